From an optimization exercise on the open Yosys and OpenROAD flow, aimed at small area and a short achievable clock period; shortcuts taken in it are not production practice.
RTL that was checked went through simulation tests only; none was proved equivalent to the original.
The runs stand in the order in which they began. Some may have run side by side, so a run need not build on the results above it, and the first need not be the original design.
Some runs may be left out. An edit can pass the tests and still lose a function that they never use.
Function not checked in runs 3, 4, 8, 14 and 16: the RTL went through the layout flow alone.
Power and IR drop assume default switching activity.

**flow/run.sh**
```bash
#!/bin/bash
# synth_recipe.tcl (not shown) runs the flow's synth.tcl, then flattens the netlist and writes it again
# the make line also repeats each setting of config.mk as NAME=value (left out here)
make -C /OpenROAD-flow-scripts/flow DESIGN_CONFIG=/design/flow/config.mk WORK_HOME=/design/flow/orfs CLKGATE_MAP_FILE= SYNTH_SCRIPT=/design/flow/synth_recipe.tcl finish
```
**flow/config.mk**
```make
export PLATFORM = sky130hd
export DESIGN_NAME = icache_assoc_prefetch
export DESIGN_NICKNAME = icache_assoc_prefetch
export VERILOG_FILES = /design/flow/design.v
export SDC_FILE = /design/flow/constraint.sdc
export NUM_CORES = 4
export LEC_CHECK = 0
export CAP_MARGIN = 20
export CORE_MARGIN = 2
export CORE_UTILIZATION = 40
export SLEW_MARGIN = 20
```
**flow/constraint.sdc**
```tcl
create_clock -name core_clock -period 12.5 [get_ports {clock}]
set_input_delay 2.5000 -clock core_clock [delete_from_list [all_inputs] [get_ports {clock}]]
set_output_delay 2.5000 -clock core_clock [all_outputs]
set_load 0.01 [all_outputs]
```
**flow/design.v**
```verilog
module icache_assoc_prefetch #(
    parameter int NUM_SETS       = 16,
    parameter int NUM_WAYS       = 2,
    parameter int PREFETCH_DEPTH = 4,
    parameter int NUM_MSHR       = 4
) (
    input  logic        clock,
    input  logic        reset,
    input  logic        squash,
    input  logic [3:0]  Imem2proc_response,
    input  logic [63:0] Imem2proc_data,
    input  logic [3:0]  Imem2proc_tag,
    input  logic [31:0] proc2Icache_addr,
    input  logic        early_branch_valid,
    input  logic [12:0] early_branch_target,
    output logic [1:0]  proc2Imem_command,
    output logic [31:0] proc2Imem_addr,
    output logic [63:0] Icache_data_out,
    output logic        Icache_valid_out
);
    localparam int IDX_W  = $clog2(NUM_SETS);
    localparam int TAG_W  = 13 - IDX_W;
    localparam int WAY_W  = (NUM_WAYS > 1) ? $clog2(NUM_WAYS) : 1;
    localparam int MSHR_W = (NUM_MSHR > 1) ? $clog2(NUM_MSHR) : 1;
    localparam logic [1:0] BUS_NONE = 2'd0;
    localparam logic [1:0] BUS_LOAD = 2'd1;
    typedef logic [NUM_WAYS-1:0][WAY_W-1:0] ages_t;
    logic [NUM_WAYS-1:0] valid_q [NUM_SETS];
    logic [TAG_W-1:0]    tag_q   [NUM_SETS][NUM_WAYS];
    logic [63:0]         data_q  [NUM_SETS][NUM_WAYS];
    ages_t               age_q   [NUM_SETS];
    logic [NUM_MSHR-1:0] mv_q;
    logic [12:0]         mba_q   [NUM_MSHR];
    logic [3:0]          mtag_q  [NUM_MSHR];
    logic [12:0]         last_ba_q, last_ba_d;
    logic [12:0]         ba;
    logic [12:0]         cand [PREFETCH_DEPTH];
    logic [PREFETCH_DEPTH-1:0] cand_hit, cand_inm;
    logic                sel_found;
    logic [12:0]         sel_ba;
    logic [IDX_W-1:0]    dem_idx;
    logic                dem_hit;
    logic [WAY_W-1:0]    dem_way;
    logic                free_found;
    logic [MSHR_W-1:0]   free_idx;
    logic                fill_hit;
    logic [MSHR_W-1:0]   fill_e;
    logic [12:0]         fill_ba;
    logic [IDX_W-1:0]    fill_idx;
    logic [TAG_W-1:0]    fill_tag;
    logic [WAY_W-1:0]    fill_way;
    logic                fill_found;
    logic                issue, alloc;
    ages_t               hit_age_d, fill_age_d, fill_base;
    function automatic logic [NUM_WAYS*WAY_W-1:0] touch(input logic [NUM_WAYS*WAY_W-1:0] a,
                                                         input logic [WAY_W-1:0] w);
        logic [NUM_WAYS*WAY_W-1:0] r;
        r = a;
        for (int k = 0; k < NUM_WAYS; k++)
            if (a[k*WAY_W +: WAY_W] < a[w*WAY_W +: WAY_W])
                r[k*WAY_W +: WAY_W] = a[k*WAY_W +: WAY_W] + 1'b1;
        r[w*WAY_W +: WAY_W] = '0;
        touch = r;
    endfunction
    always_comb begin
        ba = proc2Icache_addr[15:3];
        for (int i = 0; i < PREFETCH_DEPTH; i++) begin
            if (i == 0)
                cand[i] = ba;
            else if (early_branch_valid)
                cand[i] = early_branch_target + 13'(i - 1);
            else
                cand[i] = ba + 13'(i);
        end
    end
    always_comb begin
        cand_hit  = '0;
        cand_inm  = '0;
        sel_found = 1'b0;
        sel_ba    = cand[0];
        for (int i = 0; i < PREFETCH_DEPTH; i++) begin
            for (int w = 0; w < NUM_WAYS; w++)
                if (valid_q[cand[i][IDX_W-1:0]][w] &&
                    tag_q[cand[i][IDX_W-1:0]][w] == cand[i][12:IDX_W])
                    cand_hit[i] = 1'b1;
            for (int m = 0; m < NUM_MSHR; m++)
                if (mv_q[m] && mba_q[m] == cand[i])
                    cand_inm[i] = 1'b1;
            if (!sel_found && !cand_hit[i] && !cand_inm[i]) begin
                sel_found = 1'b1;
                sel_ba    = cand[i];
            end
        end
    end
    always_comb begin
        dem_idx    = ba[IDX_W-1:0];
        dem_hit    = 1'b0;
        dem_way    = '0;
        free_found = 1'b0;
        free_idx   = '0;
        for (int w = 0; w < NUM_WAYS; w++)
            if (!dem_hit && valid_q[dem_idx][w] &&
                tag_q[dem_idx][w] == ba[12:IDX_W]) begin
                dem_hit = 1'b1;
                dem_way = WAY_W'(w);
            end
        for (int m = 0; m < NUM_MSHR; m++)
            if (!free_found && !mv_q[m]) begin
                free_found = 1'b1;
                free_idx   = MSHR_W'(m);
            end
    end
    always_comb begin
        fill_hit   = 1'b0;
        fill_e     = '0;
        for (int m = 0; m < NUM_MSHR; m++)
            if (!fill_hit && Imem2proc_tag != 4'd0 && mv_q[m] &&
                mtag_q[m] == Imem2proc_tag) begin
                fill_hit = 1'b1;
                fill_e   = MSHR_W'(m);
            end
        fill_ba    = mba_q[fill_e];
        fill_idx   = fill_ba[IDX_W-1:0];
        fill_tag   = fill_ba[12:IDX_W];
        fill_found = 1'b0;
        fill_way   = '0;
        for (int w = 0; w < NUM_WAYS; w++)
            if (!fill_found && valid_q[fill_idx][w] && tag_q[fill_idx][w] == fill_tag) begin
                fill_found = 1'b1;
                fill_way   = WAY_W'(w);
            end
        for (int w = 0; w < NUM_WAYS; w++)
            if (!fill_found && !valid_q[fill_idx][w]) begin
                fill_found = 1'b1;
                fill_way   = WAY_W'(w);
            end
        for (int w = 0; w < NUM_WAYS; w++)
            if (!fill_found && age_q[fill_idx][w] == WAY_W'(NUM_WAYS - 1)) begin
                fill_found = 1'b1;
                fill_way   = WAY_W'(w);
            end
    end
    always_comb begin
        hit_age_d = age_q[dem_idx];
        if (dem_hit) hit_age_d = touch(age_q[dem_idx], dem_way);
        fill_base = (dem_hit && fill_idx == dem_idx) ? hit_age_d : age_q[fill_idx];
        fill_age_d = touch(fill_base, fill_way);
    end
    assign issue     = sel_found && free_found && (ba == last_ba_q);
    assign alloc     = issue && (Imem2proc_response != 4'd0);
    assign last_ba_d = squash ? '1 : ba;
    assign proc2Imem_command = issue ? BUS_LOAD : BUS_NONE;
    assign proc2Imem_addr    = {16'b0, sel_ba, 3'b0};
    assign Icache_valid_out  = dem_hit;
    assign Icache_data_out   = dem_hit ? data_q[dem_idx][dem_way] : 64'd0;
    always_ff @(posedge clock or posedge reset) begin
        if (reset) begin
            for (int s = 0; s < NUM_SETS; s++) begin
                valid_q[s] <= '0;
                for (int w = 0; w < NUM_WAYS; w++)
                    age_q[s][w] <= WAY_W'(w);
            end
            for (int m = 0; m < NUM_MSHR; m++) begin
                mba_q[m]  <= '0;
                mtag_q[m] <= '0;
            end
            mv_q      <= '0;
            last_ba_q <= '1;
        end else begin
            last_ba_q <= last_ba_d;
            if (dem_hit)
                age_q[dem_idx] <= hit_age_d;
            if (fill_hit) begin
                valid_q[fill_idx][fill_way] <= 1'b1;
                age_q[fill_idx]             <= fill_age_d;
                mv_q[fill_e]                <= 1'b0;
            end
            if (alloc) begin
                mv_q[free_idx]   <= 1'b1;
                mba_q[free_idx]  <= sel_ba;
                mtag_q[free_idx] <= Imem2proc_response;
            end
        end
    end
    always_ff @(posedge clock) begin
        if (fill_hit) begin
            tag_q[fill_idx][fill_way]  <= fill_tag;
            data_q[fill_idx][fill_way] <= Imem2proc_data;
        end
    end
endmodule
```
==> metrics.md, run 1 <==
| Metric | Value |
|---|---|
| Via count | `68795` |
| Slew @ Worst Pin | `between 1000 and 1500 ps` |
| Maximum VDD drop | `about 0.00015 V` |
| Flops & latches, synth | `2485` |
| Area after DPL | `~120000 um^2` |
| Initial antenna violation count | `23` |
| Worst slew margin | `between 10% and 20%` |
| Crit path DAT | `around 9400 ps` |
| GRT Total Usage | `about 24%` |
| Max Fclk | `84.2 MHz` |
| Hold buffer count at cts | `0` |
| Pre-CTS setup slack | `715 ps` |
| Synthesized cell area | `between 100000 and 150000 um^2` |
| GR Overflow Total | `0` |
| Ports | `220` |
| Total negative slack | `0 ps` |
| Gp weighted congestion | `slightly below 1` |
| Post-route ant nets | `0` |
| Dominant synthesized flop cell | `edfxtp_1` |
| H-tree levels | `4` |
| Largest net degree at the start of global routing | `80` |
| Die Width | `~540 um` |
| Commonest non-fill, non-tap cell in the layout | `edfxtp_1` |
| Leakage | `40.9 nW` |
| Post-layout util | `between 40% and 50%` |
| DRC | `0` |
| Starting Density | `a little over 40%` |
| Root Buffer | `clkbuf_16` |
| Final setup viols | `0` |
| Via density | `approximately 6.3` |
| Post-route cell area | `approximately 130000 um^2` |
| Most frequent cells in the layout | `edfxtp_1, mux4_2, nand2_1` |
| Floorplan row count | `between 150 and 200` |
| CTS Sinks | `2485` |
| CP max FO | `50` |
| Worst Setup End Kind | `output pin` |
| First-pass GRT wire length | `506 mm` |
| Routed wire per std cell | `approximately 33 um` |
| Die height | `~540 um` |
| Area growth syn-to-layout | `13.3%` |
| # port buffers | `180` |
| Pwr/cell area | `between 100 and 150 nW/um^2` |
| Fin crit share | `95.1%` |
| Syn. warnings | `6` |
| Unrepaired setup endpoints after global routing | `no` |
| CTS buffer count | `approximately 250` |
| Type of the worst setup path | `in2out` |
| CTS clk-pin slew, worst paths | `60 ps` |
| Status | `timing/DRC/antenna clean` |
| DIE AREA | `between 200000 and 300000 um^2` |
| Final Critical Period | `~12000 ps` |
| Max Root-Sink Buffers | `4` |
| CTS tree | `built` |
| Yosys cell types | `roughly 110` |
| CP required | `approximately 10000 ps` |
| Count of pins over their slew limit | `0` |
| Vias in the first global route | `between 60000 and 70000` |
| DRT Wirelength | `357 mm` |
| Crit start category | `input pin` |
| Fraction of layout cells with a size suffix above 1 | `roughly a quarter` |
| Post-synth EDFFs | `2336` |
| Hold Path Class | `reg2reg` |
| TritonRoute pass-1 iters | `8` |
| Worst Slack Setup Final | `~620 ps` |
| Total power | `about 18 mW` |
| Fill cells | `about 24000` |
| Post-Syn Instances | `roughly 6700` |
| Final Hold Vio Count | `0` |
| Core area | `about 280000 um^2` |
| Async SR Flop Fraction | `under 10%` |
| Clock latency on the worst-skew pair | `950 ps` |
| Avg Cell Area, Syn | `17.0 um^2` |
| Post-detail-place hpwl | `a little over 200 mm` |
| Setup bufs post-CTS | `0` |
| Max-Cap Viols | `0` |
| Seq/Total Area, Yosys | `around two thirds` |
| FF/Latch Area | `73900 um^2` |
| Multi-input logic area | `around 37000 um^2` |
| Worst Clk Skew | `112 ps` |
| Post-cts repair resize count | `0` |
| Nets | `~7000` |
| Initial DRC count | `9375` |
-- flip-flops by register name, indices dropped and copies added (netlist names) --
register,flops
last_ba_q,13
valid_q,32
age_q,32
mba_q,52
mtag_q,16
mv_q,4
data_q,2048
tag_q,288
-- cell families (layout without fill, tap and decap cells) --
group,after synthesis,in the layout,synth area share (%)
AO/OA/AOI/OAI,767,767,5.03
XOR/XNOR,363,363,2.80
adder cells (fa/ha/maj),9,9,0.0991
buffers and inverters,564,968,2.73
flip-flops,2485,2485,65.1
multiplexers,1074,1074,18.4
other,1,26,0.00330
AND/OR/NAND/NOR,1427,1427,5.88
-- layout make-up --
class                   instances  area share [%]
diodes                          6          0.0117
well taps                    3743            3.64
clock buffers                 299            5.06
multi-input cells            3660            28.8
clock inverters               151            1.17
inverters                      36           0.116
repair buffers                482            3.81
flip-flops and latches       2485            57.4
-- final timing paths --
path | depth (start not counted) | slack [ps] | to | from
worst max-delay path | 17 | 620 | proc2Imem_addr[13] | early_branch_target[0]
worst min-delay path | 1 | 520 | mtag_q[2][3]$_DFFE_PP0P_ | mtag_q[2][3]$_DFFE_PP0P_
worst max register to register | 14 | 4660 | data_q[8][9]$_DFFE_PP_ | mv_q[2]$_DFF_PP0_
worst min register to register | 1 | 520 | mtag_q[2][3]$_DFFE_PP0P_ | mtag_q[2][3]$_DFFE_PP0P_
max in group asynchronous | 3 | 8940 | mtag_q[2][2]$_DFFE_PP0P_ | reset
min in group asynchronous | 2 | 2320 | age_q[7][0]$_DFF_PP0_ | reset
-- metal layers --
layer	share of wire, %	vias to the layer above	GRT usage, %	routed length [um]
met1	40	36227	33.9	142000
met2	45	4115	37.6	162000
met5	0.028	-	0	99
met3	10	849	5.14	36200
li1	-	27588	-	-
met4	4.6	16	9.70	16200
-- Yosys cell counts (all sizes together) (112+ instances only) --
| master | number | area (um^2) |
|---|---|---|
| a21oi | 115 | 598 |
| and3 | 112 | 701 |
| buf | 330 | 2220 |
| clkbuf | 198 | 743 |
| dfrtp | 120 | 3000 |
| edfxtp | 2336 | 70100 |
| mux2i | 201 | 2100 |
| mux4 | 795 | 17900 |
| nand2 | 678 | 2550 |
| nand3 | 147 | 748 |
| nor2 | 191 | 722 |
| xnor2 | 265 | 2320 |
-- worst max-delay path: stages --
cell             delay, ps
clkdlybuf4s50_1        840
or2b_1                 630
and2_4                 940
buf_4                  460
mux4_2                 560
nand2_1                 80
and3_1                 170
a31oi_1                 70
xnor2_1                170
nor3_1                 590
nand4_1                310
a41oi_2                320
nand2_1                220
buf_4                  260
mux2_2                 290
o21ai_2                300
clkdlybuf4s50_1        610
-- stage by stage --
step,std cells,hold WS [ps]
finish,10862,523
global route,10859,533
CTS,10854,523
detailed placement,10404,504
global placement,10404,497
floorplan,6709,480
-- power by group --
group / internal, mW / switching [mW]
registers: 9.10 / 0.0150
clock network: 4.27 / 3.15
logic: 0.431 / 0.891
total: 13.8 / 4.06
==> inputs of run 2 (changes only) <==
--- a/flow/config.mk
+++ b/flow/config.mk
@@ -5,7 +5,9 @@
 export SDC_FILE = /design/flow/constraint.sdc
 export NUM_CORES = 4
 export LEC_CHECK = 0
+export ABC_CLOCK_PERIOD_IN_PS = 6000
 export CAP_MARGIN = 20
 export CORE_MARGIN = 2
 export CORE_UTILIZATION = 40
+export SETUP_SLACK_MARGIN = 5
 export SLEW_MARGIN = 20
==> run 2 against run 1 <==
Net effect:
- synthesized cell count unchanged
- setup slack improved by 2200 ps
- final cell count up 4.2%
- flip-flop and latch count unchanged
- final area is 7.5% higher
- global-route usage up 2.6 points
- sequential power about the same
- critical path depth increased by 3
- area after synthesis unchanged
- routed wire length up 12%
- clock-buffer cell count up 45
- sequential share of layout area shrank 4.0 points
- largest cell class unchanged
==> metrics.md, run 2 <==
| Metric | Value |
|---|---|
| Async SR Flop Fraction | `roughly 6.0%` |
| Sw Share | `between 20% and 30%` |
| Max-Cap Viols | `0` |
| Post-detail-place hpwl | `208 mm` |
| Worst Setup End Kind | `output pin` |
| Count of pins over their slew limit | `0` |
| CTS clk-pin slew, worst paths | `~50 ps` |
| Initial DRC count | `roughly 11000` |
| Leading area contributor after synthesis | `edfxtp_1` |
| Area after DPL | `~120000 um^2` |
| Total power | `approximately 18 mW` |
| CTS tree | `built` |
| Initial antenna violation count | `37` |
| Worst-path cell chain | `buf_16 > buf_16 > mux4_2 > mux4_2 > xnor2_4 > o2111ai_2 > nor4_4 > buf_4 > nor2b_4 > buf_12 > buf_16 > buf_12 > buf_8 > buf_16 > mux4_2 > mux4_2 > nor2_4 > a311oi_2 > buf_4 > buf_6` |
| Routed wire per std cell | `between 30 and 40 um` |
| Vias in the first global route | `slightly above 70000` |
| Gp weighted congestion | `about 0.93` |
| Synthesized cell area | `114000 um^2` |
| Seq/Total Area, Yosys | `65.1%` |
| DIE AREA | `about 290000 um^2` |
| H-tree levels | `5` |
| Fin crit share | `slightly below 80%` |
| Slowest cell delay on critical path | `between 600 and 700 ps` |
| Post-route ant nets | `0` |
| DRT Wirelength | `~400 mm` |
| Via count | `72629` |
| Hold Path Class | `reg2reg` |
| Post-layout util | `a little under 50%` |
| Most frequent cells in the layout | `edfxtp_1, mux4_2, nand2_1` |
| Max reg flops | `around 2000` |
| Worst slew margin | `roughly 25%` |
| Final Hold Vio Count | `0` |
| Top post-synthesis cells by area | `edfxtp_1, mux4_2, dfrtp_1` |
| P_sw | `4.34 mW` |
| Nets | `7500` |
| Floorplan row count | `approximately 200` |
| Ports | `220` |
| Largest register by flop count | `data_q` |
| Cell with the most instances after synthesis | `edfxtp_1` |
| CP required | `about 10000 ps` |
| Largest net degree at the start of global routing | `around 120` |
| Pwr/cell area | `between 100 and 150 nW/um^2` |
| Starting Density | `around two fifths` |
| Commonest non-fill, non-tap cell in the layout | `edfxtp_1` |
| Final Critical Period | `between 9000 and 10000 ps` |
| Reg2reg setup slack | `around 6500 ps` |
| CTS buffer count | `around 270` |
| Worst Clk Skew | `82.1 ps` |
| Die height | `around 540 um` |
| Maximum VDD drop | `0.000162 V` |
| Slowest CP cell | `mux4_2` |
| Unrepaired setup endpoints after global routing | `yes` |
| Post-synth top area share | `about 60%` |
| Yosys cell types | `around 110` |
| Clock Power Share | `about two fifths` |
| Hold buffer count at cts | `0` |
| DRC | `0` |
| Final setup viols | `0` |
| Core area | `~280000 um^2` |
| Top Registers | `data_q x2048, tag_q x288, mba_q x52` |
| Flops & latches, synth | `2485` |
| Total negative slack | `0 ps` |
| Max Fclk | `103 MHz` |
| TritonRoute pass-1 iters | `9` |
| Type of the worst setup path | `in2out` |
| Post-Syn Instances | `approximately 6700` |
| Die Width | `roughly 540 um` |
| Dominant synthesized flop cell | `edfxtp_1` |
| # port buffers | `180` |
| Crit start category | `input pin` |
| Avg Cell Area, Syn | `between 15 and 20 um^2` |
| Logic pwr share | `under 10%` |
| Fraction of layout cells with a size suffix above 1 | `about a third` |
| Syn. warnings | `6` |
| CTS Sinks | `2485` |
| Sequential power share | `between 40% and 50%` |
| Max Root-Sink Buffers | `4` |
| Via density | `~6.4` |
| Root Buffer | `clkbuf_16` |
| Post-route cell area | `around 140000 um^2` |
| Post-synth EDFFs | `2336` |
| GR Overflow Total | `0` |
| Status | `timing/DRC/antenna clean` |
| Synth top cells by count | `edfxtp_1, mux4_2, nand2_1` |
| Area growth syn-to-layout | `21.8%` |
| GRT Total Usage | `between 20% and 30%` |
| Internal | `~14 mW` |
| Leakage | `about 45 nW` |
| First-pass GRT wire length | `between 500 and 600 mm` |
| CP max FO | `7` |
| Clock latency on the worst-skew pair | `890 ps` |
| Slew @ Worst Pin | `1130 ps` |
| Crit path DAT | `7210 ps` |
[run 2: cell count changes in the layout (fill, tap and decap cells not counted), moves of 29 or more]
cell | previous run | this run
buf_4 | 235 | 405
clkdlybuf4s50_1 | 173 | 78
buf_6 | 1 | 85
buf_16 | 0 | 80
nor2_1 | 164 | 87
buf_12 | 65 | 139
nor2_4 | 21 | 72
buf_2 | 2 | 49
a311oi_1 | 84 | 42
clkbuf_16 | 253 | 288
a311oi_2 | 1 | 30
[run 2: final timing paths]
kind,startpoint,endpoint,cells past startpoint
max in group asynchronous,reset,age_q[3][0]$_DFF_PP0_,3
worst min register to register,mtag_q[3][0]$_DFFE_PP0P_,mtag_q[3][0]$_DFFE_PP0P_,1
worst min-delay path,mtag_q[3][0]$_DFFE_PP0P_,mtag_q[3][0]$_DFFE_PP0P_,1
worst max register to register,mv_q[1]$_DFF_PP0_,data_q[22][13]$_DFFE_PP_,20
worst max-delay path,proc2Icache_addr[3],Icache_data_out[59],20
min in group asynchronous,reset,mba_q[2][4]$_DFFE_PP0P_,2
[run 2: per-layer routing]
| metal | vias to the layer above | part of all wire (%) | global-route usage, % |
|---|---|---|---|
| met5 | - | 0.050 | 0 |
| met4 | 32 | 5.2 | 12.0 |
| met3 | 1054 | 12 | 7.48 |
| met2 | 4792 | 45 | 40.5 |
| met1 | 38153 | 39 | 36.8 |
| li1 | 28598 | - | - |
[run 2: critical path, delay by kind of cell]
family	cells	cell delay (ps)
AO/OA/AOI/OAI	2	230
multiplexers	4	2070
buffers and inverters	10	1600
AND/OR/NAND/NOR	3	490
XOR/XNOR	1	280
[run 2: cells by family (layout without fill, tap and decap cells)]
| group | Yosys count | in the layout | synth area share (%) |
|---|---|---|---|
| muxes | 1074 | 1077 | 18.4 |
| and+or+nand+nor | 1427 | 1429 | 5.88 |
| adders and majority gates | 9 | 9 | 0.0991 |
| buffers and inverters | 564 | 1408 | 2.73 |
| xor gates and xnor gates | 363 | 363 | 2.80 |
| other | 1 | 29 | 0.00330 |
| AOI/OAI and AO/OA | 767 | 772 | 5.03 |
| DFF | 2485 | 2485 | 65.1 |
[run 2: through the flow]
stage          hold WS, ps  cells  worst slack (ps)
5_1_grt                539  11310              2790
6_report               529  11315              2790
3_5_place_dp           518  10404              1400
3_3_place_gp           505  10403              1440
2_1_floorplan          494   6709              3340
4_1_cts                532  11205              2860
[run 2: repair_timing]
item,4_1_cts,5_1_grt
setup buffers,260,87
endpoints found under the setup margin,2542,1908
gates resized for setup,859,185
cloned,78,13
pin swaps,138,98
[run 2: power groups by stage]
stage	sequential [mW]	combinational, mW	clock, mW
after floorplan	9.28	0.848	0
after global placement	9.29	1.31	0
after detailed placement	9.29	1.33	0
after CTS	9.12	1.57	7.62
after global routing	9.11	1.71	7.94
final	9.12	1.67	7.53
[run 2: area by class of cell]
| type | count | area [um^2] |
|---|---|---|
| Clock inverter | 119 | 938 |
| Antenna cell | 9 | 22.5 |
| Clock buffer | 344 | 7180 |
| Inverter | 36 | 183 |
| Timing Repair Buffer | 908 | 11500 |
| Timing Repair inverter | 1 | 16.3 |
| Fill cell | 23066 | 144000 |
| Tap cell | 3743 | 4680 |
| Multi-Input combinational cell | 3670 | 39900 |
| Sequential cell | 2485 | 73900 |
==> inputs of run 3 (changes only) <==
==> flow/design.v (replaced) <==
module icache_assoc_prefetch #(
    parameter int NUM_SETS       = 16,
    parameter int NUM_WAYS       = 2,
    parameter int PREFETCH_DEPTH = 4,
    parameter int NUM_MSHR       = 4
) (
    input  logic        clock,
    input  logic        reset,
    input  logic        squash,
    input  logic [3:0]  Imem2proc_response,
    input  logic [63:0] Imem2proc_data,
    input  logic [3:0]  Imem2proc_tag,
    input  logic [31:0] proc2Icache_addr,
    input  logic        early_branch_valid,
    input  logic [12:0] early_branch_target,
    output logic [1:0]  proc2Imem_command,
    output logic [31:0] proc2Imem_addr,
    output logic [63:0] Icache_data_out,
    output logic        Icache_valid_out
);
    logic [15:0]  st_x, st_y;
    logic [8:0]   tag0_q [16];
    logic [8:0]   tag1_q [16];
    logic [63:0]  data0_q [16];
    logic [63:0]  data1_q [16];
    logic [3:0]   mv_q;
    logic [12:0]  mba_q  [4];
    logic [3:0]   mtag_q [4];
    logic [12:0]  last_ba_q;
    logic [12:0]  ba;
    logic [3:0]   idx;
    logic [8:0]   tg;
    logic [15:0]  v0, v1;
    logic [15:0]  dec;
    assign ba  = proc2Icache_addr[15:3];
    assign idx = ba[3:0];
    assign tg  = ba[12:4];
    assign v1  = st_x;
    assign v0  = st_x | st_y;
    always_comb
        for (int s = 0; s < 16; s++) dec[s] = (idx == 4'(s));
    logic [8:0]  rt0, rt1;
    logic        rv0, rv1;
    logic [63:0] rd0, rd1;
    logic        hw0, hw1, dem_hit;
    always_comb begin
        rt0 = '0; rt1 = '0; rv0 = 1'b0; rv1 = 1'b0; rd0 = '0; rd1 = '0;
        for (int s = 0; s < 16; s++) begin
            rt0 = rt0 | ({9{dec[s]}} & tag0_q[s]);
            rt1 = rt1 | ({9{dec[s]}} & tag1_q[s]);
            rv0 = rv0 | (dec[s] & v0[s]);
            rv1 = rv1 | (dec[s] & v1[s]);
            rd0 = rd0 | ({64{dec[s]}} & data0_q[s]);
            rd1 = rd1 | ({64{dec[s]}} & data1_q[s]);
        end
    end
    assign hw0     = rv0 && (rt0 == tg);
    assign hw1     = rv1 && (rt1 == tg);
    assign dem_hit = hw0 | hw1;
    logic        ebv;
    logic [3:0]  qi;
    logic [8:0]  pt, pt1;
    logic [15:0] hp, hp1;
    logic [3:0]  pres;         
    logic [3:0]  inm_j;        
    logic        inm0;         
    assign ebv = early_branch_valid;
    assign qi  = ebv ? early_branch_target[3:0]  : idx;
    assign pt  = ebv ? early_branch_target[12:4] : tg;
    assign pt1 = pt + 9'd1;
    always_comb begin
        for (int s = 0; s < 16; s++) begin
            hp[s]  = (v0[s] && tag0_q[s] == pt)  || (v1[s] && tag1_q[s] == pt);
            hp1[s] = (v0[s] && tag0_q[s] == pt1) || (v1[s] && tag1_q[s] == pt1);
        end
    end
    always_comb begin
        for (int j = 0; j < 4; j++) begin
            pres[j] = 1'b0;
            for (int s = 0; s < 16; s++)
                if (qi == 4'(s))
                    pres[j] = ((s + j) >= 16) ? hp1[(s + j) % 16] : hp[(s + j) % 16];
        end
    end
    always_comb begin
        inm0 = 1'b0;
        for (int j = 0; j < 4; j++) inm_j[j] = 1'b0;
        for (int m = 0; m < 4; m++) begin
            if (mv_q[m] && mba_q[m] == ba) inm0 = 1'b1;
            for (int j = 0; j < 4; j++)
                if (mv_q[m] && mba_q[m][3:0] == qi + 4'(j) &&
                    mba_q[m][12:4] == ((mba_q[m][3:0] < 4'(j)) ? pt1 : pt))
                    inm_j[j] = 1'b1;
        end
    end
    logic [3:0]  cov;
    logic [12:0] c1, c2, c3;
    assign cov[0] = dem_hit | inm0;
    assign cov[1] = ebv ? (pres[0] | inm_j[0]) : (pres[1] | inm_j[1]);
    assign cov[2] = ebv ? (pres[1] | inm_j[1]) : (pres[2] | inm_j[2]);
    assign cov[3] = ebv ? (pres[2] | inm_j[2]) : (pres[3] | inm_j[3]);
    assign c1 = ebv ? early_branch_target           : ba + 13'd1;
    assign c2 = ebv ? early_branch_target + 13'd1   : ba + 13'd2;
    assign c3 = ebv ? early_branch_target + 13'd2   : ba + 13'd3;
    logic [12:0] sel_ba;
    always_comb begin
        if (!cov[0])      sel_ba = ba;
        else if (!cov[1]) sel_ba = c1;
        else if (!cov[2]) sel_ba = c2;
        else              sel_ba = c3;
    end
    logic       free_found;
    logic [3:0] free_oh;
    assign free_found = ~&mv_q;
    assign free_oh[0] = ~mv_q[0];
    assign free_oh[1] = mv_q[0] & ~mv_q[1];
    assign free_oh[2] = &mv_q[1:0] & ~mv_q[2];
    assign free_oh[3] = &mv_q[2:0] & ~mv_q[3];
    logic issue, alloc;
    assign issue = ~&cov && free_found && (ba == last_ba_q);
    assign alloc = issue && (Imem2proc_response != 4'd0);
    assign proc2Imem_command = {1'b0, issue};
    assign proc2Imem_addr    = {16'b0, sel_ba, 3'b0};
    assign Icache_valid_out  = dem_hit;
    assign Icache_data_out   = hw1 ? rd1 : rd0;
    logic [3:0]  fh;
    logic [15:0] fset;
    logic [8:0]  fill_tag;
    always_comb begin
        fset = '0;
        fill_tag = '0;
        for (int m = 0; m < 4; m++) begin
            fh[m] = mv_q[m] && (mtag_q[m] == Imem2proc_tag);
            fill_tag = fill_tag | ({9{fh[m]}} & mba_q[m][12:4]);
            for (int s = 0; s < 16; s++)
                if (fh[m] && mba_q[m][3:0] == 4'(s)) fset[s] = 1'b1;
        end
    end
    logic [15:0] we0, we1;
    assign we1 = fset & st_y;
    assign we0 = fset & ~st_y;
    always_ff @(posedge clock or posedge reset) begin
        if (reset) begin
            st_x      <= '0;
            st_y      <= '0;
            mv_q      <= '0;
            last_ba_q <= '1;
        end else begin
            last_ba_q <= squash ? 13'h1fff : ba;
            for (int s = 0; s < 16; s++) begin
                if (fset[s]) begin
                    st_x[s] <= st_x[s] | st_y[s];
                    st_y[s] <= ~st_y[s];
                end else if (dec[s] && dem_hit) begin
                    st_y[s] <= ~hw1;
                end
            end
            for (int m = 0; m < 4; m++)
                mv_q[m] <= (mv_q[m] & ~fh[m]) | (alloc & free_oh[m]);
        end
    end
    always_ff @(posedge clock) begin
        for (int m = 0; m < 4; m++)
            if (alloc && free_oh[m]) begin
                mba_q[m]  <= sel_ba;
                mtag_q[m] <= Imem2proc_response;
            end
        for (int s = 0; s < 16; s++) begin
            if (we0[s]) begin
                tag0_q[s]  <= fill_tag;
                data0_q[s] <= Imem2proc_data;
            end
            if (we1[s]) begin
                tag1_q[s]  <= fill_tag;
                data1_q[s] <= Imem2proc_data;
            end
        end
    end
endmodule
==> run 3 against run 2 <==
Net effect:
- clock-buffer cell count fell by 52
- core utilization fell by 0.44 points
- die area fell by 11%
- area after synthesis fell by 11%
- critical endpoint is now proc2Imem_command[0]
- fmax rose by 5.4%
- sequential share of layout area rose by 6.9 points
- hold slack improved by 80 ps
- flip-flop and latch count fell by 32
==> metrics.md, run 3 <==
| Metric | Value |
|---|---|
| GRT Total Usage | `about 28%` |
| Fin crit share | `73.7%` |
| Dominant synthesized flop cell | `edfxtp_1` |
| Reg2reg setup slack | `7000 ps` |
| Final setup viols | `0` |
| CTS Sinks | `roughly 2500` |
| CP max FO | `7` |
| Async SR Flop Fraction | `~2%` |
| Max Fclk | `roughly 110 MHz` |
| Slowest cell delay on critical path | `600 ps` |
| H-tree levels | `4` |
| CP required | `10000 ps` |
| Via count | `~70000` |
| Top post-synthesis cells by area | `edfxtp_1, a22oi_1, xnor2_1` |
| Largest net degree at the start of global routing | `between 100 and 150` |
| Crit start category | `input pin` |
| Area after DPL | `108000 um^2` |
| Avg Cell Area, Syn | `around 16 um^2` |
| Fill cells | `approximately 21000` |
| Post-route ant nets | `0` |
| Worst reg2reg path startpoint | `mba_q[0][3]$_DFFE_PP_` |
| # port buffers | `180` |
| Gp weighted congestion | `0.974` |
| Initial antenna violation count | `23` |
| Most frequent cells in the layout | `edfxtp_1, a22oi_1, xnor2_1` |
| CTS tree | `built` |
| Post-layout util | `approximately 49%` |
| GR Overflow Total | `0` |
| Worst slew margin | `19.6%` |
| Cell mode on critical path | `buf_4` |
| FF/Latch Area | `73400 um^2` |
| Type of the worst setup path | `in2out` |
| Status | `timing/DRC/antenna clean` |
| Post-detail-place hpwl | `183 mm` |
| Top Registers | `data0_q x1024, data1_q x1024` |
| Commonest non-fill, non-tap cell in the layout | `edfxtp_1` |
| DRC | `0` |
| Floorplan row count | `~180` |
| Maximum VDD drop | `between 0.0001 and 0.00015 V` |
| Routed wl met2 | `between 150 and 200 mm` |
| TritonRoute pass-1 iters | `7` |
| Final Hold Vio Count | `0` |
| Critical path buffer and inverter count | `7` |
| Flops & latches, synth | `around 2500` |
| DIE AREA | `about 260000 um^2` |
| Die height | `506 um` |
| DR top layer | `met5` |
| Nets | `roughly 7000` |
| Total power | `17.7 mW` |
| Worst Setup End Kind | `output pin` |
| Fraction of layout cells with a size suffix above 1 | `between 20% and 30%` |
| Area growth syn-to-layout | `21.0%` |
| Final Critical Period | `a little over 9000 ps` |
| Routed wl met3 | `between 40 and 50 mm` |
| Max-Cap Viols | `0` |
| Worst-path cell chain | `dlygate4sd2_1 > buf_6 > mux2i_4 > buf_4 > buf_12 > buf_4 > xnor2_1 > nor4_2 > o2111ai_2 > a211oi_1 > a2111oi_0 > o211ai_1 > o31ai_4 > buf_4 > or4_4 > o31a_4 > buf_6` |
| DRT Wirelength | `~370 mm` |
| Seq/Total Area, Yosys | `73.0%` |
| WHS Path Cells | `1` |
| Count of pins over their slew limit | `0` |
| Synthesized cell area | `101000 um^2` |
| Synth top cells by count | `edfxtp_1, a22oi_1, xnor2_1` |
| Core area | `around 250000 um^2` |
| Post-synth top area share | `71.8%` |
| Post-Syn Instances | `between 6000 and 7000` |
| Post-synth EDFFs | `2404` |
| Clock latency on the worst-skew pair | `920 ps` |
| Leakage | `around 39 nW` |
| CTS clk-pin slew, worst paths | `60 ps` |
| Die Width | `approximately 510 um` |
| Ports | `220` |
| Syn. warnings | `7` |
| Routed wire per std cell | `~35 um` |
| Vias in the first global route | `roughly 64000` |
| Hold Path Class | `reg2reg` |
| Hold_sp | `st_x[12]$_DFFE_PP0P_` |
| Min-Delay Endpoint | `st_x[12]$_DFFE_PP0P_` |
| CTS buffer count | `roughly 240` |
| Cell with the most instances after synthesis | `edfxtp_1` |
| Pwr/cell area | `about 150 nW/um^2` |
| Via density | `6.46` |
| Slew @ Worst Pin | `1210 ps` |
| Slowest CP cell | `or4_4` |
| Crit path DAT | `6710 ps` |
| RR Endpoint | `mtag_q[1][3]$_DFFE_PP_` |
| Worst Reg2Reg Path Length in Cells | `13` |
| First-pass GRT wire length | `between 500 and 600 mm` |
| Yosys cell types | `97` |
| Leading area contributor after synthesis | `edfxtp_1` |
| Initial DRC count | `10926` |
| Starting Density | `40.1%` |
| Multi-input logic area | `roughly 28000 um^2` |
| DRT met1 WL | `about 140 mm` |
| Cell family with most CP delay | `compound AO/OA/AOI/OAI gates` |
| Root Buffer | `clkbuf_16` |
| Worst Clk Skew | `roughly 97 ps` |
| Total negative slack | `0 ps` |
| Post-route cell area | `approximately 120000 um^2` |
| Max Root-Sink Buffers | `3` |
| Unrepaired setup endpoints after global routing | `yes` |
==> run 3: cell count changes after synthesis, sizes merged, moves of 172 or more <==
cell   change
mux4     -788
a22oi    +705
nand2    -458
xnor2    +187
a22o     +172
mux2i    -172
==> run 3: cell families (layout without fill, tap and decap cells) <==
kind of cell / count (synthesis) / after routing / synth area share (%)
AO/OA/AOI/OAI: 1659 / 1660 / 12.5
other: 1 / 29 / 0.00373
AND/OR/NAND/NOR: 1206 / 1210 / 6.19
buffers and inverters: 500 / 1161 / 2.19
adder cells (fa/ha/maj): 16 / 16 / 0.199
multiplexers: 47 / 47 / 0.675
flip-flops: 2453 / 2453 / 73.0
XOR/XNOR: 598 / 598 / 5.27
==> run 3: area by class of cell <==
| cell class | instances | share of cell area [%] |
|---|---|---|
| Sequential cell | 2453 | 60.3 |
| Multi-Input combinational cell | 3551 | 23.1 |
| Timing Repair Buffer | 682 | 6.49 |
| Clock buffer | 292 | 5.14 |
| Tap cell | 3348 | 3.44 |
| Clock inverter | 156 | 1.38 |
| Inverter | 31 | 0.134 |
| Antenna cell | 9 | 0.0185 |
==> run 3: power by group <==
group	internal (mW)	switching (mW)	leakage (nW)	total, mW
logic	0.494	0.858	12.3	1.35
registers	9.05	0.0417	22.6	9.09
clock network	4.09	3.19	3.85	7.28
total	13.6	4.09	38.7	17.7
==> run 3: repair_timing <==
item | in CTS | in global routing
endpoints found under the setup margin | 173 | 79
cloned | 36 | 0
pin swaps | 107 | 46
hold buffers | 0 | 0
setup buffers | 246 | 37
resized for setup | 803 | 132
==> run 3: per-layer routing <==
metal,up-vias,global-route usage (%)
met5,-,0
met4,14,9.98
met3,802,5.49
met2,4868,44.0
met1,35141,38.9
li1,27195,-
==> run 3: how the worst max path moves through the flow <==
stage                           startpoint              endpoint  depth (start not counted)
CTS                    proc2Icache_addr[4]  proc2Imem_command[0]                         18
floorplan               early_branch_valid     proc2Imem_addr[5]                         20
detailed placement  early_branch_target[5]     proc2Imem_addr[5]                         19
global route        early_branch_target[5]  proc2Imem_command[0]                         17
global placement    early_branch_target[5]    proc2Imem_addr[15]                         19
finish              early_branch_target[5]  proc2Imem_command[0]                         17
==> run 3: per-stage QoR <==
stage,std cells,hold slack (ps),setup slack [ps]
6_report,10522,609,3290
5_1_grt,10517,604,3260
4_1_cts,10474,590,3500
3_5_place_dp,9744,574,1190
3_3_place_gp,9738,573,1240
2_1_floorplan,6499,496,3890
==> inputs of run 4 (changes only) <==
--- a/flow/config.mk
+++ b/flow/config.mk
@@ -5,7 +5,7 @@
 export SDC_FILE = /design/flow/constraint.sdc
 export NUM_CORES = 4
 export LEC_CHECK = 0
-export ABC_CLOCK_PERIOD_IN_PS = 6000
+export ABC_CLOCK_PERIOD_IN_PS = 2500
 export CAP_MARGIN = 20
 export CORE_MARGIN = 2
 export CORE_UTILIZATION = 40
==> run 4 against run 3 <==
Net effect:
- clock power about the same
- highest routed layer unchanged
- still clean on timing, DRC and antenna
- die area did not move
- area after synthesis did not move
- via count is the same
- setup slack is the same
==> metrics.md, run 4 <==
| Metric | Value |
|---|---|
| Max-Cap Viols | `0` |
| Synthesized cell area | `101000 um^2` |
| Max Root-Sink Buffers | `3` |
| Synth top cells by count | `edfxtp_1, a22oi_1, xnor2_1` |
| # port buffers | `180` |
| DIE AREA | `between 200000 and 300000 um^2` |
| GRT Total Usage | `around 28%` |
| Logic pwr share | `between 7 and 8%` |
| DRT Wirelength | `~370 mm` |
| Fraction of layout cells with a size suffix above 1 | `between 20% and 30%` |
| Dominant synthesized flop cell | `edfxtp_1` |
| CTS Sinks | `around 2500` |
| Crit path DAT | `between 6000 and 7000 ps` |
| Post-route ant nets | `0` |
| Crit start category | `input pin` |
| H-tree levels | `4` |
| Post-synth EDFFs | `approximately 2400` |
| Most frequent cells in the layout | `edfxtp_1, a22oi_1, xnor2_1` |
| Count of pins over their slew limit | `0` |
| Largest net degree at the start of global routing | `115` |
| Die Width | `between 500 and 600 um` |
| CTS tree | `built` |
| Commonest non-fill, non-tap cell in the layout | `edfxtp_1` |
| Post-Syn Instances | `6480` |
| Slowest cell delay on critical path | `~600 ps` |
| Worst Setup End Kind | `output pin` |
| Flops & latches, synth | `around 2500` |
| Yosys cell types | `97` |
| CP max FO | `7` |
| Ports | `220` |
| Simple-Gate Fraction of Synth Area | `between 6 and 7%` |
| Final Hold Vio Count | `0` |
| Floorplan row count | `between 150 and 200` |
| CP required | `roughly 10000 ps` |
| First-pass GRT wire length | `510 mm` |
| Compound-gate portion of the synthesized area | `between 10% and 20%` |
| Initial DRC count | `10926` |
| Top Registers | `data0_q x1024, data1_q x1024` |
| Hold buffer count at cts | `0` |
| Leakage | `38.7 nW` |
| Avg Cell Area, Syn | `15.5 um^2` |
| Die height | `just over 500 um` |
| Nets | `between 7000 and 8000` |
| Async SR Flop Fraction | `roughly 2%` |
| Synthesized-area fraction occupied by xor and xnor cells | `5.27%` |
| Adder and majority gate portion of the synthesized area | `less than 1%` |
| Via count | `between 60000 and 70000` |
| Gp weighted congestion | `slightly below 1` |
| Maximum VDD drop | `0.000149 V` |
| Post-synth top area share | `71.8%` |
| Initial antenna violation count | `23` |
| Fin crit share | `73.7%` |
| Status | `timing/DRC/antenna clean` |
| CTS clk-pin slew, worst paths | `~60 ps` |
| Leading area contributor after synthesis | `edfxtp_1` |
| Hold Path Class | `reg2reg` |
| Worst slew margin | `between 10% and 20%` |
| Sw Share | `23.1%` |
| Fill cells | `between 20000 and 25000` |
| Slowest CP cell | `or4_4` |
| Multi-input logic area | `about 28000 um^2` |
| Root Buffer | `clkbuf_16` |
| Max Fclk | `around 110 MHz` |
| Clock latency on the worst-skew pair | `920 ps` |
| Sequential power share | `between 50% and 60%` |
| Clock Power Share | `41.1%` |
| TritonRoute pass-1 iters | `7` |
| Post-synthesis mux area share | `0.675%` |
| Total negative slack | `0 ps` |
| Internal | `about 14 mW` |
| Area growth syn-to-layout | `21.0%` |
| Seq/Total Area, Yosys | `around 73%` |
| Main combinational cell family by area after synthesis | `compound AO/OA/AOI/OAI gates` |
| Core area | `251000 um^2` |
| DRC | `0` |
| FF/Latch Area | `73400 um^2` |
| Unrepaired setup endpoints after global routing | `yes` |
| Worst Slack Setup Final | `3290 ps` |
| GR Overflow Total | `0` |
| Final Critical Period | `9210 ps` |
| P_sw | `about 4.1 mW` |
| Final setup viols | `0` |
| Slew @ Worst Pin | `between 1000 and 1500 ps` |
| Cell mode on critical path | `buf_4` |
| CTS buffer count | `about 240` |
| Routed wire per std cell | `around 35 um` |
| Top post-synthesis cells by area | `edfxtp_1, a22oi_1, xnor2_1` |
| Post-detail-place hpwl | `183 mm` |
| Starting Density | `around 40%` |
| Via density | `~6.5` |
| Type of the worst setup path | `in2out` |
| Worst Clk Skew | `slightly below 100 ps` |
| Vias in the first global route | `64479` |
| Cell with the most instances after synthesis | `edfxtp_1` |
| Pwr/cell area | `roughly 150 nW/um^2` |
| Pre-CTS setup slack | `between 1000 and 1500 ps` |
| Worst-path cell chain | `dlygate4sd2_1 > buf_6 > mux2i_4 > buf_4 > buf_12 > buf_4 > xnor2_1 > nor4_2 > o2111ai_2 > a211oi_1 > a2111oi_0 > o211ai_1 > o31ai_4 > buf_4 > or4_4 > o31a_4 > buf_6` |
| Syn. warnings | `7` |
run 4: cell counts after synthesis:
Identical to the previous run, type by type.
run 4: per-stage QoR:
step	area (um^2)	std cells	hold slack (ps)	util [%]	power [mW]
final	122000	10522	609	48.6	17.7
after global routing	122000	10517	604	48.6	18.1
after CTS	121000	10474	590	48.1	17.7
after detailed placement	108000	9744	574	43.0	10.4
after global placement	108000	9738	573	43.0	10.4
after floorplan	102000	6499	496	-	9.89
run 4: what timing repair did:
item	in CTS	in global routing
resized for setup	803	132
setup buffers	246	37
endpoints found under the setup margin	173	79
pin swaps	107	46
cloned	36	0
hold endpoints to repair	0	0
run 4: worst max-delay path, delay by kind of cell:
family,cells,cell delay [ps]
simple gates,2,1020
buf+inv,7,1230
xor+xnor,1,90
compound gates,6,1670
mux,1,190
run 4: routing by layer:
metal	routed length, um	global-route usage (%)	up-vias	part of all wire, %
met5	105	0	-	0.028
met4	15100	9.98	14	4.1
met3	42800	5.49	802	12
met2	170000	44.0	4868	46
met1	142000	38.9	35141	38
li1	-	-	27195	-
run 4: cells by family after synthesis:
kind of cell,after synthesis
compound gates,1659
xor+xnor,598
fa+ha+maj,16
buf+inv,500
flops,2453
mux,47
other cells,1
simple gates,1206
run 4: final cells by class:
type	instances	share of cell area [%]
tap	3348	3.44
sequential	2453	60.3
clock inverter	156	1.38
timing repair buffer	682	6.49
inverter	31	0.134
clock buffer	292	5.14
antenna	9	0.0185
multi-input combinational	3551	23.1
run 4: power by group through the flow:
stage	logic (mW)	registers [mW]	clock network [mW]
after floorplan	0.655	9.24	0
after global placement	1.12	9.26	0
after detailed placement	1.13	9.26	0
after CTS	1.29	9.09	7.33
after global routing	1.41	9.09	7.64
final	1.35	9.09	7.28
run 4: path summary, 6_finish.rpt:
| kind | from | endpoint | slack (ps) | cells past startpoint |
|---|---|---|---|---|
| max | early_branch_target[5] | proc2Imem_command[0] | 3290 | 17 |
| min | st_x[12]$_DFFE_PP0P_ | st_x[12]$_DFFE_PP0P_ | 610 | 1 |
| min reg2reg | st_x[12]$_DFFE_PP0P_ | st_x[12]$_DFFE_PP0P_ | 610 | 1 |
| min in group asynchronous | reset | mv_q[1]$_DFF_PP0_ | 2180 | 3 |
| max reg2reg | mba_q[0][3]$_DFFE_PP_ | mtag_q[1][3]$_DFFE_PP_ | 7000 | 13 |
| max in group asynchronous | reset | st_y[2]$_DFFE_PP0P_ | 9700 | 3 |
==> inputs of run 5 (changes only) <==
--- a/flow/design.v
+++ b/flow/design.v
@@ -58,47 +58,56 @@
     assign hw1     = rv1 && (rt1 == tg);
     assign dem_hit = hw0 | hw1;
     logic        ebv;
-    logic [3:0]  qi;
     logic [8:0]  pt, pt1;
-    logic [15:0] hp, hp1;
-    logic [3:0]  pres;         
-    logic [3:0]  inm_j;        
-    logic        inm0;         
+    logic [15:0] hp;
+    logic [2:0]  hp1;
+    logic [3:0]  ci [4];
+    logic [15:0] dci [4];
+    logic [3:0]  pres, inm;
     assign ebv = early_branch_valid;
-    assign qi  = ebv ? early_branch_target[3:0]  : idx;
     assign pt  = ebv ? early_branch_target[12:4] : tg;
     assign pt1 = pt + 9'd1;
     always_comb begin
-        for (int s = 0; s < 16; s++) begin
+        for (int s = 0; s < 16; s++)
             hp[s]  = (v0[s] && tag0_q[s] == pt)  || (v1[s] && tag1_q[s] == pt);
+        for (int s = 0; s < 3; s++)
             hp1[s] = (v0[s] && tag0_q[s] == pt1) || (v1[s] && tag1_q[s] == pt1);
-        end
     end
     always_comb begin
-        for (int j = 0; j < 4; j++) begin
-            pres[j] = 1'b0;
-            for (int s = 0; s < 16; s++)
-                if (qi == 4'(s))
-                    pres[j] = ((s + j) >= 16) ? hp1[(s + j) % 16] : hp[(s + j) % 16];
+        for (int k = 1; k < 4; k++) begin
+            ci[k] = ebv ? early_branch_target[3:0] + 4'(k - 1) : idx + 4'(k);
+            for (int s = 0; s < 16; s++) dci[k][s] = (ci[k] == 4'(s));
         end
+        ci[0] = idx; dci[0] = dec;
     end
     always_comb begin
-        inm0 = 1'b0;
-        for (int j = 0; j < 4; j++) inm_j[j] = 1'b0;
+        pres = '0;
+        for (int k = 1; k < 4; k++)
+            for (int s = 0; s < 16; s++)
+                if (s < 3) begin
+                    if (dci[k][s] && (( ebv && s < k - 1) || (!ebv && s < k)) && hp1[s]) pres[k] = 1'b1;
+                    if (dci[k][s] && !(( ebv && s < k - 1) || (!ebv && s < k)) && hp[s]) pres[k] = 1'b1;
+                end else begin
+                    if (dci[k][s] && hp[s]) pres[k] = 1'b1;
+                end
+    end
+    always_comb begin
+        inm = '0;
         for (int m = 0; m < 4; m++) begin
-            if (mv_q[m] && mba_q[m] == ba) inm0 = 1'b1;
-            for (int j = 0; j < 4; j++)
-                if (mv_q[m] && mba_q[m][3:0] == qi + 4'(j) &&
-                    mba_q[m][12:4] == ((mba_q[m][3:0] < 4'(j)) ? pt1 : pt))
-                    inm_j[j] = 1'b1;
+            if (mv_q[m] && mba_q[m] == ba) inm[0] = 1'b1;
+            for (int k = 1; k < 4; k++)
+                if (mv_q[m] && mba_q[m][3:0] == ci[k] &&
+                    mba_q[m][12:4] == (((ebv && mba_q[m][3:0] < 4'(k - 1)) ||
+                                        (!ebv && mba_q[m][3:0] < 4'(k))) ? pt1 : pt))
+                    inm[k] = 1'b1;
         end
     end
     logic [3:0]  cov;
     logic [12:0] c1, c2, c3;
-    assign cov[0] = dem_hit | inm0;
-    assign cov[1] = ebv ? (pres[0] | inm_j[0]) : (pres[1] | inm_j[1]);
-    assign cov[2] = ebv ? (pres[1] | inm_j[1]) : (pres[2] | inm_j[2]);
-    assign cov[3] = ebv ? (pres[2] | inm_j[2]) : (pres[3] | inm_j[3]);
+    assign cov[0] = dem_hit | inm[0];
+    assign cov[1] = pres[1] | inm[1];
+    assign cov[2] = pres[2] | inm[2];
+    assign cov[3] = pres[3] | inm[3];
     assign c1 = ebv ? early_branch_target           : ba + 13'd1;
     assign c2 = ebv ? early_branch_target + 13'd1   : ba + 13'd2;
     assign c3 = ebv ? early_branch_target + 13'd2   : ba + 13'd3;
--- a/flow/config.mk
+++ b/flow/config.mk
@@ -5,9 +5,11 @@
 export SDC_FILE = /design/flow/constraint.sdc
 export NUM_CORES = 4
 export LEC_CHECK = 0
-export ABC_CLOCK_PERIOD_IN_PS = 2500
 export CAP_MARGIN = 20
 export CORE_MARGIN = 2
 export CORE_UTILIZATION = 40
+export CTS_BUF_LIST = sky130_fd_sc_hd__clkbuf_8
+export CTS_CLUSTER_DIAMETER = 60
+export CTS_CLUSTER_SIZE = 16
 export SETUP_SLACK_MARGIN = 5
 export SLEW_MARGIN = 20
==> run 5 against run 4 <==
Net effect:
- highest routed layer unchanged
- critical endpoint is now Icache_data_out[59]
- final cell count fell by 1.5%
- combinational power decreased by 6%
- clock skew is 18 ps higher
- sequential share of layout area increased by 2.7 points
- register-to-register slack got worse by 180 ps
==> metrics.md, run 5 <==
| Metric | Value |
|---|---|
| Status | `timing/DRC/antenna clean` |
| Area after DPL | `about 110000 um^2` |
| Root Buffer | `clkbuf_8` |
| CP max FO | `6` |
| Slew @ Worst Pin | `1270 ps` |
| Initial DRC count | `10993` |
| Max Root-Sink Buffers | `3` |
| Post-synthesis mux area share | `roughly 1.1%` |
| CP required | `10000 ps` |
| GRT Total Usage | `between 20 and 30%` |
| Vias in the first global route | `roughly 64000` |
| Crit path DAT | `~6700 ps` |
| WHS Path Cells | `1` |
| Worst Reg2Reg Path Length in Cells | `18` |
| Fraction of layout cells with a size suffix above 1 | `a little under a fifth` |
| Pre-CTS setup slack | `between 1000 and 1500 ps` |
| Worst Setup End Kind | `output pin` |
| Routed wire per std cell | `roughly 36 um` |
| Critical path buffer and inverter count | `13` |
| Final Hold Vio Count | `0` |
| Commonest non-fill, non-tap cell in the layout | `edfxtp_1` |
| Max Fclk | `109 MHz` |
| Post-synth EDFFs | `~2400` |
| Synth top cells by count | `edfxtp_1, a22oi_1, xnor2_1` |
| Ports | `220` |
| Pwr/cell area | `roughly 120 nW/um^2` |
| Placed Cells | `9793` |
| Top post-synthesis cells by area | `edfxtp_1, a22oi_1, xnor2_1` |
| # port buffers | `180` |
| Core area | `between 200000 and 300000 um^2` |
| Total power | `14.4 mW` |
| Max-Cap Viols | `0` |
| Die height | `between 500 and 600 um` |
| Area growth syn-to-layout | `16.0%` |
| Floorplan row count | `between 150 and 200` |
| Unrepaired setup endpoints after global routing | `yes` |
| Most frequent cells in the layout | `edfxtp_1, a22oi_1, xnor2_1` |
| Synthesized-area fraction occupied by xor and xnor cells | `5.19%` |
| DRT Wirelength | `~370 mm` |
| Hold Path Class | `reg2reg` |
| Slowest CP cell | `a222oi_1` |
| Cell mode on critical path | `buf_6` |
| Post-route cell area | `117000 um^2` |
| Via count | `around 67000` |
| Cell family with most CP delay | `buffers and inverters` |
| Final hold slack | `around 540 ps` |
| Post-layout util | `46.5%` |
| Adder and majority gate portion of the synthesized area | `0.124%` |
| CTS Sinks | `between 2000 and 2500` |
| Maximum VDD drop | `0.0000935 V` |
| Post-detail-place hpwl | `approximately 180 mm` |
| DRC | `0` |
| Post-route ant nets | `0` |
| Hold buffer count at cts | `0` |
| Yosys cell types | `about 100` |
| Worst slew margin | `15.4%` |
| Crit start category | `input pin` |
| CTS buffer count | `180` |
| Slowest cell delay on critical path | `between 900 and 1000 ps` |
| Worst-path cell chain | `buf_12 > clkinvlp_4 > buf_12 > ha_4 > buf_6 > a222oi_1 > mux4_2 > nand2_2 > xor2_2 > nor3_2 > nand3_4 > buf_4 > buf_6 > buf_6 > buf_16 > buf_8 > buf_12 > buf_16 > buf_6 > nor3_4 > a21oi_4 > buf_6` |
| Post-synth top area share | `71.8%` |
| Total negative slack | `0 ps` |
| Syn. warnings | `9` |
| GR Overflow Total | `0` |
| Leakage | `36.4 nW` |
| Largest net degree at the start of global routing | `approximately 120` |
| Type of the worst setup path | `in2out` |
| Final setup viols | `0` |
| Main combinational cell family by area after synthesis | `compound AO/OA/AOI/OAI gates` |
| Simple-Gate Fraction of Synth Area | `under 10%` |
| Flops & latches, synth | `2453` |
| H-tree levels | `4` |
| TritonRoute pass-1 iters | `8` |
| Starting Density | `roughly 40%` |
| Die Width | `approximately 500 um` |
| Seq/Total Area, Yosys | `about 73%` |
| Nets | `7085` |
| Cell with the most instances after synthesis | `edfxtp_1` |
| CTS clk-pin slew, worst paths | `roughly 80 ps` |
| Async SR Flop Fraction | `under 10%` |
| Worst Clk Skew | `between 100 and 150 ps` |
| Post-Syn Instances | `between 6000 and 7000` |
| Dominant synthesized flop cell | `edfxtp_1` |
| Count of pins over their slew limit | `0` |
| Clock latency on the worst-skew pair | `between 1000 and 1500 ps` |
| Fin cells | `between 10000 and 15000` |
| Gp weighted congestion | `0.944` |
| Leading area contributor after synthesis | `edfxtp_1` |
| First-pass GRT wire length | `about 510 mm` |
| Fin crit share | `73.7%` |
| Avg Cell Area, Syn | `15.4 um^2` |
| Compound-gate portion of the synthesized area | `a little under an eighth` |
| DIE AREA | `255000 um^2` |
| CTS tree | `built` |
| Via density | `between 6 and 7` |
| Stages on the worst setup path | `22` |
| Worst Slack Setup Final | `roughly 3300 ps` |
| Fill cells | `about 21000` |
| Initial antenna violation count | `23` |
| Synthesized cell area | `101000 um^2` |
| Final Critical Period | `9210 ps` |
| Top Registers | `data0_q x1024, data1_q x1024` |
run 5: changes by cell type after synthesis, moves of 43 or more:
cell,delta
a22oi_1,-65
o21ai_0,+61
a22o_1,-53
mux2i_1,+51
a222oi_1,+48
buf_2,+45
nor2_1,+43
run 5: metal layers:
layer | vias up | track usage [%] | wire length, um
met1 | 34837 | 38.8 | 142000
met2 | 4791 | 44.0 | 168000
met4 | 16 | 10.5 | 16300
met3 | 885 | 6.09 | 45200
met5 | - | 0 | 111
li1 | 26873 | - | -
run 5: worst register-to-register path: stages (launching register included):
cell and delay, ps:
edfxtp_1 730, a2111oi_4 710, a21boi_0 300, xor2_1 120
nand4_1 150, or4b_4 190, nor2_1 50, or3b_2 450
nor4_2 300, buf_4 190, o211ai_1 100, buf_4 190
buf_4 150, nand4b_1 180, buf_4 150, buf_4 90
buf_4 80, and4_1 360, and2_1 800
run 5: path summary, 6_finish.rpt:
path | start | endpoint | slack [ps]
min reg2reg | st_x[5]$_DFFE_PP0P_ | st_x[5]$_DFFE_PP0P_ | 540
max | proc2Icache_addr[4] | Icache_data_out[59] | 3290
min | st_x[5]$_DFFE_PP0P_ | st_x[5]$_DFFE_PP0P_ | 540
max reg2reg | mba_q[1][0]$_DFFE_PP_ | mtag_q[2][0]$_DFFE_PP_ | 6820
max in group asynchronous | reset | st_y[5]$_DFFE_PP0P_ | 9790
min in group asynchronous | reset | mv_q[1]$_DFF_PP0_ | 2060
run 5: final cells by class:
type / instances / area [um^2] / share of cell area (%)
Antenna cell: 9 / 22.5 / 0.0193
Clock buffer: 182 / 2500 / 2.15
Clock inverter: 57 / 549 / 0.471
Inverter: 28 / 136 / 0.117
Multi-Input combinational cell: 3605 / 28100 / 24.1
Sequential cell: 2453 / 73400 / 63.0
Tap cell: 3348 / 4190 / 3.59
Timing Repair Buffer: 686 / 7660 / 6.57
run 5: kinds of logic (layout without fill, tap and decap cells):
group	after synthesis	after routing
other cells	1	29
buf+inv	494	953
flops	2453	2453
fa+ha+maj	10	10
xor+xnor	583	583
mux	98	98
compound gates	1586	1586
simple gates	1305	1308
run 5: what timing repair did:
| item | in CTS | in global routing |
|---|---|---|
| pin swaps | 126 | 62 |
| gates resized for setup | 907 | 86 |
| setup buffers | 246 | 45 |
| gates cloned | 33 | 1 |
| setup endpoints to repair | 147 | 79 |
run 5: power breakdown:
| group | internal [mW] | switching, mW | leakage [nW] |
|---|---|---|---|
| registers | 9.01 | 0.0179 | 22.4 |
| clock network | 1.43 | 2.64 | 1.63 |
| logic | 0.463 | 0.812 | 12.4 |
| total | 10.9 | 3.47 | 36.4 |
==> inputs of run 6 (changes only) <==
--- a/flow/config.mk
+++ b/flow/config.mk
@@ -7,7 +7,7 @@
 export LEC_CHECK = 0
 export CAP_MARGIN = 20
 export CORE_MARGIN = 2
-export CORE_UTILIZATION = 40
+export CORE_UTILIZATION = 65
 export CTS_BUF_LIST = sky130_fd_sc_hd__clkbuf_8
 export CTS_CLUSTER_DIAMETER = 60
 export CTS_CLUSTER_SIZE = 16
==> run 6 against run 5 <==
Net effect:
- synthesized cell count unchanged
- hold slack better by 47 ps
- die area down 38%
- clock skew down 40 ps
- fmax up 1.0%
- routed wire length down 3.4%
- final area down 0.79%
- power down 0.29%
==> metrics.md, run 6 <==
| Metric | Value |
|---|---|
| Status | `timing/DRC/antenna clean` |
| Cell with the most instances after synthesis | `edfxtp_1` |
| Synth top cells by count | `edfxtp_1, a22oi_1, xnor2_1` |
| Type of the worst setup path | `in2out` |
| Unrepaired setup endpoints after global routing | `yes` |
| Avg Cell Area, Syn | `15.4 um^2` |
| Core area | `154000 um^2` |
| H-tree levels | `4` |
| Die height | `between 300 and 400 um` |
| First-pass GRT wire length | `between 400 and 500 mm` |
| Most frequent cells in the layout | `edfxtp_1, a22oi_1, xnor2_1` |
| # port buffers | `180` |
| Nets | `7110` |
| Ports | `220` |
| Slew @ Worst Pin | `1250 ps` |
| Syn. warnings | `9` |
| Async SR Flop Fraction | `about 2%` |
| Leakage | `between 30 and 40 nW` |
| Final Critical Period | `9120 ps` |
| Count of pins over their slew limit | `0` |
| Floorplan row count | `about 140` |
| CP max FO | `15` |
| Worst slew margin | `between 10% and 20%` |
| Final hold slack | `between 500 and 600 ps` |
| Dominant synthesized flop cell | `edfxtp_1` |
| Crit start category | `input pin` |
| Initial antenna violation count | `12` |
| TritonRoute pass-1 iters | `8` |
| Starting Density | `between 60% and 70%` |
| CTS clk-pin slew, worst paths | `around 100 ps` |
| Worst Setup End Kind | `output pin` |
| Root Buffer | `clkbuf_8` |
| Maximum VDD drop | `between 0.0001 and 0.00015 V` |
| Max Root-Sink Buffers | `3` |
| Fraction of layout cells with a size suffix above 1 | `19.4%` |
| Largest net degree at the start of global routing | `approximately 130` |
| Max Fclk | `approximately 110 MHz` |
| CTS buffer count | `179` |
| Via count | `~69000` |
| Leading area contributor after synthesis | `edfxtp_1` |
| Crit path DAT | `approximately 6600 ps` |
| CTS Sinks | `~2500` |
| Flops & latches, synth | `about 2500` |
| CTS tree | `built` |
| Hold Path Class | `reg2reg` |
| Post-detail-place hpwl | `185 mm` |
| Top post-synthesis cells by area | `edfxtp_1, a22oi_1, xnor2_1` |
| Top Registers | `data0_q x1024, data1_q x1024` |
| Post-Syn Instances | `approximately 6500` |
| Post-synth top area share | `between 70% and 80%` |
| Final Hold Vio Count | `0` |
| Via density | `approximately 7.6` |
| Fin crit share | `between 70% and 80%` |
| CP required | `roughly 10000 ps` |
| GR Overflow Total | `0` |
| DIE AREA | `roughly 160000 um^2` |
| DRC | `0` |
| DRT Wirelength | `approximately 360 mm` |
| Pwr/cell area | `124 nW/um^2` |
| Vias in the first global route | `65120` |
| Seq/Total Area, Yosys | `between 70% and 80%` |
| Initial DRC count | `around 12000` |
| Clock latency on the worst-skew pair | `between 1000 and 1500 ps` |
| Yosys cell types | `99` |
| Total negative slack | `0 ps` |
| Final setup viols | `0` |
| Post-synth EDFFs | `2404` |
| Area growth syn-to-layout | `15.0%` |
| Post-route ant nets | `0` |
| Gp weighted congestion | `1.00` |
| Synthesized cell area | `about 100000 um^2` |
| Worst Clk Skew | `75.2 ps` |
| Routed wire per std cell | `39.6 um` |
| Hold buffer count at cts | `0` |
| Die Width | `397 um` |
| Commonest non-fill, non-tap cell in the layout | `edfxtp_1` |
| Max-Cap Viols | `0` |
| GRT Total Usage | `45.2%` |
run 6: changes by cell type in the layout (fill, tap and decap cells not counted), moves of 5 or more:
cell and delta:
a22oi_1 -5, a21oi_4 -9, buf_6 +15, a21oi_2 +12, nor4_1 -14, clkinv_4 -5
nor4_4 +10, xnor2_1 -5, a22oi_2 +5
run 6: path summary, 6_finish.rpt:
path	start	to	slack, ps	cells after the start
hold / removal	st_x[5]$_DFFE_PP0P_	st_x[5]$_DFFE_PP0P_	580	1
setup reg to reg	mtag_q[1][0]$_DFFE_PP_	data1_q[14][30]$_DFFE_PP_	6810	9
min in group asynchronous	reset	mv_q[2]$_DFF_PP0_	2020	3
max in group asynchronous	reset	st_x[1]$_DFFE_PP0P_	9780	3
setup / recovery	early_branch_valid	proc2Imem_addr[9]	3380	19
hold reg to reg	st_x[5]$_DFFE_PP0P_	st_x[5]$_DFFE_PP0P_	580	1
run 6: kinds of logic after synthesis:
family,synth area share [%]
XOR/XNOR,5.19
flip-flops,73.0
buffers and inverters,2.09
adder cells (fa/ha/maj),0.124
other,0.00373
AND/OR/NAND/NOR,6.62
AO/OA/AOI/OAI,11.8
multiplexers,1.11
run 6: layout make-up:
class                   instances  area, um^2
flip-flops and latches       2453       73400
clock buffers                 179        2460
repair buffers                710        7960
well taps                    2044        2560
inverters                      28         139
fillers                      9166       38200
diodes                          7        17.5
multi-input cells            3607       28500
clock inverters                56         574
run 6: worst max-delay path, stage by stage:
cell and delay (ps):
buf_16 130, buf_4 180, mux2i_4 360, buf_6 300, xnor2_1 130, nor4_2 670
nand3_2 270, a21boi_1 310, a2111oi_4 80, nand4b_1 280, nor4_4 60, buf_6 160
mux2i_4 210, buf_4 140, nand4_1 100, xnor2_1 200, a22oi_2 100, o2bb2ai_4 240
buf_6 140
run 6: stage by stage:
stage | std cells | power (mW) | instance area, um^2 | utilization, % | worst slack, ps
finish | 9084 | 14.3 | 116000 | 75.2 | 3380
detailed placement | 8494 | 10.3 | 106000 | 68.7 | 1190
global placement | 8493 | 10.2 | 106000 | 68.7 | 1180
global route | 9083 | 14.6 | 116000 | 75.2 | 3370
floorplan | 6549 | 9.79 | 101000 | - | 3950
CTS | 9005 | 14.2 | 114000 | 74.3 | 3550
run 6: report_power, final:
part | switching (mW) | internal [mW]
logic | 0.834 | 0.483
clock network | 2.56 | 1.44
registers | 0.0177 | 9.01
run 6: what timing repair did:
action,in CTS,in global routing
setup buffers,244,69
endpoints found under the setup margin,147,79
resized for setup,882,187
pin swaps,135,79
gates cloned,32,3
run 6: per-layer routing:
| layer | GRT usage (%) | vias to the layer above | part of all wire, % |
|---|---|---|---|
| met5 | 0.242 | - | 0.038 |
| met4 | 25.3 | 14 | 6.7 |
| met3 | 12.0 | 1275 | 16 |
| met2 | 67.2 | 6779 | 44 |
| met1 | 61.4 | 33841 | 33 |
| li1 | - | 26960 | - |
==> inputs of run 7 (changes only) <==
--- a/flow/config.mk
+++ b/flow/config.mk
@@ -7,7 +7,7 @@
 export LEC_CHECK = 0
 export CAP_MARGIN = 20
 export CORE_MARGIN = 2
-export CORE_UTILIZATION = 65
+export CORE_UTILIZATION = 80
 export CTS_BUF_LIST = sky130_fd_sc_hd__clkbuf_8
 export CTS_CLUSTER_DIAMETER = 60
 export CTS_CLUSTER_SIZE = 16
==> run 7 against run 6 <==
Net effect:
- the run now fails in global routing (5_1_grt)
- area after synthesis unchanged
- synthesized cell count is the same
==> metrics.md, run 7 <==
| Metric | Value |
|---|---|
| Post-detail-place hpwl | `~190 mm` |
| Post-synth EDFFs | `2404` |
| Leading area contributor after synthesis | `edfxtp_1` |
| Die Width | `~360 um` |
| GRT Total Usage | `between 80 and 90%` |
| Starting Density | `about four fifths` |
| Placed Cells | `around 8100` |
| # port buffers | `180` |
| Grt repair worst endpoint | `proc2Imem_addr[12]` |
| Max Root-Sink Buffers | `3` |
| CTS buffer count | `approximately 180` |
| Worst EP Category | `top-level output` |
| Pre-CTS setup slack | `1560 ps` |
| Synth top cells by count | `edfxtp_1, a22oi_1, xnor2_1` |
| Synthesized cell area | `a little over 100000 um^2` |
| Cell with the most instances after synthesis | `edfxtp_1` |
| CTS Sinks | `~2500` |
| H-tree levels | `4` |
| Ports | `220` |
| Async SR Flop Fraction | `2.00%` |
| Dominant synthesized flop cell | `edfxtp_1` |
| GR Overflow Total | `roughly 250` |
| Avg Cell Area, Syn | `~15 um^2` |
| Die height | `approximately 360 um` |
| Area after DPL | `roughly 110000 um^2` |
| Initial antenna violation count | `just under 60` |
| Floorplan row count | `between 100 and 150` |
| Post-Syn Instances | `approximately 6500` |
| Yosys cell types | `between 90 and 100` |
| Error msg | `[ERROR GRT-0232] Routing congestion too high. Check the congestion heatmap in the GUI.` |
| Syn. warnings | `9` |
| Post-synth top area share | `a little under three quarters` |
| Flops & latches, synth | `2453` |
| Seq/Total Area, Yosys | `between 70% and 80%` |
| Status | `stopped before the end` |
| Root Buffer | `clkbuf_8` |
| Gp weighted congestion | `~1.1` |
| Stop stage | `global routing (5_1_grt)` |
| Top post-synthesis cells by area | `edfxtp_1, a22oi_1, xnor2_1` |
| Hold buffer count at cts | `0` |
| Largest net degree at the start of global routing | `around 120` |
-- run 7: cell counts after synthesis --
No cell type changed its count.
-- run 7: cells by family after synthesis --
kind of cell    after synthesis  share of synthesized area [%]
compound gates             1586                           11.8
buf+inv                     494                           2.09
other cells                   1                        0.00373
xor+xnor                    583                           5.19
flops                      2453                           73.0
fa+ha+maj                    10                          0.124
mux                          98                           1.11
simple gates               1305                           6.62
-- run 7: routing by layer --
layer / GRT overflow / GRT usage [%]
met3: 19 / 80.5
met2: 91 / 95.0
met5: 3 / 60.2
met1: 18 / 87.0
met4: 117 / 83.4
-- run 7: timing repair --
item	4_1_cts
endpoints found under the hold margin	0
pin swaps	149
gates cloned	33
resized for setup	852
setup buffers	235
endpoints found under the setup margin	147
-- run 7: how the worst min path moves through the flow --
stage / endpoint / slack, ps / depth (start not counted)
after floorplan: st_y[5]$_DFFE_PP0P_ / 480 / 1
after global placement: st_x[5]$_DFFE_PP0P_ / 530 / 1
after detailed placement: st_x[5]$_DFFE_PP0P_ / 540 / 1
after CTS: st_x[5]$_DFFE_PP0P_ / 570 / 1
-- run 7: power groups by stage --
| stage | registers (mW) | clock network [mW] | logic, mW |
|---|---|---|---|
| CTS | 9.03 | 3.96 | 1.23 |
| floorplan | 9.20 | 0 | 0.583 |
| global placement | 9.21 | 0 | 1.00 |
| detailed placement | 9.22 | 0 | 1.04 |
==> inputs of run 8 (changes only) <==
--- a/flow/design.v
+++ b/flow/design.v
@@ -58,27 +58,28 @@
     assign hw1     = rv1 && (rt1 == tg);
     assign dem_hit = hw0 | hw1;
     logic        ebv;
-    logic [8:0]  pt, pt1;
+    logic [8:0]  pt;
     logic [15:0] hp;
     logic [2:0]  hp1;
-    logic [3:0]  ci [4];
     logic [15:0] dci [4];
     logic [3:0]  pres, inm;
     assign ebv = early_branch_valid;
     assign pt  = ebv ? early_branch_target[12:4] : tg;
-    assign pt1 = pt + 9'd1;
     always_comb begin
         for (int s = 0; s < 16; s++)
             hp[s]  = (v0[s] && tag0_q[s] == pt)  || (v1[s] && tag1_q[s] == pt);
         for (int s = 0; s < 3; s++)
-            hp1[s] = (v0[s] && tag0_q[s] == pt1) || (v1[s] && tag1_q[s] == pt1);
+            hp1[s] = (v0[s] && tag0_q[s] - 9'd1 == pt) || (v1[s] && tag1_q[s] - 9'd1 == pt);
     end
+    logic [15:0] edec;
+    logic [3:0]  eidx;
+    assign eidx = early_branch_target[3:0];
     always_comb begin
-        for (int k = 1; k < 4; k++) begin
-            ci[k] = ebv ? early_branch_target[3:0] + 4'(k - 1) : idx + 4'(k);
-            for (int s = 0; s < 16; s++) dci[k][s] = (ci[k] == 4'(s));
-        end
-        ci[0] = idx; dci[0] = dec;
+        for (int s = 0; s < 16; s++) edec[s] = (eidx == 4'(s));
+        for (int k = 1; k < 4; k++)
+            for (int s = 0; s < 16; s++)
+                dci[k][s] = ebv ? edec[(s - k + 17) % 16] : dec[(s - k + 16) % 16];
+        dci[0] = dec;
     end
     always_comb begin
         pres = '0;
@@ -96,9 +97,10 @@
         for (int m = 0; m < 4; m++) begin
             if (mv_q[m] && mba_q[m] == ba) inm[0] = 1'b1;
             for (int k = 1; k < 4; k++)
-                if (mv_q[m] && mba_q[m][3:0] == ci[k] &&
-                    mba_q[m][12:4] == (((ebv && mba_q[m][3:0] < 4'(k - 1)) ||
-                                        (!ebv && mba_q[m][3:0] < 4'(k))) ? pt1 : pt))
+                if (mv_q[m] &&
+                    (ebv ? mba_q[m][3:0] - 4'(k - 1) : mba_q[m][3:0] - 4'(k)) == (ebv ? eidx : idx) &&
+                    (((ebv && mba_q[m][3:0] < 4'(k - 1)) ||
+                      (!ebv && mba_q[m][3:0] < 4'(k))) ? mba_q[m][12:4] - 9'd1 : mba_q[m][12:4]) == pt)
                     inm[k] = 1'b1;
         end
     end
@@ -131,7 +133,7 @@
     assign proc2Imem_command = {1'b0, issue};
     assign proc2Imem_addr    = {16'b0, sel_ba, 3'b0};
     assign Icache_valid_out  = dem_hit;
-    assign Icache_data_out   = hw1 ? rd1 : rd0;
+    assign Icache_data_out   = {hw0 ? rd0[63:32] : rd1[63:32], hw1 ? rd1[31:0] : rd0[31:0]};
     logic [3:0]  fh;
     logic [15:0] fset;
     logic [8:0]  fill_tag;
--- a/flow/config.mk
+++ b/flow/config.mk
@@ -7,7 +7,7 @@
 export LEC_CHECK = 0
 export CAP_MARGIN = 20
 export CORE_MARGIN = 2
-export CORE_UTILIZATION = 80
+export CORE_UTILIZATION = 65
 export CTS_BUF_LIST = sky130_fd_sc_hd__clkbuf_8
 export CTS_CLUSTER_DIAMETER = 60
 export CTS_CLUSTER_SIZE = 16
==> run 8 against run 7 <==
Net effect:
- now clean on timing, DRC and antenna
- area after synthesis rose by 1.6%
- synthesized cell count increased by 1.8%
==> metrics.md, run 8 <==
| Metric | Value |
|---|---|
| Status | `timing/DRC/antenna clean` |
| Commonest non-fill, non-tap cell in the layout | `edfxtp_1` |
| CTS Sinks | `approximately 2500` |
| Area growth syn-to-layout | `14.7%` |
| Routed wire per std cell | `between 40 and 50 um` |
| Pre-CTS setup slack | `around 1500 ps` |
| H-tree levels | `4` |
| Worst reg2reg path startpoint | `mba_q[3][4]$_DFFE_PP_` |
| Slowest cell delay on critical path | `roughly 1100 ps` |
| Worst Setup End Kind | `output pin` |
| Worst Slack Setup Final | `about 3300 ps` |
| Maximum VDD drop | `between 0.0001 and 0.00015 V` |
| Leakage | `roughly 37 nW` |
| Post-route cell area | `roughly 120000 um^2` |
| # port buffers | `180` |
| Min-Delay Endpoint | `st_x[11]$_DFFE_PP0P_` |
| M1 GR Usage | `61.1%` |
| First-pass GRT wire length | `slightly above 500 mm` |
| Via count | `roughly 71000` |
| Via density | `just under 8` |
| DRC | `0` |
| Clock latency on the worst-skew pair | `just over 1000 ps` |
| Hold Path Class | `reg2reg` |
| TritonRoute pass-1 iters | `8` |
| Flops & latches, synth | `2453` |
| CP max FO | `7` |
| Post-route ant nets | `0` |
| Post-Syn Instances | `6649` |
| Crit start category | `input pin` |
| Nets | `roughly 7200` |
| Post-detail-place hpwl | `around 180 mm` |
| Met3 Use GR | `12.7%` |
| Yosys cell types | `95` |
| RR Endpoint | `mba_q[0][0]$_DFFE_PP_` |
| Post-synth EDFFs | `2404` |
| Unrepaired setup endpoints after global routing | `yes` |
| Post-layout util | `between 70% and 80%` |
| Seq/Total Area, Yosys | `between 70% and 80%` |
| DIE AREA | `160000 um^2` |
| Critical path buffer and inverter count | `8` |
| Initial antenna violation count | `32` |
| Hold_sp | `st_x[11]$_DFFE_PP0P_` |
| Slowest CP cell | `a222oi_1` |
| Count of pins over their slew limit | `0` |
| GRT Total Usage | `between 40% and 50%` |
| Type of the worst setup path | `in2out` |
| Synth top cells by count | `edfxtp_1, a22oi_1, xnor2_1` |
| Cell with the most instances after synthesis | `edfxtp_1` |
| Area after DPL | `roughly 110000 um^2` |
| Final Critical Period | `9160 ps` |
| Met2 usage | `between 60% and 70%` |
| Worst Clk Skew | `62.6 ps` |
| Cell family with most CP delay | `compound AO/OA/AOI/OAI gates` |
| Gp weighted congestion | `0.991` |
| Total power | `approximately 14 mW` |
| Avg Cell Area, Syn | `15.4 um^2` |
| Top post-synthesis cells by area | `edfxtp_1, a22oi_1, xnor2_1` |
| Final setup viols | `0` |
| Reg2reg setup slack | `6690 ps` |
| Die height | `around 400 um` |
| Die Width | `between 400 and 500 um` |
| Async SR Flop Fraction | `approximately 2%` |
| Fraction of layout cells with a size suffix above 1 | `a little under a fifth` |
| Hold buffer count at cts | `0` |
| Fill cells | `~9400` |
| DRT Wirelength | `between 300 and 400 mm` |
| Most frequent cells in the layout | `edfxtp_1, a22oi_1, xnor2_1` |
| Floorplan row count | `~150` |
| CP required | `roughly 10000 ps` |
| Worst slew margin | `9.22%` |
| Slew @ Worst Pin | `approximately 1400 ps` |
| Final hold slack | `slightly below 600 ps` |
| Max-Cap Viols | `0` |
| Cell mode on critical path | `buf_12` |
| Pwr/cell area | `123 nW/um^2` |
| Initial DRC count | `between 10000 and 15000` |
| CTS clk-pin slew, worst paths | `approximately 80 ps` |
| Syn. warnings | `8` |
| Ports | `220` |
| WHS Path Cells | `1` |
| Total negative slack | `0 ps` |
| Fin cells | `9192` |
| Gr busiest metal | `met2` |
| Max Root-Sink Buffers | `3` |
| Starting Density | `between 60% and 70%` |
| Top Registers | `data0_q x1024, data1_q x1024` |
| Worst Reg2Reg Path Length in Cells | `18` |
| Largest net degree at the start of global routing | `128` |
| Crit path DAT | `between 6000 and 7000 ps` |
| Leading area contributor after synthesis | `edfxtp_1` |
| GR Overflow Total | `0` |
| Worst-path cell chain | `buf_12 > inv_8 > ha_4 > buf_12 > a222oi_1 > mux4_2 > a21boi_4 > xnor2_2 > nor4_4 > buf_6 > and3b_2 > buf_12 > buf_4 > clkinv_8 > mux2i_4 > buf_6` |
| CTS buffer count | `185` |
| Root Buffer | `clkbuf_8` |
| Final Hold Vio Count | `0` |
| Max Fclk | `approximately 110 MHz` |
| CTS tree | `built` |
| Core area | `about 160000 um^2` |
| Placed Cells | `approximately 8600` |
| Post-synth top area share | `between 70% and 80%` |
| Dominant synthesized flop cell | `edfxtp_1` |
| Synthesized cell area | `between 100000 and 150000 um^2` |
| Fin crit share | `73.3%` |
| Vias in the first global route | `66377` |
[run 8: repair_timing]
item / in CTS / in global routing
pin swaps: 149 / 53
setup buffers: 224 / 47
gates resized for setup: 919 / 114
setup endpoints to repair: 147 / 79
cloned: 58 / 1
hold endpoints to repair: 0 / 0
[run 8: cell type report]
type	count	area, um^2	share of cell area, %
clock inverters	60	571	0.487
multi-input cells	3698	29800	25.4
clock buffers	187	2570	2.20
diodes	25	62.6	0.0534
inverters	54	236	0.202
repair buffers	657	7940	6.78
flip-flops and latches	2453	73400	62.7
well taps	2058	2570	2.20
[run 8: worst max path at each step]
| stage | slack [ps] | endpoint | start | cells after the start |
|---|---|---|---|---|
| 5_1_grt | 3430 | proc2Imem_addr[7] | proc2Icache_addr[4] | 19 |
| 2_1_floorplan | 4450 | proc2Imem_addr[7] | proc2Icache_addr[4] | 17 |
| 3_5_place_dp | 1530 | proc2Imem_addr[7] | proc2Icache_addr[4] | 13 |
| 4_1_cts | 3780 | proc2Imem_addr[9] | early_branch_valid | 18 |
| 6_report | 3340 | proc2Imem_addr[5] | proc2Icache_addr[4] | 16 |
| 3_3_place_gp | 1510 | proc2Imem_addr[7] | proc2Icache_addr[4] | 13 |
[run 8: cells by family after synthesis]
group,synth area share (%)
other,0.00367
xor gates and xnor gates,5.26
and+or+nand+nor,6.54
DFF,71.9
adders and majority gates,0.649
buffers and inverters,2.31
muxes,0.939
AOI/OAI and AO/OA,12.4
[run 8: layer usage]
metal,share of wire (%),routed length (um)
met1,33,124000
met5,0.075,276
met2,44,161000
met3,16,57300
met4,7.5,27600
[run 8: report_power, final]
group	switching [mW]	internal [mW]
Clock	2.61	1.48
Sequential	0.0184	9.01
Combinational	0.804	0.470
==> inputs of run 9 (changes only) <==
--- a/flow/design.v
+++ b/flow/design.v
@@ -58,18 +58,19 @@
     assign hw1     = rv1 && (rt1 == tg);
     assign dem_hit = hw0 | hw1;
     logic        ebv;
-    logic [8:0]  pt;
+    logic [8:0]  pt, pt1;
     logic [15:0] hp;
     logic [2:0]  hp1;
     logic [15:0] dci [4];
     logic [3:0]  pres, inm;
     assign ebv = early_branch_valid;
     assign pt  = ebv ? early_branch_target[12:4] : tg;
+    assign pt1 = ebv ? early_branch_target[12:4] + 9'd1 : tg + 9'd1;
     always_comb begin
         for (int s = 0; s < 16; s++)
             hp[s]  = (v0[s] && tag0_q[s] == pt)  || (v1[s] && tag1_q[s] == pt);
         for (int s = 0; s < 3; s++)
-            hp1[s] = (v0[s] && tag0_q[s] - 9'd1 == pt) || (v1[s] && tag1_q[s] - 9'd1 == pt);
+            hp1[s] = (v0[s] && tag0_q[s] == pt1) || (v1[s] && tag1_q[s] == pt1);
     end
     logic [15:0] edec;
     logic [3:0]  eidx;
@@ -99,8 +100,8 @@
             for (int k = 1; k < 4; k++)
                 if (mv_q[m] &&
                     (ebv ? mba_q[m][3:0] - 4'(k - 1) : mba_q[m][3:0] - 4'(k)) == (ebv ? eidx : idx) &&
-                    (((ebv && mba_q[m][3:0] < 4'(k - 1)) ||
-                      (!ebv && mba_q[m][3:0] < 4'(k))) ? mba_q[m][12:4] - 9'd1 : mba_q[m][12:4]) == pt)
+                    mba_q[m][12:4] == (((ebv && mba_q[m][3:0] < 4'(k - 1)) ||
+                                        (!ebv && mba_q[m][3:0] < 4'(k))) ? pt1 : pt))
                     inm[k] = 1'b1;
         end
     end
==> run 9 against run 8 <==
Net effect:
- now fails the layout checks on max-slew violations
- final cell count fell by 0.84%
- fmax increased by 2.9%
- power down 0.49%
- critical path type unchanged
- largest cell class unchanged
==> metrics.md, run 9 <==
| Metric | Value |
|---|---|
| Die Width | `approximately 400 um` |
| Floorplan row count | `approximately 140` |
| Nets | `about 7000` |
| Hold Path Class | `reg2reg` |
| Via density | `roughly 7.5` |
| Post-synth EDFFs | `between 2000 and 2500` |
| Cell with the most instances after synthesis | `edfxtp_1` |
| Final Hold Vio Count | `0` |
| Largest net degree at the start of global routing | `131` |
| Post-detail-place hpwl | `178 mm` |
| Async SR Flop Fraction | `under 10%` |
| Root Buffer | `clkbuf_8` |
| Maximum VDD drop | `roughly 0.00013 V` |
| Worst Clk Skew | `between 70 and 80 ps` |
| Initial antenna violation count | `25` |
| Leakage | `around 37 nW` |
| Via count | `68501` |
| TritonRoute pass-1 iters | `7` |
| Slew @ Worst Pin | `~1500 ps` |
| Avg Cell Area, Syn | `approximately 15 um^2` |
| Count of pins over their slew limit | `42` |
| Post-route ant nets | `0` |
| Layout check faults | `max-slew violations` |
| Final Critical Period | `just under 9000 ps` |
| Worst Reg2Reg Path Length in Cells | `10` |
| Ports | `220` |
| Commonest non-fill, non-tap cell in the layout | `edfxtp_1` |
| Gp weighted congestion | `~1.0` |
| GR Overflow Total | `0` |
| Fin crit share | `between 70% and 80%` |
| H-tree levels | `4` |
| Clock latency on the worst-skew pair | `1000 ps` |
| Core area | `155000 um^2` |
| Syn. warnings | `8` |
| Unrepaired setup endpoints after global routing | `yes` |
| Worst Setup SP | `proc2Icache_addr[15]` |
| Total negative slack | `0 ps` |
| Top post-synthesis cells by area | `edfxtp_1, a22oi_1, xnor2_1` |
| CTS Sinks | `around 2500` |
| Synthesized cell area | `101000 um^2` |
| RR Endpoint | `data1_q[4][13]$_DFFE_PP_` |
| Vias in the first global route | `between 60000 and 70000` |
| Yosys cell types | `94` |
| DRC | `0` |
| DIE AREA | `~160000 um^2` |
| CTS clk-pin slew, worst paths | `approximately 90 ps` |
| Area growth syn-to-layout | `15.1%` |
| GRT Total Usage | `roughly 45%` |
| Max Root-Sink Buffers | `3` |
| First-pass GRT wire length | `between 400 and 500 mm` |
| Die height | `~400 um` |
| Flops & latches, synth | `2453` |
| DRT Wirelength | `355 mm` |
| Dominant synthesized flop cell | `edfxtp_1` |
| Worst Setup End Kind | `output pin` |
| Post-synth top area share | `71.2%` |
| CP max FO | `10` |
| Pwr/cell area | `123 nW/um^2` |
| Routed wire per std cell | `about 39 um` |
| Synth top cells by count | `edfxtp_1, a22oi_1, xnor2_1` |
| Worst reg2reg path startpoint | `mtag_q[1][1]$_DFFE_PP_` |
| Max-Cap Viols | `0` |
| # port buffers | `180` |
| Max Fclk | `112 MHz` |
| Initial DRC count | `about 11000` |
| Post-Syn Instances | `roughly 6600` |
| CTS tree | `built` |
| Seq/Total Area, Yosys | `72.4%` |
| Final hold slack | `around 620 ps` |
| Most frequent cells in the layout | `edfxtp_1, a22oi_1, xnor2_1` |
| CP required | `approximately 10000 ps` |
| Type of the worst setup path | `in2out` |
| Status | `failed layout checks` |
| Reg2reg setup slack | `6820 ps` |
| Top Registers | `data0_q x1024, data1_q x1024` |
| Final setup viols | `0` |
| Worst slew margin | `-1.85%` |
| Crit start category | `input pin` |
| Starting Density | `approximately two thirds` |
| CTS buffer count | `around 180` |
| Hold_sp | `st_x[8]$_DFFE_PP0P_` |
| Crit path DAT | `6410 ps` |
| Leading area contributor after synthesis | `edfxtp_1` |
| Hold buffer count at cts | `0` |
| CP Capture Point | `proc2Imem_addr[12]` |
| Fraction of layout cells with a size suffix above 1 | `19.0%` |
[run 9: report_power, final]
group | total (mW) | switching [mW] | internal, mW
clock | 3.98 | 2.56 | 1.42
combinational | 1.32 | 0.826 | 0.491
sequential | 9.03 | 0.0165 | 9.01
[run 9: final cells by class]
cell class | instances | area [um^2]
clock inverters | 53 | 467
diodes | 14 | 35.0
multi-input cells | 3642 | 29600
flip-flops and latches | 2453 | 73400
clock buffers | 186 | 2560
inverters | 42 | 200
fillers | 9220 | 37800
repair buffers | 681 | 7940
well taps | 2044 | 2560
[run 9: layer usage]
metal | GRT usage (%) | vias to the layer above | part of all wire (%)
met5 | 0 | - | 0.039
met1 | 58.4 | 33897 | 33
met3 | 12.4 | 1355 | 15
met2 | 66.5 | 6011 | 44
met4 | 28.5 | 20 | 7.5
li1 | - | 27218 | -
[run 9: stage by stage]
step	utilization [%]	setup WS [ps]	cells	instance area (um^2)	power, mW
floorplan	-	3670	6605	103000	9.82
global placement	69.3	1550	8527	107000	10.3
detailed placement	69.3	1500	8528	107000	10.3
CTS	74.7	3740	9039	115000	14.2
global route	75.5	3600	9112	117000	14.6
finish	75.5	3590	9115	117000	14.3
[run 9: how the worst min path moves through the flow]
stage                                 to  slack, ps  cells after the start
finish               st_x[8]$_DFFE_PP0P_        620                      1
global placement     st_x[8]$_DFFE_PP0P_        560                      1
floorplan           st_x[15]$_DFFE_PP0P_        470                      1
CTS                  st_x[8]$_DFFE_PP0P_        580                      1
global route         st_x[8]$_DFFE_PP0P_        600                      1
detailed placement   st_x[8]$_DFFE_PP0P_        570                      1
[run 9: logic make-up after synthesis]
family / after synthesis / share of synthesized area (%)
multiplexers: 47 / 0.527
XOR/XNOR: 618 / 5.54
AO/OA/AOI/OAI: 1689 / 12.5
AND/OR/NAND/NOR: 1222 / 6.34
flip-flops: 2453 / 72.4
other: 1 / 0.00370
buffers and inverters: 511 / 2.10
adder cells (fa/ha/maj): 45 / 0.555
[run 9: timing repair]
| item | in CTS | in global routing |
|---|---|---|
| pin swaps | 109 | 73 |
| hold endpoints to repair | 0 | 0 |
| setup buffers | 246 | 56 |
| endpoints found under the setup margin | 147 | 79 |
| gates cloned | 26 | 5 |
| resized for setup | 899 | 154 |
[run 9: worst max-delay path: stages]
cell and delay (ps):
clkdlybuf4s50_1 480, mux2i_4 190, buf_12 200, buf_16 250
xnor2_1 210, nor4_4 110, nand3_1 140, nand2_1 90
a2111oi_1 560, nand4_1 180, buf_6 210, nor3_4 280
buf_6 150, a2111oi_4 60, xor2_1 170, a32o_1 270
a21o_1 170, buf_2 150
==> inputs of run 10 (changes only) <==
--- a/flow/config.mk
+++ b/flow/config.mk
@@ -7,7 +7,7 @@
 export LEC_CHECK = 0
 export CAP_MARGIN = 20
 export CORE_MARGIN = 2
-export CORE_UTILIZATION = 65
+export CORE_UTILIZATION = 55
 export CTS_BUF_LIST = sky130_fd_sc_hd__clkbuf_8
 export CTS_CLUSTER_DIAMETER = 60
 export CTS_CLUSTER_SIZE = 16
==> run 10 against run 9 <==
Net effect:
- now clean on timing, DRC and antenna
- routed wire length up 6.8%
- fmax down 0.34%
- critical endpoint unchanged
- non-clock buffer count up 14
- largest cell class unchanged
- flip-flop and latch count unchanged
==> metrics.md, run 10 <==
| Metric | Value |
|---|---|
| Top Registers | `data0_q x1024, data1_q x1024` |
| Final Hold Vio Count | `0` |
| Crit path DAT | `6440 ps` |
| CP max FO | `19` |
| Routed wire per std cell | `approximately 40 um` |
| Post-detail-place hpwl | `between 150 and 200 mm` |
| CTS tree | `built` |
| Initial antenna violation count | `22` |
| Unrepaired setup endpoints after global routing | `yes` |
| Hold Path Class | `reg2reg` |
| Post-layout util | `between 60% and 70%` |
| Fin cells | `9558` |
| Met2 usage | `62.2%` |
| Slew @ Worst Pin | `around 1300 ps` |
| DRT Wirelength | `379 mm` |
| Maximum VDD drop | `roughly 0.00011 V` |
| First-pass GRT wire length | `between 500 and 600 mm` |
| Worst Clk Skew | `about 42 ps` |
| Gr busiest metal | `met2` |
| Worst Slack Setup Final | `between 3000 and 4000 ps` |
| Starting Density | `55.4%` |
| TritonRoute pass-1 iters | `6` |
| Root Buffer | `clkbuf_8` |
| Most frequent cells in the layout | `edfxtp_1, a22oi_1, xnor2_1` |
| Worst Setup End Kind | `output pin` |
| Nets | `around 7200` |
| Gp weighted congestion | `1.00` |
| Avg Cell Area, Syn | `15.4 um^2` |
| Commonest non-fill, non-tap cell in the layout | `edfxtp_1` |
| Fraction of layout cells with a size suffix above 1 | `between 10% and 20%` |
| Vias in the first global route | `roughly 64000` |
| Leakage | `~37 nW` |
| Area growth syn-to-layout | `16.0%` |
| Met3 Use GR | `approximately 7.4%` |
| Reg2reg setup slack | `a little under 7000 ps` |
| Yosys cell types | `94` |
| Max Root-Sink Buffers | `3` |
| Via density | `around 7.1` |
| Core area | `between 150000 and 200000 um^2` |
| Async SR Flop Fraction | `between 1.5 and 2%` |
| Post-synth top area share | `between 70% and 80%` |
| GRT Total Usage | `40.1%` |
| Count of pins over their slew limit | `0` |
| CTS buffer count | `approximately 180` |
| Post-synth EDFFs | `between 2000 and 2500` |
| Leading area contributor after synthesis | `edfxtp_1` |
| Final Critical Period | `8940 ps` |
| CTS clk-pin slew, worst paths | `about 100 ps` |
| M1 GR Usage | `a little over half` |
| Post-Syn Instances | `6586` |
| Max Fclk | `approximately 110 MHz` |
| Floorplan row count | `between 150 and 200` |
| Fin crit share | `between 70 and 80%` |
| Total power | `between 10 and 15 mW` |
| Worst slew margin | `between 15 and 20%` |
| Initial DRC count | `10483` |
| Post-route ant nets | `0` |
| DIE AREA | `roughly 190000 um^2` |
| Pwr/cell area | `123 nW/um^2` |
| Clock latency on the worst-skew pair | `1010 ps` |
| Dominant synthesized flop cell | `edfxtp_1` |
| Type of the worst setup path | `in2out` |
| Seq/Total Area, Yosys | `between 70% and 80%` |
| Total negative slack | `0 ps` |
| Pre-CTS setup slack | `approximately 1400 ps` |
| H-tree levels | `4` |
| Largest net degree at the start of global routing | `115` |
| Syn. warnings | `8` |
| Placed Cells | `between 8000 and 9000` |
| Flops & latches, synth | `around 2500` |
| Top post-synthesis cells by area | `edfxtp_1, a22oi_1, xnor2_1` |
| Ports | `between 200 and 250` |
| Crit start category | `input pin` |
| Max-Cap Viols | `0` |
| Die height | `around 430 um` |
| Via count | `roughly 70000` |
| Final setup viols | `0` |
| GR Overflow Total | `0` |
| Status | `timing/DRC/antenna clean` |
| Synth top cells by count | `edfxtp_1, a22oi_1, xnor2_1` |
| DRC | `0` |
| Synthesized cell area | `approximately 100000 um^2` |
| # port buffers | `180` |
| Cell with the most instances after synthesis | `edfxtp_1` |
| CP required | `around 10000 ps` |
| Die Width | `around 430 um` |
| CTS Sinks | `between 2000 and 2500` |
run 10: final cells by class:
cell class	count	area, um^2
diodes	13	32.5
clock buffers	185	2550
clock inverters	60	500
fillers	13352	65400
inverters	42	205
multi-input cells	3646	29700
flip-flops and latches	2453	73400
well taps	2464	3080
repair buffers	695	8170
run 10: repair_timing:
action | CTS | global route
setup endpoints to repair | 147 | 79
pin swaps | 123 | 67
hold buffers | 0 | 0
setup buffers | 227 | 68
resized for setup | 849 | 166
gates cloned | 35 | 6
run 10: stage by stage:
| step | cell area (um^2) | hold slack, ps |
|---|---|---|
| after floorplan | 103000 | 473 |
| after global placement | 108000 | 549 |
| after detailed placement | 108000 | 558 |
| after CTS | 116000 | 581 |
| after global routing | 118000 | 618 |
| final | 118000 | 603 |
run 10: power breakdown:
part           switching [mW]  total (mW)  internal [mW]
Sequential             0.0169        9.03           9.01
Clock                    2.61        4.05           1.44
Combinational           0.841        1.34          0.502
Total                    3.47        14.4           10.9
run 10: routing by layer:
layer  wire length, um  vias up
met5                54        -
met4             22300       10
met3             42000      969
met2            174000     4801
met1            141000    35063
li1                  -    27298
run 10: logic make-up (layout without fill, tap and decap cells):
family	Yosys count	in the layout	share of synthesized area (%)
other	1	33	0.00370
buffers and inverters	511	982	2.10
XOR/XNOR	618	618	5.54
adder cells (fa/ha/maj)	45	45	0.555
multiplexers	47	47	0.527
AO/OA/AOI/OAI	1689	1689	12.5
flip-flops	2453	2453	72.4
AND/OR/NAND/NOR	1222	1227	6.34
run 10: critical path: stages:
cell and delay [ps]:
bufbuf_16 250, buf_4 170, mux2i_4 240, buf_6 210, buf_12 230, xnor2_2 130, nor4_2 490, nand3_1 220
o2111ai_1 360, nor3_2 120, nand3_1 160, a2111oi_4 70, buf_6 170, buf_4 170, a2111oi_4 200, xor2_1 100
a32o_1 270, a21o_1 170, buf_2 140
run 10: final timing paths:
check	from	to	cells past startpoint
setup / recovery	early_branch_valid	proc2Imem_addr[12]	19
hold / removal	st_x[13]$_DFFE_PP0P_	st_x[13]$_DFFE_PP0P_	1
setup reg to reg	mba_q[3][1]$_DFFE_PP_	mtag_q[1][0]$_DFFE_PP_	16
hold reg to reg	st_x[13]$_DFFE_PP0P_	st_x[13]$_DFFE_PP0P_	1
max in group asynchronous	reset	st_x[15]$_DFFE_PP0P_	3
min in group asynchronous	reset	mv_q[2]$_DFF_PP0_	3
==> inputs of run 11 (changes only) <==
--- a/flow/config.mk
+++ b/flow/config.mk
@@ -5,11 +5,11 @@
 export SDC_FILE = /design/flow/constraint.sdc
 export NUM_CORES = 4
 export LEC_CHECK = 0
-export CAP_MARGIN = 20
+export CAP_MARGIN = 30
 export CORE_MARGIN = 2
-export CORE_UTILIZATION = 55
+export CORE_UTILIZATION = 65
 export CTS_BUF_LIST = sky130_fd_sc_hd__clkbuf_8
 export CTS_CLUSTER_DIAMETER = 60
 export CTS_CLUSTER_SIZE = 16
 export SETUP_SLACK_MARGIN = 5
-export SLEW_MARGIN = 20
+export SLEW_MARGIN = 40
==> run 11 against run 10 <==
Net effect:
- still clean
- first-iteration DRC count up 14%
- non-clock buffer count down 11
- critical path depth down 1
- hold slack worse by 5.9 ps
- area after synthesis unchanged
- clock power about the same
- via count up 1.2%
- synthesized cell count unchanged
- die area down 15%
- setup slack worse by 30 ps
- critical endpoint is now proc2Imem_addr[14]
- largest cell class unchanged
==> metrics.md, run 11 <==
| Metric | Value |
|---|---|
| Status | `timing/DRC/antenna clean` |
| Synth top cells by count | `edfxtp_1, a22oi_1, xnor2_1` |
| Floorplan row count | `roughly 140` |
| Die height | `between 300 and 400 um` |
| Nets | `7170` |
| Cell with the most instances after synthesis | `edfxtp_1` |
| Largest net degree at the start of global routing | `110` |
| Type of the worst setup path | `in2out` |
| Crit start category | `input pin` |
| Worst Setup End Kind | `output pin` |
| Root Buffer | `clkbuf_8` |
| Post-detail-place hpwl | `around 180 mm` |
| WHS Path Cells | `1` |
| RR Endpoint | `mba_q[0][4]$_DFFE_PP_` |
| Slowest CP cell | `xnor2_1` |
| Async SR Flop Fraction | `2.00%` |
| Synthesized cell area | `approximately 100000 um^2` |
| TritonRoute pass-1 iters | `10` |
| Post-synth EDFFs | `roughly 2400` |
| Final hold slack | `around 600 ps` |
| Leading area contributor after synthesis | `edfxtp_1` |
| GR Overflow Total | `0` |
| Unrepaired setup endpoints after global routing | `yes` |
| Post-route ant nets | `0` |
| Worst-path cell chain | `buf_16 > mux2i_4 > buf_4 > buf_12 > xnor2_1 > nor4_4 > nand4_1 > nand4_1 > a311oi_2 > nand4_1 > nor2_4 > buf_12 > buf_4 > mux2i_4 > nor4b_1 > a211o_1 > a21oi_4 > buf_2` |
| Slowest cell delay on critical path | `~470 ps` |
| CTS tree | `built` |
| Yosys cell types | `94` |
| Initial antenna violation count | `29` |
| Via density | `7.57` |
| Pwr/cell area | `~120 nW/um^2` |
| CTS clk-pin slew, worst paths | `90 ps` |
| Hold Path Class | `reg2reg` |
| Worst Clk Skew | `83.9 ps` |
| Max Root-Sink Buffers | `3` |
| Top Registers | `data0_q x1024, data1_q x1024` |
| Placed Cells | `between 8000 and 9000` |
| Slew @ Worst Pin | `957 ps` |
| Vias in the first global route | `about 65000` |
| Max-Cap Viols | `0` |
| Area growth syn-to-layout | `14.8%` |
| Crit path DAT | `~6500 ps` |
| Worst reg2reg path startpoint | `mba_q[1][1]$_DFFE_PP_` |
| Commonest non-fill, non-tap cell in the layout | `edfxtp_1` |
| CTS Sinks | `approximately 2500` |
| Via count | `roughly 70000` |
| Final setup viols | `0` |
| Gp weighted congestion | `~1.0` |
| Min-Delay Endpoint | `st_x[8]$_DFFE_PP0P_` |
| DRT Wirelength | `around 360 mm` |
| Routed wire per std cell | `just under 40 um` |
| DIE AREA | `around 160000 um^2` |
| Leakage | `between 30 and 40 nW` |
| Ports | `220` |
| Cell mode on critical path | `nand4_1` |
| Fraction of layout cells with a size suffix above 1 | `between 10% and 20%` |
| Count of pins over their slew limit | `0` |
| First-pass GRT wire length | `around 490 mm` |
| Reg2reg setup slack | `7110 ps` |
| Max Fclk | `about 110 MHz` |
| Final Hold Vio Count | `0` |
| Avg Cell Area, Syn | `~15 um^2` |
| DRC | `0` |
| Hold buffer count at cts | `0` |
| # port buffers | `180` |
| Fill cells | `around 9000` |
| Worst slew margin | `between 30% and 40%` |
| GRT Total Usage | `between 40% and 50%` |
| Area after DPL | `between 100000 and 150000 um^2` |
| Starting Density | `~66%` |
| CP required | `around 10000 ps` |
| Syn. warnings | `8` |
| Most frequent cells in the layout | `edfxtp_1, a22oi_1, xnor2_1` |
| Total negative slack | `0 ps` |
| Seq/Total Area, Yosys | `between 70 and 80%` |
| CP max FO | `39` |
| Hold_sp | `st_x[8]$_DFFE_PP0P_` |
| Clock latency on the worst-skew pair | `roughly 1000 ps` |
| Post-route cell area | `approximately 120000 um^2` |
| Fin crit share | `71.7%` |
| CTS buffer count | `182` |
| H-tree levels | `4` |
| Post-synth top area share | `71.2%` |
| Worst Reg2Reg Path Length in Cells | `19` |
| Post-Syn Instances | `between 6000 and 7000` |
| Fin cells | `around 9000` |
| Die Width | `between 300 and 400 um` |
| Total power | `around 14 mW` |
| Initial DRC count | `11906` |
| Core area | `between 150000 and 200000 um^2` |
| Top post-synthesis cells by area | `edfxtp_1, a22oi_1, xnor2_1` |
| Dominant synthesized flop cell | `edfxtp_1` |
| Final Critical Period | `roughly 9000 ps` |
| Maximum VDD drop | `around 0.00012 V` |
| Flops & latches, synth | `roughly 2500` |
run 11: cell counts after synthesis:
No cell type changed its count.
run 11: timing repair:
item | CTS | global route
gates cloned | 29 | 5
setup buffers | 203 | 65
resized for setup | 687 | 203
setup endpoints to repair | 147 | 79
pin swaps | 69 | 65
run 11: routing by layer:
layer	up-vias	share of wire [%]	global-route usage (%)
met4	30	7.1	25.9
met3	1328	15	11.2
met1	34118	33	59.1
li1	27223	-	-
met5	-	0.055	0
met2	6268	45	67.3
run 11: worst max-delay path by stage:
stage | from | end | slack, ps | depth (start not counted)
floorplan | early_branch_valid | proc2Imem_addr[12] | 3670 | 22
global placement | proc2Icache_addr[8] | proc2Imem_addr[14] | 1550 | 17
detailed placement | early_branch_valid | proc2Imem_addr[7] | 1670 | 15
CTS | proc2Icache_addr[3] | proc2Imem_addr[15] | 3690 | 18
global route | proc2Icache_addr[7] | proc2Imem_addr[14] | 3520 | 23
finish | early_branch_valid | proc2Imem_addr[14] | 3530 | 18
run 11: logic make-up (layout without fill, tap and decap cells):
group	after synthesis	count (layout)	synth area share (%)
AND/OR/NAND/NOR	1222	1222	6.34
flip-flops	2453	2453	72.4
other	1	34	0.00370
adder cells (fa/ha/maj)	45	45	0.555
buffers and inverters	511	963	2.10
AO/OA/AOI/OAI	1689	1689	12.5
XOR/XNOR	618	618	5.54
multiplexers	47	47	0.527
run 11: critical path, delay by kind of cell:
family,cells,cell delay (ps)
compound gates,3,840
xor+xnor,1,470
simple gates,6,1230
mux,2,430
buf+inv,6,890
run 11: per-stage QoR:
step | utilization [%] | setup slack (ps)
3_5_place_dp | 69.8 | 1670
3_3_place_gp | 69.3 | 1550
4_1_cts | 74.6 | 3690
2_1_floorplan | - | 3670
6_report | 75.4 | 3530
5_1_grt | 75.3 | 3520
run 11: power breakdown:
group	switching (mW)	internal, mW	total, mW
Combinational	0.812	0.469	1.28
Sequential	0.0167	9.01	9.02
Clock	2.58	1.48	4.06
Total	3.41	11.0	14.4
run 11: area by class of cell:
class                      count  area (um^2)  area share [%]
clock inverter                53          597           0.512
inverter                      42          188           0.161
timing repair buffer         684         7850            6.74
tap                         2044         2560            2.20
clock buffer                 184         2530            2.17
multi-input combinational   3641        29300            25.2
sequential                  2453        73400            63.0
antenna                       14         35.0          0.0301
==> inputs of run 12 (changes only) <==
--- a/flow/config.mk
+++ b/flow/config.mk
@@ -7,7 +7,7 @@
 export LEC_CHECK = 0
 export CAP_MARGIN = 30
 export CORE_MARGIN = 2
-export CORE_UTILIZATION = 65
+export CORE_UTILIZATION = 70
 export CTS_BUF_LIST = sky130_fd_sc_hd__clkbuf_8
 export CTS_CLUSTER_DIAMETER = 60
 export CTS_CLUSTER_SIZE = 16
==> run 12 against run 11 <==
Net effect:
- still clean on timing, DRC and antenna
- power hardly changed
- non-clock buffer count is 71 higher
- setup slack lost 480 ps
==> metrics.md, run 12 <==
| Metric | Value |
|---|---|
| TritonRoute pass-1 iters | `19` |
| Worst reg2reg path startpoint | `mba_q[1][1]$_DFFE_PP_` |
| Async SR Flop Fraction | `roughly 2.0%` |
| Critical path buffer and inverter count | `10` |
| Cell mode on critical path | `buf_12` |
| Count of pins over their slew limit | `0` |
| Total negative slack | `0 ps` |
| Pwr/cell area | `around 120 nW/um^2` |
| Die height | `385 um` |
| Leading area contributor after synthesis | `edfxtp_1` |
| H-tree levels | `4` |
| Core area | `roughly 140000 um^2` |
| Worst Setup End Kind | `output pin` |
| Post-route cell area | `117000 um^2` |
| Routed wire per std cell | `40.3 um` |
| Area growth syn-to-layout | `15.6%` |
| Worst Setup SP | `proc2Icache_addr[3]` |
| Post-route ant nets | `0` |
| Slowest CP cell | `a221oi_2` |
| Simple-Gate Fraction of Synth Area | `approximately 6.3%` |
| DIE AREA | `around 150000 um^2` |
| Die Width | `just under 400 um` |
| CTS clk-pin slew, worst paths | `approximately 100 ps` |
| Final Hold Vio Count | `0` |
| Synth top cells by count | `edfxtp_1, a22oi_1, xnor2_1` |
| Hold_sp | `st_y[15]$_DFFE_PP0P_` |
| Root Buffer | `clkbuf_8` |
| Fin crit share | `75.5%` |
| Main combinational cell family by area after synthesis | `compound AO/OA/AOI/OAI gates` |
| Status | `timing/DRC/antenna clean` |
| Seq/Total Area, Yosys | `just over 70%` |
| Final Critical Period | `approximately 9400 ps` |
| Adder and majority gate portion of the synthesized area | `less than 1%` |
| Via density | `around 7.9` |
| Unrepaired setup endpoints after global routing | `yes` |
| Final setup viols | `0` |
| Initial antenna violation count | `28` |
| Max Root-Sink Buffers | `3` |
| Gp weighted congestion | `1.07` |
| Top Registers | `data0_q x1024, data1_q x1024` |
| Vias in the first global route | `just under 70000` |
| Compound-gate portion of the synthesized area | `approximately an eighth` |
| Floorplan row count | `between 100 and 150` |
| Avg Cell Area, Syn | `between 15 and 20 um^2` |
| Cell with the most instances after synthesis | `edfxtp_1` |
| Via count | `slightly above 70000` |
| CP required | `about 10000 ps` |
| Initial DRC count | `about 14000` |
| Flops & latches, synth | `between 2000 and 2500` |
| Synthesized-area fraction occupied by xor and xnor cells | `roughly 5.5%` |
| Worst slew margin | `about 33%` |
| Dominant synthesized flop cell | `edfxtp_1` |
| Type of the worst setup path | `in2out` |
| Largest net degree at the start of global routing | `~120` |
| Slew @ Worst Pin | `between 1000 and 1500 ps` |
| Leakage | `37.8 nW` |
| Starting Density | `a little over two thirds` |
| Post-synth top area share | `just over 70%` |
| CTS tree | `built` |
| Commonest non-fill, non-tap cell in the layout | `edfxtp_1` |
| Most frequent cells in the layout | `edfxtp_1, a22oi_1, xnor2_1` |
| Syn. warnings | `8` |
| Max Fclk | `about 110 MHz` |
| Multi-input logic area | `29600 um^2` |
| Crit start category | `input pin` |
| Top post-synthesis cells by area | `edfxtp_1, a22oi_1, xnor2_1` |
| Worst Clk Skew | `between 70 and 80 ps` |
| Nets | `around 7200` |
| CTS Sinks | `~2500` |
| Area after DPL | `108000 um^2` |
| FF/Latch Area | `73400 um^2` |
| Post-synthesis mux area share | `less than 1%` |
| GR Overflow Total | `0` |
| Post-detail-place hpwl | `~190 mm` |
| Ports | `220` |
| Hold Path Class | `reg2reg` |
| Max-Cap Viols | `0` |
| Clock latency on the worst-skew pair | `just over 1000 ps` |
| Fill cells | `7022` |
| Yosys cell types | `between 90 and 100` |
| Final hold slack | `between 600 and 700 ps` |
| Crit path DAT | `just under 7000 ps` |
| DRC | `0` |
| CP max FO | `7` |
| Maximum VDD drop | `0.000132 V` |
| Fraction of layout cells with a size suffix above 1 | `20.6%` |
| GRT Total Usage | `between 40% and 50%` |
| Synthesized cell area | `between 100000 and 150000 um^2` |
| CTS buffer count | `180` |
| Total power | `roughly 14 mW` |
| Slowest cell delay on critical path | `between 800 and 900 ps` |
| DRT Wirelength | `roughly 360 mm` |
| Post-synth EDFFs | `~2400` |
| # port buffers | `180` |
| Post-Syn Instances | `6586` |
| First-pass GRT wire length | `between 500 and 600 mm` |
| Cell family with most CP delay | `buffers and inverters` |
| Worst-path cell chain | `buf_12 > inv_8 > ha_4 > buf_12 > buf_16 > a221oi_2 > a31oi_1 > mux2i_1 > nand3_1 > xor2_1 > or4_4 > nor4bb_4 > buf_6 > buf_4 > buf_12 > buf_16 > buf_12 > nor3_2 > a21oi_4 > buf_6` |
-- run 12: worst register-to-register path, cell delays in order, from the launching register on --
cell      delay (ps)
edfxtp_1         560
inv_1            230
ha_1             310
nand2_1          110
a211o_1          440
mux2i_1          190
xnor2_1          150
nand3_1          200
nor4_2           120
a2111o_2         480
buf_12           160
nor3_4           340
buf_4            210
nor3_4            50
o22ai_1          110
buf_4            200
o41a_2           240
and4bb_2         630
-- run 12: path summary, 6_finish.rpt --
kind,endpoint,slack (ps),cells after the start
worst max register to register,mba_q[3][2]$_DFFE_PP_,7420,17
worst min-delay path,st_y[15]$_DFFE_PP0P_,600,1
min in group asynchronous,st_y[15]$_DFFE_PP0P_,1980,3
worst min register to register,st_y[15]$_DFFE_PP0P_,600,1
worst max-delay path,Icache_data_out[0],3060,20
max in group asynchronous,st_x[11]$_DFFE_PP0P_,10080,3
-- run 12: cell type report --
type,count,area share (%)
Sequential cell,2453,62.6
Multi-Input combinational cell,3643,25.2
Timing Repair Buffer,755,7.37
Clock buffer,184,2.16
Tap cell,1903,2.03
Clock inverter,50,0.418
Inverter,42,0.163
Antenna cell,16,0.0341
-- run 12: repair_timing --
| action | 4_1_cts | 5_1_grt |
|---|---|---|
| setup buffers | 248 | 66 |
| hold buffers | 0 | 0 |
| gates cloned | 31 | 0 |
| setup endpoints to repair | 150 | 79 |
| endpoints found under the hold margin | 0 | 0 |
| pin swaps | 104 | 66 |
| resized for setup | 789 | 147 |
-- run 12: cells by family (layout without fill, tap and decap cells) --
family          count (synthesis)  in the layout
xor+xnor                      618            618
mux                            47             47
fa+ha+maj                      45             45
flops                        2453           2453
buf+inv                       511           1031
other cells                     1             36
compound gates               1689           1689
simple gates                 1222           1224
-- run 12: routing by layer --
layer	up-vias	global-route usage (%)	routed length (um)
met1	34245	63.1	113000
met4	24	32.0	28000
met3	1712	16.9	63200
li1	27363	-	-
met2	7843	71.9	160000
met5	-	0	142
-- run 12: stage by stage --
step	util [%]	setup WS [ps]	std cells
2_1_floorplan	-	3670	6605
3_3_place_gp	74.5	1420	8410
5_1_grt	81.6	3190	9040
4_1_cts	80.9	3550	8958
3_5_place_dp	75.2	1450	8445
6_report	81.7	3060	9046
-- run 12: power by group --
part           switching (mW)  total [mW]  leakage, nW  internal [mW]
clock network            2.56        4.00         1.59           1.44
logic                   0.850        1.35         13.8          0.498
registers              0.0153        9.02         22.4           9.01
total                    3.42        14.4         37.8           10.9
==> inputs of run 13 (changes only) <==
==> flow/flow/run.sh (new file) <==
#!/bin/bash
# Standard ORFS layout with two placement tweaks:
#  - port buffers are plain buffers instead of the delay cells buffer_ports picks
#  - delay cells are kept out of placement and timing repair
# Synthesis runs first with the standard flow's configuration unchanged.
set -euo pipefail
cd "$(dirname "$0")/.."
bash standard.sh synth > flow_synth.log 2>&1
cat >> config.mk <<'EOF'
export DONT_USE_CELLS = sky130_fd_sc_hd__clkdlybuf4s15_1 sky130_fd_sc_hd__clkdlybuf4s15_2 sky130_fd_sc_hd__clkdlybuf4s18_1 sky130_fd_sc_hd__clkdlybuf4s18_2 sky130_fd_sc_hd__clkdlybuf4s25_1 sky130_fd_sc_hd__clkdlybuf4s25_2 sky130_fd_sc_hd__clkdlybuf4s50_1 sky130_fd_sc_hd__clkdlybuf4s50_2 sky130_fd_sc_hd__dlygate4sd1_1 sky130_fd_sc_hd__dlygate4sd2_1 sky130_fd_sc_hd__dlygate4sd3_1 sky130_fd_sc_hd__dlymetal6s2s_1 sky130_fd_sc_hd__dlymetal6s4s_1 sky130_fd_sc_hd__dlymetal6s6s_1
export BUFFER_PORTS_ARGS = -buffer_cell sky130_fd_sc_hd__buf_4
EOF
bash standard.sh finish > flow_finish.log 2>&1
==> flow/standard.sh (new file) <==
#!/bin/bash
# synth_recipe.tcl (not shown) runs the flow's synth.tcl, then flattens the netlist and writes it again
# the make line also repeats each setting of config.mk as NAME=value (left out here)
make -C /OpenROAD-flow-scripts/flow DESIGN_CONFIG=/design/flow/config.mk WORK_HOME=/design/flow/orfs CLKGATE_MAP_FILE= SYNTH_SCRIPT=/design/flow/synth_recipe.tcl "${@:-finish}"
--- a/flow/config.mk
+++ b/flow/config.mk
@@ -7,9 +7,11 @@
 export LEC_CHECK = 0
 export CAP_MARGIN = 30
 export CORE_MARGIN = 2
-export CORE_UTILIZATION = 70
+export CORE_UTILIZATION = 65
 export CTS_BUF_LIST = sky130_fd_sc_hd__clkbuf_8
 export CTS_CLUSTER_DIAMETER = 60
 export CTS_CLUSTER_SIZE = 16
 export SETUP_SLACK_MARGIN = 5
 export SLEW_MARGIN = 40
+export DONT_USE_CELLS = sky130_fd_sc_hd__clkdlybuf4s15_1 sky130_fd_sc_hd__clkdlybuf4s15_2 sky130_fd_sc_hd__clkdlybuf4s18_1 sky130_fd_sc_hd__clkdlybuf4s18_2 sky130_fd_sc_hd__clkdlybuf4s25_1 sky130_fd_sc_hd__clkdlybuf4s25_2 sky130_fd_sc_hd__clkdlybuf4s50_1 sky130_fd_sc_hd__clkdlybuf4s50_2 sky130_fd_sc_hd__dlygate4sd1_1 sky130_fd_sc_hd__dlygate4sd2_1 sky130_fd_sc_hd__dlygate4sd3_1 sky130_fd_sc_hd__dlymetal6s2s_1 sky130_fd_sc_hd__dlymetal6s4s_1 sky130_fd_sc_hd__dlymetal6s6s_1
+export BUFFER_PORTS_ARGS = -buffer_cell sky130_fd_sc_hd__buf_4
removed: flow/run.sh
==> run 13 against run 12 <==
Net effect:
- power hardly changed
- routed wire length is 0.14% higher
- setup slack better by 140 ps
- combinational power shrank 4%
- critical endpoint is now mba_q[2][0]$_DFFE_PP_
- via count down 2.1%
- largest power group unchanged
==> metrics.md, run 13 <==
| Metric | Value |
|---|---|
| Flops & latches, synth | `roughly 2500` |
| Worst reg2reg path startpoint | `mba_q[1][1]$_DFFE_PP_` |
| Die height | `399 um` |
| Post-synth top area share | `between 70% and 80%` |
| CP required | `around 13000 ps` |
| Fill cells | `between 9000 and 10000` |
| Max-Cap Viols | `0` |
| Ports | `220` |
| WHS Path Cells | `1` |
| Cell family with most CP delay | `buffers and inverters` |
| Hold Path Class | `reg2reg` |
| Min-Delay Endpoint | `st_x[3]$_DFFE_PP0P_` |
| TritonRoute pass-1 iters | `9` |
| DIE AREA | `about 160000 um^2` |
| Avg Cell Area, Syn | `approximately 15 um^2` |
| Die Width | `between 300 and 400 um` |
| Total negative slack | `0 ps` |
| Worst slew margin | `approximately 34%` |
| Cell mode on critical path | `buf_1` |
| Routed wire per std cell | `~40 um` |
| Initial DRC count | `12403` |
| Final Hold Vio Count | `0` |
| Post-detail-place hpwl | `193 mm` |
| Core area | `between 150000 and 200000 um^2` |
| Worst Reg2Reg Path Length in Cells | `56` |
| Final hold slack | `roughly 620 ps` |
| Hold_sp | `st_x[3]$_DFFE_PP0P_` |
| Synthesized cell area | `101000 um^2` |
| GR Overflow Total | `0` |
| Post-synth EDFFs | `approximately 2400` |
| Unrepaired setup endpoints after global routing | `yes` |
| Via count | `~70000` |
| Nets | `7215` |
| RR Endpoint | `mba_q[2][0]$_DFFE_PP_` |
| Leakage | `36.7 nW` |
| Maximum VDD drop | `about 0.00014 V` |
| CP max FO | `7` |
| Max Fclk | `~110 MHz` |
| Yosys cell types | `between 90 and 100` |
| Crit path DAT | `a little over 10000 ps` |
| GRT Total Usage | `45.5%` |
| Async SR Flop Fraction | `2.00%` |
| Floorplan row count | `~140` |
| Count of pins over their slew limit | `0` |
| CTS tree | `built` |
| Max Root-Sink Buffers | `3` |
| H-tree levels | `4` |
| Top Registers | `data0_q x1024, data1_q x1024` |
| Worst Setup End Kind | `register` |
| Gp weighted congestion | `1.01` |
| Initial antenna violation count | `33` |
| Vias in the first global route | `between 60000 and 70000` |
| Leading area contributor after synthesis | `edfxtp_1` |
| Placed Cells | `about 8500` |
| Area after DPL | `~110000 um^2` |
| Fin cells | `around 9200` |
| Reg2reg setup slack | `between 4000 and 5000 ps` |
| Slew @ Worst Pin | `between 900 and 1000 ps` |
| Area growth syn-to-layout | `14.0%` |
| Clock latency on the worst-skew pair | `~990 ps` |
| CTS Sinks | `~2500` |
| DRC | `0` |
| Post-route cell area | `116000 um^2` |
| DRT Wirelength | `around 370 mm` |
| Starting Density | `between 60% and 70%` |
| Post-Syn Instances | `approximately 6600` |
| Worst Clk Skew | `53.6 ps` |
| Cell with the most instances after synthesis | `edfxtp_1` |
| Dominant synthesized flop cell | `edfxtp_1` |
| First-pass GRT wire length | `500 mm` |
| Most frequent cells in the layout | `edfxtp_1, a22oi_1, xnor2_1` |
| Top post-synthesis cells by area | `edfxtp_1, a22oi_1, xnor2_1` |
| Hold buffer count at cts | `0` |
| Type of the worst setup path | `in2reg` |
| Final Critical Period | `between 9000 and 10000 ps` |
| CTS buffer count | `between 150 and 200` |
| Final setup viols | `0` |
| Crit start category | `input pin` |
| Seq/Total Area, Yosys | `72.4%` |
| Root Buffer | `clkbuf_8` |
| Largest net degree at the start of global routing | `77` |
| Slowest CP cell | `a222oi_1` |
| Slowest cell delay on critical path | `650 ps` |
| Status | `timing/DRC/antenna clean` |
| # port buffers | `180` |
| Synth top cells by count | `edfxtp_1, a22oi_1, xnor2_1` |
| Commonest non-fill, non-tap cell in the layout | `edfxtp_1` |
| Critical path buffer and inverter count | `47` |
| Post-route ant nets | `0` |
| Pwr/cell area | `approximately 120 nW/um^2` |
| Via density | `around 7.6` |
| CTS clk-pin slew, worst paths | `around 90 ps` |
| Syn. warnings | `8` |
| Fraction of layout cells with a size suffix above 1 | `between 10% and 20%` |
| Fin crit share | `74.4%` |
[run 13: cell counts after synthesis]
No cell type changed its count.
[run 13: per-stage QoR]
step / setup WS [ps] / power, mW / utilization (%)
6_report: 3200 / 14.4 / 74.8
3_3_place_gp: 1980 / 10.2 / 68.7
2_1_floorplan: 3690 / 9.82 / -
5_1_grt: 3160 / 14.6 / 74.8
4_1_cts: 3630 / 14.2 / 73.8
3_5_place_dp: 1900 / 10.3 / 69.3
[run 13: report_power, final]
group          internal [mW]  switching, mW  total (mW)
sequential              9.00         0.0178        9.02
combinational          0.462          0.838        1.30
clock                   1.43           2.60        4.03
[run 13: cells by family after synthesis]
group,Yosys count,synth area share (%)
other,1,0.00370
XOR/XNOR,618,5.54
AND/OR/NAND/NOR,1222,6.34
AO/OA/AOI/OAI,1689,12.5
adder cells (fa/ha/maj),45,0.555
flip-flops,2453,72.4
multiplexers,47,0.527
buffers and inverters,511,2.10
[run 13: worst reg2reg max path, delay by kind of cell (launching register included)]
| kind | cells | cell delay (ps) |
|---|---|---|
| AOI/OAI and AO/OA | 3 | 460 |
| adders and majority gates | 1 | 290 |
| xor gates and xnor gates | 1 | 100 |
| DFF | 1 | 540 |
| and+or+nand+nor | 6 | 1560 |
| buffers and inverters | 45 | 5040 |
[run 13: how the worst max path moves through the flow]
stage / from / to / slack, ps / cells after the start
2_1_floorplan: early_branch_valid / proc2Imem_addr[12] / 3690 / 22
6_report: proc2Icache_addr[4] / mba_q[2][0]$_DFFE_PP_ / 3200 / 56
3_3_place_gp: early_branch_valid / proc2Imem_addr[15] / 1980 / 18
4_1_cts: proc2Icache_addr[5] / proc2Imem_addr[12] / 3630 / 17
3_5_place_dp: early_branch_valid / proc2Imem_addr[14] / 1900 / 18
5_1_grt: proc2Icache_addr[4] / mba_q[2][0]$_DFFE_PP_ / 3160 / 57
[run 13: what timing repair did]
item	4_1_cts	5_1_grt
setup buffers	256	63
gates resized for setup	376	219
gates cloned	33	4
endpoints found under the hold margin	0	0
setup endpoints to repair	147	83
pin swaps	67	67
[run 13: layout make-up]
type / count / area (um^2) / area share, %
Multi-Input combinational cell: 3651 / 29200 / 25.3
Sequential cell: 2453 / 73400 / 63.5
Clock buffer: 184 / 2530 / 2.19
Clock inverter: 58 / 561 / 0.485
Tap cell: 2044 / 2560 / 2.21
Timing Repair Buffer: 718 / 7080 / 6.12
Inverter: 42 / 200 / 0.173
Antenna cell: 17 / 42.5 / 0.0368
[run 13: layer usage]
layer / share of wire (%) / routed length, um / track usage [%] / vias up
met5: 0.050 / 183 / 0 / -
met4: 7.0 / 25500 / 26.4 / 22
met3: 15 / 55800 / 12.8 / 1367
met2: 44 / 162000 / 68.0 / 6541
met1: 33 / 121000 / 60.5 / 34382
li1: - / - / - / 27369
==> inputs of run 14 (changes only) <==
--- a/flow/design.v
+++ b/flow/design.v
@@ -111,9 +111,9 @@
     assign cov[1] = pres[1] | inm[1];
     assign cov[2] = pres[2] | inm[2];
     assign cov[3] = pres[3] | inm[3];
-    assign c1 = ebv ? early_branch_target           : ba + 13'd1;
-    assign c2 = ebv ? early_branch_target + 13'd1   : ba + 13'd2;
-    assign c3 = ebv ? early_branch_target + 13'd2   : ba + 13'd3;
+    assign c1 = ebv ? early_branch_target           : last_ba_q + 13'd1;
+    assign c2 = ebv ? early_branch_target + 13'd1   : last_ba_q + 13'd2;
+    assign c3 = ebv ? early_branch_target + 13'd2   : last_ba_q + 13'd3;
     logic [12:0] sel_ba;
     always_comb begin
         if (!cov[0])      sel_ba = ba;
==> flow/run.sh (new file) <==
#!/bin/bash
# synth_recipe.tcl (not shown) runs the flow's synth.tcl, then flattens the netlist and writes it again
# the make line also repeats each setting of config.mk as NAME=value (left out here)
make -C /OpenROAD-flow-scripts/flow DESIGN_CONFIG=/design/flow/config.mk WORK_HOME=/design/flow/orfs CLKGATE_MAP_FILE= SYNTH_SCRIPT=/design/flow/synth_recipe.tcl finish
==> flow/config.mk (replaced) <==
export PLATFORM = sky130hd
export DESIGN_NAME = icache_assoc_prefetch
export DESIGN_NICKNAME = icache_assoc_prefetch
export VERILOG_FILES = /design/flow/design.v
export SDC_FILE = /design/flow/constraint.sdc
export NUM_CORES = 4
export LEC_CHECK = 0
export CAP_MARGIN = 30
export CORE_MARGIN = 2
export CORE_UTILIZATION = 65
export CTS_BUF_LIST = sky130_fd_sc_hd__clkbuf_8
export CTS_CLUSTER_DIAMETER = 60
export CTS_CLUSTER_SIZE = 16
export SETUP_SLACK_MARGIN = 5
export SLEW_MARGIN = 40
removed: flow/flow/run.sh
removed: flow/standard.sh
==> run 14 against run 13 <==
Net effect:
- synthesized cell count is 1.2% higher
- power is 1.0% higher
- area after synthesis is 0.99% higher
- clock power hardly changed
- via count is 4.5% higher
- first-iteration DRC count is 9.3% higher
- clock-buffer cell count is 2 lower
- flip-flop and latch count stayed put
- global-route usage is 1.7 points higher
- largest power group unchanged
- sequential share of layout area is 2.3 points lower
==> metrics.md, run 14 <==
| Metric | Value |
|---|---|
| # port buffers | `180` |
| Pwr/cell area | `121 nW/um^2` |
| Total negative slack | `0 ps` |
| CTS buffer count | `180` |
| Internal | `11.0 mW` |
| Cell mode on critical path | `buf_6` |
| Final setup viols | `0` |
| CTS tree | `built` |
| Post-layout util | `roughly 77%` |
| Via count | `72825` |
| Gp weighted congestion | `1.07` |
| GRT Total Usage | `a little under half` |
| DRC | `0` |
| Area growth syn-to-layout | `17.1%` |
| First-pass GRT wire length | `about 520 mm` |
| Die Width | `~400 um` |
| Avg Cell Area, Syn | `roughly 15 um^2` |
| P_sw | `between 3 and 4 mW` |
| Initial DRC count | `~14000` |
| DIE AREA | `roughly 160000 um^2` |
| CP required | `roughly 10000 ps` |
| Commonest non-fill, non-tap cell in the layout | `edfxtp_1` |
| Hold buffer count at cts | `0` |
| Post-detail-place hpwl | `196 mm` |
| Type of the worst setup path | `in2out` |
| Die height | `401 um` |
| Crit path DAT | `~6500 ps` |
| Worst Setup End Kind | `output pin` |
| Synthesized cell area | `102000 um^2` |
| Post-route ant nets | `0` |
| Async SR Flop Fraction | `2.00%` |
| Post-synth EDFFs | `around 2400` |
| Post-Syn Instances | `between 6000 and 7000` |
| Clock Power Share | `approximately 28%` |
| Leading area contributor after synthesis | `edfxtp_1` |
| Ports | `220` |
| Slew @ Worst Pin | `972 ps` |
| Placed Cells | `about 8700` |
| Syn. warnings | `8` |
| CP max FO | `11` |
| Starting Density | `between 60% and 70%` |
| Core area | `approximately 160000 um^2` |
| CTS clk-pin slew, worst paths | `roughly 100 ps` |
| Initial antenna violation count | `35` |
| Clock latency on the worst-skew pair | `around 1000 ps` |
| Worst-path cell chain | `buf_6 > buf_12 > mux2i_4 > buf_12 > buf_12 > buf_16 > xnor2_4 > nor4_1 > nand4_1 > nand4_1 > nor4_2 > buf_4 > nand4_2 > buf_6 > nor2_4 > buf_6 > buf_6 > mux2i_4 > buf_6 > nand2_2 > xor2_2 > o21ai_4 > buf_6` |
| Crit start category | `input pin` |
| GR Overflow Total | `0` |
| Fraction of layout cells with a size suffix above 1 | `between 20% and 30%` |
| Unrepaired setup endpoints after global routing | `yes` |
| Fill cells | `about 9000` |
| Max-Cap Viols | `0` |
| Worst Clk Skew | `roughly 65 ps` |
| Seq/Total Area, Yosys | `just over 70%` |
| Final Critical Period | `8990 ps` |
| Status | `timing/DRC/antenna clean` |
| Root Buffer | `clkbuf_8` |
| Vias in the first global route | `around 68000` |
| Total power | `roughly 15 mW` |
| Sw Share | `between 20% and 30%` |
| Leakage | `~38 nW` |
| Fin cells | `around 9300` |
| Maximum VDD drop | `around 0.00013 V` |
| TritonRoute pass-1 iters | `12` |
| Cell with the most instances after synthesis | `edfxtp_1` |
| Post-synth top area share | `slightly above 70%` |
| Max Fclk | `111 MHz` |
| Routed wire per std cell | `between 40 and 50 um` |
| Nets | `between 7000 and 8000` |
| Yosys cell types | `122` |
| Most frequent cells in the layout | `edfxtp_1, a22oi_1, xnor2_1` |
| Flops & latches, synth | `about 2500` |
| Slowest cell delay on critical path | `between 500 and 600 ps` |
| Synth top cells by count | `edfxtp_1, a22oi_1, xnor2_1` |
| Worst slew margin | `35.1%` |
| Dominant synthesized flop cell | `edfxtp_1` |
| Floorplan row count | `roughly 150` |
| Area after DPL | `108000 um^2` |
| Sequential power share | `around 62%` |
| Post-route cell area | `120000 um^2` |
| Logic pwr share | `10.1%` |
| Count of pins over their slew limit | `0` |
| Top Registers | `data0_q x1024, data1_q x1024` |
| Hold Path Class | `reg2reg` |
| H-tree levels | `4` |
| Via density | `about 7.8` |
| DRT Wirelength | `386 mm` |
| Top post-synthesis cells by area | `edfxtp_1, a22oi_1, xnor2_1` |
| Largest net degree at the start of global routing | `between 70 and 80` |
| CTS Sinks | `~2500` |
| Max Root-Sink Buffers | `3` |
| Final Hold Vio Count | `0` |
| Slowest CP cell | `xnor2_4` |
| Fin crit share | `72.0%` |
==> run 14: cell count changes after synthesis, moves of 17 or more <==
cell / before / now
a211oi_1: 42 / 25
a21oi_1: 182 / 157
a32oi_1: 6 / 27
clkbuf_1: 297 / 252
mux2_2: 12 / 31
nand3_1: 305 / 261
nand4_1: 144 / 195
nor2_1: 169 / 246
xnor2_1: 442 / 470
xor2_1: 161 / 100
==> run 14: worst max-delay path: cells and delay by family <==
family	cells	cell delay, ps
xor+xnor	2	850
simple gates	7	1090
compound gates	1	110
mux	2	310
buf+inv	11	1600
==> run 14: routing by layer <==
| metal | part of all wire [%] | up-vias | global-route usage (%) | wire (um) |
|---|---|---|---|---|
| met3 | 17 | 1654 | 16.4 | 64900 |
| met2 | 43 | 7414 | 68.0 | 166000 |
| met1 | 32 | 35796 | 62.0 | 125000 |
| met5 | 0.20 | - | 2.05 | 759 |
| met4 | 7.7 | 36 | 28.6 | 29900 |
| li1 | - | 27925 | - | - |
==> run 14: cell type report <==
type                       instances  area, um^2  share of cell area, %
clock inverter                    56         549                  0.458
inverter                          46         195                  0.163
sequential                      2453       73400                   61.2
timing repair buffer             788        9490                   7.91
tap                             2058        2570                   2.15
multi-input combinational       3745       31200                   26.0
antenna                           17        42.5                 0.0355
clock buffer                     182        2500                   2.09
==> run 14: final timing paths <==
kind	start	slack, ps	end	cells after the start
worst min register to register	st_x[12]$_DFFE_PP0P_	540	st_x[12]$_DFFE_PP0P_	1
worst max register to register	mtag_q[1][1]$_DFFE_PP_	7260	data1_q[4][6]$_DFFE_PP_	9
max in group asynchronous	reset	9910	st_x[1]$_DFFE_PP0P_	3
worst max-delay path	proc2Icache_addr[13]	3510	proc2Imem_addr[15]	23
worst min-delay path	st_x[12]$_DFFE_PP0P_	540	st_x[12]$_DFFE_PP0P_	1
min in group asynchronous	reset	2060	mv_q[2]$_DFF_PP0_	3
==> run 14: per-stage QoR <==
stage | hold slack [ps] | setup slack, ps
after floorplan | 472 | 3780
after global placement | 496 | 1690
after detailed placement | 515 | 1700
after CTS | 536 | 3820
after global routing | 562 | 3500
final | 540 | 3510
==> run 14: cells by family (layout without fill, tap and decap cells) <==
logic type / after synthesis / after routing / share of synthesized area, %
AOI/OAI and AO/OA: 1649 / 1649 / 12.2
xor gates and xnor gates: 590 / 590 / 5.27
adders and majority gates: 42 / 42 / 0.513
buffers and inverters: 489 / 1072 / 2.18
DFF: 2453 / 2453 / 71.7
muxes: 74 / 74 / 0.914
other: 1 / 37 / 0.00366
and+or+nand+nor: 1369 / 1370 / 7.21
==> run 14: power by group through the flow <==
| stage | combinational, mW | clock [mW] | sequential (mW) |
|---|---|---|---|
| floorplan | 0.587 | 0 | 9.20 |
| global placement | 1.03 | 0 | 9.21 |
| detailed placement | 1.05 | 0 | 9.21 |
| CTS | 1.32 | 3.98 | 9.03 |
| global route | 1.49 | 4.26 | 9.03 |
| finish | 1.46 | 4.01 | 9.02 |
==> run 14: repair_timing <==
item	4_1_cts	5_1_grt
endpoints found under the setup margin	105	79
gates resized for setup	1184	170
pin swaps	131	91
setup buffers	234	104
cloned	58	3
==> inputs of run 15 (changes only) <==
--- a/flow/design.v
+++ b/flow/design.v
@@ -111,9 +111,9 @@
     assign cov[1] = pres[1] | inm[1];
     assign cov[2] = pres[2] | inm[2];
     assign cov[3] = pres[3] | inm[3];
-    assign c1 = ebv ? early_branch_target           : last_ba_q + 13'd1;
-    assign c2 = ebv ? early_branch_target + 13'd1   : last_ba_q + 13'd2;
-    assign c3 = ebv ? early_branch_target + 13'd2   : last_ba_q + 13'd3;
+    assign c1 = ebv ? early_branch_target           : ba + 13'd1;
+    assign c2 = ebv ? early_branch_target + 13'd1   : ba + 13'd2;
+    assign c3 = ebv ? early_branch_target + 13'd2   : ba + 13'd3;
     logic [12:0] sel_ba;
     always_comb begin
         if (!cov[0])      sel_ba = ba;
--- a/flow/config.mk
+++ b/flow/config.mk
@@ -11,5 +11,6 @@
 export CTS_BUF_LIST = sky130_fd_sc_hd__clkbuf_8
 export CTS_CLUSTER_DIAMETER = 60
 export CTS_CLUSTER_SIZE = 16
+export GPL_TIMING_DRIVEN = 0
 export SETUP_SLACK_MARGIN = 5
 export SLEW_MARGIN = 40
==> run 15 against run 14 <==
Net effect:
- the flow now stops in global routing (5_1_grt)
- synthesized cell count is 1.2% lower
- area after synthesis down 0.98%
==> metrics.md, run 15 <==
| Metric | Value |
|---|---|
| Die height | `~400 um` |
| Yosys cell types | `between 90 and 100` |
| Post-detail-place hpwl | `~360 mm` |
| Flops & latches, synth | `2453` |
| Starting Density | `65.6%` |
| Gp weighted congestion | `1.11` |
| Status | `stopped before the end` |
| Post-synth EDFFs | `between 2000 and 2500` |
| Syn. warnings | `8` |
| H-tree levels | `4` |
| CTS Sinks | `~2500` |
| First-pass GRT wire length | `849 mm` |
| Stop stage | `global routing (5_1_grt)` |
| Post-Syn Instances | `approximately 6600` |
| Synth top cells by count | `edfxtp_1, a22oi_1, xnor2_1` |
| Largest net degree at the start of global routing | `36` |
| Die Width | `between 300 and 400 um` |
| GR Overflow Total | `between 60 and 70` |
| Error msg | `[ERROR GRT-0116] Global routing finished with congestion. Check the congestion regions in the DRC Viewer.` |
| Ports | `220` |
| Floorplan row count | `144` |
| GRT Total Usage | `between 80% and 90%` |
| Vias in the first global route | `approximately 90000` |
| Top post-synthesis cells by area | `edfxtp_1, a22oi_1, xnor2_1` |
| Max Root-Sink Buffers | `3` |
| Post-synth top area share | `71.2%` |
| Synthesized cell area | `slightly above 100000 um^2` |
| # port buffers | `~170` |
| Root Buffer | `clkbuf_8` |
| Cell with the most instances after synthesis | `edfxtp_1` |
| Dominant synthesized flop cell | `edfxtp_1` |
| Leading area contributor after synthesis | `edfxtp_1` |
| CTS buffer count | `186` |
| Avg Cell Area, Syn | `15.4 um^2` |
| Hold buffer count at cts | `0` |
| Seq/Total Area, Yosys | `72.4%` |
| Async SR Flop Fraction | `~2.0%` |
| Placed Cells | `roughly 9000` |
| Pre-CTS setup slack | `roughly 47 ps` |
run 15: cell count changes after synthesis, sizes merged, moves of 15 or more:
cell,delta
xor2,+60
mux2,-21
nand3,+44
nor2,-78
a211oi,+17
a22oi,+15
o21ai,-15
xnor2,-36
clkbuf,+45
a32oi,-21
nand4,-54
buf,-19
a21oi,+25
run 15: per-stage QoR:
step	instance area (um^2)	utilization (%)	total power, mW
2_1_floorplan	103000	-	9.82
3_3_place_gp	108000	69.6	10.4
3_5_place_dp	116000	74.8	10.6
4_1_cts	123000	79.5	14.6
run 15: repair_timing:
action,in CTS
setup buffers,179
gates cloned,13
gates resized for setup,859
endpoints found under the setup margin,213
pin swaps,100
run 15: power groups by stage:
stage | Clock, mW | Combinational (mW) | Sequential [mW]
2_1_floorplan | 0 | 0.618 | 9.20
3_3_place_gp | 0 | 1.24 | 9.21
3_5_place_dp | 0 | 1.34 | 9.21
4_1_cts | 4.14 | 1.46 | 9.02
run 15: worst min path at each step:
stage | to | slack (ps) | depth (start not counted)
2_1_floorplan | st_x[15]$_DFFE_PP0P_ | 470 | 1
3_3_place_gp | st_x[15]$_DFFE_PP0P_ | 520 | 1
3_5_place_dp | st_x[15]$_DFFE_PP0P_ | 530 | 1
4_1_cts | st_x[15]$_DFFE_PP0P_ | 550 | 1
run 15: cells by family after synthesis:
group           Yosys count  share of synthesized area [%]
mux                      47                          0.527
simple gates           1222                           6.34
flops                  2453                           72.4
xor+xnor                618                           5.54
fa+ha+maj                45                          0.555
other cells               1                        0.00370
compound gates         1689                           12.5
buf+inv                 511                           2.10
run 15: metal layers:
metal  GRT usage (%)  GRT overflow
met1            80.5             3
met2            91.6            27
met3            70.9             2
met4            78.0            32
met5            53.7             0
==> inputs of run 16 (changes only) <==
--- a/flow/design.v
+++ b/flow/design.v
@@ -134,7 +134,14 @@
     assign proc2Imem_command = {1'b0, issue};
     assign proc2Imem_addr    = {16'b0, sel_ba, 3'b0};
     assign Icache_valid_out  = dem_hit;
-    assign Icache_data_out   = {hw0 ? rd0[63:32] : rd1[63:32], hw1 ? rd1[31:0] : rd0[31:0]};
+    logic [3:0] wsel;
+    assign wsel[0] = hw1;
+    assign wsel[1] = ~hw0;
+    assign wsel[2] = hw1 | ~rv0;
+    assign wsel[3] = ~hw0 & rv1;
+    always_comb
+        for (int q = 0; q < 4; q++)
+            Icache_data_out[q*16 +: 16] = wsel[q] ? rd1[q*16 +: 16] : rd0[q*16 +: 16];
     logic [3:0]  fh;
     logic [15:0] fset;
     logic [8:0]  fill_tag;
--- a/flow/config.mk
+++ b/flow/config.mk
@@ -11,6 +11,5 @@
 export CTS_BUF_LIST = sky130_fd_sc_hd__clkbuf_8
 export CTS_CLUSTER_DIAMETER = 60
 export CTS_CLUSTER_SIZE = 16
-export GPL_TIMING_DRIVEN = 0
 export SETUP_SLACK_MARGIN = 5
 export SLEW_MARGIN = 40
==> run 16 against run 15 <==
Net effect:
- the run now finishes clean
- area after synthesis fell by 0.49%
- synthesized cell count fell by 1.4%
==> metrics.md, run 16 <==
| Metric | Value |
|---|---|
| Multi-input logic area | `28600 um^2` |
| Via density | `7.60` |
| P_sw | `about 3.4 mW` |
| Placed Cells | `8481` |
| Sequential power share | `between 60 and 70%` |
| Async SR Flop Fraction | `2.00%` |
| Final Hold Vio Count | `0` |
| # port buffers | `180` |
| GRT Total Usage | `44.5%` |
| Sw Share | `about a quarter` |
| Reg2reg setup slack | `7200 ps` |
| Fin cells | `just over 9000` |
| Die Width | `398 um` |
| Post-detail-place hpwl | `about 180 mm` |
| Worst Setup End Kind | `output pin` |
| Type of the worst setup path | `in2out` |
| TritonRoute pass-1 iters | `12` |
| H-tree levels | `4` |
| CP required | `about 10000 ps` |
| Internal | `11.0 mW` |
| Commonest non-fill, non-tap cell in the layout | `edfxtp_1` |
| Maximum VDD drop | `0.000147 V` |
| Clock Power Share | `between 20% and 30%` |
| Clock latency on the worst-skew pair | `between 1000 and 1500 ps` |
| Cell with the most instances after synthesis | `edfxtp_1` |
| Worst reg2reg path startpoint | `mba_q[3][2]$_DFFE_PP_` |
| Nets | `around 7200` |
| Worst Slack Setup Final | `~3500 ps` |
| Hold Path Class | `reg2reg` |
| Slew @ Worst Pin | `about 940 ps` |
| RR Endpoint | `mba_q[1][11]$_DFFE_PP_` |
| Yosys cell types | `99` |
| FF/Latch Area | `73400 um^2` |
| Min-Delay Endpoint | `st_y[11]$_DFFE_PP0P_` |
| Avg Cell Area, Syn | `between 15 and 20 um^2` |
| Initial DRC count | `between 10000 and 15000` |
| GR Overflow Total | `0` |
| Fraction of layout cells with a size suffix above 1 | `approximately a fifth` |
| Post-Syn Instances | `~6500` |
| Post-synth EDFFs | `about 2400` |
| CTS tree | `built` |
| Core area | `between 150000 and 200000 um^2` |
| Vias in the first global route | `between 60000 and 70000` |
| Leakage | `around 38 nW` |
| Worst slew margin | `37.6%` |
| CTS clk-pin slew, worst paths | `~100 ps` |
| Fill cells | `a little over 9000` |
| Status | `timing/DRC/antenna clean` |
| Routed wire per std cell | `39.0 um` |
| Worst Reg2Reg Path Length in Cells | `22` |
| Top post-synthesis cells by area | `edfxtp_1, a22oi_1, xnor2_1` |
| Syn. warnings | `8` |
| CTS buffer count | `181` |
| Post-route ant nets | `0` |
| CP max FO | `8` |
| Post-synth top area share | `between 70% and 80%` |
| DIE AREA | `158000 um^2` |
| Max Fclk | `111 MHz` |
| DRC | `0` |
| Max Root-Sink Buffers | `3` |
| Final Critical Period | `9030 ps` |
| Initial antenna violation count | `19` |
| Die height | `~400 um` |
| Worst Clk Skew | `slightly below 80 ps` |
| Top Registers | `data0_q x1024, data1_q x1024` |
| Synth top cells by count | `edfxtp_1, a22oi_1, xnor2_1` |
| Crit path DAT | `between 6000 and 7000 ps` |
| Root Buffer | `clkbuf_8` |
| Hold_sp | `st_y[11]$_DFFE_PP0P_` |
| Via count | `approximately 70000` |
| Total negative slack | `0 ps` |
| Area growth syn-to-layout | `15.6%` |
| DRT Wirelength | `355 mm` |
| Seq/Total Area, Yosys | `around 73%` |
| Leading area contributor after synthesis | `edfxtp_1` |
| Hold buffer count at cts | `0` |
| Fin crit share | `72.2%` |
| Dominant synthesized flop cell | `edfxtp_1` |
| Crit start category | `input pin` |
| Logic pwr share | `a little under a tenth` |
| Gp weighted congestion | `approximately 1` |
| Unrepaired setup endpoints after global routing | `yes` |
| Most frequent cells in the layout | `edfxtp_1, a22oi_1, xnor2_1` |
| Pre-CTS setup slack | `1480 ps` |
| CTS Sinks | `approximately 2500` |
| Count of pins over their slew limit | `0` |
| Largest net degree at the start of global routing | `95` |
| Floorplan row count | `~140` |
| Synthesized cell area | `101000 um^2` |
| Final setup viols | `0` |
| Starting Density | `around two thirds` |
| Flops & latches, synth | `2453` |
| Pwr/cell area | `124 nW/um^2` |
| WHS Path Cells | `1` |
| Max-Cap Viols | `0` |
| Ports | `220` |
| First-pass GRT wire length | `about 490 mm` |
run 16: changes by cell type after synthesis, moves of 13 or more:
cell      previous run  this run
a21boi_0             1        16
nand3_1            305       248
a222oi_1            17        54
a22oi_1            742       701
xnor2_1            442       418
nor2_1             169       202
clkbuf_1           297       267
o21ai_0             76        91
a221oi_1           214       201
a31oi_1             19        32
a211oi_1            42        25
nor3_1             109        92
nand2_1            176       200
run 16: power groups by stage:
stage | Combinational (mW) | Sequential [mW] | Clock, mW
after floorplan | 0.635 | 9.21 | 0
after global placement | 1.07 | 9.22 | 0
after detailed placement | 1.09 | 9.22 | 0
after CTS | 1.30 | 9.03 | 4.02
after global routing | 1.42 | 9.03 | 4.30
final | 1.38 | 9.03 | 4.02
run 16: logic make-up (layout without fill, tap and decap cells):
group | Yosys count | in the layout | share of synthesized area (%)
adder cells (fa/ha/maj) | 45 | 45 | 0.558
AND/OR/NAND/NOR | 1190 | 1194 | 6.14
AO/OA/AOI/OAI | 1648 | 1648 | 12.3
buffers and inverters | 499 | 1026 | 2.14
other | 1 | 30 | 0.00372
multiplexers | 59 | 59 | 0.781
XOR/XNOR | 598 | 598 | 5.32
flip-flops | 2453 | 2453 | 72.7
run 16: layer usage:
layer	up-vias	GRT usage (%)	routed length, um
li1	27018	-	-
met1	34369	61.7	121000
met2	6519	65.9	157000
met3	1194	12.6	56600
met4	14	21.0	20700
met5	-	0	78
run 16: worst max-delay path by stage:
stage | to | from | slack (ps)
floorplan | proc2Imem_addr[13] | early_branch_valid | 3660
global placement | proc2Imem_addr[7] | proc2Icache_addr[4] | 1520
detailed placement | proc2Imem_addr[7] | proc2Icache_addr[4] | 1480
CTS | proc2Imem_addr[13] | early_branch_valid | 3690
global route | proc2Imem_addr[13] | early_branch_valid | 3480
finish | proc2Imem_addr[13] | early_branch_target[0] | 3470
run 16: critical path: stages:
cell and delay, ps:
clkdlybuf4s18_2 390, inv_1 250, ha_1 260, nand2_1 230, nor2_1 100, a21oi_2 280, o22ai_1 180, nor4_2 490
o2111ai_2 230, nor3_4 280, buf_12 190, mux2_4 330, nor3b_2 180, xor2_1 100, a211o_4 370, buf_6 130
run 16: metrics by stage:
stage                     utilization [%]  instance area [um^2]  hold slack (ps)  power, mW
after global routing                 75.6                117000              584       14.7
after floorplan                         -                103000              475       9.85
after CTS                            75.0                116000              577       14.3
after detailed placement             69.5                107000              551       10.3
final                                75.6                117000              586       14.4
after global placement               69.1                107000              532       10.3
run 16: area by class of cell:
class / instances / area share [%]
diodes: 10 / 0.0214
clock buffers: 183 / 2.16
clock inverters: 48 / 0.476
inverters: 40 / 0.146
multi-input cells: 3564 / 24.6
flip-flops and latches: 2453 / 62.9
well taps: 2044 / 2.19
repair buffers: 755 / 7.51
run 16: what timing repair did:
item,CTS,global route
resized for setup,811,151
setup buffers,271,61
setup endpoints to repair,143,79
endpoints found under the hold margin,0,0
cloned,34,3
pin swaps,98,39
==> inputs of run 17 (changes only) <==
--- a/flow/design.v
+++ b/flow/design.v
@@ -134,14 +134,7 @@
     assign proc2Imem_command = {1'b0, issue};
     assign proc2Imem_addr    = {16'b0, sel_ba, 3'b0};
     assign Icache_valid_out  = dem_hit;
-    logic [3:0] wsel;
-    assign wsel[0] = hw1;
-    assign wsel[1] = ~hw0;
-    assign wsel[2] = hw1 | ~rv0;
-    assign wsel[3] = ~hw0 & rv1;
-    always_comb
-        for (int q = 0; q < 4; q++)
-            Icache_data_out[q*16 +: 16] = wsel[q] ? rd1[q*16 +: 16] : rd0[q*16 +: 16];
+    assign Icache_data_out   = {hw0 ? rd0[63:32] : rd1[63:32], hw1 ? rd1[31:0] : rd0[31:0]};
     logic [3:0]  fh;
     logic [15:0] fset;
     logic [8:0]  fill_tag;
--- a/flow/config.mk
+++ b/flow/config.mk
@@ -11,5 +11,6 @@
 export CTS_BUF_LIST = sky130_fd_sc_hd__clkbuf_8
 export CTS_CLUSTER_DIAMETER = 60
 export CTS_CLUSTER_SIZE = 16
+export PLACE_DENSITY = 0.7
 export SETUP_SLACK_MARGIN = 5
 export SLEW_MARGIN = 40
==> run 17 against run 16 <==
Net effect:
- still clean on timing, DRC and antenna
- final area down 0.15%
- combinational power down 7%
- sequential power about the same
- setup slack gained 61 ps
- via count is 0.21% lower
- fmax rose by 0.68%
- synthesized cell count grew 1.4%
- power shrank 0.47%
- first-iteration DRC count is 11% lower
- die area increased by 0.48%
- routed wire length about the same
- critical endpoint is now proc2Imem_addr[14]
==> metrics.md, run 17 <==
| Metric | Value |
|---|---|
| Final Critical Period | `8970 ps` |
| Initial DRC count | `11906` |
| Root Buffer | `clkbuf_8` |
| Status | `timing/DRC/antenna clean` |
| Worst slew margin | `36.0%` |
| Vias in the first global route | `roughly 65000` |
| Floorplan row count | `144` |
| Dominant synthesized flop cell | `edfxtp_1` |
| Worst Setup End Kind | `output pin` |
| Post-route ant nets | `0` |
| Synth top cells by count | `edfxtp_1, a22oi_1, xnor2_1` |
| Fill cells | `9190` |
| Max-Cap Viols | `0` |
| Die Width | `about 400 um` |
| GR Overflow Total | `0` |
| H-tree levels | `4` |
| Pwr/cell area | `123 nW/um^2` |
| Crit start category | `input pin` |
| CP max FO | `39` |
| CTS Sinks | `~2500` |
| Routed wire per std cell | `about 39 um` |
| Async SR Flop Fraction | `between 1.5 and 2%` |
| DRC | `0` |
| Final Hold Vio Count | `0` |
| Crit path DAT | `6470 ps` |
| Gp weighted congestion | `around 1.0` |
| Synthesized cell area | `101000 um^2` |
| Clock Power Share | `28.3%` |
| Avg Cell Area, Syn | `about 15 um^2` |
| Sw Share | `between 20% and 30%` |
| Sequential power share | `about 63%` |
| Cell with the most instances after synthesis | `edfxtp_1` |
| Maximum VDD drop | `approximately 0.00012 V` |
| Max Root-Sink Buffers | `3` |
| CTS tree | `built` |
| Nets | `7170` |
| Fraction of layout cells with a size suffix above 1 | `~20%` |
| Top post-synthesis cells by area | `edfxtp_1, a22oi_1, xnor2_1` |
| Area growth syn-to-layout | `14.8%` |
| Leakage | `37.2 nW` |
| GRT Total Usage | `between 40% and 50%` |
| Post-synth top area share | `around 71%` |
| CP required | `10000 ps` |
| Most frequent cells in the layout | `edfxtp_1, a22oi_1, xnor2_1` |
| Commonest non-fill, non-tap cell in the layout | `edfxtp_1` |
| Yosys cell types | `between 90 and 100` |
| Die height | `approximately 400 um` |
| Ports | `between 200 and 250` |
| Initial antenna violation count | `29` |
| Logic pwr share | `8.9%` |
| Via density | `7.57` |
| Internal | `about 11 mW` |
| Post-synth EDFFs | `approximately 2400` |
| DRT Wirelength | `about 360 mm` |
| Max Fclk | `about 110 MHz` |
| Post-detail-place hpwl | `185 mm` |
| Final hold slack | `approximately 600 ps` |
| Flops & latches, synth | `about 2500` |
| CTS buffer count | `approximately 180` |
| Total negative slack | `0 ps` |
| Hold Path Class | `reg2reg` |
| Slew @ Worst Pin | `957 ps` |
| Unrepaired setup endpoints after global routing | `yes` |
| Type of the worst setup path | `in2out` |
| Post-Syn Instances | `between 6000 and 7000` |
| Clock latency on the worst-skew pair | `approximately 1000 ps` |
| Core area | `approximately 150000 um^2` |
| Largest net degree at the start of global routing | `between 100 and 150` |
| Via count | `68967` |
| Worst Clk Skew | `about 84 ps` |
| First-pass GRT wire length | `between 400 and 500 mm` |
| P_sw | `3.41 mW` |
| Syn. warnings | `8` |
| Fin crit share | `a little over 70%` |
| Count of pins over their slew limit | `0` |
| Starting Density | `between 60% and 70%` |
| Final setup viols | `0` |
| Top Registers | `data0_q x1024, data1_q x1024` |
| CTS clk-pin slew, worst paths | `90 ps` |
| # port buffers | `180` |
| DIE AREA | `about 160000 um^2` |
| TritonRoute pass-1 iters | `10` |
| Seq/Total Area, Yosys | `72.4%` |
| Leading area contributor after synthesis | `edfxtp_1` |
run 17: cell count changes after synthesis, sizes merged, moves of 24 or more:
| cell | previous run | this run |
|---|---|---|
| a222oi | 54 | 17 |
| a22oi | 702 | 743 |
| clkbuf | 267 | 297 |
| nand2 | 200 | 176 |
| nand3 | 249 | 305 |
| nor2 | 202 | 170 |
run 17: critical path: stages:
cell      delay, ps
buf_16          130
mux2i_4         190
buf_4           160
buf_12          190
xnor2_1         470
nor4_4          140
nand4_1         130
nand4_1         340
a311oi_2        360
nand4_1         280
nor2_4          270
buf_12          140
buf_4           120
mux2i_4         240
nor4b_1          70
a211o_1         310
a21oi_4         170
buf_2           150
run 17: what timing repair did:
action	in CTS	in global routing
endpoints found under the setup margin	147	79
hold buffers	0	0
pin swaps	69	65
setup buffers	203	65
hold endpoints to repair	0	0
resized for setup	687	203
cloned	29	5
run 17: worst paths after layout:
kind,from,end,slack (ps),cells past startpoint
worst min register to register,st_x[8]$_DFFE_PP0P_,st_x[8]$_DFFE_PP0P_,600,1
min in group asynchronous,reset,mv_q[1]$_DFF_PP0_,1920,3
worst max-delay path,early_branch_valid,proc2Imem_addr[14],3530,18
worst max register to register,mba_q[1][1]$_DFFE_PP_,mba_q[0][4]$_DFFE_PP_,7110,19
max in group asynchronous,reset,st_x[5]$_DFFE_PP0P_,10000,3
worst min-delay path,st_x[8]$_DFFE_PP0P_,st_x[8]$_DFFE_PP0P_,600,1
run 17: power groups by stage:
stage	logic, mW	registers (mW)	clock network (mW)
floorplan	0.618	9.20	0
global placement	1.04	9.21	0
detailed placement	1.06	9.21	0
CTS	1.20	9.03	4.06
global route	1.32	9.02	4.33
finish	1.28	9.02	4.06
run 17: area by class of cell:
| type | count | area [um^2] | area share, % |
|---|---|---|---|
| clock inverter | 53 | 597 | 0.512 |
| multi-input combinational | 3641 | 29300 | 25.2 |
| timing repair buffer | 684 | 7850 | 6.74 |
| tap | 2044 | 2560 | 2.20 |
| antenna | 14 | 35.0 | 0.0301 |
| inverter | 42 | 188 | 0.161 |
| clock buffer | 184 | 2530 | 2.17 |
| sequential | 2453 | 73400 | 63.0 |
run 17: per-stage QoR:
| stage | area (um^2) | cells | total power [mW] | utilization [%] | setup slack (ps) |
|---|---|---|---|---|---|
| 3_3_place_gp | 107000 | 8527 | 10.3 | 69.3 | 1550 |
| 5_1_grt | 116000 | 9109 | 14.7 | 75.3 | 3520 |
| 2_1_floorplan | 103000 | 6605 | 9.82 | - | 3670 |
| 6_report | 116000 | 9115 | 14.4 | 75.4 | 3530 |
| 4_1_cts | 115000 | 9028 | 14.3 | 74.6 | 3690 |
| 3_5_place_dp | 108000 | 8559 | 10.3 | 69.8 | 1670 |
run 17: kinds of logic (layout without fill, tap and decap cells):
logic type / after synthesis / after routing / share of synthesized area (%)
simple gates: 1222 / 1222 / 6.34
xor+xnor: 618 / 618 / 5.54
flops: 2453 / 2453 / 72.4
mux: 47 / 47 / 0.527
other cells: 1 / 34 / 0.00370
buf+inv: 511 / 963 / 2.10
compound gates: 1689 / 1689 / 12.5
fa+ha+maj: 45 / 45 / 0.555
run 17: per-layer routing:
| layer | vias up | routed length [um] | track usage (%) |
|---|---|---|---|
| li1 | 27223 | - | - |
| met3 | 1328 | 52100 | 11.2 |
| met5 | - | 196 | 0 |
| met4 | 30 | 25400 | 25.9 |
| met2 | 6268 | 159000 | 67.3 |
| met1 | 34118 | 119000 | 59.1 |
==> inputs of run 18 (changes only) <==
--- a/flow/config.mk
+++ b/flow/config.mk
@@ -7,10 +7,9 @@
 export LEC_CHECK = 0
 export CAP_MARGIN = 30
 export CORE_MARGIN = 2
-export CORE_UTILIZATION = 65
+export CORE_UTILIZATION = 60
 export CTS_BUF_LIST = sky130_fd_sc_hd__clkbuf_8
 export CTS_CLUSTER_DIAMETER = 60
 export CTS_CLUSTER_SIZE = 16
-export PLACE_DENSITY = 0.7
 export SETUP_SLACK_MARGIN = 5
 export SLEW_MARGIN = 40
==> run 18 against run 17 <==
Net effect:
- largest cell class unchanged
- critical path depth fell by 1
- routed wire length rose by 3.4%
- register-to-register slack improved by 20 ps
- final area rose by 0.93%
- highest routed layer unchanged
- sequential share of layout area fell by 0.58 points
- core utilization fell by 5.2 points
- via count fell by 0.12%
- power fell by 0.23%
- first-iteration DRC count fell by 6.6%
- synthesized cell count did not move
- die area rose by 8.2%
- hold slack got worse by 16 ps
- critical path type unchanged
==> metrics.md, run 18 <==
| Metric | Value |
|---|---|
| Unrepaired setup endpoints after global routing | `yes` |
| Post-detail-place hpwl | `around 190 mm` |
| Via density | `7.39` |
| GR Overflow Total | `0` |
| Crit path DAT | `6580 ps` |
| Syn. warnings | `8` |
| Via count | `68882` |
| Avg Cell Area, Syn | `approximately 15 um^2` |
| DRT Wirelength | `roughly 370 mm` |
| GRT Total Usage | `41.7%` |
| Status | `timing/DRC/antenna clean` |
| Fin crit share | `between 70 and 80%` |
| Final Critical Period | `9080 ps` |
| CTS buffer count | `180` |
| Most frequent cells in the layout | `edfxtp_1, a22oi_1, xnor2_1` |
| Max-Cap Viols | `0` |
| Leading area contributor after synthesis | `edfxtp_1` |
| Cell with the most instances after synthesis | `edfxtp_1` |
| TritonRoute pass-1 iters | `9` |
| Maximum VDD drop | `between 0.0001 and 0.00015 V` |
| Commonest non-fill, non-tap cell in the layout | `edfxtp_1` |
| Ports | `220` |
| Initial antenna violation count | `25` |
| Count of pins over their slew limit | `0` |
| Die Width | `415 um` |
| Max Root-Sink Buffers | `3` |
| Top post-synthesis cells by area | `edfxtp_1, a22oi_1, xnor2_1` |
| Max Fclk | `around 110 MHz` |
| Hold buffer count at cts | `0` |
| Post-synth EDFFs | `about 2400` |
| Type of the worst setup path | `in2out` |
| CP max FO | `10` |
| Core area | `168000 um^2` |
| # port buffers | `180` |
| Floorplan row count | `150` |
| Seq/Total Area, Yosys | `between 70 and 80%` |
| DRC | `0` |
| Post-Syn Instances | `approximately 6600` |
| Worst Clk Skew | `approximately 75 ps` |
| Nets | `7215` |
| Worst Setup End Kind | `output pin` |
| Yosys cell types | `94` |
| Vias in the first global route | `around 65000` |
| Gp weighted congestion | `1.03` |
| Post-synth top area share | `between 70 and 80%` |
| Fraction of layout cells with a size suffix above 1 | `between 20% and 30%` |
| Initial DRC count | `~11000` |
| Post-route ant nets | `0` |
| First-pass GRT wire length | `roughly 500 mm` |
| Pwr/cell area | `roughly 120 nW/um^2` |
| Final Hold Vio Count | `0` |
| Largest net degree at the start of global routing | `around 100` |
| H-tree levels | `4` |
| CTS clk-pin slew, worst paths | `approximately 90 ps` |
| Synthesized cell area | `just over 100000 um^2` |
| CP required | `about 10000 ps` |
| DIE AREA | `about 170000 um^2` |
| Top Registers | `data0_q x1024, data1_q x1024` |
| Routed wire per std cell | `39.4 um` |
| Root Buffer | `clkbuf_8` |
| Synth top cells by count | `edfxtp_1, a22oi_1, xnor2_1` |
| Leakage | `between 30 and 40 nW` |
| Async SR Flop Fraction | `under 10%` |
| Die height | `between 400 and 500 um` |
| CTS tree | `built` |
| Worst slew margin | `approximately 34%` |
| Starting Density | `between 60% and 70%` |
| Flops & latches, synth | `between 2000 and 2500` |
| Total negative slack | `0 ps` |
| Area growth syn-to-layout | `15.9%` |
| Crit start category | `input pin` |
| Slew @ Worst Pin | `986 ps` |
| Dominant synthesized flop cell | `edfxtp_1` |
| Final setup viols | `0` |
| Hold Path Class | `reg2reg` |
| Clock latency on the worst-skew pair | `roughly 1000 ps` |
| Post-layout util | `between 70% and 80%` |
| CTS Sinks | `about 2500` |
==> run 18: cell counts after synthesis <==
Identical to the previous run, type by type.
==> run 18: critical path: stages <==
cell	delay [ps]
clkbuf_4	240
mux2i_4	210
buf_4	200
bufbuf_16	360
xnor2_1	190
nor4_2	130
nand4_1	140
nand4_1	330
a311oi_2	340
nand4_1	470
nor2_4	280
buf_12	140
buf_12	110
mux4_2	530
o21ai_4	180
o21ai_4	90
buf_6	120
==> run 18: path summary, 6_finish.rpt <==
| path | endpoint | startpoint | slack (ps) | cells past startpoint |
|---|---|---|---|---|
| hold reg to reg | st_x[12]$_DFFE_PP0P_ | st_x[12]$_DFFE_PP0P_ | 580 | 1 |
| setup reg to reg | data1_q[9][38]$_DFFE_PP_ | mtag_q[1][1]$_DFFE_PP_ | 7130 | 10 |
| hold / removal | st_x[12]$_DFFE_PP0P_ | st_x[12]$_DFFE_PP0P_ | 580 | 1 |
| max in group asynchronous | st_y[8]$_DFFE_PP0P_ | reset | 10030 | 3 |
| min in group asynchronous | st_x[13]$_DFFE_PP0P_ | reset | 2000 | 3 |
| setup / recovery | proc2Imem_addr[9] | proc2Icache_addr[10] | 3420 | 17 |
==> run 18: area by class of cell <==
cell class,instances,area (um^2)
fill,11083,50000
clock buffer,184,2530
sequential,2453,73400
clock inverter,54,464
tap,2204,2760
antenna,15,37.5
multi-input combinational,3642,29500
timing repair buffer,730,8630
inverter,42,195
==> run 18: power by group <==
group	internal [mW]	leakage, nW	total, mW	switching [mW]
sequential	9.01	22.4	9.02	0.0171
clock	1.43	1.59	3.98	2.55
combinational	0.495	13.7	1.33	0.831
==> run 18: metal layers <==
metal | routed length [um] | GRT usage (%) | vias up
li1 | - | - | 27354
met1 | 129000 | 55.7 | 34770
met2 | 166000 | 64.1 | 5594
met3 | 46900 | 8.91 | 1152
met4 | 25600 | 23.6 | 12
met5 | 80 | 0 | -
==> run 18: repair_timing <==
| action | in CTS | in global routing |
|---|---|---|
| setup buffers | 203 | 99 |
| endpoints found under the hold margin | 0 | 0 |
| gates cloned | 33 | 10 |
| resized for setup | 703 | 251 |
| pin swaps | 102 | 82 |
| setup endpoints to repair | 143 | 79 |
==> run 18: cells by family (layout without fill, tap and decap cells) <==
kind of cell             Yosys count  count (layout)  share of synthesized area, %
flip-flops                      2453            2453                          72.4
other                              1              35                       0.00370
AO/OA/AOI/OAI                   1689            1689                          12.5
adder cells (fa/ha/maj)           45              45                         0.555
buffers and inverters            511            1010                          2.10
AND/OR/NAND/NOR                 1222            1223                          6.34
multiplexers                      47              47                         0.527
XOR/XNOR                         618             618                          5.54
==> run 18: per-stage QoR <==
| stage | total power [mW] | setup WS, ps | area, um^2 | hold WS (ps) | std cells |
|---|---|---|---|---|---|
| after floorplan | 9.82 | 3670 | 103000 | 473 | 6605 |
| after global routing | 14.7 | 3490 | 118000 | 591 | 9320 |
| after detailed placement | 10.3 | 1490 | 108000 | 546 | 8722 |
| after global placement | 10.3 | 1480 | 107000 | 551 | 8697 |
| final | 14.3 | 3420 | 118000 | 581 | 9324 |
| after CTS | 14.2 | 3630 | 116000 | 567 | 9196 |
==> inputs of run 19 (changes only) <==
--- a/flow/config.mk
+++ b/flow/config.mk
@@ -6,8 +6,9 @@
 export NUM_CORES = 4
 export LEC_CHECK = 0
 export CAP_MARGIN = 30
+export CORE_ASPECT_RATIO = 1.6
 export CORE_MARGIN = 2
-export CORE_UTILIZATION = 60
+export CORE_UTILIZATION = 65
 export CTS_BUF_LIST = sky130_fd_sc_hd__clkbuf_8
 export CTS_CLUSTER_DIAMETER = 60
 export CTS_CLUSTER_SIZE = 16
==> run 19 against run 18 <==
Net effect:
- final area hardly changed
- first-iteration DRC count is 9.8% higher
- register-to-register slack worse by 210 ps
- die area is 7.6% lower
- still clean
- critical endpoint is now proc2Imem_addr[12]
==> metrics.md, run 19 <==
| Metric | Value |
|---|---|
| Via density | `7.62` |
| Max-Cap Viols | `0` |
| Die Width | `316 um` |
| # port buffers | `180` |
| Worst Reg2Reg Path Length in Cells | `20` |
| Slowest CP cell | `a2111oi_4` |
| H-tree levels | `4` |
| Pwr/cell area | `between 100 and 150 nW/um^2` |
| Post-detail-place hpwl | `a little under 200 mm` |
| RR Endpoint | `mba_q[3][7]$_DFFE_PP_` |
| CTS buffer count | `between 150 and 200` |
| Fill cells | `~9200` |
| Top post-synthesis cells by area | `edfxtp_1, a22oi_1, xnor2_1` |
| Yosys cell types | `94` |
| Nets | `7259` |
| Crit start category | `input pin` |
| Maximum VDD drop | `roughly 0.00014 V` |
| Final setup viols | `0` |
| Largest net degree at the start of global routing | `108` |
| Reg2reg setup slack | `a little under 7000 ps` |
| Floorplan row count | `between 150 and 200` |
| Leakage | `around 38 nW` |
| Routed wire per std cell | `approximately 41 um` |
| Gp weighted congestion | `1.07` |
| Hold_sp | `st_y[4]$_DFFE_PP0P_` |
| Internal | `~11 mW` |
| CTS Sinks | `2453` |
| DIE AREA | `159000 um^2` |
| Async SR Flop Fraction | `2.00%` |
| Vias in the first global route | `66640` |
| Unrepaired setup endpoints after global routing | `yes` |
| Worst Clk Skew | `60.9 ps` |
| Worst reg2reg path startpoint | `mba_q[1][1]$_DFFE_PP_` |
| Core area | `around 160000 um^2` |
| Syn. warnings | `8` |
| Sw Share | `23.8%` |
| Count of pins over their slew limit | `0` |
| Status | `timing/DRC/antenna clean` |
| Worst slew margin | `around 25%` |
| CTS clk-pin slew, worst paths | `~90 ps` |
| Dominant synthesized flop cell | `edfxtp_1` |
| GR Overflow Total | `0` |
| CTS tree | `built` |
| Commonest non-fill, non-tap cell in the layout | `edfxtp_1` |
| Multi-input logic area | `about 30000 um^2` |
| Final Hold Vio Count | `0` |
| TritonRoute pass-1 iters | `7` |
| Via count | `around 70000` |
| Pre-CTS setup slack | `roughly 1400 ps` |
| Sequential power share | `a little under two thirds` |
| Type of the worst setup path | `in2out` |
| GRT Total Usage | `approximately 48%` |
| Hold buffer count at cts | `0` |
| Post-synth EDFFs | `between 2000 and 2500` |
| Die height | `just over 500 um` |
| Final Critical Period | `between 9000 and 10000 ps` |
| WHS Path Cells | `1` |
| Root Buffer | `clkbuf_8` |
| Slew @ Worst Pin | `around 1100 ps` |
| Max Fclk | `around 110 MHz` |
| Logic pwr share | `9.7%` |
| Starting Density | `approximately 65%` |
| Clock Power Share | `between 20% and 30%` |
| CP required | `10000 ps` |
| Fin crit share | `between 70% and 80%` |
| Post-synth top area share | `71.2%` |
| Avg Cell Area, Syn | `15.4 um^2` |
| First-pass GRT wire length | `about 520 mm` |
| Crit path DAT | `about 6700 ps` |
| CP max FO | `19` |
| Max Root-Sink Buffers | `3` |
| Post-route ant nets | `0` |
| Ports | `between 200 and 250` |
| Leading area contributor after synthesis | `edfxtp_1` |
| Synth top cells by count | `edfxtp_1, a22oi_1, xnor2_1` |
| Fraction of layout cells with a size suffix above 1 | `a little over a fifth` |
| Flops & latches, synth | `between 2000 and 2500` |
| DRC | `0` |
| Initial antenna violation count | `39` |
| FF/Latch Area | `73400 um^2` |
| Slowest cell delay on critical path | `440 ps` |
| Worst Slack Setup Final | `around 3300 ps` |
| Hold Path Class | `reg2reg` |
| Top Registers | `data0_q x1024, data1_q x1024` |
| Post-Syn Instances | `6586` |
| Most frequent cells in the layout | `edfxtp_1, a22oi_1, xnor2_1` |
| Area growth syn-to-layout | `16.0%` |
| Total negative slack | `0 ps` |
| Initial DRC count | `about 12000` |
| Seq/Total Area, Yosys | `between 70% and 80%` |
| P_sw | `around 3.4 mW` |
| Worst Setup End Kind | `output pin` |
| Worst-path cell chain | `buf_16 > buf_12 > mux2i_4 > buf_4 > buf_16 > xnor2_1 > nor4_1 > nand4_1 > buf_4 > buf_4 > a21oi_1 > nor4_4 > o2111ai_4 > a2111oi_4 > buf_12 > buf_12 > a2111oi_4 > xor2_1 > a32o_2 > a21o_4 > buf_6` |
| Min-Delay Endpoint | `st_y[4]$_DFFE_PP0P_` |
| DRT Wirelength | `381 mm` |
| Cell with the most instances after synthesis | `edfxtp_1` |
| Clock latency on the worst-skew pair | `1000 ps` |
| Synthesized cell area | `~100000 um^2` |
[run 19: changes by cell type in the layout (fill, tap and decap cells not counted), moves of 9 or more]
| cell | before | now |
|---|---|---|
| buf_4 | 278 | 321 |
| clkbuf_2 | 17 | 1 |
| inv_1 | 53 | 62 |
| buf_2 | 80 | 91 |
| buf_16 | 42 | 51 |
| buf_12 | 101 | 92 |
| buf_6 | 133 | 160 |
[run 19: per-stage QoR]
stage | hold WS, ps | utilization (%) | cells | power [mW] | cell area, um^2
final | 617 | 75.8 | 9206 | 14.2 | 118000
after global routing | 631 | 75.8 | 9198 | 14.5 | 118000
after CTS | 599 | 74.7 | 9077 | 14.1 | 116000
after detailed placement | 582 | 69.6 | 8576 | 10.3 | 108000
after global placement | 550 | 69.2 | 8551 | 10.3 | 107000
after floorplan | 473 | - | 6605 | 9.82 | 103000
[run 19: layer usage]
metal / track usage [%] / wire (um) / up-vias
met5: 1.23 / 345 / -
met4: 39.2 / 38600 / 22
met3: 16.1 / 55200 / 1725
met2: 72.1 / 172000 / 6424
met1: 55.7 / 115000 / 34515
li1: - / - / 27424
[run 19: final cells by class]
cell class,count,area share [%]
Multi-Input combinational cell,3644,25.2
Clock inverter,55,0.324
Antenna cell,23,0.0489
Clock buffer,177,2.07
Tap cell,2035,2.16
Timing Repair Buffer,777,7.57
Sequential cell,2453,62.4
Inverter,42,0.180
[run 19: kinds of logic after synthesis]
kind of cell | count (synthesis) | synth area share (%)
AO/OA/AOI/OAI | 1689 | 12.5
XOR/XNOR | 618 | 5.54
adder cells (fa/ha/maj) | 45 | 0.555
buffers and inverters | 511 | 2.10
flip-flops | 2453 | 72.4
multiplexers | 47 | 0.527
other | 1 | 0.00370
AND/OR/NAND/NOR | 1222 | 6.34
[run 19: how the worst max path moves through the flow]
stage               slack (ps)           startpoint                  to  depth (start not counted)
global placement          1290  proc2Icache_addr[4]   proc2Imem_addr[4]                         15
floorplan                 3670   early_branch_valid  proc2Imem_addr[12]                         22
global route              3240   early_branch_valid  proc2Imem_addr[12]                         21
CTS                       3610   early_branch_valid   proc2Imem_addr[9]                         19
detailed placement        1450  proc2Icache_addr[4]  proc2Imem_addr[15]                         15
finish                    3260   early_branch_valid  proc2Imem_addr[12]                         21
[run 19: worst max-delay path: cells and delay by family]
| kind | cells | cell delay [ps] |
|---|---|---|
| mux | 1 | 270 |
| xor+xnor | 2 | 350 |
| compound gates | 6 | 1240 |
| buf+inv | 9 | 1710 |
| simple gates | 3 | 600 |
[run 19: what timing repair did]
| action | CTS | global route |
|---|---|---|
| pin swaps | 102 | 91 |
| gates cloned | 36 | 5 |
| endpoints found under the setup margin | 147 | 79 |
| resized for setup | 837 | 195 |
| setup buffers | 233 | 98 |
[run 19: power by group through the flow]
stage	clock, mW	sequential (mW)	combinational, mW
floorplan	0	9.20	0.618
global placement	0	9.21	1.07
detailed placement	0	9.21	1.09
CTS	3.82	9.03	1.26
global route	4.07	9.02	1.42
finish	3.83	9.02	1.39

[what the ideal ports hide]
How much do the figures lean on ideal ports? The routed layouts below were timed once more, with nothing changed but the port constraints.
Step 1 sets driving cells, clkbuf_16 on the clock port and buf_2 on the other inputs (assumed; they add their load-dependent delay and slew).
Step 2 moves the port delays by t, midway between the first and last clock arrival at a register: inputs arrive t later, outputs are due t later. That takes back most of the time a late clock gives input paths.
a / b / c = ideal / step 1 / step 2; a / b = the first two.
run	shift t [ns]	setup slack, ns	hold WS [ns]
run 1	0.990	0.617 / 0.583 / 0.583	0.523 / 0.523 / 0.523
run 2	0.948	2.786 / 2.396 / 2.396	0.529 / 0.529 / 0.529
run 3	0.972	3.288 / 3.139 / 3.139	0.609 / 0.609 / 0.609
run 4	0.972	3.288 / 3.139 / 3.139	0.609 / 0.609 / 0.609
run 5	1.078	3.289 / 3.220 / 3.220	0.537 / 0.537 / 0.537
run 6	1.075	3.380 / 3.211 / 3.211	0.583 / 0.583 / 0.583
run 8	1.066	3.340 / 3.232 / 3.232	0.595 / 0.595 / 0.595
run 9	1.048	3.595 / 3.304 / 3.304	0.623 / 0.623 / 0.623
run 10	1.071	3.565 / 3.275 / 3.275	0.603 / 0.603 / 0.603
run 11	1.059	3.535 / 3.192 / 3.192	0.597 / 0.597 / 0.597
run 12	1.054	3.058 / 2.964 / 2.964	0.601 / 0.601 / 0.601
run 13	1.050	3.202 / 3.192 / 2.142	0.616 / 0.616 / 0.616
run 14	1.063	3.505 / 3.276 / 3.276	0.540 / 0.540 / 0.540
run 16	1.048	3.474 / 3.261 / 3.261	0.586 / 0.586 / 0.586
run 17	1.059	3.535 / 3.192 / 3.192	0.597 / 0.597 / 0.597
run 18	1.067	3.424 / 3.098 / 3.098	0.581 / 0.581 / 0.581
run 19	1.048	3.262 / 3.044 / 3.044	0.617 / 0.617 / 0.617
The setup slack of run 13, which loses most, moves by -0.010 ns with the drivers and by -1.060 ns with both steps.
